This is an optimization exercise on Yosys and OpenROAD, whose aim is small area, a short achievable clock period and few clock cycles per item, not a production implementation. Where RTL was checked, it was by simulation tests only, not by an equivalence proof against the original. The runs stand in the order in which they began. Some may have run side by side, so a run need not build on the results above it, and the first need not be the original design. Not every run is shown, and edits may drop behaviour that the tests do not exercise. The RTL of run 2 was laid out without a check of its function. No activity file was given, so power comes from the tool's default toggle rates.

<file path="design.v">
package szp_pkg;
  localparam int BATCH_PAGES_DEF    = 64;
  localparam int MAX_PAGE_WORDS_DEF = 4096;
  localparam int DATA_W        = 64;
  localparam int PAGE_WORDS_W  = 13;
  localparam int LIMIT_W       = 40;
  localparam int RUN_WORDS_W   = 19;
  localparam int CFG_DATA_W    = 40;
  localparam int CFG_INDEX_W   = 1;
  localparam int RUN_W         = 1 + RUN_WORDS_W + 1 + LIMIT_W;
  localparam logic [PAGE_WORDS_W-1:0] PAGE_WORDS_RST = 13'd512;
  localparam logic [LIMIT_W-1:0]      LIMIT_RST      = '1;
  localparam int RUN_FIFO_DEPTH = 4;
  localparam int FIFO_PTR_W     = $clog2(RUN_FIFO_DEPTH);
  localparam int FILL_W         = $clog2(RUN_FIFO_DEPTH + 1);
  typedef enum logic [CFG_INDEX_W-1:0] {
    CFG_PAGE_WORDS = 1'b0,
    CFG_CORE_LIMIT = 1'b1
  } cfg_reg_t;
  typedef enum logic {
    RUN_SKIP  = 1'b0,
    RUN_WRITE = 1'b1
  } run_kind_t;
  typedef struct packed {
    run_kind_t              kind;
    logic [RUN_WORDS_W-1:0] words;
    logic                   final_run;
    logic [LIMIT_W-1:0]     total;
  } run_t;
  typedef struct packed {
    logic [1:0] cnt;
    run_t       first;
    run_t       second;
  } push_t;
endpackage
module szp_core #(
  parameter int BATCH_PAGES    = szp_pkg::BATCH_PAGES_DEF,
  parameter int MAX_PAGE_WORDS = szp_pkg::MAX_PAGE_WORDS_DEF
) (
  input  logic                            clk,
  input  logic                            rst,
  input  logic                            advance,
  input  logic                            word_nz,
  input  logic                            last_word,
  input  logic                            cfg_write,
  input  logic [szp_pkg::CFG_INDEX_W-1:0] cfg_index,
  input  logic [szp_pkg::CFG_DATA_W-1:0]  cfg_data,
  output szp_pkg::push_t                  push
);
  localparam int WIP_W = $clog2(MAX_PAGE_WORDS + 1);
  localparam int PIB_W = $clog2(BATCH_PAGES + 1);
  logic [szp_pkg::PAGE_WORDS_W-1:0] page_words;
  logic [szp_pkg::LIMIT_W-1:0]      core_limit_words;
  logic                   page_has_data, page_has_data_next;
  logic [WIP_W-1:0]       words_in_page, words_in_page_next;
  logic [PIB_W-1:0]       pages_in_batch, pages_in_batch_next;
  szp_pkg::run_kind_t              open_run_kind, open_run_kind_next;
  logic [szp_pkg::RUN_WORDS_W-1:0] open_run_words, open_run_words_next;
  logic [szp_pkg::LIMIT_W-1:0]     accepted_words, accepted_words_next;
  logic                   limit_hit, limit_hit_next;
  logic                    take, closing, page_done, emit1, emit2, batch_end, has1;
  logic [WIP_W-1:0]        wip1;
  logic [PIB_W-1:0]        pib1;
  logic [szp_pkg::LIMIT_W-1:0]      acc1;
  logic [szp_pkg::PAGE_WORDS_W-1:0] psz;
  logic [szp_pkg::RUN_WORDS_W-1:0]  orw_a, orw_b;
  szp_pkg::run_kind_t               kind, ork_a;
  szp_pkg::run_t                    r1, r2;
  always_ff @(posedge clk) begin
    if (rst) begin
      page_words       <= szp_pkg::PAGE_WORDS_RST;
      core_limit_words <= szp_pkg::LIMIT_RST;
    end else if (cfg_write) begin
      case (cfg_index)
        szp_pkg::CFG_PAGE_WORDS: page_words       <= cfg_data[szp_pkg::PAGE_WORDS_W-1:0];
        szp_pkg::CFG_CORE_LIMIT: core_limit_words <= cfg_data[szp_pkg::LIMIT_W-1:0];
        default: ;
      endcase
    end
  end
  always_comb begin
    if (page_words == '0) begin
      psz = szp_pkg::PAGE_WORDS_W'(1);
    end else if (page_words > szp_pkg::PAGE_WORDS_W'(MAX_PAGE_WORDS)) begin
      psz = szp_pkg::PAGE_WORDS_W'(MAX_PAGE_WORDS);
    end else begin
      psz = page_words;
    end
    take      = (accepted_words < core_limit_words);
    acc1      = accepted_words + szp_pkg::LIMIT_W'(take);
    has1      = page_has_data | (take & word_nz);
    wip1      = words_in_page + WIP_W'(take);
    closing   = !take || last_word || (acc1 >= core_limit_words);
    page_done = (szp_pkg::PAGE_WORDS_W'(wip1) >= psz) || (closing && wip1 != '0);
    kind      = has1 ? szp_pkg::RUN_WRITE : szp_pkg::RUN_SKIP;
    emit1 = page_done && (open_run_words != '0) && (open_run_kind != kind);
    orw_a = emit1 ? '0 : open_run_words;
    ork_a = (page_done && orw_a == '0) ? kind : open_run_kind;
    orw_b = page_done ? orw_a + szp_pkg::RUN_WORDS_W'(wip1) : orw_a;
    pib1  = pages_in_batch + PIB_W'(page_done);
    batch_end = (pib1 >= PIB_W'(BATCH_PAGES)) || closing;
    emit2     = batch_end && (orw_b != '0);
    r1 = {open_run_kind, open_run_words, 1'b0, acc1};
    r2 = {ork_a, orw_b, closing, acc1};
    page_has_data_next  = page_has_data;
    words_in_page_next  = words_in_page;
    pages_in_batch_next = pages_in_batch;
    open_run_kind_next  = open_run_kind;
    open_run_words_next = open_run_words;
    accepted_words_next = accepted_words;
    limit_hit_next      = limit_hit;
    push.cnt            = 2'd0;
    push.first          = emit1 ? r1 : r2;
    push.second         = r2;
    if (advance) begin
      if (limit_hit) begin
        if (last_word) begin
          limit_hit_next      = 1'b0;
          accepted_words_next = '0;
        end
      end else begin
        push.cnt            = 2'(emit1) + 2'(emit2);
        page_has_data_next  = page_done ? 1'b0 : has1;
        words_in_page_next  = page_done ? '0 : wip1;
        pages_in_batch_next = batch_end ? '0 : pib1;
        open_run_kind_next  = batch_end ? szp_pkg::RUN_SKIP : ork_a;
        open_run_words_next = batch_end ? '0 : orw_b;
        accepted_words_next = acc1;
        if (closing) begin
          if (last_word) begin
            accepted_words_next = '0;
            limit_hit_next      = 1'b0;
          end else begin
            limit_hit_next      = 1'b1;
          end
        end
      end
    end
  end
  always_ff @(posedge clk) begin
    if (rst) begin
      page_has_data  <= 1'b0;
      words_in_page  <= '0;
      pages_in_batch <= '0;
      open_run_kind  <= szp_pkg::RUN_SKIP;
      open_run_words <= '0;
      accepted_words <= '0;
      limit_hit      <= 1'b0;
    end else begin
      page_has_data  <= page_has_data_next;
      words_in_page  <= words_in_page_next;
      pages_in_batch <= pages_in_batch_next;
      open_run_kind  <= open_run_kind_next;
      open_run_words <= open_run_words_next;
      accepted_words <= accepted_words_next;
      limit_hit      <= limit_hit_next;
    end
  end
endmodule
module szp_run_fifo (
  input  logic                        clk,
  input  logic                        rst,
  input  szp_pkg::push_t              push,
  output logic                        rd_valid,
  input  logic                        rd_ready,
  output szp_pkg::run_t               rd_data,
  output logic                        room2,
  output logic [szp_pkg::FILL_W-1:0]  fill
);
  logic [szp_pkg::RUN_W-1:0] mem [0:szp_pkg::RUN_FIFO_DEPTH-1];
  logic [szp_pkg::FIFO_PTR_W-1:0] wr_ptr;
  logic [szp_pkg::FIFO_PTR_W-1:0] rd_ptr;
  logic                  pop;
  assign pop      = rd_valid && rd_ready;
  assign rd_valid = (fill != '0);
  assign rd_data  = mem[rd_ptr];
  assign room2    = (fill <= szp_pkg::FILL_W'(szp_pkg::RUN_FIFO_DEPTH - 2));
  always_ff @(posedge clk) begin
    if (push.cnt != 2'd0) begin
      mem[wr_ptr] <= push.first;
    end
    if (push.cnt == 2'd2) begin
      mem[wr_ptr + szp_pkg::FIFO_PTR_W'(1)] <= push.second;
    end
  end
  always_ff @(posedge clk) begin
    if (rst) begin
      wr_ptr <= '0;
      rd_ptr <= '0;
      fill   <= '0;
    end else begin
      wr_ptr <= wr_ptr + szp_pkg::FIFO_PTR_W'(push.cnt);
      rd_ptr <= rd_ptr + szp_pkg::FIFO_PTR_W'(pop);
      fill   <= fill + szp_pkg::FILL_W'(push.cnt) - szp_pkg::FILL_W'(pop);
    end
  end
endmodule
module sparse_zero_page_run_builder #(
  parameter int BATCH_PAGES    = szp_pkg::BATCH_PAGES_DEF,
  parameter int MAX_PAGE_WORDS = szp_pkg::MAX_PAGE_WORDS_DEF
) (
  input  logic                            clk,
  input  logic                            rst,
  input  logic                            items_valid,
  output logic                            items_ready,
  input  logic [szp_pkg::DATA_W-1:0]      items_data_word,
  input  logic                            items_last_word,
  output logic                            runs_valid,
  input  logic                            runs_ready,
  output logic                            runs_run_kind,
  output logic [szp_pkg::RUN_WORDS_W-1:0] runs_run_words,
  output logic                            runs_run_final,
  output logic [szp_pkg::LIMIT_W-1:0]     runs_total_words,
  input  logic                            cfg_write,
  input  logic [szp_pkg::CFG_INDEX_W-1:0] cfg_index,
  input  logic [szp_pkg::CFG_DATA_W-1:0]  cfg_data
);
  logic              s_valid;
  logic              s_nz;
  logic              s_last;
  logic              advance;
  logic              room2;
  logic [szp_pkg::FILL_W-1:0] fill;
  szp_pkg::push_t             push;
  szp_pkg::run_t              head;
  assign advance     = s_valid && room2;
  assign items_ready = !s_valid || advance;
  always_ff @(posedge clk) begin
    if (rst) begin
      s_valid <= 1'b0;
    end else if (items_ready) begin
      s_valid <= items_valid;
    end
  end
  always_ff @(posedge clk) begin
    if (items_valid && items_ready) begin
      s_nz   <= (items_data_word != '0);
      s_last <= items_last_word;
    end
  end
  szp_core #(
    .BATCH_PAGES    (BATCH_PAGES),
    .MAX_PAGE_WORDS (MAX_PAGE_WORDS)
  ) u_core (
    .clk       (clk),
    .rst       (rst),
    .advance   (advance),
    .word_nz   (s_nz),
    .last_word (s_last),
    .cfg_write (cfg_write),
    .cfg_index (cfg_index),
    .cfg_data  (cfg_data),
    .push      (push)
  );
  szp_run_fifo u_fifo (
    .clk      (clk),
    .rst      (rst),
    .push     (push),
    .rd_valid (runs_valid),
    .rd_ready (runs_ready),
    .rd_data  (head),
    .room2    (room2),
    .fill     (fill)
  );
  assign runs_run_kind    = head.kind;
  assign runs_run_words   = head.words;
  assign runs_run_final   = head.final_run;
  assign runs_total_words = head.total;
endmodule
</file>
<file path="run.sh">
#!/bin/bash
# synth_recipe.tcl (not shown) runs the flow's synth.tcl, then flattens the netlist and writes it again
# the make line also repeats each setting of config.mk as NAME=value (left out here)
make -C /OpenROAD-flow-scripts/flow DESIGN_CONFIG=/design/flow/config.mk WORK_HOME=/design/flow/orfs CLKGATE_MAP_FILE= SYNTH_SCRIPT=/design/flow/synth_recipe.tcl finish
</file>
<file path="constraint.sdc">
create_clock -name core_clock -period 11.0 [get_ports {clk}]
set_input_delay 2.2000 -clock core_clock [delete_from_list [all_inputs] [get_ports {clk}]]
set_output_delay 2.2000 -clock core_clock [all_outputs]
set_load 0.01 [all_outputs]
</file>
<file path="config.mk">
export PLATFORM = sky130hd
export DESIGN_NAME = sparse_zero_page_run_builder
export DESIGN_NICKNAME = sparse_zero_page_run_builder
export VERILOG_FILES = /design/flow/design.v
export SDC_FILE = /design/flow/constraint.sdc
export NUM_CORES = 4
export LEC_CHECK = 0
export CAP_MARGIN = 20
export CORE_MARGIN = 2
export CORE_UTILIZATION = 40
export SLEW_MARGIN = 20
</file>
==> flow_summary.toml, run 1 <==
[pwr]
leakagePower_nw = 9.62
clock_power_share = 0.360
p_switching_mw = 1.01
power_mw = 3.75
powerDensity_nw_per_um2 = 154
p_int_mw = 2.74
swShare = 0.269
seqPwrFrac = 0.435
ir_drop_uv = 99.9
p_comb_frac = 0.205

[die]
boundaryPins = 174
die_h_um = 227
start_util = 0.405
die_w_um = 227
rows = 81
core_um2 = 49000
die_area_um2 = 51400

[cts]
cts_made_buffers = 42
h-tree-depth = 2
cts-root-buf = "clkbuf_16"
clkSinkCount = 389
clk_latency_ns = 0.58
clockBufferDepth = 3
hold_buffers = 0
path_clk_slew_ns = 0.07
cts_tree = "done"

[setup_path]
critPathRequiredTime_ns = 11.26
end_kind = "flip-flop"
arrival_ns = 10.73
cp-startpoint = "u_core.core_limit_words[33]$_SDFFE_PP1P_"
crit_type = "reg2reg"
crit_slowest_cell = "or4_1"
crit_fanout = 10
start_kind = "flip-flop"
r2r_start = "u_core.core_limit_words[33]$_SDFFE_PP1P_"
slowest_delay_ns = 0.53
critPathMostFrequentCell = "and3_4"

[synth]
synth-main-ff-cell = "edfxtp_1"
yosysSeqAreaShare = 0.517
syn_nets = 2013
yosysWarnings = 3
synth_top_area_cell = "edfxtp_1"
syn-instance-count = 1780
avgSynthCellArea_um2 = 11.1
synth_area_leaders = "edfxtp_1 37%, dfxtp_1 14%, ha_1 7.6%, mux4_2 6.9%, a21oi_1 3.6%"
synth-edff-count = 246
async_reset_ff_frac = 0
synth_seq_cells = 389
netlist_area_um2 = 19800
synth_cell_type_count = 74
synth_top_area_frac = 0.372

[hold_path]
min_from = "u_core.core_limit_words[2]$_SDFFE_PP1P_"
hp-class = "reg2reg"

[outcome]
outcome = "complete, no violations"

[routing]
vias = 14900
drt_iter0_markers = 1310
via_per_inst = 5.56
post-route-drc-count = 0
first_pass_iters = 5
wirelength_um = 53300
ant_nets = 0
avgRoutedWirePerCell_um = 20.0

[global_routing]
antenna_found_initial = 1
grt.total_usage = 0.206
grt_pass1_wl_um = 81500
grt_pass1_vias = 14300
gr-total-overflow = 0
grt_max_degree = 93

[final_layout]
layout_common_cells = "246 x edfxtp_1, 172 x clkdlybuf4s50_1, 168 x nand2_1"
syn_to_final_growth_pct = 22.4
final_layout_size_suffix_gt1_frac = 0.137
fin_area_um2 = 24300
nNetsFinal = 2207
n_antenna_cell = 0
final_common_cell = "edfxtp_1"

[timing]
setup_viol = 0
slew_viol_final = 0
timing.slew.headroom = 0.271
finalCritPeriodShare = 0.952
hold_viol = 0
worst_slew_pin_slew_ns = 1.09
finClkSkew_ns = 0.0360
period_needed_ns = 10.47
max_freq_mhz = 95.5

[place]
placed_cell_area_um2 = 22600
gp_congestion = 0.898
io_buffers = 173
dp_hpwl_um = 36600

[flow_run]
maxCapViolCount = 0
## stage by stage
step                setup TNS [ns]  instances  utilization  setup slack [ns]  hold WS, ns
floorplan                        0       1780            -            0.0166        0.435
global placement                 0       2569        0.462             0.307        0.443
detailed placement          -0.959       2569        0.462           -0.0372        0.449
CTS                              0       2645        0.489            0.0295        0.461
global route                 -5.13       2670        0.496            -0.118        0.476
finish                           0       2670        0.496             0.526        0.459
## logic make-up (layout without fill, tap and decap cells)
| kind of cell | after synthesis | count (layout) | share of synthesized area |
|---|---|---|---|
| compound gates | 369 | 369 | 0.116 |
| buf+inv | 165 | 389 | 0.0320 |
| simple gates | 584 | 586 | 0.146 |
| xor+xnor | 69 | 69 | 0.0305 |
| fa+ha+maj | 122 | 122 | 0.0777 |
| mux | 82 | 82 | 0.0807 |
| flops | 389 | 389 | 0.517 |
## worst max-delay path: cells and delay by family, from the launching register on
| family | cells | cell delay [ns] |
|---|---|---|
| buf+inv | 5 | 0.61 |
| compound gates | 11 | 2.33 |
| xor+xnor | 2 | 0.26 |
| simple gates | 20 | 4.63 |
| mux | 1 | 0.28 |
| fa+ha+maj | 6 | 1.65 |
| flops | 1 | 0.34 |
## timing repair
action	CTS	global route
pin swaps	0	14
setup buffers	0	21
endpoints found under the setup margin	79	333
cloned	0	4
gates resized for setup	2	29
## per-layer routing
layer / track usage / vias to the layer above / share of wire
li1: - / 7041 / -
met3: 0.0325 / 81 / 0.055
met5: 0 / - / 0.00013
met1: 0.268 / 7277 / 0.43
met2: 0.348 / 449 / 0.48
met4: 0.0677 / 2 / 0.029
## cells in the mapped netlist, drive strengths merged, types with 2 or more instances
library cell and instances:
a311oi 2, nor4b 3, and4 6, clkbuf 80
a2bb2oi 12, or4 5, ha 120, o21a 3
nand4 23, nand2b 6, nor4 30, a211oi 7
nand3b 8, xnor2 38, a21oi 143, a22oi 27
or3 14, a41oi 5, nand3 44, xor2 31
nor3 19, nand2 171, a211o 41, o31a 3
inv 64, or2 4, o21ai 82, mux2i 10
a31oi 15, a2111oi 3, a21o 16, fa 2
edfxtp 246, buf 21, a31o 2, and2 20
nor3b 5, mux2 11, nor2b 13, dfxtp 143
mux4 61, and3 63, nor2 148
## registers in the layout, indices dropped and copies added (netlist names), 2 cells and up
signal / count
u_core.accepted_words: 40
u_core.page_words: 13
u_fifo.rd_ptr: 2
u_core.open_run_words: 19
u_core.pages_in_batch: 7
u_core.words_in_page: 13
u_fifo.wr_ptr: 2
u_core.core_limit_words: 40
u_fifo.fill: 3
u_fifo.mem: 244
## path summary, 6_finish.rpt
path,to,slack [ns],cells past startpoint
setup / recovery,u_fifo.mem[2][0]$_DFFE_PP_,0.53,45
hold / removal,u_core.core_limit_words[2]$_SDFFE_PP1P_,0.46,1
setup reg to reg,u_fifo.mem[2][0]$_DFFE_PP_,0.53,45
hold reg to reg,u_core.core_limit_words[2]$_SDFFE_PP1P_,0.46,1
## power by group through the flow
stage	Combinational, mW	Sequential [mW]	Clock [mW]
after detailed placement	0.765	1.66	0
after global placement	0.760	1.66	0
final	0.769	1.63	1.35
after global routing	0.831	1.64	1.43
after floorplan	0.458	1.63	0
after CTS	0.769	1.63	1.38
## cell type report
class | instances | area (um^2)
multi-input combinational | 1228 | 9260
timing repair buffer | 249 | 2400
clock buffer | 51 | 1080
inverter | 64 | 243
sequential | 389 | 10300
clock inverter | 25 | 209
fill | 4365 | 24700
tap | 664 | 831
Testbench counts, summed over its fixed seeds: cycles 48,112, items 48,000.
==> inputs of run 2 (changes only) <==
==> design.v (replaced) <==
package szp_pkg;
  localparam int BATCH_PAGES_DEF    = 64;
  localparam int MAX_PAGE_WORDS_DEF = 4096;
  localparam int DATA_W        = 64;
  localparam int PAGE_WORDS_W  = 13;
  localparam int LIMIT_W       = 40;
  localparam int RUN_WORDS_W   = 19;
  localparam int CFG_DATA_W    = 40;
  localparam int CFG_INDEX_W   = 1;
  localparam logic [PAGE_WORDS_W-1:0] PAGE_WORDS_RST = 13'd512;
  localparam logic [LIMIT_W-1:0]      LIMIT_RST      = '1;
endpackage
module szp_core #(
  parameter int BATCH_PAGES    = szp_pkg::BATCH_PAGES_DEF,
  parameter int MAX_PAGE_WORDS = szp_pkg::MAX_PAGE_WORDS_DEF
) (
  input  logic                            clk,
  input  logic                            rst,
  input  logic                            w_valid,
  output logic                            w_take,
  input  logic                            w_nz,
  input  logic                            w_last,
  input  logic                            cfg_write,
  input  logic [szp_pkg::CFG_INDEX_W-1:0] cfg_index,
  input  logic [szp_pkg::CFG_DATA_W-1:0]  cfg_data,
  output logic                            runs_valid,
  input  logic                            runs_ready,
  output logic                            runs_run_kind,
  output logic [szp_pkg::RUN_WORDS_W-1:0] runs_run_words,
  output logic                            runs_run_final,
  output logic [szp_pkg::LIMIT_W-1:0]     runs_total_words
);
  localparam int PW  = szp_pkg::PAGE_WORDS_W;
  localparam int LW  = szp_pkg::LIMIT_W;
  localparam int RW  = szp_pkg::RUN_WORDS_W;
  localparam int WIP_W = $clog2(MAX_PAGE_WORDS);
  localparam int PIB_W = $clog2(BATCH_PAGES);
  logic [PW-1:0]    psz;
  logic [LW-1:0]    limit;
  logic [LW-1:0]    acc;
  logic             fresh;        
  logic             limit_hit;
  logic [WIP_W-1:0] wip;
  logic             has_data;
  logic [PIB_W-1:0] pib;
  logic             run_open;
  logic             ork;
  logic [RW-1:0]    orw;
  logic             h_valid, o_valid, o_final;
  logic             h_kind;
  logic [RW-1:0]    h_words;
  logic [PW-1:0]    cfg_psz;
  logic             pop, pend0, go;
  logic             take, closing, page_done, kind, emit1, emit2, keep, batch_end;
  logic [LW-1:0]    acc_inc;
  logic [PW-1:0]    wip1;
  logic [RW-1:0]    sum;
  always_comb begin
    if (cfg_data[PW-1:0] == '0)
      cfg_psz = PW'(1);
    else if (cfg_data[PW-1:0] > PW'(MAX_PAGE_WORDS))
      cfg_psz = PW'(MAX_PAGE_WORDS);
    else
      cfg_psz = cfg_data[PW-1:0];
  end
  always_ff @(posedge clk) begin
    if (rst) begin
      psz   <= szp_pkg::PAGE_WORDS_RST;
      limit <= szp_pkg::LIMIT_RST;
    end else if (cfg_write) begin
      if (cfg_index == 1'b0) psz   <= cfg_psz;
      else                   limit <= cfg_data[LW-1:0];
    end
  end
  assign runs_valid       = h_valid || o_valid;
  assign runs_run_kind    = h_valid ? h_kind  : ork;
  assign runs_run_words   = h_valid ? h_words : orw;
  assign runs_run_final   = !h_valid && o_final;
  assign runs_total_words = acc;
  assign pop   = runs_valid && runs_ready;
  assign pend0 = !runs_valid || (runs_ready && !(h_valid && o_valid));
  assign go    = w_valid && !fresh && pend0;
  assign w_take = go;
  always_comb begin
    take      = (acc < limit);
    acc_inc   = acc + LW'(1);
    wip1      = PW'(wip) + PW'(take);
    closing   = !take || w_last || (acc_inc == limit);
    page_done = take ? ((wip1 >= psz) || closing) : (wip != '0);
    kind      = has_data || (take && w_nz);
    emit1     = page_done && run_open && (ork != kind);
    keep      = run_open && !emit1;
    sum       = (keep ? orw : RW'(0)) + RW'(wip1);
    batch_end = closing || (page_done && (pib == PIB_W'(BATCH_PAGES - 1)));
    emit2     = batch_end && (run_open || page_done);
  end
  always_ff @(posedge clk) begin
    if (rst) begin
      acc       <= '0;
      fresh     <= 1'b0;
      limit_hit <= 1'b0;
      wip       <= '0;
      has_data  <= 1'b0;
      pib       <= '0;
      run_open  <= 1'b0;
      h_valid   <= 1'b0;
      o_valid   <= 1'b0;
    end else if (go) begin
      if (limit_hit) begin
        if (w_last) begin
          limit_hit <= 1'b0;
          acc       <= '0;
        end
        h_valid <= 1'b0;
        o_valid <= 1'b0;
      end else begin
        if (closing && w_last && !(emit1 || emit2)) acc <= '0;
        else if (take)                              acc <= acc_inc;
        fresh     <= closing && w_last && (emit1 || emit2);
        limit_hit <= closing && !w_last;
        wip       <= page_done ? '0 : WIP_W'(wip1);
        has_data  <= !page_done && kind;
        pib       <= batch_end ? '0 : pib + PIB_W'(page_done);
        run_open  <= (run_open || page_done) && !batch_end;
        h_valid   <= emit1;
        o_valid   <= emit2;
      end
    end else if (pop) begin
      if (h_valid) begin
        h_valid <= 1'b0;
      end else begin
        o_valid <= 1'b0;
      end
      if (fresh && !(h_valid && o_valid)) begin
        fresh <= 1'b0;
        acc   <= '0;
      end
    end
  end
  always_ff @(posedge clk) begin
    if (go && !limit_hit) begin
      if (page_done) begin
        orw <= sum;
        ork <= kind;
      end
      o_final <= closing;
      if (emit1) begin
        h_kind  <= ork;
        h_words <= orw;
      end
    end
  end
endmodule
module szp_run_fifo (
  input  logic clk,
  input  logic rst,
  input  logic in_valid,
  output logic in_ready,
  input  logic in_nz,
  input  logic in_last,
  output logic out_valid,
  input  logic out_take,
  output logic out_nz,
  output logic out_last
);
  logic s1_valid, s1_nz, s1_last;
  logic in_fire;
  assign in_ready = !s1_valid;
  assign in_fire  = in_valid && !s1_valid;
  always_ff @(posedge clk) begin
    if (rst) begin
      out_valid <= 1'b0;
      s1_valid  <= 1'b0;
    end else if (!out_valid || out_take) begin
      out_valid <= s1_valid || in_fire;
      s1_valid  <= 1'b0;
    end else if (in_fire) begin
      s1_valid  <= 1'b1;
    end
  end
  always_ff @(posedge clk) begin
    if (!out_valid || out_take) begin
      out_nz   <= s1_valid ? s1_nz   : in_nz;
      out_last <= s1_valid ? s1_last : in_last;
    end
  end
  always_ff @(posedge clk) begin
    if (!s1_valid) begin
      s1_nz   <= in_nz;
      s1_last <= in_last;
    end
  end
endmodule
module sparse_zero_page_run_builder #(
  parameter int BATCH_PAGES    = szp_pkg::BATCH_PAGES_DEF,
  parameter int MAX_PAGE_WORDS = szp_pkg::MAX_PAGE_WORDS_DEF
) (
  input  logic                            clk,
  input  logic                            rst,
  input  logic                            items_valid,
  output logic                            items_ready,
  input  logic [szp_pkg::DATA_W-1:0]      items_data_word,
  input  logic                            items_last_word,
  output logic                            runs_valid,
  input  logic                            runs_ready,
  output logic                            runs_run_kind,
  output logic [szp_pkg::RUN_WORDS_W-1:0] runs_run_words,
  output logic                            runs_run_final,
  output logic [szp_pkg::LIMIT_W-1:0]     runs_total_words,
  input  logic                            cfg_write,
  input  logic [szp_pkg::CFG_INDEX_W-1:0] cfg_index,
  input  logic [szp_pkg::CFG_DATA_W-1:0]  cfg_data
);
  logic w_valid, w_take, w_nz, w_last;
  szp_run_fifo u_fifo (
    .clk       (clk),
    .rst       (rst),
    .in_valid  (items_valid),
    .in_ready  (items_ready),
    .in_nz     (items_data_word != '0),
    .in_last   (items_last_word),
    .out_valid (w_valid),
    .out_take  (w_take),
    .out_nz    (w_nz),
    .out_last  (w_last)
  );
  szp_core #(
    .BATCH_PAGES    (BATCH_PAGES),
    .MAX_PAGE_WORDS (MAX_PAGE_WORDS)
  ) u_core (
    .clk              (clk),
    .rst              (rst),
    .w_valid          (w_valid),
    .w_take           (w_take),
    .w_nz             (w_nz),
    .w_last           (w_last),
    .cfg_write        (cfg_write),
    .cfg_index        (cfg_index),
    .cfg_data         (cfg_data),
    .runs_valid       (runs_valid),
    .runs_ready       (runs_ready),
    .runs_run_kind    (runs_run_kind),
    .runs_run_words   (runs_run_words),
    .runs_run_final   (runs_run_final),
    .runs_total_words (runs_total_words)
  );
endmodule
==> run 2 against run 1 <==
  * Via count fell by 33%
  * Power fell by 61%
  * Fmax rose by 15%
  * Clock-buffer cell count fell by 34
  * Sequential cell count fell by 225
  * Sequential share of layout area fell by 14 points
  * Wire length fell by 39%
  * Design area fell by 46%
  * Still clean
  * Largest power group unchanged
  * Worst hold slack improved by 0.013 ns
  * Critical path type unchanged
==> flow_summary.toml, run 2 <==
[hold_path]
min_from = "u_fifo.s1_last$_DFF_P_"
hp-class = "reg2reg"
holdPathEnd = "u_fifo.s1_last$_DFF_P_"
holdPathStages = 1

[flow_run]
maxCapViolCount = 0

[setup_path]
r2r_end = "u_core.orw[17]$_DFFE_PP_"
slowest_delay_ns = 0.57
arrival_ns = 9.27
crit_fanout = 20
start_kind = "flip-flop"
worst-r2r-setup-slack_ns = 1.92
critPathRequiredTime_ns = 11.19
end_kind = "flip-flop"
critPathMostFrequentCell = "ha_1"
crit_type = "reg2reg"
crit_slowest_cell = "nand2_1"
r2r_start = "u_core.acc[4]$_SDFFE_PP0P_"
ff2ff_path_depth = 35

[routing]
avgRoutedWirePerCell_um = 18.7
post-route-drc-count = 0
drt_iter0_markers = 865
via_per_inst = 5.66
ant_nets = 0
vias = 9894
first_pass_iters = 5
wirelength_um = 32700

[global_routing]
groute.layer.met1.usage = 0.331
gr-usage-met3 = 0.0364
grt_pass1_vias = 9346
met2_usage = 0.366
grt_max_degree = 61
antenna_found_initial = 0
gr-total-overflow = 0
globalRoute.busiestLayer = "met2"
grt.total_usage = 0.232
grt_pass1_wl_um = 52000

[synth]
synth_top_area_frac = 0.228
synth-main-ff-cell = "dfxtp_1"
syn_nets = 1458
synth-edff-count = 43
synth_top_area_cell = "dfxtp_1"
synth_seq_cells = 164
synth_common_cells = "131 x nand3_1, 121 x dfxtp_1, 107 x nand2_1"
synthMostInstantiatedCell = "nand3_1"
netlist_area_um2 = 10600
yosysWarnings = 2
async_reset_ff_frac = 0
synth_cell_type_count = 84
synth_area_leaders = "dfxtp_1 23%, edfxtp_1 12%, ha_1 8.6%, nand3_1 6.2%, xnor2_1 4.7%"
avgSynthCellArea_um2 = 8.34
yosysSeqAreaShare = 0.350
syn-instance-count = 1273

[place]
io_buffers = 173
gp_congestion = 0.897
dp_cells = 1717
dp_hpwl_um = 23800

[pwr]
power_mw = 1.46
powerDensity_nw_per_um2 = 112
ir_drop_uv = 72.1
leakagePower_nw = 5.22

[timing]
setup_viol = 0
fin_tns_setup_ns = 0
finalCritPeriodShare = 0.825
hold_viol = 0
worst_slew_pin_slew_ns = 1.04
max_freq_mhz = 110
finClkSkew_ns = 0.0160
timing.slew.headroom = 0.304
period_needed_ns = 9.08
slew_viol_final = 0
rsz0062_at_grt = "false"

[cts]
clockBufferDepth = 2
cts_made_buffers = 17
clkSinkCount = 164
cts_tree = "done"
h-tree-depth = 4
post-cts-setup-buffers = 0
cts-root-buf = "clkbuf_16"
path_clk_slew_ns = 0.07
hold_buffers = 0
clk_latency_ns = 0.44
cts_resized = 0

[die]
rows = 59
die_area_um2 = 27900
die_w_um = 167
start_util = 0.408
die_h_um = 167
core_um2 = 26100
boundaryPins = 174

[final_layout]
fin_cells = 1749
layout_common_cells = "172 x clkdlybuf4s50_1, 131 x nand3_1, 120 x dfxtp_1"
reg.largest.list = "u_core.acc x40, u_core.limit x40"
n_antenna_cell = 0
final_layout_size_suffix_gt1_frac = 0.0700
nNetsFinal = 1586
syn_to_final_growth_pct = 23.4
post-route-util = 0.503
final_common_cell = "clkdlybuf4s50_1"

[outcome]
outcome = "complete, no violations"
run 2: kinds of logic after synthesis:
kind of cell	Yosys count	share of synthesized area
AO/OA/AOI/OAI	235	0.142
XOR/XNOR	96	0.0799
adder cells (fa/ha/maj)	76	0.0898
buffers and inverters	149	0.0551
flip-flops	164	0.350
multiplexers	22	0.0232
AND/OR/NAND/NOR	531	0.260
run 2: final cells by class:
type,instances,area (um^2)
fill,2488,13000
multi-input combinational,960,6330
sequential,164,3710
timing repair buffer,182,1790
clock buffer,17,425
tap,335,419
inverter,76,287
clock inverter,15,139
run 2: worst max path at each step:
stage	start	endpoint	slack, ns
CTS	u_core.acc[4]$_SDFFE_PP0P_	u_core.orw[15]$_DFFE_PP_	2.05
global route	u_core.acc[4]$_SDFFE_PP0P_	u_core.orw[15]$_DFFE_PP_	1.14
finish	u_core.acc[4]$_SDFFE_PP0P_	u_core.orw[17]$_DFFE_PP_	1.92
floorplan	u_core.acc[5]$_SDFFE_PP0P_	u_core.orw[15]$_DFFE_PP_	3.43
detailed placement	u_core.acc[4]$_SDFFE_PP0P_	u_core.orw[15]$_DFFE_PP_	2.09
global placement	u_core.acc[4]$_SDFFE_PP0P_	u_core.orw[15]$_DFFE_PP_	2.48
run 2: critical path, delay by kind of cell, from the launching register on:
| kind | cells | cell delay [ns] |
|---|---|---|
| flip-flops | 1 | 0.44 |
| AO/OA/AOI/OAI | 14 | 3.30 |
| AND/OR/NAND/NOR | 12 | 2.92 |
| adder cells (fa/ha/maj) | 5 | 1.31 |
| buffers and inverters | 2 | 0.67 |
| XOR/XNOR | 2 | 0.20 |
run 2: per-stage QoR:
stage / hold slack (ns) / instance area [um^2] / setup WS [ns]
final: 0.473 / 13100 / 1.92
after global routing: 0.494 / 13100 / 1.14
after CTS: 0.477 / 13100 / 2.05
after detailed placement: 0.461 / 12500 / 2.09
after global placement: 0.462 / 12500 / 2.48
after floorplan: 0.437 / 10600 / 3.43
run 2: layer usage:
layer / vias up / part of all wire / routed length [um]
met3: 37 / 0.056 / 1840
met5: - / 0 / 0
li1: 4868 / - / -
met2: 329 / 0.45 / 14800
met1: 4660 / 0.47 / 15500
met4: 0 / 0.015 / 489
run 2: power by group:
part           switching, mW  total [mW]  internal [mW]
clock                  0.273       0.590          0.317
combinational          0.112       0.208         0.0959
sequential            0.0226       0.664          0.641
==> inputs of run 3 (changes only) <==
--- a/design.v
+++ b/design.v
@@ -9,6 +9,36 @@
   localparam int CFG_INDEX_W   = 1;
   localparam logic [PAGE_WORDS_W-1:0] PAGE_WORDS_RST = 13'd512;
   localparam logic [LIMIT_W-1:0]      LIMIT_RST      = '1;
+  function automatic logic [LIMIT_W-1:0] inc_f(input logic [LIMIT_W-1:0] a, input logic cin);
+    logic [LIMIT_W-1:0] s;
+    logic               cb, c;
+    cb = cin;
+    for (int j = 0; j < LIMIT_W; j = j + 4) begin
+      c = cb;
+      for (int i = j; i < j + 4; i++) begin
+        s[i] = a[i] ^ c;
+        c    = c & a[i];
+      end
+      cb = cb & (&a[j +: 4]);
+    end
+    inc_f = s;
+  endfunction
+  function automatic logic lt_t(input logic [LIMIT_W-1:0] a, input logic [LIMIT_W-1:0] b);
+    logic [63:0] l, e;
+    l = '0;
+    e = '1;
+    for (int i = 0; i < LIMIT_W; i++) begin
+      l[i] = !a[i] && b[i];
+      e[i] = !(a[i] ^ b[i]);
+    end
+    for (int s = 1; s < 64; s = s * 2) begin
+      for (int i = 0; i < 64; i = i + 2 * s) begin
+        l[i] = l[i+s] | (e[i+s] & l[i]);
+        e[i] = e[i+s] & e[i];
+      end
+    end
+    lt_t = l[0];
+  endfunction
 endpackage
 module szp_core #(
   parameter int BATCH_PAGES    = szp_pkg::BATCH_PAGES_DEF,
@@ -30,69 +60,89 @@
   output logic                            runs_run_final,
   output logic [szp_pkg::LIMIT_W-1:0]     runs_total_words
 );
-  localparam int PW  = szp_pkg::PAGE_WORDS_W;
-  localparam int LW  = szp_pkg::LIMIT_W;
-  localparam int RW  = szp_pkg::RUN_WORDS_W;
-  localparam int WIP_W = $clog2(MAX_PAGE_WORDS);
+  localparam int PW    = szp_pkg::PAGE_WORDS_W;
+  localparam int LW    = szp_pkg::LIMIT_W;
+  localparam int RW    = szp_pkg::RUN_WORDS_W;
+  localparam int WIP_W = $clog2(MAX_PAGE_WORDS) + 1;
   localparam int PIB_W = $clog2(BATCH_PAGES);
-  logic [PW-1:0]    psz;
-  logic [LW-1:0]    limit;
+  logic [WIP_W-2:0] pszm1;
+  logic [LW-1:0]    lm1;          
+  logic [1:0]       dirty;        
   logic [LW-1:0]    acc;
+  logic             take;         
   logic             fresh;        
   logic             limit_hit;
   logic [WIP_W-1:0] wip;
   logic             has_data;
+  logic             carry;        
   logic [PIB_W-1:0] pib;
   logic             run_open;
   logic             ork;
   logic [RW-1:0]    orw;
-  logic             h_valid, o_valid, o_final;
-  logic             h_kind;
-  logic [RW-1:0]    h_words;
-  logic [PW-1:0]    cfg_psz;
-  logic             pop, pend0, go;
-  logic             take, closing, page_done, kind, emit1, emit2, keep, batch_end;
+  logic             o_valid, o_final, second;
+  logic [WIP_W-2:0] cfg_pszm1;
+  logic             go, restart;
+  logic             lim_next, closing, page_full, page_done, kind, emit1, emit2, keep;
+  logic             batch_end, open_e, ork_e;
   logic [LW-1:0]    acc_inc;
-  logic [PW-1:0]    wip1;
-  logic [RW-1:0]    sum;
+  logic [RW-1:0]    orw_e, sum_keep;
+  logic [WIP_W-1:0] wip_e, wip1;
   always_comb begin
     if (cfg_data[PW-1:0] == '0)
-      cfg_psz = PW'(1);
+      cfg_pszm1 = '0;
     else if (cfg_data[PW-1:0] > PW'(MAX_PAGE_WORDS))
-      cfg_psz = PW'(MAX_PAGE_WORDS);
+      cfg_pszm1 = (WIP_W-1)'(MAX_PAGE_WORDS - 1);
     else
-      cfg_psz = cfg_data[PW-1:0];
+      cfg_pszm1 = (WIP_W-1)'(cfg_data[PW-1:0] - PW'(1));
   end
   always_ff @(posedge clk) begin
     if (rst) begin
-      psz   <= szp_pkg::PAGE_WORDS_RST;
-      limit <= szp_pkg::LIMIT_RST;
+      pszm1 <= (WIP_W-1)'(szp_pkg::PAGE_WORDS_RST - 1);
+      lm1   <= szp_pkg::LIMIT_RST - LW'(1);
+      dirty <= 2'd0;
     end else if (cfg_write) begin
-      if (cfg_index == 1'b0) psz   <= cfg_psz;
-      else                   limit <= cfg_data[LW-1:0];
-    end
-  end
-  assign runs_valid       = h_valid || o_valid;
-  assign runs_run_kind    = h_valid ? h_kind  : ork;
-  assign runs_run_words   = h_valid ? h_words : orw;
-  assign runs_run_final   = !h_valid && o_final;
+      dirty <= {cfg_index, 1'b0};
+      if (cfg_index == 1'b0) pszm1 <= cfg_pszm1;
+      else                   lm1   <= cfg_data[LW-1:0];
+    end else begin
+      dirty <= {1'b0, dirty[1]};
+      if (dirty[1]) lm1 <= ~szp_pkg::inc_f(~lm1, 1'b1);
+    end
+  end
+  assign runs_valid       = o_valid;
+  assign runs_run_kind    = ork;
+  assign runs_run_words   = orw;
+  assign runs_run_final   = o_final && !second;
   assign runs_total_words = acc;
-  assign pop   = runs_valid && runs_ready;
-  assign pend0 = !runs_valid || (runs_ready && !(h_valid && o_valid));
-  assign go    = w_valid && !fresh && pend0;
+  assign go     = w_valid && !fresh && (dirty == 2'd0) && !second && (!o_valid || runs_ready);
   assign w_take = go;
   always_comb begin
-    take      = (acc < limit);
-    acc_inc   = acc + LW'(1);
-    wip1      = PW'(wip) + PW'(take);
-    closing   = !take || w_last || (acc_inc == limit);
-    page_done = take ? ((wip1 >= psz) || closing) : (wip != '0);
-    kind      = has_data || (take && w_nz);
-    emit1     = page_done && run_open && (ork != kind);
-    keep      = run_open && !emit1;
-    sum       = (keep ? orw : RW'(0)) + RW'(wip1);
-    batch_end = closing || (page_done && (pib == PIB_W'(BATCH_PAGES - 1)));
-    emit2     = batch_end && (run_open || page_done);
+    open_e    = run_open || carry;
+    ork_e     = carry ? has_data : ork;
+    orw_e     = carry ? RW'(wip) : orw;
+    wip_e     = carry ? '0 : wip;
+    acc_inc   = szp_pkg::inc_f(acc, 1'b1);
+    lim_next  = (acc == lm1);
+    closing   = !take || w_last || lim_next;
+    page_full = carry ? (pszm1 == '0) : !szp_pkg::lt_t(LW'(wip), LW'(pszm1));
+    page_done = take ? (page_full || w_last || lim_next) : (wip_e != '0);
+    kind      = (has_data && !carry) || (take && w_nz);
+    emit1     = page_done && open_e && (ork_e != kind);
+    keep      = open_e && !emit1;
+    wip1      = WIP_W'(szp_pkg::inc_f(LW'(wip_e), take));
+    sum_keep  = orw_e + RW'(wip_e) + RW'(take);
+    batch_end = closing || (page_done && (&pib));
+    emit2     = batch_end && (open_e || page_done);
+    restart   = (limit_hit || closing) && w_last;
+  end
+  always_ff @(posedge clk) begin
+    if (rst) begin
+      take <= 1'b1;
+    end else if (dirty[0]) begin
+      take <= !szp_pkg::lt_t(lm1, acc) && !(&lm1);
+    end else if (go && restart) begin
+      take <= !(&lm1);
+    end
   end
   always_ff @(posedge clk) begin
     if (rst) begin
@@ -101,53 +151,69 @@
       limit_hit <= 1'b0;
       wip       <= '0;
       has_data  <= 1'b0;
+      carry     <= 1'b0;
       pib       <= '0;
       run_open  <= 1'b0;
-      h_valid   <= 1'b0;
       o_valid   <= 1'b0;
+      second    <= 1'b0;
     end else if (go) begin
       if (limit_hit) begin
         if (w_last) begin
           limit_hit <= 1'b0;
           acc       <= '0;
         end
-        h_valid <= 1'b0;
         o_valid <= 1'b0;
       end else begin
-        if (closing && w_last && !(emit1 || emit2)) acc <= '0;
-        else if (take)                              acc <= acc_inc;
-        fresh     <= closing && w_last && (emit1 || emit2);
+        if (restart && !(emit1 || emit2)) acc <= '0;
+        else if (take)                    acc <= acc_inc;
+        fresh     <= restart && (emit1 || emit2);
         limit_hit <= closing && !w_last;
-        wip       <= page_done ? '0 : WIP_W'(wip1);
-        has_data  <= !page_done && kind;
-        pib       <= batch_end ? '0 : pib + PIB_W'(page_done);
-        run_open  <= (run_open || page_done) && !batch_end;
-        h_valid   <= emit1;
-        o_valid   <= emit2;
-      end
-    end else if (pop) begin
-      if (h_valid) begin
-        h_valid <= 1'b0;
+        o_valid   <= emit1 || emit2;
+        second    <= emit1 && emit2;
+        pib       <= batch_end ? '0 : PIB_W'(szp_pkg::inc_f(LW'(pib), page_done));
+        if (emit1) begin
+          wip      <= wip1;
+          has_data <= kind;
+          carry    <= 1'b1;
+          run_open <= 1'b0;
+        end else begin
+          wip      <= page_done ? '0 : wip1;
+          has_data <= !page_done && kind;
+          carry    <= 1'b0;
+          run_open <= (open_e || page_done) && !batch_end;
+        end
+      end
+    end else if (o_valid && runs_ready) begin
+      if (second) begin
+        second   <= 1'b0;
+        wip      <= '0;
+        has_data <= 1'b0;
+        carry    <= 1'b0;
       end else begin
         o_valid <= 1'b0;
-      end
-      if (fresh && !(h_valid && o_valid)) begin
-        fresh <= 1'b0;
-        acc   <= '0;
+        if (fresh) begin
+          fresh <= 1'b0;
+          acc   <= '0;
+        end
       end
     end
   end
   always_ff @(posedge clk) begin
     if (go && !limit_hit) begin
-      if (page_done) begin
-        orw <= sum;
-        ork <= kind;
-      end
       o_final <= closing;
       if (emit1) begin
-        h_kind  <= ork;
-        h_words <= orw;
-      end
+        orw <= orw_e;
+        ork <= ork_e;
+      end else if (page_done) begin
+        orw <= keep ? sum_keep : RW'(wip1);
+        ork <= kind;
+      end else begin
+        orw <= orw_e;
+        ork <= ork_e;
+      end
+    end else if (o_valid && runs_ready && second) begin
+      orw <= RW'(wip);
+      ork <= has_data;
     end
   end
 endmodule
==> flow/run.sh (new file) <==
#!/bin/bash
# The standard ORFS layout (standard.sh), with two changes:
#  - repair_timing aims for 7.5 ns of setup margin at the design's 11 ns clock, so the
#    optimiser keeps working on paths the 11 ns constraint alone leaves untouched;
#  - the port buffers are sky130_fd_sc_hd__buf_1 instead of the default delay buffer.
# The SDC, clock period, floorplan, power grid and synthesis are unchanged.
set -euo pipefail
bash standard.sh SETUP_SLACK_MARGIN=7.5 "BUFFER_PORTS_ARGS=-buffer_cell sky130_fd_sc_hd__buf_1" finish > flow_make.log 2>&1
==> standard.sh (new file) <==
#!/bin/bash
# synth_recipe.tcl (not shown) runs the flow's synth.tcl, then flattens the netlist and writes it again
# the make line also repeats each setting of config.mk as NAME=value (left out here)
make -C /OpenROAD-flow-scripts/flow DESIGN_CONFIG=/design/flow/config.mk WORK_HOME=/design/flow/orfs CLKGATE_MAP_FILE= SYNTH_SCRIPT=/design/flow/synth_recipe.tcl "${@:-finish}"
removed: run.sh
==> run 3 against run 2 <==
  * Largest power group is now clock
  * First-iteration DRC count down 21%
  * Wire length down 4.4%
  * Still clean on timing, DRC and antenna
  * Sequential cell count down 16
  * Largest cell class unchanged
  * Fmax rose to 2.6 times the previous value
  * Clock-buffer cell count up 2
  * Register-to-register slack better by 5.7 ns
  * Synthesized cell count down 5.2%
==> flow_summary.toml, run 3 <==
[place]
io_buffers = 173
dp_hpwl_um = 22000
gp_congestion = 0.847
pre_cts_ws_ns = 6.46
dp_cells = 1665

[final_layout]
final_layout_size_suffix_gt1_frac = 0.0903
fin_cells = 1715
nNetsFinal = 1622
n_antenna_cell = 0
reg.largest.list = "u_core.acc x40, u_core.lm1 x40, u_core.orw x19"
final_common_cell = "buf_1"
syn_to_final_growth_pct = 20.2
layout_common_cells = "166 x buf_1, 144 x nor2_1, 137 x ha_1"
num-fill-cells = 2505

[setup_path]
crit_fanout = 5
start_kind = "primary input"
r2r_start = "u_core.wip[1]$_SDFFE_PP0P_"
critPathRequiredTime_ns = 11.29
arrival_ns = 3.82
end_kind = "flip-flop"
crit_type = "in2reg"
cp-startpoint = "cfg_data[7]"

[synth]
yosysWarnings = 2
netlist_area_um2 = 10200
syn-instance-count = 1207
synth_seq_cells = 148
synth_area_leaders = "dfxtp_1 25%, ha_1 17%, edfxtp_1 6.8%, nor2_1 5.4%, o21ai_0 3.9%"
synth_cell_type_count = 66
synth-main-ff-cell = "dfxtp_1"
synth_top_area_frac = 0.246
synth-edff-count = 23
yosysSeqAreaShare = 0.315
synth_top_area_cell = "dfxtp_1"
avgSynthCellArea_um2 = 8.41
async_reset_ff_frac = 0
syn_nets = 1457
synth_common_cells = "147 x nor2_1, 137 x ha_1, 125 x dfxtp_1"
synthMostInstantiatedCell = "nor2_1"

[pwr]
leakagePower_nw = 5.47
ir_drop_uv = 88.8
powerDensity_nw_per_um2 = 120
power_mw = 1.46

[routing]
ant_nets = 0
avgRoutedWirePerCell_um = 18.2
via_per_inst = 5.66
wl_met3_um = 1730
drt_iter0_markers = 683
met1Wirelength_um = 14300
dr_wl_met2_um = 14400
vias = 9708
wirelength_um = 31200
first_pass_iters = 5
top_layer_used = "met4"
post-route-drc-count = 0

[global_routing]
grt_pass1_wl_um = 48500
gr-total-overflow = 0
grt_pass1_vias = 9148
antenna_found_initial = 0
grt.total_usage = 0.230
grt_max_degree = 59

[timing]
finClkSkew_ns = 0.0134
hold_viol = 0
setup_slack_ns = 7.47
finalCritPeriodShare = 0.321
slew_viol_final = 0
timing.slew.headroom = 0.464
worst_slew_pin_slew_ns = 0.803
setup_viol = 0
fin_tns_setup_ns = 0
period_needed_ns = 3.53
max_freq_mhz = 283
rsz0062_at_grt = "true"

[cts]
path_clk_slew_ns = 0.06
clockBufferDepth = 2
hold_buffers = 0
clkSinkCount = 148
cts_tree = "done"
clk_latency_ns = 0.43
cts-root-buf = "clkbuf_16"
h-tree-depth = 4
cts_made_buffers = 17

[hold_path]
min_from = "u_fifo.s1_last$_DFF_P_"
hp-class = "reg2reg"

[die]
rows = 58
die_h_um = 163
core_um2 = 25000
die_w_um = 163
boundaryPins = 174
die_area_um2 = 26700
start_util = 0.405

[outcome]
outcome = "complete, no violations"

[flow_run]
maxCapViolCount = 0
-- run 3: what timing repair did --
item,CTS,global route
gates cloned,2,1
pin swaps,1,12
hold endpoints to repair,0,0
setup buffers,8,7
gates resized for setup,25,51
endpoints found under the setup margin,139,83
-- run 3: cell families (layout without fill, tap and decap cells) --
| group | Yosys count | in the layout | share of synthesized area |
|---|---|---|---|
| adder cells (fa/ha/maj) | 142 | 142 | 0.176 |
| AO/OA/AOI/OAI | 301 | 301 | 0.200 |
| buffers and inverters | 141 | 318 | 0.0529 |
| XOR/XNOR | 33 | 33 | 0.0285 |
| multiplexers | 27 | 27 | 0.0283 |
| AND/OR/NAND/NOR | 415 | 416 | 0.200 |
| flip-flops | 148 | 148 | 0.315 |
-- run 3: final cells by class --
| class | instances | area [um^2] | share of cell area |
|---|---|---|---|
| Clock inverter | 13 | 156 | 0.0128 |
| Multi-Input combinational cell | 919 | 6650 | 0.545 |
| Clock buffer | 19 | 433 | 0.0355 |
| Inverter | 86 | 354 | 0.0290 |
| Tap cell | 330 | 413 | 0.0338 |
| Timing Repair Buffer | 200 | 1000 | 0.0820 |
| Sequential cell | 148 | 3200 | 0.262 |
-- run 3: routing by layer --
metal,vias to the layer above,global-route usage
li1,4799,-
met1,4590,0.314
met2,275,0.376
met3,44,0.0345
met4,0,0.0704
met5,-,0
-- run 3: report_power, final --
| group | switching, mW | leakage [nW] | internal [mW] |
|---|---|---|---|
| Combinational | 0.163 | 3.95 | 0.0997 |
| Clock | 0.245 | 0.279 | 0.357 |
| Sequential | 0.0227 | 1.24 | 0.576 |
-- run 3: per-stage QoR --
| step | instance area (um^2) | hold WS, ns | utilization |
|---|---|---|---|
| final | 12200 | 0.475 | 0.488 |
| after global routing | 12200 | 0.502 | 0.488 |
| after CTS | 11900 | 0.480 | 0.477 |
| after detailed placement | 11200 | 0.465 | 0.445 |
| after global placement | 11200 | 0.459 | 0.445 |
| after floorplan | 10300 | 0.446 | - |
-- run 3: path summary, 6_finish.rpt --
check	cells after the start	slack [ns]	to
setup / recovery	6	7.47	u_core.pszm1[3]$_SDFFE_PP1P_
hold / removal	1	0.47	u_fifo.s1_last$_DFF_P_
setup reg to reg	11	7.59	u_core.orw[13]$_SDFFCE_PN0P_
hold reg to reg	1	0.47	u_fifo.s1_last$_DFF_P_
-- run 3: critical path, stage by stage --
cell      delay, ns
buf_8          0.11
or4_4          0.56
nor3_4         0.21
nand4b_1       0.29
a221oi_2       0.35
o21ai_1        0.10
Testbench counts for the RTL of run 3, summed over its fixed seeds: cycles 49,132, items 48,000.
==> inputs of run 4 (changes only) <==
--- a/design.v
+++ b/design.v
@@ -66,6 +66,8 @@
   localparam int WIP_W = $clog2(MAX_PAGE_WORDS) + 1;
   localparam int PIB_W = $clog2(BATCH_PAGES);
   logic [WIP_W-2:0] pszm1;
+  logic             psz_hi;       
+  logic             pdirty;
   logic [LW-1:0]    lm1;          
   logic [1:0]       dirty;        
   logic [LW-1:0]    acc;
@@ -88,24 +90,29 @@
   logic [RW-1:0]    orw_e, sum_keep;
   logic [WIP_W-1:0] wip_e, wip1;
   always_comb begin
-    if (cfg_data[PW-1:0] == '0)
+    if ({psz_hi, pszm1} == '0)
       cfg_pszm1 = '0;
-    else if (cfg_data[PW-1:0] > PW'(MAX_PAGE_WORDS))
+    else if ({psz_hi, pszm1} > PW'(MAX_PAGE_WORDS))
       cfg_pszm1 = (WIP_W-1)'(MAX_PAGE_WORDS - 1);
     else
-      cfg_pszm1 = (WIP_W-1)'(cfg_data[PW-1:0] - PW'(1));
+      cfg_pszm1 = (WIP_W-1)'(PW'({psz_hi, pszm1}) - PW'(1));
   end
   always_ff @(posedge clk) begin
     if (rst) begin
       pszm1 <= (WIP_W-1)'(szp_pkg::PAGE_WORDS_RST - 1);
       lm1   <= szp_pkg::LIMIT_RST - LW'(1);
-      dirty <= 2'd0;
+      psz_hi <= 1'b0;
+      pdirty <= 1'b0;
+      dirty  <= 2'd0;
     end else if (cfg_write) begin
-      dirty <= {cfg_index, 1'b0};
-      if (cfg_index == 1'b0) pszm1 <= cfg_pszm1;
-      else                   lm1   <= cfg_data[LW-1:0];
+      dirty  <= {cfg_index, 1'b0};
+      pdirty <= !cfg_index;
+      if (cfg_index == 1'b0) {psz_hi, pszm1} <= cfg_data[PW-1:0];
+      else                   lm1             <= cfg_data[LW-1:0];
     end else begin
-      dirty <= {1'b0, dirty[1]};
+      dirty  <= {1'b0, dirty[1]};
+      pdirty <= 1'b0;
+      if (pdirty) {psz_hi, pszm1} <= {1'b0, cfg_pszm1};
       if (dirty[1]) lm1 <= ~szp_pkg::inc_f(~lm1, 1'b1);
     end
   end
@@ -114,7 +121,7 @@
   assign runs_run_words   = orw;
   assign runs_run_final   = o_final && !second;
   assign runs_total_words = acc;
-  assign go     = w_valid && !fresh && (dirty == 2'd0) && !second && (!o_valid || runs_ready);
+  assign go     = w_valid && !fresh && (dirty == 2'd0) && !pdirty && !second && (!o_valid || runs_ready);
   assign w_take = go;
   always_comb begin
     open_e    = run_open || carry;
==> run 4 against run 3 <==
  * Clock-buffer cell count decreased by 2
  * Via count increased by 0.50%
  * Sequential power increased by 1%
  * Synthesized cell count increased by 0.91%
  * Critical endpoint is now u_core.acc[34]$_SDFFE_PP0P_
  * Largest power group is now sequential cells
  * Highest routed layer unchanged
==> flow_summary.toml, run 4 <==
[outcome]
outcome = "complete, no violations"

[cts]
cts_tree = "done"
path_clk_slew_ns = 0.06
cts_made_buffers = 17
cts-root-buf = "clkbuf_16"
clkSinkCount = 150
hold_buffers = 0
clockBufferDepth = 2
clk_latency_ns = 0.44
h-tree-depth = 4

[timing]
slew_viol_final = 0
max_freq_mhz = 290
fin_tns_setup_ns = 0
finalCritPeriodShare = 0.314
setup_slack_ns = 7.55
finClkSkew_ns = 0.0137
setup_viol = 0
hold_viol = 0
worst_slew_pin_slew_ns = 0.815
rsz0062_at_grt = "false"
timing.slew.headroom = 0.455
period_needed_ns = 3.45

[final_layout]
final_common_cell = "buf_1"
reg.largest.list = "u_core.acc x40, u_core.lm1 x40, u_core.orw x19"
syn_to_final_growth_pct = 20.3
seq_area_um2 = 3230
n_antenna_cell = 0
multiInputGateArea_um2 = 6580
nNetsFinal = 1646
final_layout_size_suffix_gt1_frac = 0.0916
num-fill-cells = 2470
layout_common_cells = "170 x buf_1, 137 x ha_1, 126 x dfxtp_1"

[hold_path]
hp-class = "reg2reg"

[global_routing]
grt_pass1_vias = 9208
grt_max_degree = 81
antenna_found_initial = 0
grt.total_usage = 0.231
gr-total-overflow = 0
grt_pass1_wl_um = 49000

[setup_path]
crit_type = "in2reg"
crit_fanout = 8
start_kind = "primary input"
end_kind = "flip-flop"
critPathRequiredTime_ns = 11.37
arrival_ns = 3.83

[die]
start_util = 0.407
die_w_um = 164
rows = 58
die_h_um = 164
boundaryPins = 174
die_area_um2 = 26900
core_um2 = 25100

[synth]
synth_seq_cells = 150
synth-main-ff-cell = "dfxtp_1"
synth_top_area_cell = "dfxtp_1"
synth-edff-count = 23
synth_area_leaders = "dfxtp_1 25%, ha_1 17%, edfxtp_1 6.8%, nor2_1 4.6%, o21ai_0 4.4%"
yosysWarnings = 2
syn_nets = 1468
syn-instance-count = 1218
netlist_area_um2 = 10200
synth_common_cells = "137 x ha_1, 127 x dfxtp_1, 124 x nor2_1"
avgSynthCellArea_um2 = 8.39
synthMostInstantiatedCell = "ha_1"
yosysSeqAreaShare = 0.316
synth_cell_type_count = 68
async_reset_ff_frac = 0
synth_top_area_frac = 0.249

[routing]
avgRoutedWirePerCell_um = 17.7
via_per_inst = 5.61
wirelength_um = 30800
ant_nets = 0
drt_iter0_markers = 784
vias = 9757
post-route-drc-count = 0
first_pass_iters = 5

[flow_run]
maxCapViolCount = 0

[place]
dp_hpwl_um = 22200
pre_cts_ws_ns = 5.95
gp_congestion = 0.879
io_buffers = 173

[pwr]
ir_drop_uv = 68.9
powerDensity_nw_per_um2 = 115
leakagePower_nw = 5.51
==> run 4: cell types whose count changed in the layout (fill, tap and decap cells not counted), sizes merged, moves of 10 or more <==
cell / delta
nand2: +10
nor2: -23
nor2b: +14
xor2: -10
a22oi: +12
buf: +19
nand3: -13
o21ai: +16
a32oi: -11
==> run 4: metal layers <==
| metal | vias up | part of all wire | routed length, um | track usage |
|---|---|---|---|---|
| met3 | 32 | 0.051 | 1580 | 0.0437 |
| met4 | 0 | 0.013 | 409 | 0.0542 |
| met5 | - | 0 | 0 | 0 |
| met1 | 4607 | 0.48 | 14800 | 0.326 |
| met2 | 263 | 0.46 | 14000 | 0.364 |
| li1 | 4855 | - | - | - |
==> run 4: repair_timing <==
item                       CTS  global route
setup endpoints to repair  142            83
setup buffers               18             9
cloned                       6             0
gates resized for setup     36            21
pin swaps                    4             4
==> run 4: power by group <==
part	switching [mW]	leakage, nW	total, mW	internal, mW
combinational	0.154	4.00	0.251	0.0965
clock	0.263	0.264	0.557	0.294
sequential	0.0249	1.25	0.607	0.583
==> run 4: logic make-up (layout without fill, tap and decap cells) <==
| family | Yosys count | in the layout | synth area share |
|---|---|---|---|
| DFF | 150 | 150 | 0.316 |
| AOI/OAI and AO/OA | 330 | 330 | 0.212 |
| and+or+nand+nor | 402 | 403 | 0.197 |
| buffers and inverters | 146 | 336 | 0.0552 |
| muxes | 26 | 26 | 0.0272 |
| xor gates and xnor gates | 25 | 25 | 0.0214 |
| adders and majority gates | 139 | 139 | 0.172 |
==> run 4: worst max-delay path: stages <==
cell       delay (ns)
buf_8            0.10
inv_12           0.03
nand2_4          0.05
and2_4           0.18
nand2_8          0.08
a211o_4          0.31
a2111oi_4        0.22
buf_6            0.19
buf_4            0.13
buf_12           0.10
buf_16           0.12
a22o_1           0.12
==> run 4: path summary, 6_finish.rpt <==
path | from | end | slack (ns) | cells past startpoint
worst max-delay path | runs_ready | u_core.acc[34]$_SDFFE_PP0P_ | 7.55 | 12
worst min-delay path | u_core.pib[5]$_SDFFE_PP0P_ | u_core.pib[5]$_SDFFE_PP0P_ | 0.47 | 2
worst max register to register | u_core.carry$_SDFFE_PP0P_ | u_core.orw[11]$_DFFE_PP_ | 7.64 | 11
worst min register to register | u_core.pib[5]$_SDFFE_PP0P_ | u_core.pib[5]$_SDFFE_PP0P_ | 0.47 | 2
==> run 4: area by class of cell <==
cell class	instances	area share
clock buffer	17	0.0346
clock inverter	15	0.00956
inverter	87	0.0286
multi-input combinational	923	0.535
sequential	150	0.263
tap	330	0.0336
timing repair buffer	216	0.0955
timing repair inverter	1	0.000610
==> run 4: per-stage QoR <==
step / std cells / utilization / hold WS, ns / area [um^2] / power (mW)
2_1_floorplan: 1218 / - / 0.435 / 10300 / 0.766
3_3_place_gp: 1674 / 0.446 / 0.459 / 11200 / 0.840
3_5_place_dp: 1674 / 0.446 / 0.459 / 11200 / 0.844
4_1_cts: 1730 / 0.484 / 0.473 / 12200 / 1.42
5_1_grt: 1739 / 0.490 / 0.494 / 12300 / 1.48
6_report: 1739 / 0.490 / 0.471 / 12300 / 1.42
Testbench counts for the RTL of run 4, summed over its fixed seeds: cycles 49,132, items 48,000.
==> inputs of run 5 (changes only) <==
--- a/design.v
+++ b/design.v
@@ -69,7 +69,9 @@
   logic             psz_hi;       
   logic             pdirty;
   logic [LW-1:0]    lm1;          
-  logic [1:0]       dirty;        
+  logic [3:0]       dstep;        
+  logic             dbor;         
+  logic             dirty;        
   logic [LW-1:0]    acc;
   logic             take;         
   logic             fresh;        
@@ -82,6 +84,7 @@
   logic             ork;
   logic [RW-1:0]    orw;
   logic             o_valid, o_final, second;
+  logic             s_final;      
   logic [WIP_W-2:0] cfg_pszm1;
   logic             go, restart;
   logic             lim_next, closing, page_full, page_done, kind, emit1, emit2, keep;
@@ -103,25 +106,34 @@
       lm1   <= szp_pkg::LIMIT_RST - LW'(1);
       psz_hi <= 1'b0;
       pdirty <= 1'b0;
-      dirty  <= 2'd0;
+      dstep  <= 4'd0;
+      dirty  <= 1'b0;
     end else if (cfg_write) begin
-      dirty  <= {cfg_index, 1'b0};
       pdirty <= !cfg_index;
-      if (cfg_index == 1'b0) {psz_hi, pszm1} <= cfg_data[PW-1:0];
-      else                   lm1             <= cfg_data[LW-1:0];
+      if (cfg_index == 1'b0) begin
+        {psz_hi, pszm1} <= cfg_data[PW-1:0];
+      end else begin
+        lm1   <= cfg_data[LW-1:0];
+        dstep <= 4'(LW / 4);
+        dbor  <= 1'b1;
+      end
     end else begin
-      dirty  <= {1'b0, dirty[1]};
       pdirty <= 1'b0;
+      dirty  <= (dstep == 4'd1);
       if (pdirty) {psz_hi, pszm1} <= {1'b0, cfg_pszm1};
-      if (dirty[1]) lm1 <= ~szp_pkg::inc_f(~lm1, 1'b1);
+      if (dstep != 4'd0) begin
+        lm1   <= {lm1[3:0] - 4'(dbor), lm1[LW-1:4]};
+        dbor  <= dbor && (lm1[3:0] == 4'd0);
+        dstep <= dstep - 4'd1;
+      end
     end
   end
   assign runs_valid       = o_valid;
   assign runs_run_kind    = ork;
   assign runs_run_words   = orw;
-  assign runs_run_final   = o_final && !second;
+  assign runs_run_final   = o_final;
   assign runs_total_words = acc;
-  assign go     = w_valid && !fresh && (dirty == 2'd0) && !pdirty && !second && (!o_valid || runs_ready);
+  assign go     = w_valid && !fresh && (dstep == 4'd0) && !dirty && !pdirty && !second && (!o_valid || runs_ready);
   assign w_take = go;
   always_comb begin
     open_e    = run_open || carry;
@@ -145,7 +157,7 @@
   always_ff @(posedge clk) begin
     if (rst) begin
       take <= 1'b1;
-    end else if (dirty[0]) begin
+    end else if (dirty) begin
       take <= !szp_pkg::lt_t(lm1, acc) && !(&lm1);
     end else if (go && restart) begin
       take <= !(&lm1);
@@ -207,7 +219,8 @@
   end
   always_ff @(posedge clk) begin
     if (go && !limit_hit) begin
-      o_final <= closing;
+      o_final <= closing && !(emit1 && emit2);
+      s_final <= closing;
       if (emit1) begin
         orw <= orw_e;
         ork <= ork_e;
@@ -219,8 +232,9 @@
         ork <= ork_e;
       end
     end else if (o_valid && runs_ready && second) begin
-      orw <= RW'(wip);
-      ork <= has_data;
+      orw     <= RW'(wip);
+      ork     <= has_data;
+      o_final <= s_final;
     end
   end
 endmodule
==> flow/run.sh (replaced) <==
#!/bin/bash
# The standard ORFS layout (standard.sh), with three changes:
#  - repair_timing aims for 7.5 ns of setup margin at the design's 11 ns clock, so the
#    optimiser keeps working on paths the 11 ns constraint alone leaves untouched;
#  - the port buffers are sky130_fd_sc_hd__buf_1 instead of the default delay buffer;
#  - the clock tree is built from sky130_fd_sc_hd__clkbuf_8.
# The SDC, clock period, floorplan, power grid and synthesis are unchanged.
set -euo pipefail
bash standard.sh SETUP_SLACK_MARGIN=7.5 "BUFFER_PORTS_ARGS=-buffer_cell sky130_fd_sc_hd__buf_1" CTS_BUF_LIST=sky130_fd_sc_hd__clkbuf_8 finish > flow_make.log 2>&1
==> run 5 against run 4 <==
  * Still clean on timing, DRC and antenna
  * Clock-buffer cell count unchanged
  * Critical path depth shrank 4
  * Sequential power is 8.2% higher
  * Fmax shrank 1.7%
  * Register-to-register slack better by 0.03 ns
  * Die area down 1.9%
  * Design area is 4.4% lower
  * Critical path type unchanged
  * Critical endpoint is now u_core.acc[33]$_SDFFE_PP0P_
  * Largest cell class unchanged
  * Largest power group unchanged
==> flow_summary.toml, run 5 <==
[pwr]
ir_drop_uv = 65.5
seqPwrFrac = 0.447
p_int_mw = 0.962
p_comb_frac = 0.248
powerDensity_nw_per_um2 = 125
clock_power_share = 0.305
swShare = 0.345
p_switching_mw = 0.507
leakagePower_nw = 5.11

[setup_path]
arrival_ns = 3.92
slowest_delay_ns = 0.48
crit_type = "in2reg"
critPathRequiredTime_ns = 11.40
crit_buf_inv = 3
start_kind = "primary input"
end_kind = "flip-flop"
crit_fanout = 6
critical_path.top_delay_family = "compound AO/OA/AOI/OAI gates"
crit_slowest_cell = "o32ai_4"
path_cells = "buf_12 -> inv_8 -> a21oi_2 -> nand4_1 -> or3_4 -> o32ai_4 -> clkbuf_16 -> a22o_1"

[synth]
synthMostInstantiatedCell = "dfxtp_1"
synth-edff-count = 25
syn-instance-count = 1141
synth_top_area_cell = "dfxtp_1"
async_reset_ff_frac = 0
synth_cell_type_count = 71
synth_top_area_frac = 0.260
yosysWarnings = 2
yosysSeqAreaShare = 0.335
synth_common_cells = "130 x dfxtp_1, 111 x ha_1, 88 x inv_1"
avgSynthCellArea_um2 = 8.78
synth_seq_cells = 155
netlist_area_um2 = 10000
syn_nets = 1365
synth-main-ff-cell = "dfxtp_1"
synth_area_leaders = "dfxtp_1 26%, ha_1 14%, edfxtp_1 7.5%, a22oi_1 3.9%, mux2i_1 3.6%"

[final_layout]
num-fill-cells = 2462
layout_common_cells = "170 x buf_1, 127 x dfxtp_1, 111 x ha_1"
final_layout_size_suffix_gt1_frac = 0.0974
n_antenna_cell = 0
fin_area_um2 = 11800
nNetsFinal = 1535
fin_cells = 1648
final_common_cell = "buf_1"
reg.largest.list = "u_core.acc x40, u_core.lm1 x40, u_core.orw x19"
syn_to_final_growth_pct = 17.4

[place]
gp_congestion = 0.802
dp_hpwl_um = 22500
placed_cell_area_um2 = 11000
pre_cts_ws_ns = 6.05
dp_cells = 1593
io_buffers = 173

[cts]
clockBufferDepth = 2
cts_tree = "done"
clk_latency_ns = 0.46
hold_buffers = 0
clkSinkCount = 155
path_clk_slew_ns = 0.09
cts-root-buf = "clkbuf_8"
h-tree-depth = 4
cts_made_buffers = 17

[global_routing]
grt.total_usage = 0.236
gr-total-overflow = 0
grt_pass1_vias = 8945
grt_max_degree = 74
antenna_found_initial = 0
grt_pass1_wl_um = 49100

[timing]
period_needed_ns = 3.51
timing.slew.headroom = 0.329
slew_viol_final = 0
fin_tns_setup_ns = 0
finalCritPeriodShare = 0.319
finClkSkew_ns = 0.0179
max_freq_mhz = 285
holdWs_ns = 0.475
worst_slew_pin_slew_ns = 1.01
setup_slack_ns = 7.49
hold_viol = 0
rsz0062_at_grt = "true"
setup_viol = 0

[outcome]
outcome = "complete, no violations"

[flow_run]
maxCapViolCount = 0

[die]
core_um2 = 24500
die_area_um2 = 26300
die_h_um = 162
start_util = 0.410
boundaryPins = 174
die_w_um = 162
rows = 57

[routing]
drt_iter0_markers = 727
ant_nets = 0
first_pass_iters = 5
avgRoutedWirePerCell_um = 19.2
wirelength_um = 31600
post-route-drc-count = 0
vias = 9427
via_per_inst = 5.72

[hold_path]
hp-class = "reg2reg"
-- run 5: logic make-up after synthesis --
| kind of cell | after synthesis | synth area share |
|---|---|---|
| xor gates and xnor gates | 27 | 0.0236 |
| adders and majority gates | 115 | 0.145 |
| DFF | 155 | 0.335 |
| AOI/OAI and AO/OA | 335 | 0.230 |
| and+or+nand+nor | 316 | 0.158 |
| buffers and inverters | 142 | 0.0562 |
| muxes | 51 | 0.0528 |
-- run 5: timing repair --
| item | 4_1_cts | 5_1_grt |
|---|---|---|
| setup endpoints to repair | 160 | 105 |
| pin swaps | 4 | 8 |
| gates cloned | 2 | 4 |
| resized for setup | 24 | 23 |
| setup buffers | 13 | 4 |
-- run 5: per-stage QoR --
step	util	total power, mW
after floorplan	-	0.895
after global placement	0.448	0.986
after detailed placement	0.449	0.995
after CTS	0.474	1.46
after global routing	0.481	1.55
final	0.481	1.47
-- run 5: power groups by stage --
stage	logic [mW]	registers, mW	clock network, mW
after floorplan	0.236	0.659	0
after detailed placement	0.326	0.668	0
after global routing	0.402	0.662	0.483
after CTS	0.349	0.655	0.456
final	0.364	0.657	0.448
after global placement	0.319	0.667	0
-- run 5: worst paths after layout --
check                                end                   startpoint  cells past startpoint  slack [ns]
min           u_core.pib[4]$_SDFFE_PP0P_   u_core.pib[4]$_SDFFE_PP0P_                      2        0.47
max reg2reg   u_core.acc[0]$_SDFFE_PP0P_  u_core.acc[34]$_SDFFE_PP0P_                     10        7.67
min reg2reg   u_core.pib[4]$_SDFFE_PP0P_   u_core.pib[4]$_SDFFE_PP0P_                      2        0.47
max          u_core.acc[33]$_SDFFE_PP0P_                   runs_ready                      8        7.49
-- run 5: layout make-up --
cell class                 count  area, um^2  share of cell area
multi-input combinational    845        6260               0.532
timing repair buffer         201         965              0.0820
sequential                   155        3360               0.285
timing repair inverter         2        15.0             0.00128
tap                          324         405              0.0344
clock inverter                15         160              0.0136
inverter                      89         367              0.0312
clock buffer                  17         234              0.0199
-- run 5: worst register-to-register path: cells and delay by family, from the launching register on --
kind            cells  cell delay [ns]
compound gates      4             1.45
flops               1             0.51
simple gates        3             0.50
fa+ha+maj           1             0.31
mux                 1             0.25
buf+inv             1             0.21
-- run 5: layer usage --
layer,track usage,routed length [um]
met2,0.398,15200
met5,0,0
met1,0.309,14100
met3,0.0495,1670
met4,0.0607,609
Testbench counts for the RTL of run 5, summed over its fixed seeds: cycles 49,140, items 48,000.
==> inputs of run 6 (changes only) <==
==> flow/run.sh (replaced) <==
#!/bin/bash
# The standard ORFS layout (standard.sh), with two changes:
#  - repair_timing aims for 7.5 ns of setup margin at the design's 11 ns clock, so the
#    optimiser keeps working on paths the 11 ns constraint alone leaves untouched;
#  - the port buffers are sky130_fd_sc_hd__buf_1 instead of the default delay buffer.
# The SDC, clock period, floorplan, power grid and synthesis are unchanged.
set -euo pipefail
bash standard.sh SETUP_SLACK_MARGIN=7.5 "BUFFER_PORTS_ARGS=-buffer_cell sky130_fd_sc_hd__buf_1" finish > flow_make.log 2>&1
==> run 6 against run 5 <==
  * Sequential power barely moved
  * Clock skew fell by 0.0055 ns
  * Still clean
  * Sequential cell count did not move
  * Via count rose by 1.1%
  * Area after synthesis did not move
  * Design area rose by 2.9%
  * Largest power group unchanged
  * Worst hold slack got worse by 0.0026 ns
  * Sequential share of layout area fell by 0.80 points
  * First-iteration DRC count rose by 0.41%
  * Clock power rose by 33%
  * Global-route usage rose by 0.25 points
  * Critical endpoint is now u_core.acc[12]$_SDFFE_PP0P_
==> flow_summary.toml, run 6 <==
[cts]
cts_made_buffers = 17
hold_buffers = 0
cts_tree = "done"
clk_latency_ns = 0.43
cts-root-buf = "clkbuf_16"
h-tree-depth = 4
clockBufferDepth = 2
path_clk_slew_ns = 0.07
clkSinkCount = 155

[die]
rows = 57
core_um2 = 24500
die_area_um2 = 26300
die_w_um = 162
boundaryPins = 174
start_util = 0.410
die_h_um = 162

[final_layout]
final_common_cell = "buf_1"
syn_to_final_growth_pct = 20.8
reg.largest.list = "u_core.acc x40, u_core.lm1 x40, u_core.orw x19"
num-fill-cells = 2414
n_antenna_cell = 0
layout_common_cells = "170 x buf_1, 128 x dfxtp_1, 111 x ha_1"
fin_cells = 1656
final_layout_size_suffix_gt1_frac = 0.102
nNetsFinal = 1543

[synth]
synthMostInstantiatedCell = "dfxtp_1"
synth-main-ff-cell = "dfxtp_1"
synth_top_area_frac = 0.260
yosysSeqAreaShare = 0.335
yosysWarnings = 2
syn_nets = 1365
synth_top_area_cell = "dfxtp_1"
syn-instance-count = 1141
avgSynthCellArea_um2 = 8.78
synth-edff-count = 25
netlist_area_um2 = 10000
async_reset_ff_frac = 0
synth_seq_cells = 155
synth_compound_area_frac = 0.230
synth-xor-area-share = 0.0236
synth_comb_area_leader = "compound AO/OA/AOI/OAI gates"
synthAdderAreaFrac = 0.145
synth_common_cells = "130 x dfxtp_1, 111 x ha_1, 88 x inv_1"
synth-simple-area-share = 0.158
synth_area_leaders = "dfxtp_1 26%, ha_1 14%, edfxtp_1 7.5%, a22oi_1 3.9%, mux2i_1 3.6%"
muxShareOfSynthArea = 0.0528
synth_cell_type_count = 71

[routing]
post-route-drc-count = 0
top_layer_used = "met4"
wl_met3_um = 1850
first_pass_iters = 7
met1Wirelength_um = 13900
via_per_inst = 5.75
wirelength_um = 31900
avgRoutedWirePerCell_um = 19.3
dr_wl_met2_um = 15500
drt_iter0_markers = 730
vias = 9526
ant_nets = 0

[timing]
rsz0062_at_grt = "true"
worst_slew_pin_slew_ns = 0.995
slew_viol_final = 0
holdWs_ns = 0.472
fin_tns_setup_ns = 0
setup_slack_ns = 7.50
hold_viol = 0
setup_viol = 0
period_needed_ns = 3.50
timing.slew.headroom = 0.336
max_freq_mhz = 286
finClkSkew_ns = 0.0124
finalCritPeriodShare = 0.318

[setup_path]
r2r_end = "u_core.acc[0]$_SDFFE_PP0P_"
end_kind = "flip-flop"
r2r_start = "u_core.acc[35]$_SDFFE_PP0P_"
start_kind = "primary input"
worst-r2r-setup-slack_ns = 7.64
crit_type = "in2reg"
arrival_ns = 3.88
ff2ff_path_depth = 11
critPathRequiredTime_ns = 11.38
crit_fanout = 7

[global_routing]
grt.total_usage = 0.239
gr-total-overflow = 0
grt_pass1_wl_um = 49700
grt_max_degree = 74
grt_pass1_vias = 9070
antenna_found_initial = 0

[pwr]
ir_drop_uv = 101
p_switching_mw = 0.534
leakagePower_nw = 5.25
seqPwrFrac = 0.402
p_comb_frac = 0.235
clock_power_share = 0.363
swShare = 0.327
p_int_mw = 1.10
powerDensity_nw_per_um2 = 135

[outcome]
outcome = "complete, no violations"

[place]
pre_cts_ws_ns = 6.05
io_buffers = 173
gp_congestion = 0.802
dp_cells = 1593
dp_hpwl_um = 22500

[hold_path]
holdPathEnd = "u_core.pib[5]$_SDFFE_PP0P_"
holdPathStages = 2
hp-class = "reg2reg"
min_from = "u_core.pib[5]$_SDFFE_PP0P_"

[flow_run]
maxCapViolCount = 0
## run 6: through the flow
stage                     instance area, um^2   util  power (mW)
after floorplan                         10100      -       0.895
after global placement                  11000  0.448       0.986
after detailed placement                11000  0.449       0.995
after CTS                               11800  0.484        1.61
after global routing                    12100  0.495        1.71
final                                   12100  0.495        1.63
## run 6: cells by family (layout without fill, tap and decap cells)
logic type               after synthesis  in the layout
AO/OA/AOI/OAI                        335            335
AND/OR/NAND/NOR                      316            317
flip-flops                           155            155
buffers and inverters                142            332
adder cells (fa/ha/maj)              115            115
multiplexers                          51             51
XOR/XNOR                              27             27
## run 6: how the worst max path moves through the flow
stage | start | end | slack, ns | cells after the start
finish | runs_ready | u_core.acc[12]$_SDFFE_PP0P_ | 7.50 | 9
global route | runs_ready | u_core.acc[9]$_SDFFE_PP0P_ | 7.43 | 9
CTS | runs_ready | u_core.acc[39]$_SDFFE_PP0P_ | 7.49 | 9
detailed placement | runs_ready | u_core.orw[10]$_DFFE_PP_ | 6.05 | 8
global placement | runs_ready | u_core.orw[10]$_DFFE_PP_ | 6.09 | 8
floorplan | runs_ready | u_core.o_final$_DFFE_PP_ | 7.20 | 9
## run 6: layout make-up
| class | instances | area, um^2 | area share |
|---|---|---|---|
| Inverter | 89 | 367 | 0.0303 |
| Sequential cell | 155 | 3360 | 0.277 |
| Timing Repair Buffer | 208 | 1110 | 0.0916 |
| Clock inverter | 13 | 126 | 0.0104 |
| Tap cell | 324 | 405 | 0.0335 |
| Clock buffer | 19 | 454 | 0.0375 |
| Timing Repair inverter | 3 | 23.8 | 0.00196 |
| Multi-Input combinational cell | 845 | 6260 | 0.517 |
## run 6: layer usage
layer  vias to the layer above  GRT usage
met4                         0     0.0784
met3                        32     0.0483
met1                      4569      0.309
met5                         -          0
li1                       4627          -
met2                       298      0.400
## run 6: repair_timing
action | in CTS | in global routing
gates resized for setup | 30 | 24
pin swaps | 3 | 34
setup buffers | 14 | 9
setup endpoints to repair | 161 | 128
cloned | 4 | 4
hold endpoints to repair | 0 | 0
## run 6: power by group through the flow
stage | clock network [mW] | registers [mW] | logic [mW]
6_report | 0.594 | 0.657 | 0.384
3_5_place_dp | 0 | 0.668 | 0.326
3_3_place_gp | 0 | 0.667 | 0.319
4_1_cts | 0.600 | 0.656 | 0.357
5_1_grt | 0.629 | 0.662 | 0.422
2_1_floorplan | 0 | 0.659 | 0.236
## run 6: critical path, cell delays in order
cell and delay [ns]:
buf_12 0.09, inv_8 0.03, a21oi_2 0.12, nand4_1 0.20, or3_4 0.48, o32ai_4 0.30, buf_12 0.19, clkbuf_16 0.15
a22o_1 0.13
==> inputs of run 7 (changes only) <==
==> flow/run.sh (replaced) <==
#!/bin/bash
# The standard ORFS layout (standard.sh), with four changes:
#  - repair_timing aims for 7.5 ns of setup margin at the design's 11 ns clock, so the
#    optimiser keeps working on paths the 11 ns constraint alone leaves untouched;
#  - the port buffers are sky130_fd_sc_hd__buf_1 instead of the default delay buffer;
#  - the clock tree is built from sky130_fd_sc_hd__clkbuf_8;
#  - the core is sized for 65% utilisation instead of 40%.
# The SDC, clock period, power grid and synthesis are unchanged.
set -euo pipefail
bash standard.sh SETUP_SLACK_MARGIN=7.5 "BUFFER_PORTS_ARGS=-buffer_cell sky130_fd_sc_hd__buf_1" CTS_BUF_LIST=sky130_fd_sc_hd__clkbuf_8 CORE_UTILIZATION=65 finish > flow_make.log 2>&1
==> run 7 against run 6 <==
  * Area after synthesis unchanged
  * Utilization is 28 points higher
  * Combinational power decreased by 3%
  * Largest cell class unchanged
  * Critical path type unchanged
==> flow_summary.toml, run 7 <==
[final_layout]
n_antenna_cell = 0
num-fill-cells = 1141
layout_common_cells = "170 x buf_1, 128 x dfxtp_1, 111 x ha_1"
multiInputGateArea_um2 = 6290
syn_to_final_growth_pct = 16.9
final_layout_size_suffix_gt1_frac = 0.101
seq_area_um2 = 3360
nNetsFinal = 1544
reg.largest.list = "u_core.acc x40, u_core.lm1 x40, u_core.orw x19"
final_common_cell = "buf_1"

[synth]
syn_nets = 1365
synth-main-ff-cell = "dfxtp_1"
synth-edff-count = 25
synthMostInstantiatedCell = "dfxtp_1"
async_reset_ff_frac = 0
syn-instance-count = 1141
synth_top_area_frac = 0.260
synth_seq_cells = 155
avgSynthCellArea_um2 = 8.78
synth_area_leaders = "dfxtp_1 26%, ha_1 14%, edfxtp_1 7.5%, a22oi_1 3.9%, mux2i_1 3.6%"
netlist_area_um2 = 10000
yosysWarnings = 2
synth_top_area_cell = "dfxtp_1"
yosysSeqAreaShare = 0.335
synth_cell_type_count = 71
synth_common_cells = "130 x dfxtp_1, 111 x ha_1, 88 x inv_1"

[pwr]
leakagePower_nw = 5.13
ir_drop_uv = 74.9
powerDensity_nw_per_um2 = 128

[cts]
cts-root-buf = "clkbuf_8"
cts_tree = "done"
path_clk_slew_ns = 0.09
clockBufferDepth = 2
clkSinkCount = 155
h-tree-depth = 4
clk_latency_ns = 0.47
cts_made_buffers = 17

[setup_path]
critPathMostFrequentCell = "buf_4"
arrival_ns = 3.88
path_cells = "buf_12 -> inv_8 -> a21oi_2 -> nand4_1 -> buf_4 -> a21o_1 -> a21oi_4 -> buf_4 -> buf_4 -> nor3b_1 -> a21oi_1 -> o211ai_1"
crit_fanout = 4
critical_path.top_delay_family = "compound AO/OA/AOI/OAI gates"
crit_buf_inv = 5
end_kind = "flip-flop"
slowest_delay_ns = 0.29
start_kind = "primary input"
critPathRequiredTime_ns = 11.35
crit_slowest_cell = "a21oi_4"
crit_type = "in2reg"

[routing]
avgRoutedWirePerCell_um = 19.4
vias = 9683
ant_nets = 0
drt_iter0_markers = 1117
first_pass_iters = 8
via_per_inst = 6.37
wirelength_um = 29500
post-route-drc-count = 0

[die]
die_area_um2 = 16400
die_h_um = 128
boundaryPins = 174
start_util = 0.662
rows = 45
die_w_um = 128
core_um2 = 15100

[timing]
finalCritPeriodShare = 0.321
period_needed_ns = 3.53
rsz0062_at_grt = "true"
worst_slew_pin_slew_ns = 0.709
finClkSkew_ns = 0.00939
timing.slew.headroom = 0.524
slew_viol_final = 0
max_freq_mhz = 284
setup_viol = 0
hold_viol = 0
holdWs_ns = 0.478
fin_tns_setup_ns = 0

[flow_run]
maxCapViolCount = 0

[outcome]
outcome = "complete, no violations"

[place]
io_buffers = 173
dp_hpwl_um = 20700
gp_congestion = 0.924

[global_routing]
grt_max_degree = 74
grt_pass1_wl_um = 45800
gr-total-overflow = 0
grt_pass1_vias = 8932
antenna_found_initial = 0
grt.total_usage = 0.355

[hold_path]
hp-class = "reg2reg"
## run 7: kinds of logic after synthesis
| logic type | after synthesis | share of synthesized area |
|---|---|---|
| buffers and inverters | 142 | 0.0562 |
| DFF | 155 | 0.335 |
| muxes | 51 | 0.0528 |
| adders and majority gates | 115 | 0.145 |
| and+or+nand+nor | 316 | 0.158 |
| AOI/OAI and AO/OA | 335 | 0.230 |
| xor gates and xnor gates | 27 | 0.0236 |
## run 7: path summary, 6_finish.rpt
check	endpoint	startpoint	cells past startpoint	slack, ns
max	u_core.acc[11]$_SDFFE_PP0P_	runs_ready	12	7.47
min	u_core.pib[5]$_SDFFE_PP0P_	u_core.pib[5]$_SDFFE_PP0P_	2	0.48
max reg2reg	u_core.acc[0]$_SDFFE_PP0P_	u_core.acc[35]$_SDFFE_PP0P_	10	7.63
min reg2reg	u_core.pib[5]$_SDFFE_PP0P_	u_core.pib[5]$_SDFFE_PP0P_	2	0.48
## run 7: report_power, final
group          total [mW]  internal (mW)  switching (mW)  leakage [nW]
Clock               0.474          0.247           0.228         0.206
Combinational       0.374          0.144           0.230          3.64
Sequential          0.656          0.618          0.0380          1.29
Total                1.50           1.01           0.496          5.13
## run 7: tightest hold or removal path, cell delays in order (launching register included)
cell	delay, ns
dfxtp_1	0.33
nand2_1	0.06
a21oi_1	0.05
## run 7: final cells by class
| cell class | instances | area share |
|---|---|---|
| clock buffer | 17 | 0.0200 |
| clock inverter | 15 | 0.0170 |
| inverter | 89 | 0.0310 |
| multi-input combinational | 846 | 0.537 |
| sequential | 155 | 0.287 |
| tap | 188 | 0.0201 |
| timing repair buffer | 208 | 0.0866 |
| timing repair inverter | 3 | 0.00182 |
## run 7: routing by layer
layer  routed length [um]  vias up  global-route usage
met5                    0        -                   0
met4                 1040        0               0.140
met3                 2200       82              0.0705
met2                14100      401               0.599
met1                12200     4565               0.450
li1                     -     4635                   -
## run 7: through the flow
| step | total power, mW | std cells | worst slack (ns) | area, um^2 | util |
|---|---|---|---|---|---|
| after floorplan | 0.895 | 1141 | 7.20 | 10100 | - |
| after global placement | 0.978 | 1457 | 6.20 | 10800 | 0.713 |
| after detailed placement | 0.985 | 1457 | 6.07 | 10800 | 0.713 |
| after CTS | 1.48 | 1510 | 7.47 | 11500 | 0.760 |
| after global routing | 1.57 | 1521 | 7.43 | 11700 | 0.773 |
| final | 1.50 | 1521 | 7.47 | 11700 | 0.773 |
## run 7: repair_timing
item,4_1_cts,5_1_grt
gates cloned,5,1
gates resized for setup,21,26
hold buffers,0,0
setup buffers,16,10
endpoints found under the setup margin,153,139
pin swaps,6,12
==> inputs of run 8 (changes only) <==
==> flow/run.sh (replaced) <==
#!/bin/bash
# The standard ORFS layout (standard.sh), with four changes:
#  - repair_timing aims for 7.5 ns of setup margin at the design's 11 ns clock, so the
#    optimiser keeps working on paths the 11 ns constraint alone leaves untouched;
#  - the port buffers are sky130_fd_sc_hd__buf_1 instead of the default delay buffer;
#  - the clock tree is built from sky130_fd_sc_hd__clkbuf_8;
#  - the core is sized for 75% utilisation instead of 40%.
# The SDC, clock period, power grid and synthesis are unchanged.
set -euo pipefail
bash standard.sh SETUP_SLACK_MARGIN=7.5 "BUFFER_PORTS_ARGS=-buffer_cell sky130_fd_sc_hd__buf_1" CTS_BUF_LIST=sky130_fd_sc_hd__clkbuf_8 CORE_UTILIZATION=75 finish > flow_make.log 2>&1
==> run 8 against run 7 <==
  * Still clean on timing, DRC and antenna
  * Sequential share of layout area is 0.11 points higher
  * Sequential power about the same
  * Non-clock buffer count shrank 3
  * Critical path depth shrank 1
  * Area after synthesis did not move
  * Synthesized cell count is the same
  * Combinational power is 4% higher
  * Design area down 0.31%
  * First-iteration DRC count up 28%
  * Fmax shrank 1.0%
  * Power rose by 0.83%
==> flow_summary.toml, run 8 <==
[outcome]
outcome = "complete, no violations"

[synth]
synth-edff-count = 25
yosysWarnings = 2
syn_nets = 1365
avgSynthCellArea_um2 = 8.78
async_reset_ff_frac = 0
synth_top_area_cell = "dfxtp_1"
synthMostInstantiatedCell = "dfxtp_1"
synth_seq_cells = 155
syn-instance-count = 1141
synth_area_leaders = "dfxtp_1 26%, ha_1 14%, edfxtp_1 7.5%, a22oi_1 3.9%, mux2i_1 3.6%"
yosysSeqAreaShare = 0.335
synth_top_area_frac = 0.260
synth-main-ff-cell = "dfxtp_1"
synth_cell_type_count = 71
synth_common_cells = "130 x dfxtp_1, 111 x ha_1, 88 x inv_1"
netlist_area_um2 = 10000

[timing]
finalCritPeriodShare = 0.324
holdWs_ns = 0.480
setup_slack_ns = 7.44
slew_viol_final = 0
setup_viol = 0
hold_viol = 0
period_needed_ns = 3.56
worst_slew_pin_slew_ns = 0.613
rsz0062_at_grt = "true"
finClkSkew_ns = 0.0116
timing.slew.headroom = 0.587
max_freq_mhz = 281
fin_tns_setup_ns = 0

[setup_path]
start_kind = "flip-flop"
critPathRequiredTime_ns = 11.36
crit_slowest_cell = "a311oi_4"
path_cells = "inv_1 -> ha_1 -> nand4_1 -> nor4_2 -> a31oi_1 -> a21boi_4 -> nand2_1 -> a311oi_4 -> o32ai_4 -> buf_12 -> a22o_1"
slowest_delay_ns = 0.52
crit_fanout = 8
crit_type = "reg2reg"
crit_buf_inv = 2
arrival_ns = 3.92
end_kind = "flip-flop"
critical_path.top_delay_family = "compound AO/OA/AOI/OAI gates"

[pwr]
power_mw = 1.52
powerDensity_nw_per_um2 = 130
leakagePower_nw = 5.13
ir_drop_uv = 103

[routing]
via_per_inst = 6.99
wirelength_um = 32400
drt_iter0_markers = 1434
first_pass_iters = 9
avgRoutedWirePerCell_um = 21.5
vias = 10500
post-route-drc-count = 0
ant_nets = 0

[die]
die_h_um = 120
rows = 42
boundaryPins = 174
start_util = 0.763
core_um2 = 13100
die_w_um = 120
die_area_um2 = 14300

[final_layout]
reg.largest.list = "u_core.acc x40, u_core.lm1 x40, u_core.orw x19"
layout_common_cells = "170 x buf_1, 128 x dfxtp_1, 111 x ha_1"
n_antenna_cell = 0
final_common_cell = "buf_1"
nNetsFinal = 1541
final_layout_size_suffix_gt1_frac = 0.0992
syn_to_final_growth_pct = 16.5

[cts]
hold_buffers = 0
clkSinkCount = 155
cts-root-buf = "clkbuf_8"
h-tree-depth = 4
clockBufferDepth = 2
cts_made_buffers = 17
clk_latency_ns = 0.48
cts_tree = "done"
path_clk_slew_ns = 0.09

[global_routing]
grt_max_degree = 74
gr-total-overflow = 0
grt_pass1_vias = 9824
grt.total_usage = 0.429
antenna_found_initial = 0
grt_pass1_wl_um = 48700

[flow_run]
maxCapViolCount = 0

[place]
dp_hpwl_um = 21000
gp_congestion = 0.947
pre_cts_ws_ns = 6.19
io_buffers = 173

[hold_path]
hp-class = "reg2reg"
run 8: cell counts after synthesis:
Identical to the previous run, type by type.
run 8: cell families after synthesis:
kind of cell / Yosys count / share of synthesized area
xor gates and xnor gates: 27 / 0.0236
DFF: 155 / 0.335
and+or+nand+nor: 316 / 0.158
muxes: 51 / 0.0528
adders and majority gates: 115 / 0.145
AOI/OAI and AO/OA: 335 / 0.230
buffers and inverters: 142 / 0.0562
run 8: worst reg2reg max path: cells and delay by family (launching register included):
kind | cells | cell delay (ns)
compound gates | 5 | 1.84
fa+ha+maj | 1 | 0.34
simple gates | 3 | 0.50
buf+inv | 2 | 0.27
flops | 1 | 0.48
run 8: final timing paths:
check	end	cells past startpoint	slack, ns	startpoint
setup / recovery	u_core.acc[36]$_SDFFE_PP0P_	11	7.44	u_core.lm1[39]$_SDFFE_PP1P_
setup reg to reg	u_core.acc[36]$_SDFFE_PP0P_	11	7.44	u_core.lm1[39]$_SDFFE_PP1P_
hold / removal	u_core.pib[0]$_SDFFE_PP0P_	2	0.48	u_core.pib[0]$_SDFFE_PP0P_
hold reg to reg	u_core.pib[0]$_SDFFE_PP0P_	2	0.48	u_core.pib[0]$_SDFFE_PP0P_
run 8: what timing repair did:
action	4_1_cts	5_1_grt
gates resized for setup	20	25
setup endpoints to repair	154	132
pin swaps	5	20
setup buffers	14	9
cloned	4	2
run 8: layer usage:
metal,vias to the layer above,GRT usage,wire (um)
li1,4648,-,-
met1,4865,0.482,11400
met2,791,0.726,15400
met3,216,0.0860,3010
met4,0,0.304,2650
met5,-,0,0
run 8: layout make-up:
type / count / area, um^2
Sequential cell: 155 / 3360
Fill cell: 679 / 1460
Inverter: 89 / 363
Multi-Input combinational cell: 846 / 6290
Timing Repair inverter: 3 / 21.3
Clock buffer: 19 / 262
Clock inverter: 13 / 169
Tap cell: 176 / 220
Timing Repair Buffer: 205 / 993
run 8: power breakdown:
group / leakage (nW) / total (mW) / switching, mW / internal [mW]
clock network: 0.210 / 0.470 / 0.232 / 0.238
logic: 3.63 / 0.389 / 0.243 / 0.147
registers: 1.29 / 0.657 / 0.0395 / 0.617
run 8: stage by stage:
| stage | util | std cells | cell area (um^2) |
|---|---|---|---|
| after global placement | 0.821 | 1445 | 10800 |
| after CTS | 0.873 | 1495 | 11500 |
| after global routing | 0.889 | 1506 | 11700 |
| after detailed placement | 0.821 | 1445 | 10800 |
| after floorplan | - | 1141 | 10100 |
| final | 0.889 | 1506 | 11700 |
==> inputs of run 9 (changes only) <==
--- a/design.v
+++ b/design.v
@@ -149,7 +149,7 @@
     emit1     = page_done && open_e && (ork_e != kind);
     keep      = open_e && !emit1;
     wip1      = WIP_W'(szp_pkg::inc_f(LW'(wip_e), take));
-    sum_keep  = orw_e + RW'(wip_e) + RW'(take);
+    sum_keep  = (carry ? RW'(0) : orw) + RW'(wip) + RW'(take);
     batch_end = closing || (page_done && (&pib));
     emit2     = batch_end && (open_e || page_done);
     restart   = (limit_hit || closing) && w_last;
@@ -221,11 +221,8 @@
     if (go && !limit_hit) begin
       o_final <= closing && !(emit1 && emit2);
       s_final <= closing;
-      if (emit1) begin
-        orw <= orw_e;
-        ork <= ork_e;
-      end else if (page_done) begin
-        orw <= keep ? sum_keep : RW'(wip1);
+      if (page_done && !emit1) begin
+        orw <= open_e ? sum_keep : RW'(wip1);
         ork <= kind;
       end else begin
         orw <= orw_e;
==> flow/run.sh (replaced) <==
#!/bin/bash
# The standard ORFS layout (standard.sh), with three changes:
#  - repair_timing aims for 7.5 ns of setup margin at the design's 11 ns clock, so the
#    optimiser keeps working on paths the 11 ns constraint alone leaves untouched;
#  - the port buffers are sky130_fd_sc_hd__buf_1 instead of the default delay buffer;
#  - the clock tree is built from sky130_fd_sc_hd__clkbuf_8.
# The SDC, clock period, floorplan, power grid and synthesis are unchanged.
set -euo pipefail
bash standard.sh SETUP_SLACK_MARGIN=7.5 "BUFFER_PORTS_ARGS=-buffer_cell sky130_fd_sc_hd__buf_1" CTS_BUF_LIST=sky130_fd_sc_hd__clkbuf_8 finish > flow_make.log 2>&1
==> run 9 against run 8 <==
  * Critical path type is now in2reg
  * Design area decreased by 2.0%
  * Clock power decreased by 1%
  * Fmax increased by 5.4%
  * Wire length decreased by 11%
  * Via count decreased by 11%
  * Clock-buffer cell count decreased by 2
  * Non-clock buffer count decreased by 6
==> flow_summary.toml, run 9 <==
[outcome]
outcome = "complete, no violations"

[final_layout]
n_antenna_cell = 0
final_layout_size_suffix_gt1_frac = 0.0662
post-route-util = 0.473
layout_common_cells = "184 x nand2_1, 170 x buf_1, 129 x dfxtp_1"
final_common_cell = "nand2_1"
reg.largest.list = "u_core.acc x40, u_core.lm1 x40, u_core.orw x19"
syn_to_final_growth_pct = 17.0
nNetsFinal = 1601

[global_routing]
grt_pass1_wl_um = 44800
gr-total-overflow = 0
grt.total_usage = 0.215
grt_max_degree = 99
antenna_found_initial = 0
grt_pass1_vias = 8647

[synth]
synth-main-ff-cell = "dfxtp_1"
netlist_area_um2 = 9780
async_reset_ff_frac = 0
synth_common_cells = "187 x nand2_1, 130 x dfxtp_1, 111 x ha_1"
synth_top_area_frac = 0.266
synth_area_leaders = "dfxtp_1 27%, ha_1 14%, edfxtp_1 7.7%, nand2_1 7.2%, a21oi_1 4.9%"
synth_cell_type_count = 66
syn_nets = 1437
yosysWarnings = 2
synthMostInstantiatedCell = "nand2_1"
synth_seq_cells = 155
synth-edff-count = 25
avgSynthCellArea_um2 = 8.06
synth_top_area_cell = "dfxtp_1"
syn-instance-count = 1213
yosysSeqAreaShare = 0.343

[timing]
period_needed_ns = 3.38
slew_viol_final = 0
worst_slew_pin_slew_ns = 0.955
setup_viol = 0
fin_tns_setup_ns = 0
max_freq_mhz = 296
finalCritPeriodShare = 0.307
hold_viol = 0
finClkSkew_ns = 0.0245
timing.slew.headroom = 0.359
rsz0062_at_grt = "false"

[cts]
clkSinkCount = 155
cts-root-buf = "clkbuf_8"
cts_tree = "done"
cts_made_buffers = 17
clockBufferDepth = 2
path_clk_slew_ns = 0.09
h-tree-depth = 4
clk_latency_ns = 0.47

[setup_path]
crit_buf_inv = 3
slowest_delay_ns = 0.31
crit_slowest_cell = "nor3b_4"
crit_fanout = 19
end_kind = "flip-flop"
cp-startpoint = "runs_ready"
critical_path.top_delay_family = "simple AND/OR/NAND/NOR gates"
worst-r2r-setup-slack_ns = 7.66
arrival_ns = 3.77
crit_type = "in2reg"
r2r_start = "u_core.lm1[24]$_SDFFE_PP1P_"
start_kind = "primary input"
endpoint = "u_core.acc[4]$_SDFFE_PP0P_"
path_cells = "clkbuf_2 -> nand2b_4 -> and4_4 -> a32oi_1 -> nor3b_4 -> buf_4 -> clkbuf_16 -> nand2_1 -> a21oi_1"
r2r_end = "u_core.pib[3]$_SDFFE_PP0P_"
path_depth = 9
critPathRequiredTime_ns = 11.39
ff2ff_path_depth = 12

[die]
die_h_um = 160
start_util = 0.405
rows = 57
core_um2 = 24200
die_w_um = 160
die_area_um2 = 25700
boundaryPins = 174

[place]
dp_hpwl_um = 20500
io_buffers = 173
gp_congestion = 0.843

[flow_run]
maxCapViolCount = 0

[routing]
wirelength_um = 28900
drt_iter0_markers = 590
via_per_inst = 5.49
vias = 9412
first_pass_iters = 5
ant_nets = 0
post-route-drc-count = 0
avgRoutedWirePerCell_um = 16.9

[hold_path]
hp-class = "reg2reg"
holdPathStages = 2

[pwr]
power_mw = 1.42
powerDensity_nw_per_um2 = 125
leakagePower_nw = 4.85
ir_drop_uv = 68.7
-- run 9: changes by cell type after synthesis, sizes merged, moves of 18 or more --
cell | previous run | this run
nand2 | 83 | 187
a22oi | 52 | 16
a22o | 30 | 0
mux2i | 36 | 6
a21oi | 72 | 96
o21ai | 67 | 90
nor2b | 4 | 22
-- run 9: how the worst min path moves through the flow --
| stage | startpoint | to | slack [ns] |
|---|---|---|---|
| 3_5_place_dp | u_fifo.s1_last$_DFF_P_ | u_fifo.s1_last$_DFF_P_ | 0.46 |
| 6_report | u_core.pib[1]$_SDFFE_PP0P_ | u_core.pib[1]$_SDFFE_PP0P_ | 0.48 |
| 4_1_cts | u_core.pib[0]$_SDFFE_PP0P_ | u_core.pib[0]$_SDFFE_PP0P_ | 0.47 |
| 2_1_floorplan | u_core.pib[2]$_SDFFE_PP0P_ | u_core.pib[2]$_SDFFE_PP0P_ | 0.44 |
| 5_1_grt | u_core.pib[0]$_SDFFE_PP0P_ | u_core.pib[0]$_SDFFE_PP0P_ | 0.49 |
| 3_3_place_gp | u_fifo.s1_last$_DFF_P_ | u_fifo.s1_last$_DFF_P_ | 0.46 |
-- run 9: power breakdown --
part	total (mW)	switching (mW)	internal [mW]
sequential	0.647	0.0343	0.613
clock	0.464	0.239	0.225
combinational	0.314	0.195	0.119
total	1.42	0.468	0.956
-- run 9: final cells by class --
| cell class | instances | area, um^2 |
|---|---|---|
| Sequential cell | 155 | 3360 |
| Clock buffer | 17 | 234 |
| Inverter | 74 | 278 |
| Timing Repair Buffer | 199 | 922 |
| Clock inverter | 15 | 174 |
| Tap cell | 324 | 405 |
| Multi-Input combinational cell | 930 | 6070 |
| Fill cell | 2443 | 12700 |
-- run 9: routing by layer --
metal	part of all wire	vias up	global-route usage
li1	-	4698	-
met1	0.44	4439	0.273
met2	0.49	231	0.367
met3	0.047	44	0.0436
met4	0.023	0	0.0725
met5	0	-	0
-- run 9: repair_timing --
item	CTS	global route
hold buffers	0	0
setup buffers	5	11
endpoints found under the setup margin	137	112
gates resized for setup	16	14
pin swaps	2	5
gates cloned	0	3
-- run 9: kinds of logic after synthesis --
| group | count (synthesis) | share of synthesized area |
|---|---|---|
| buffers and inverters | 130 | 0.0510 |
| xor gates and xnor gates | 33 | 0.0296 |
| muxes | 9 | 0.00959 |
| adders and majority gates | 114 | 0.147 |
| AOI/OAI and AO/OA | 324 | 0.207 |
| and+or+nand+nor | 448 | 0.213 |
| DFF | 155 | 0.343 |
-- run 9: stage by stage --
stage               area (um^2)  hold slack [ns]  worst slack, ns  std cells
detailed placement        10700            0.460             6.45       1663
floorplan                  9850            0.444             7.27       1213
finish                    11400            0.476             7.62       1714
global route              11400            0.495             7.51       1714
CTS                       11300            0.473             7.50       1700
global placement          10700            0.456             6.21       1663
-- run 9: tightest hold or removal path, stage by stage (launching register included) --
cell     delay [ns]
dfxtp_1        0.33
nand2_1        0.06
a21oi_1        0.05
Testbench counts for the RTL of run 9, summed over its fixed seeds: cycles 49,140, items 48,000.
==> inputs of run 10 (changes only) <==
--- a/design.v
+++ b/design.v
@@ -102,26 +102,22 @@
   end
   always_ff @(posedge clk) begin
     if (rst) begin
-      pszm1 <= (WIP_W-1)'(szp_pkg::PAGE_WORDS_RST - 1);
-      lm1   <= szp_pkg::LIMIT_RST - LW'(1);
+      pszm1  <= (WIP_W-1)'(szp_pkg::PAGE_WORDS_RST - 1);
       psz_hi <= 1'b0;
       pdirty <= 1'b0;
+      lm1    <= szp_pkg::LIMIT_RST - LW'(1);
       dstep  <= 4'd0;
       dirty  <= 1'b0;
-    end else if (cfg_write) begin
-      pdirty <= !cfg_index;
-      if (cfg_index == 1'b0) begin
-        {psz_hi, pszm1} <= cfg_data[PW-1:0];
-      end else begin
+    end else begin
+      pdirty <= cfg_write && !cfg_index;
+      if (cfg_write && !cfg_index) {psz_hi, pszm1} <= cfg_data[PW-1:0];
+      else if (pdirty)             {psz_hi, pszm1} <= {1'b0, cfg_pszm1};
+      dirty  <= (dstep == 4'd1) && !(cfg_write && cfg_index);
+      if (cfg_write && cfg_index) begin
         lm1   <= cfg_data[LW-1:0];
         dstep <= 4'(LW / 4);
         dbor  <= 1'b1;
-      end
-    end else begin
-      pdirty <= 1'b0;
-      dirty  <= (dstep == 4'd1);
-      if (pdirty) {psz_hi, pszm1} <= {1'b0, cfg_pszm1};
-      if (dstep != 4'd0) begin
+      end else if (dstep != 4'd0) begin
         lm1   <= {lm1[3:0] - 4'(dbor), lm1[LW-1:4]};
         dbor  <= dbor && (lm1[3:0] == 4'd0);
         dstep <= dstep - 4'd1;
==> run 10 against run 9 <==
  * Still clean on timing, DRC and antenna
  * Synthesized cell count shrank 4.0%
  * Clock power grew 8.6%
  * Wire length shrank 3.3%
  * Global-route usage is essentially flat
  * First-iteration DRC count shrank 21%
  * Sequential power grew 2%
  * Critical endpoint is now u_core.acc[34]$_SDFFE_PP0P_
  * Largest cell class unchanged
  * Highest routed layer is now met5
==> flow_summary.toml, run 10 <==
[outcome]
outcome = "complete, no violations"

[setup_path]
slowest_delay_ns = 0.40
crit_type = "in2reg"
start_kind = "primary input"
ff2ff_path_depth = 11
end_kind = "flip-flop"
endpoint = "u_core.acc[34]$_SDFFE_PP0P_"
crit_buf_inv = 3
worst-r2r-setup-slack_ns = 7.76
critPathRequiredTime_ns = 11.41
crit_fanout = 20
r2r_start = "u_core.carry$_SDFFE_PP0P_"
critical_path.top_delay_family = "compound AO/OA/AOI/OAI gates"
path_depth = 9
path_cells = "buf_2 -> nand2b_1 -> and4_4 -> nand2_1 -> a311o_2 -> o22ai_4 -> buf_12 -> buf_16 -> a22o_1"
r2r_end = "u_core.orw[14]$_SDFFCE_PN0P_"
arrival_ns = 3.86
cp-startpoint = "runs_ready"
crit_slowest_cell = "a311o_2"

[synth]
syn-instance-count = 1165
yosysWarnings = 2
yosysSeqAreaShare = 0.341
synth-edff-count = 25
synth-main-ff-cell = "dfxtp_1"
synth_cell_type_count = 67
synth_area_leaders = "dfxtp_1 26%, ha_1 14%, edfxtp_1 7.6%, o21ai_0 4.8%, nor2_1 3.9%"
synth_common_cells = "130 x dfxtp_1, 109 x ha_1, 103 x nor2_1"
synthMostInstantiatedCell = "dfxtp_1"
syn_nets = 1387
avgSynthCellArea_um2 = 8.44
async_reset_ff_frac = 0
synth_top_area_frac = 0.265
netlist_area_um2 = 9830
synth_seq_cells = 155
synth_top_area_cell = "dfxtp_1"

[flow_run]
maxCapViolCount = 0

[timing]
fin_tns_setup_ns = 0
finClkSkew_ns = 0.0186
period_needed_ns = 3.46
hold_viol = 0
rsz0062_at_grt = "true"
timing.slew.headroom = 0.439
worst_slew_pin_slew_ns = 0.842
setup_slack_ns = 7.54
max_freq_mhz = 289
slew_viol_final = 0
setup_viol = 0
finalCritPeriodShare = 0.314

[routing]
via_per_inst = 5.48
wl_met3_um = 1260
first_pass_iters = 5
ant_nets = 0
wirelength_um = 28000
dr_wl_met2_um = 13300
vias = 9078
drt_iter0_markers = 464
top_layer_used = "met5"
avgRoutedWirePerCell_um = 16.9
met1Wirelength_um = 13000
post-route-drc-count = 0

[global_routing]
antenna_found_initial = 2
grt_pass1_wl_um = 44800
grt_max_degree = 94
grt.total_usage = 0.215
grt_pass1_vias = 8568
gr-total-overflow = 0

[die]
core_um2 = 24200
die_h_um = 161
start_util = 0.405
die_w_um = 161
boundaryPins = 174
die_area_um2 = 25900
rows = 57

[final_layout]
final_common_cell = "buf_1"
reg.largest.list = "u_core.acc x40, u_core.lm1 x40, u_core.orw x19"
final_layout_size_suffix_gt1_frac = 0.0683
nNetsFinal = 1543
seq_area_um2 = 3350
layout_common_cells = "171 x buf_1, 129 x dfxtp_1, 109 x ha_1"
multiInputGateArea_um2 = 6080
fin_area_um2 = 11500
syn_to_final_growth_pct = 16.8
num-fill-cells = 2463

[place]
dp_hpwl_um = 19900
io_buffers = 173
gp_congestion = 0.823
placed_cell_area_um2 = 10700
pre_cts_ws_ns = 6.28

[cts]
cts-root-buf = "clkbuf_8"
clk_latency_ns = 0.46
cts_tree = "done"
hold_buffers = 0
clkSinkCount = 155
clockBufferDepth = 2
cts_made_buffers = 17
h-tree-depth = 4
path_clk_slew_ns = 0.10

[hold_path]
hp-class = "reg2reg"

[pwr]
leakagePower_nw = 4.83
ir_drop_uv = 73.7
powerDensity_nw_per_um2 = 132
run 10: cell types whose count changed in the layout (fill, tap and decap cells not counted), sizes merged, moves of 13 or more:
cell | previous run | this run
a21oi | 96 | 64
o21ai | 90 | 104
a22o | 0 | 29
a22oi | 16 | 3
nand2b | 4 | 41
nand2 | 188 | 98
run 10: final cells by class:
type                    instances  area share
multi-input cells             884       0.529
flip-flops and latches        155       0.292
repair buffers                196      0.0812
well taps                     324      0.0353
clock buffers                  19      0.0228
inverters                      67      0.0219
clock inverters                12      0.0170
diodes                          1    0.000218
run 10: per-layer routing:
layer,global-route usage,vias to the layer above
met2,0.361,211
met1,0.288,4232
met4,0.0580,2
met3,0.0364,30
li1,-,4603
met5,0,-
run 10: where the power goes:
part	total [mW]	switching, mW	internal, mW	leakage [nW]
sequential	0.659	0.0407	0.618	1.30
clock	0.504	0.223	0.281	0.239
combinational	0.347	0.210	0.137	3.29
total	1.51	0.474	1.04	4.83
run 10: per-stage QoR:
| step | power (mW) | utilization | hold WS [ns] | instances |
|---|---|---|---|---|
| final | 1.51 | 0.474 | 0.482 | 1658 |
| after global routing | 1.60 | 0.473 | 0.501 | 1657 |
| after CTS | 1.52 | 0.470 | 0.483 | 1652 |
| after detailed placement | 0.992 | 0.443 | 0.470 | 1611 |
| after global placement | 0.988 | 0.443 | 0.459 | 1611 |
| after floorplan | 0.904 | - | 0.446 | 1165 |
run 10: worst min path at each step:
stage / startpoint / endpoint / cells past startpoint
floorplan: u_fifo.s1_last$_DFF_P_ / u_fifo.s1_last$_DFF_P_ / 1
global placement: u_core.pib[4]$_SDFFE_PP0P_ / u_core.pib[4]$_SDFFE_PP0P_ / 2
detailed placement: u_core.pib[0]$_SDFFE_PP0P_ / u_core.pib[0]$_SDFFE_PP0P_ / 2
CTS: u_core.pib[0]$_SDFFE_PP0P_ / u_core.pib[0]$_SDFFE_PP0P_ / 2
global route: u_fifo.s1_last$_DFF_P_ / u_fifo.s1_last$_DFF_P_ / 1
finish: u_core.pib[0]$_SDFFE_PP0P_ / u_core.pib[0]$_SDFFE_PP0P_ / 2
run 10: tightest hold or removal path, cell delays in order, from the launching register on:
cell and delay [ns]:
dfxtp_1 0.34, nand2_1 0.06, a21oi_1 0.05
run 10: repair_timing:
action / in CTS / in global routing
pin swaps: 3 / 4
endpoints found under the setup margin: 95 / 20
setup buffers: 8 / 4
resized for setup: 21 / 5
gates cloned: 2 / 1
run 10: cell families after synthesis:
family / synth area share
AOI/OAI and AO/OA: 0.226
xor gates and xnor gates: 0.0196
adders and majority gates: 0.143
buffers and inverters: 0.0503
DFF: 0.341
muxes: 0.0104
and+or+nand+nor: 0.210
Testbench counts for the RTL of run 10, summed over its fixed seeds: cycles 49,140, items 48,000.
==> inputs of run 11 (changes only) <==
==> flow/run.sh (replaced) <==
#!/bin/bash
# The standard ORFS layout (standard.sh), with three changes:
#  - repair_timing aims for 7.7 ns of setup margin at the design's 11 ns clock, so the
#    optimiser keeps working on paths the 11 ns constraint alone leaves untouched;
#  - the port buffers are sky130_fd_sc_hd__buf_1 instead of the default delay buffer;
#  - the clock tree is built from sky130_fd_sc_hd__clkbuf_8.
# The SDC, clock period, floorplan, power grid and synthesis are unchanged.
set -euo pipefail
bash standard.sh SETUP_SLACK_MARGIN=7.7 "BUFFER_PORTS_ARGS=-buffer_cell sky130_fd_sc_hd__buf_1" CTS_BUF_LIST=sky130_fd_sc_hd__clkbuf_8 finish > flow_make.log 2>&1
==> run 11 against run 10 <==
  * Global-route usage up 0.17 points
  * Largest cell class unchanged
  * Sequential cell count unchanged
  * Critical path depth is the same
  * Clock power is 16% lower
  * Worst setup slack improved by 0.10 ns
  * Power decreased by 3.4%
  * Fmax rose by 3.0%
  * Still clean on timing, DRC and antenna
  * Area after synthesis unchanged
  * Critical path type unchanged
==> flow_summary.toml, run 11 <==
[outcome]
outcome = "complete, no violations"

[synth]
syn-instance-count = 1165
synth_seq_cells = 155
synth_cell_type_count = 67
avgSynthCellArea_um2 = 8.44
synth_area_leaders = "dfxtp_1 26%, ha_1 14%, edfxtp_1 7.6%, o21ai_0 4.8%, nor2_1 3.9%"
yosysSeqAreaShare = 0.341
synth_top_area_frac = 0.265
synthMostInstantiatedCell = "dfxtp_1"
synth-edff-count = 25
synth-main-ff-cell = "dfxtp_1"
async_reset_ff_frac = 0
netlist_area_um2 = 9830
yosysWarnings = 2
synth_top_area_cell = "dfxtp_1"
syn_nets = 1387
synth_common_cells = "130 x dfxtp_1, 109 x ha_1, 103 x nor2_1"

[cts]
clockBufferDepth = 2
cts_tree = "done"
clkSinkCount = 155
cts-root-buf = "clkbuf_8"
clk_latency_ns = 0.46
hold_buffers = 0
path_clk_slew_ns = 0.09
cts_made_buffers = 17
h-tree-depth = 4

[setup_path]
end_kind = "flip-flop"
crit_type = "in2reg"
worst-r2r-setup-slack_ns = 7.89
crit_fanout = 5
start_kind = "primary input"
critPathRequiredTime_ns = 11.38
arrival_ns = 3.74

[global_routing]
grt.total_usage = 0.217
grt_pass1_vias = 8741
grt_max_degree = 94
gr-total-overflow = 0
grt_pass1_wl_um = 45600
antenna_found_initial = 1

[timing]
fin_tns_setup_ns = 0
setup_viol = 0
timing.slew.headroom = 0.431
hold_viol = 0
rsz0062_at_grt = "true"
worst_slew_pin_slew_ns = 0.854
finClkSkew_ns = 0.0228
slew_viol_final = 0
finalCritPeriodShare = 0.305
max_freq_mhz = 298
period_needed_ns = 3.35

[die]
die_w_um = 161
rows = 57
boundaryPins = 174
core_um2 = 24200
die_h_um = 161
start_util = 0.405
die_area_um2 = 25900

[final_layout]
seq_area_um2 = 3410
multiInputGateArea_um2 = 6170
reg.largest.list = "u_core.acc x40, u_core.lm1 x40, u_core.orw x19"
final_common_cell = "buf_1"
syn_to_final_growth_pct = 20.5
nNetsFinal = 1563
final_layout_size_suffix_gt1_frac = 0.132
layout_common_cells = "161 x buf_1, 109 x ha_1, 102 x nor2_1"
num-fill-cells = 2429
fin_cells = 1679

[pwr]
leakagePower_nw = 5.01
powerDensity_nw_per_um2 = 123
ir_drop_uv = 90.3
power_mw = 1.46

[routing]
first_pass_iters = 5
via_per_inst = 5.56
vias = 9341
post-route-drc-count = 0
wirelength_um = 29300
avgRoutedWirePerCell_um = 17.4
ant_nets = 0
drt_iter0_markers = 542

[place]
dp_hpwl_um = 19700
io_buffers = 173
gp_congestion = 0.842
dp_cells = 1610

[flow_run]
maxCapViolCount = 0

[hold_path]
hp-class = "reg2reg"
[run 11: cell counts after synthesis]
Identical to the previous run, type by type.
[run 11: cell type report]
cell class | instances | area share
Clock inverter | 15 | 0.0116
Clock buffer | 17 | 0.0197
Multi-Input combinational cell | 884 | 0.521
Inverter | 67 | 0.0218
Tap cell | 324 | 0.0342
Antenna cell | 1 | 0.000211
Timing Repair inverter | 1 | 0.000634
Sequential cell | 155 | 0.288
Timing Repair Buffer | 215 | 0.103
[run 11: path summary, 6_finish.rpt]
check	start	endpoint	cells after the start
worst max register to register	u_core.lm1[14]$_SDFFE_PP1N_	u_core.pib[3]$_SDFFE_PP0P_	15
worst min register to register	u_core.pib[4]$_SDFFE_PP0P_	u_core.pib[4]$_SDFFE_PP0P_	2
worst max-delay path	runs_ready	u_core.acc[17]$_SDFFE_PP0P_	9
worst min-delay path	u_core.pib[4]$_SDFFE_PP0P_	u_core.pib[4]$_SDFFE_PP0P_	2
[run 11: per-stage QoR]
stage               area, um^2  worst slack (ns)   util  hold slack [ns]
floorplan                 9970              7.13      -            0.446
global placement         10800              6.13  0.444            0.461
detailed placement       10800              6.06  0.444            0.463
CTS                      11500              7.66  0.473            0.480
global route             11800              7.63  0.489            0.504
finish                   11900              7.65  0.489            0.477
[run 11: logic make-up (layout without fill, tap and decap cells)]
family          count (synthesis)  in the layout  share of synthesized area
mux                            10             10                     0.0104
flops                         155            155                      0.341
xor+xnor                       22             22                     0.0196
compound gates                331            332                      0.226
buf+inv                       127            315                     0.0503
fa+ha+maj                     111            111                      0.143
simple gates                  409            409                      0.210
other cells                     0              1                          0
[run 11: routing by layer]
layer	part of all wire	global-route usage	vias to the layer above	wire length, um
met1	0.46	0.293	4477	13500
li1	-	-	4643	-
met3	0.043	0.0351	24	1270
met2	0.48	0.362	197	14100
met5	0	0	-	0
met4	0.015	0.0580	0	433
[run 11: power breakdown]
part / total (mW) / leakage (nW) / internal [mW] / switching, mW
sequential: 0.660 / 1.32 / 0.618 / 0.0416
clock: 0.421 / 0.184 / 0.182 / 0.238
combinational: 0.380 / 3.50 / 0.156 / 0.224
[run 11: timing repair]
action / in CTS / in global routing
setup buffers: 15 / 11
pin swaps: 5 / 12
gates resized for setup: 49 / 65
gates cloned: 4 / 6
endpoints found under the setup margin: 119 / 112
[run 11: critical path, stage by stage]
cell and delay, ns:
buf_8 0.08, nand2b_4 0.12, and4_4 0.24, nand2_2 0.07, a311o_2 0.39, o22ai_4 0.16, buf_6 0.18, buf_6 0.15
a22o_1 0.14
==> inputs of run 12 (changes only) <==
==> flow/run.sh (replaced) <==
#!/bin/bash
# The standard ORFS layout (standard.sh), with three changes:
#  - repair_timing aims for 7.6 ns of setup margin at the design's 11 ns clock, so the
#    optimiser keeps working on paths the 11 ns constraint alone leaves untouched;
#  - the port buffers are sky130_fd_sc_hd__buf_1 instead of the default delay buffer;
#  - the clock tree is built from sky130_fd_sc_hd__clkbuf_8.
# The SDC, clock period, floorplan, power grid and synthesis are unchanged.
set -euo pipefail
bash standard.sh SETUP_SLACK_MARGIN=7.6 "BUFFER_PORTS_ARGS=-buffer_cell sky130_fd_sc_hd__buf_1" CTS_BUF_LIST=sky130_fd_sc_hd__clkbuf_8 finish > flow_make.log 2>&1
==> run 12 against run 11 <==
  * Still clean on timing, DRC and antenna
  * Register-to-register slack worse by 0.12 ns
  * Critical path depth grew 1
  * Wire length shrank 3.2%
  * Cell count fell by 0.95%
  * Design area is 2.5% lower
  * Clock-buffer cell count rose by 2
  * Critical endpoint is now u_core.acc[27]$_SDFFE_PP0P_
==> flow_summary.toml, run 12 <==
[setup_path]
ff2ff_path_depth = 10
crit_type = "in2reg"
cp-startpoint = "runs_ready"
slowest_delay_ns = 0.40
arrival_ns = 3.79
crit_fanout = 10
end_kind = "flip-flop"
start_kind = "primary input"
endpoint = "u_core.acc[27]$_SDFFE_PP0P_"
crit_slowest_cell = "a311o_2"
r2r_start = "u_core.carry$_SDFFE_PP0P_"
r2r_end = "u_core.orw[15]$_SDFFCE_PN0P_"
worst-r2r-setup-slack_ns = 7.77
critPathMostFrequentCell = "o21ai_1"
path_cells = "buf_4 -> nand2b_4 -> and4_4 -> nand2_1 -> a311o_2 -> o22ai_4 -> buf_12 -> clkbuf_16 -> o21ai_1 -> o21ai_1"
critPathRequiredTime_ns = 11.41

[global_routing]
grt.total_usage = 0.211
grt_pass1_vias = 8558
grt_pass1_wl_um = 44300
groute.layer.met1.usage = 0.283
gr-usage-met3 = 0.0346
antenna_found_initial = 1
globalRoute.busiestLayer = "met2"
met2_usage = 0.351
grt_max_degree = 94
gr-total-overflow = 0

[timing]
finalCritPeriodShare = 0.307
rsz0062_at_grt = "true"
setup_viol = 0
fin_tns_setup_ns = 0
slew_viol_final = 0
hold_viol = 0
finClkSkew_ns = 0.0204
timing.slew.headroom = 0.429
worst_slew_pin_slew_ns = 0.857
period_needed_ns = 3.38
max_freq_mhz = 296

[cts]
h-tree-depth = 4
clk_latency_ns = 0.46
cts_made_buffers = 17
clockBufferDepth = 2
cts-root-buf = "clkbuf_8"
cts_tree = "done"
path_clk_slew_ns = 0.10
clkSinkCount = 155
hold_buffers = 0

[synth]
synth_top_area_frac = 0.265
synth_top_area_cell = "dfxtp_1"
synth-main-ff-cell = "dfxtp_1"
synthMostInstantiatedCell = "dfxtp_1"
synth_seq_cells = 155
synth-edff-count = 25
yosysSeqAreaShare = 0.341
yosysWarnings = 2
synth_area_leaders = "dfxtp_1 26%, ha_1 14%, edfxtp_1 7.6%, o21ai_0 4.8%, nor2_1 3.9%"
async_reset_ff_frac = 0
synth_cell_type_count = 67
syn_nets = 1387
netlist_area_um2 = 9830
syn-instance-count = 1165
avgSynthCellArea_um2 = 8.44
synth_common_cells = "130 x dfxtp_1, 109 x ha_1, 103 x nor2_1"

[pwr]
ir_drop_uv = 73.3
leakagePower_nw = 4.85
powerDensity_nw_per_um2 = 127

[place]
dp_cells = 1611
io_buffers = 173
dp_hpwl_um = 19800
gp_congestion = 0.825

[die]
core_um2 = 24200
die_area_um2 = 25900
die_w_um = 161
start_util = 0.405
die_h_um = 161
boundaryPins = 174
rows = 57

[final_layout]
fin_cells = 1663
multiInputGateArea_um2 = 6100
seq_area_um2 = 3350
nNetsFinal = 1547
syn_to_final_growth_pct = 17.5
final_common_cell = "buf_1"
post-route-util = 0.476
layout_common_cells = "171 x buf_1, 129 x dfxtp_1, 109 x ha_1"
num-fill-cells = 2428
final_layout_size_suffix_gt1_frac = 0.0747
reg.largest.list = "u_core.acc x40, u_core.lm1 x40, u_core.orw x19"

[routing]
vias = 9178
drt_iter0_markers = 544
post-route-drc-count = 0
first_pass_iters = 5
ant_nets = 0
via_per_inst = 5.52
avgRoutedWirePerCell_um = 17.0
wirelength_um = 28300

[flow_run]
maxCapViolCount = 0

[hold_path]
hp-class = "reg2reg"

[outcome]
outcome = "complete, no violations"
-- run 12: cell counts after synthesis --
No cell type changed its count.
-- run 12: worst min path at each step --
| stage | cells after the start | slack [ns] | startpoint | to |
|---|---|---|---|---|
| global placement | 2 | 0.46 | u_core.pib[4]$_SDFFE_PP0P_ | u_core.pib[4]$_SDFFE_PP0P_ |
| global route | 2 | 0.51 | u_core.pib[1]$_SDFFE_PP0P_ | u_core.pib[1]$_SDFFE_PP0P_ |
| detailed placement | 1 | 0.47 | u_fifo.s1_last$_DFF_P_ | u_fifo.s1_last$_DFF_P_ |
| floorplan | 1 | 0.45 | u_fifo.s1_last$_DFF_P_ | u_fifo.s1_last$_DFF_P_ |
| finish | 2 | 0.48 | u_core.pib[4]$_SDFFE_PP0P_ | u_core.pib[4]$_SDFFE_PP0P_ |
| CTS | 2 | 0.48 | u_core.pib[4]$_SDFFE_PP0P_ | u_core.pib[4]$_SDFFE_PP0P_ |
-- run 12: report_power, final --
group          switching (mW)  total [mW]  internal [mW]
Combinational           0.215       0.359          0.144
Clock                   0.231       0.446          0.215
Sequential             0.0413       0.660          0.619
Total                   0.487        1.46          0.978
-- run 12: metrics by stage --
stage	cell area, um^2	power, mW	setup slack [ns]	hold slack (ns)
6_report	11600	1.46	7.62	0.481
5_1_grt	11600	1.55	7.58	0.506
4_1_cts	11300	1.46	7.61	0.483
3_5_place_dp	10700	0.993	6.31	0.469
3_3_place_gp	10700	0.989	6.38	0.459
2_1_floorplan	9950	0.906	7.13	0.446
-- run 12: layer usage --
layer	share of wire	up-vias
met5	0	-
met4	0.015	0
met3	0.045	31
met2	0.47	215
met1	0.47	4326
li1	-	4606
-- run 12: cell type report --
class                      count  area share
multi-input combinational    884       0.528
sequential                   155       0.290
timing repair buffer         200      0.0893
tap                          324      0.0351
clock buffer                  19      0.0226
inverter                      67      0.0222
clock inverter                13      0.0122
antenna                        1    0.000217
-- run 12: kinds of logic after synthesis --
family | count (synthesis) | synth area share
multiplexers | 10 | 0.0104
adder cells (fa/ha/maj) | 111 | 0.143
AND/OR/NAND/NOR | 409 | 0.210
AO/OA/AOI/OAI | 331 | 0.226
buffers and inverters | 127 | 0.0503
XOR/XNOR | 22 | 0.0196
flip-flops | 155 | 0.341
-- run 12: timing repair --
action,CTS,global route
pin swaps,3,5
setup buffers,9,3
cloned,1,6
setup endpoints to repair,101,81
resized for setup,19,19
-- run 12: worst max-delay path, delay by kind of cell --
| family | cells | cell delay [ns] |
|---|---|---|
| AO/OA/AOI/OAI | 4 | 0.69 |
| buffers and inverters | 3 | 0.45 |
| AND/OR/NAND/NOR | 3 | 0.43 |
==> inputs of run 13 (changes only) <==
==> flow/run.sh (replaced) <==
#!/bin/bash
# The standard ORFS layout (standard.sh), with four changes:
#  - repair_timing aims for 7.5 ns of setup margin at the design's 11 ns clock, so the
#    optimiser keeps working on paths the 11 ns constraint alone leaves untouched;
#  - the port buffers are sky130_fd_sc_hd__buf_1 instead of the default delay buffer;
#  - the clock tree is built from sky130_fd_sc_hd__clkbuf_8;
#  - global placement aims for a density of 0.7.
# The SDC, clock period, floorplan, power grid and synthesis are unchanged.
set -euo pipefail
bash standard.sh SETUP_SLACK_MARGIN=7.5 "BUFFER_PORTS_ARGS=-buffer_cell sky130_fd_sc_hd__buf_1" CTS_BUF_LIST=sky130_fd_sc_hd__clkbuf_8 PLACE_DENSITY=0.7 finish > flow_make.log 2>&1
==> run 13 against run 12 <==
  * Area after synthesis did not move
  * Critical path depth fell by 1
  * Sequential share of layout area rose by 0.11 points
  * Cell count rose by 0.24%
  * Worst hold slack got worse by 0.0049 ns
  * Via count rose by 1.0%
  * Clock skew rose by 0.0017 ns
  * Synthesized cell count did not move
  * Register-to-register slack got worse by 0.06 ns
  * Largest cell class unchanged
  * Still clean
  * Non-clock buffer count rose by 3
==> flow_summary.toml, run 13 <==
[timing]
finClkSkew_ns = 0.0221
max_freq_mhz = 289
slew_viol_final = 0
timing.slew.headroom = 0.441
fin_tns_setup_ns = 0
rsz0062_at_grt = "false"
finalCritPeriodShare = 0.315
period_needed_ns = 3.47
setup_viol = 0
hold_viol = 0
worst_slew_pin_slew_ns = 0.839

[global_routing]
antenna_found_initial = 1
grt_pass1_wl_um = 44200
grt_pass1_vias = 8768
grt_max_degree = 94
grt.total_usage = 0.210
gr-total-overflow = 0

[pwr]
powerDensity_nw_per_um2 = 126
leakagePower_nw = 4.83
power_mw = 1.45
ir_drop_uv = 76.4

[cts]
cts_tree = "done"
clockBufferDepth = 2
cts_made_buffers = 17
clkSinkCount = 155
path_clk_slew_ns = 0.09
h-tree-depth = 4
cts-root-buf = "clkbuf_8"
clk_latency_ns = 0.47

[routing]
ant_nets = 0
first_pass_iters = 6
avgRoutedWirePerCell_um = 16.8
post-route-drc-count = 0
vias = 9271
wirelength_um = 28000
drt_iter0_markers = 550
via_per_inst = 5.56

[synth]
synth_cell_type_count = 67
synth-main-ff-cell = "dfxtp_1"
async_reset_ff_frac = 0
synth-simple-area-share = 0.210
synth-xor-area-share = 0.0196
syn_nets = 1387
synth_top_area_frac = 0.265
synth_common_cells = "130 x dfxtp_1, 109 x ha_1, 103 x nor2_1"
netlist_area_um2 = 9830
synthMostInstantiatedCell = "dfxtp_1"
yosysWarnings = 2
muxShareOfSynthArea = 0.0104
synth_top_area_cell = "dfxtp_1"
synth_seq_cells = 155
avgSynthCellArea_um2 = 8.44
synth_area_leaders = "dfxtp_1 26%, ha_1 14%, edfxtp_1 7.6%, o21ai_0 4.8%, nor2_1 3.9%"
synth-edff-count = 25
yosysSeqAreaShare = 0.341
synth_comb_area_leader = "compound AO/OA/AOI/OAI gates"
syn-instance-count = 1165
synth_compound_area_frac = 0.226
synthAdderAreaFrac = 0.143

[final_layout]
fin_area_um2 = 11500
final_layout_size_suffix_gt1_frac = 0.0774
n_antenna_cell = 0
reg.largest.list = "u_core.acc x40, u_core.lm1 x40, u_core.orw x19"
layout_common_cells = "171 x buf_1, 128 x dfxtp_1, 109 x ha_1"
post-route-util = 0.475
num-fill-cells = 2378
final_common_cell = "buf_1"
nNetsFinal = 1552
syn_to_final_growth_pct = 17.1

[setup_path]
cp-startpoint = "runs_ready"
worst-r2r-setup-slack_ns = 7.71
critical_path.top_delay_family = "compound AO/OA/AOI/OAI gates"
endpoint = "u_core.acc[12]$_SDFFE_PP0P_"
path_cells = "buf_2 -> nand2b_4 -> and4_4 -> nand2_1 -> a311o_2 -> o22ai_4 -> buf_12 -> clkbuf_16 -> a22o_1"
crit_buf_inv = 3
start_kind = "primary input"
end_kind = "flip-flop"
path_depth = 9
ff2ff_path_depth = 11
crit_fanout = 10
r2r_start = "u_core.carry$_SDFFE_PP0P_"
arrival_ns = 3.88
slowest_delay_ns = 0.40
critPathRequiredTime_ns = 11.41
r2r_end = "u_core.orw[18]$_SDFFCE_PN0P_"
crit_type = "in2reg"
crit_slowest_cell = "a311o_2"

[flow_run]
maxCapViolCount = 0

[die]
die_w_um = 161
start_util = 0.405
boundaryPins = 174
die_h_um = 161
rows = 57
core_um2 = 24200
die_area_um2 = 25900

[place]
placed_cell_area_um2 = 10700
io_buffers = 173
dp_hpwl_um = 19500
gp_congestion = 0.889

[outcome]
outcome = "complete, no violations"

[hold_path]
hp-class = "reg2reg"
run 13: timing repair:
| action | in CTS | in global routing |
|---|---|---|
| pin swaps | 3 | 4 |
| endpoints found under the setup margin | 104 | 62 |
| resized for setup | 20 | 14 |
| gates cloned | 3 | 3 |
| setup buffers | 8 | 12 |
| hold buffers | 0 | 0 |
run 13: stage by stage:
step / worst slack [ns] / hold WS [ns] / cells
after floorplan: 7.13 / 0.446 / 1165
after global placement: 6.25 / 0.461 / 1609
after detailed placement: 6.09 / 0.465 / 1609
after CTS: 7.52 / 0.476 / 1652
after global routing: 7.51 / 0.505 / 1667
final: 7.53 / 0.476 / 1667
run 13: kinds of logic after synthesis:
group                    Yosys count
AO/OA/AOI/OAI                    331
XOR/XNOR                          22
multiplexers                      10
adder cells (fa/ha/maj)          111
AND/OR/NAND/NOR                  409
flip-flops                       155
buffers and inverters            127
run 13: worst min path at each step:
stage,start,to,slack (ns),depth (start not counted)
2_1_floorplan,u_fifo.s1_last$_DFF_P_,u_fifo.s1_last$_DFF_P_,0.45,1
3_3_place_gp,u_core.pib[4]$_SDFFE_PP0P_,u_core.pib[4]$_SDFFE_PP0P_,0.46,2
3_5_place_dp,u_core.pib[4]$_SDFFE_PP0P_,u_core.pib[4]$_SDFFE_PP0P_,0.46,2
4_1_cts,u_core.pib[4]$_SDFFE_PP0P_,u_core.pib[4]$_SDFFE_PP0P_,0.48,2
5_1_grt,u_core.pib[4]$_SDFFE_PP0P_,u_core.pib[4]$_SDFFE_PP0P_,0.51,2
6_report,u_core.pib[2]$_SDFFE_PP0P_,u_core.pib[2]$_SDFFE_PP0P_,0.48,2
run 13: layer usage:
layer	routed length (um)	share of wire	global-route usage
met5	13	0.00046	0
met3	1330	0.048	0.0408
met2	13200	0.47	0.346
met1	12800	0.46	0.278
met4	641	0.023	0.0678
run 13: worst min-delay path, delay by kind of cell, from the launching register on:
| family | cells | cell delay [ns] |
|---|---|---|
| compound gates | 1 | 0.05 |
| flops | 1 | 0.33 |
| simple gates | 1 | 0.06 |
run 13: area by class of cell:
class | instances | area (um^2) | share of cell area
Clock buffer | 18 | 248 | 0.0215
Clock inverter | 14 | 133 | 0.0115
Inverter | 67 | 258 | 0.0224
Multi-Input combinational cell | 885 | 6100 | 0.530
Sequential cell | 155 | 3360 | 0.291
Tap cell | 324 | 405 | 0.0352
Timing Repair Buffer | 203 | 1000 | 0.0872
Timing Repair inverter | 1 | 7.51 | 0.000652
run 13: where the power goes:
part           switching (mW)  internal, mW
clock                   0.238         0.190
sequential             0.0411         0.618
combinational           0.217         0.143
total                   0.496         0.952
==> inputs of run 14 (changes only) <==
==> flow/run.sh (replaced) <==
#!/bin/bash
# The standard ORFS layout (standard.sh), with four changes:
#  - repair_timing aims for 7.6 ns of setup margin at the design's 11 ns clock, so the
#    optimiser keeps working on paths the 11 ns constraint alone leaves untouched;
#  - the port buffers are sky130_fd_sc_hd__buf_1 instead of the default delay buffer;
#  - the clock tree is built from sky130_fd_sc_hd__clkbuf_8;
#  - the core is sized for 50% utilisation instead of 40%.
# The SDC, clock period, power grid and synthesis are unchanged.
set -euo pipefail
bash standard.sh SETUP_SLACK_MARGIN=7.6 "BUFFER_PORTS_ARGS=-buffer_cell sky130_fd_sc_hd__buf_1" CTS_BUF_LIST=sky130_fd_sc_hd__clkbuf_8 CORE_UTILIZATION=50 finish > flow_make.log 2>&1
==> run 14 against run 13 <==
  * Utilization up 11 points
  * Critical path type unchanged
  * Die area down 20%
  * Combinational power down 5.6%
  * Sequential cell count unchanged
  * Non-clock buffer count down 10
  * Highest routed layer is now met4
  * Register-to-register slack better by 0.02 ns
  * Worst hold slack about the same
  * Sequential share of layout area up 0.62 points
==> flow_summary.toml, run 14 <==
[outcome]
outcome = "complete, no violations"

[timing]
finClkSkew_ns = 0.0151
setup_viol = 0
fin_tns_setup_ns = 0
hold_viol = 0
rsz0062_at_grt = "true"
slew_viol_final = 0
holdWs_ns = 0.475
worst_slew_pin_slew_ns = 0.832
max_freq_mhz = 298
timing.slew.headroom = 0.446
period_needed_ns = 3.36
finalCritPeriodShare = 0.306

[routing]
ant_nets = 0
via_per_inst = 5.62
drt_iter0_markers = 404
avgRoutedWirePerCell_um = 16.6
wirelength_um = 26500
vias = 8975
first_pass_iters = 4
post-route-drc-count = 0

[cts]
clockBufferDepth = 2
clkSinkCount = 155
clk_latency_ns = 0.46
cts_tree = "done"
cts_made_buffers = 17
h-tree-depth = 4
hold_buffers = 0
path_clk_slew_ns = 0.09
cts-root-buf = "clkbuf_8"

[pwr]
ir_drop_uv = 81.4
leakagePower_nw = 4.77
p_int_mw = 0.935
p_comb_frac = 0.239
powerDensity_nw_per_um2 = 126
p_switching_mw = 0.486
clock_power_share = 0.297
swShare = 0.342
seqPwrFrac = 0.464

[synth]
synth_top_area_frac = 0.265
yosysSeqAreaShare = 0.341
synth_seq_cells = 155
synth-main-ff-cell = "dfxtp_1"
syn-instance-count = 1165
avgSynthCellArea_um2 = 8.44
yosysWarnings = 2
synth_area_leaders = "dfxtp_1 26%, ha_1 14%, edfxtp_1 7.6%, o21ai_0 4.8%, nor2_1 3.9%"
synth_top_area_cell = "dfxtp_1"
async_reset_ff_frac = 0
synth_cell_type_count = 67
syn_nets = 1387
synthMostInstantiatedCell = "dfxtp_1"
netlist_area_um2 = 9830
synth_common_cells = "130 x dfxtp_1, 109 x ha_1, 103 x nor2_1"
synth-edff-count = 25

[place]
dp_hpwl_um = 19400
dp_cells = 1552
io_buffers = 173
gp_congestion = 0.863
placed_cell_area_um2 = 10700

[setup_path]
r2r_start = "u_core.carry$_SDFFE_PP0P_"
arrival_ns = 3.69
crit_type = "in2reg"
cp-startpoint = "runs_ready"
end_kind = "flip-flop"
start_kind = "primary input"
crit_fanout = 7
critPathRequiredTime_ns = 11.33

[global_routing]
grt_max_degree = 94
gr-total-overflow = 0
grt_pass1_vias = 8201
grt.total_usage = 0.254
grt_pass1_wl_um = 41600
antenna_found_initial = 0

[final_layout]
final_layout_size_suffix_gt1_frac = 0.0714
layout_common_cells = "171 x buf_1, 128 x dfxtp_1, 109 x ha_1"
fin_area_um2 = 11300
nNetsFinal = 1540
n_antenna_cell = 0
syn_to_final_growth_pct = 14.8
fin_cells = 1596
reg.largest.list = "u_core.acc x40, u_core.lm1 x40, u_core.orw x19"
final_common_cell = "buf_1"

[die]
die_area_um2 = 20800
core_um2 = 19400
boundaryPins = 174
die_h_um = 144
rows = 51
start_util = 0.507
die_w_um = 144

[hold_path]
hp-class = "reg2reg"
min_from = "u_core.pib[4]$_SDFFE_PP0P_"

[flow_run]
maxCapViolCount = 0
## run 14: cell counts after synthesis
No cell type changed its count.
## run 14: kinds of logic after synthesis
| kind of cell | synth area share |
|---|---|
| AOI/OAI and AO/OA | 0.226 |
| xor gates and xnor gates | 0.0196 |
| adders and majority gates | 0.143 |
| buffers and inverters | 0.0503 |
| DFF | 0.341 |
| muxes | 0.0104 |
| and+or+nand+nor | 0.210 |
## run 14: power by group through the flow
stage	clock [mW]	sequential, mW	combinational, mW
6_report	0.422	0.659	0.340
2_1_floorplan	0	0.661	0.245
3_5_place_dp	0	0.672	0.320
4_1_cts	0.432	0.658	0.335
3_3_place_gp	0	0.672	0.317
5_1_grt	0.457	0.664	0.387
## run 14: what timing repair did
item,4_1_cts,5_1_grt
gates cloned,1,0
setup buffers,6,5
setup endpoints to repair,99,77
pin swaps,4,7
gates resized for setup,20,15
## run 14: layer usage
metal  wire (um)  global-route usage  vias up
met2       13100               0.444      216
met5           0                   0        -
met3        1170              0.0430       46
met4         719              0.0930        0
li1            -                   -     4586
met1       11500               0.315     4127
## run 14: worst max-delay path: stages
cell and delay [ns]:
buf_8 0.08, nand2b_4 0.11, nand4_1 0.15, nand2b_4 0.25
nor3_4 0.23, o21ai_4 0.14, or3_4 0.43, nor2_1 0.10
## run 14: cell type report
| class | count | area, um^2 |
|---|---|---|
| flip-flops and latches | 155 | 3360 |
| multi-input cells | 884 | 6090 |
| clock buffers | 17 | 234 |
| well taps | 265 | 332 |
| clock inverters | 15 | 138 |
| fillers | 1908 | 8110 |
| repair buffers | 193 | 882 |
| inverters | 67 | 255 |
## run 14: metrics by stage
stage / utilization / power (mW) / worst slack, ns
6_report: 0.582 / 1.42 / 7.64
5_1_grt: 0.582 / 1.51 / 7.57
4_1_cts: 0.576 / 1.42 / 7.62
3_5_place_dp: 0.550 / 0.992 / 6.31
3_3_place_gp: 0.550 / 0.989 / 6.39
2_1_floorplan: - / 0.906 / 7.13
## run 14: final timing paths
path                                  end  slack [ns]  depth (start not counted)
max          u_core.orw[14]$_SDFFCE_PN0P_        7.64                          8
min            u_core.pib[4]$_SDFFE_PP0P_        0.48                          2
max reg2reg  u_core.orw[18]$_SDFFCE_PN0P_        7.73                         12
min reg2reg    u_core.pib[4]$_SDFFE_PP0P_        0.48                          2
==> inputs of run 15 (changes only) <==
==> flow/run.sh (replaced) <==
#!/bin/bash
# The standard ORFS layout (standard.sh), with four changes:
#  - repair_timing aims for 7.6 ns of setup margin at the design's 11 ns clock, so the
#    optimiser keeps working on paths the 11 ns constraint alone leaves untouched;
#  - the port buffers are sky130_fd_sc_hd__buf_1 instead of the default delay buffer;
#  - the clock tree is built from sky130_fd_sc_hd__clkbuf_8;
#  - global placement is not timing driven.
# The SDC, clock period, floorplan, power grid and synthesis are unchanged.
set -euo pipefail
bash standard.sh SETUP_SLACK_MARGIN=7.6 "BUFFER_PORTS_ARGS=-buffer_cell sky130_fd_sc_hd__buf_1" CTS_BUF_LIST=sky130_fd_sc_hd__clkbuf_8 GPL_TIMING_DRIVEN=0 finish > flow_make.log 2>&1
==> run 15 against run 14 <==
  * Still clean
  * Worst hold slack worse by 0.0010 ns
  * Critical path depth up 3
  * Sequential power barely moved
  * Design area increased by 4.7%
  * Area after synthesis stayed put
  * Clock skew grew 0.0063 ns
  * Wire length rose by 15%
  * Global-route usage decreased by 2.4 points
  * Clock power is 6.9% higher
  * Combinational power up 13%
  * Synthesized cell count did not move
  * Critical path type unchanged
  * Largest power group unchanged
==> flow_summary.toml, run 15 <==
[cts]
h-tree-depth = 4
path_clk_slew_ns = 0.08
cts_made_buffers = 17
cts_tree = "done"
cts-root-buf = "clkbuf_8"
clkSinkCount = 155
clk_latency_ns = 0.46
hold_buffers = 0
clockBufferDepth = 2

[final_layout]
seq_area_um2 = 3360
final_common_cell = "buf_1"
reg.largest.list = "u_core.acc x40, u_core.lm1 x40, u_core.orw x19"
multiInputGateArea_um2 = 6100
n_antenna_cell = 0
layout_common_cells = "173 x buf_1, 126 x dfxtp_1, 109 x ha_1"
num-fill-cells = 2472
syn_to_final_growth_pct = 20.2
nNetsFinal = 1599
final_layout_size_suffix_gt1_frac = 0.0863

[global_routing]
grt_pass1_vias = 8699
gr-total-overflow = 0
groute.layer.met1.usage = 0.314
grt_max_degree = 17
antenna_found_initial = 0
grt_pass1_wl_um = 47400
met2_usage = 0.383
globalRoute.busiestLayer = "met2"
gr-usage-met3 = 0.0416
grt.total_usage = 0.230

[flow_run]
maxCapViolCount = 0

[timing]
period_needed_ns = 3.39
slew_viol_final = 0
max_freq_mhz = 295
setup_viol = 0
finClkSkew_ns = 0.0213
rsz0062_at_grt = "true"
timing.slew.headroom = 0.519
worst_slew_pin_slew_ns = 0.722
finalCritPeriodShare = 0.308
hold_viol = 0
fin_tns_setup_ns = 0

[place]
io_buffers = 173
gp_congestion = 0.893
dp_hpwl_um = 23000

[synth]
avgSynthCellArea_um2 = 8.44
yosysWarnings = 2
synth_top_area_cell = "dfxtp_1"
synth_common_cells = "130 x dfxtp_1, 109 x ha_1, 103 x nor2_1"
synth_area_leaders = "dfxtp_1 26%, ha_1 14%, edfxtp_1 7.6%, o21ai_0 4.8%, nor2_1 3.9%"
synth-edff-count = 25
synth-main-ff-cell = "dfxtp_1"
synth_cell_type_count = 67
yosysSeqAreaShare = 0.341
netlist_area_um2 = 9830
synthMostInstantiatedCell = "dfxtp_1"
synth_seq_cells = 155
syn_nets = 1387
synth_top_area_frac = 0.265
syn-instance-count = 1165
async_reset_ff_frac = 0

[routing]
drt_iter0_markers = 609
avgRoutedWirePerCell_um = 17.7
post-route-drc-count = 0
via_per_inst = 5.53
wirelength_um = 30400
first_pass_iters = 7
ant_nets = 0
vias = 9484

[die]
die_area_um2 = 25900
die_h_um = 161
die_w_um = 161
boundaryPins = 174
rows = 57
core_um2 = 24200
start_util = 0.405

[setup_path]
critical_path.top_delay_family = "buffers and inverters"
critPathRequiredTime_ns = 11.17
r2r_end = "u_core.orw[17]$_SDFFCE_PN0P_"
crit_type = "in2reg"
crit_slowest_cell = "and4_1"
arrival_ns = 3.56
slowest_delay_ns = 0.19
crit_buf_inv = 6
end_kind = "flip-flop"
crit_fanout = 5
worst-r2r-setup-slack_ns = 7.67
endpoint = "u_core.orw[1]$_DFFE_PP_"
path_depth = 11
ff2ff_path_depth = 13
path_cells = "buf_8 -> nand2b_4 -> and4_1 -> buf_6 -> nand2_4 -> and2_4 -> buf_8 -> clkbuf_16 -> a31oi_4 -> buf_6 -> buf_12"
start_kind = "primary input"
cp-startpoint = "runs_ready"
r2r_start = "u_core.carry$_SDFFE_PP0P_"

[hold_path]
hp-class = "reg2reg"

[pwr]
leakagePower_nw = 4.99
ir_drop_uv = 65.8
powerDensity_nw_per_um2 = 126
power_mw = 1.49

[outcome]
outcome = "complete, no violations"
==> run 15: cell counts after synthesis <==
No cell type changed its count.
==> run 15: repair_timing <==
action                                  in CTS  in global routing
resized for setup                           38                 38
cloned                                       2                  0
endpoints found under the setup margin     113                 94
setup buffers                               10                  8
pin swaps                                    4                  5
==> run 15: through the flow <==
step | hold WS (ns) | setup WS [ns] | cells | util | cell area, um^2
2_1_floorplan | 0.446 | 7.13 | 1165 | - | 9950
3_5_place_dp | 0.459 | 6.40 | 1662 | 0.454 | 11000
4_1_cts | 0.478 | 7.61 | 1706 | 0.482 | 11700
3_3_place_gp | 0.455 | 6.40 | 1662 | 0.454 | 11000
5_1_grt | 0.502 | 7.56 | 1714 | 0.487 | 11800
6_report | 0.474 | 7.61 | 1714 | 0.487 | 11800
==> run 15: worst min-delay path by stage <==
stage | startpoint | to | slack, ns | cells after the start
after global placement | u_fifo.s1_last$_DFF_P_ | u_fifo.s1_last$_DFF_P_ | 0.46 | 1
after global routing | u_fifo.s1_last$_DFF_P_ | u_fifo.s1_last$_DFF_P_ | 0.50 | 1
after detailed placement | u_fifo.s1_last$_DFF_P_ | u_fifo.s1_last$_DFF_P_ | 0.46 | 1
final | u_fifo.s1_last$_DFF_P_ | u_fifo.s1_last$_DFF_P_ | 0.47 | 1
after CTS | u_fifo.s1_last$_DFF_P_ | u_fifo.s1_last$_DFF_P_ | 0.48 | 1
after floorplan | u_fifo.s1_last$_DFF_P_ | u_fifo.s1_last$_DFF_P_ | 0.45 | 1
==> run 15: layout make-up <==
class / instances / share of cell area
Clock buffer: 19 / 0.0221
Multi-Input combinational cell: 883 / 0.516
Timing Repair Buffer: 193 / 0.0748
Sequential cell: 155 / 0.284
Tap cell: 324 / 0.0343
Buffer: 60 / 0.0348
Clock inverter: 13 / 0.0119
Inverter: 67 / 0.0213
==> run 15: metal layers <==
layer  part of all wire  wire length (um)
met3              0.055              1680
met5                  0                 0
met1               0.46             13800
met4             0.0099               301
met2               0.48             14600
==> run 15: power by group <==
part	internal [mW]	switching (mW)
Sequential	0.618	0.0406
Combinational	0.155	0.230
Clock	0.215	0.236
==> run 15: kinds of logic (layout without fill, tap and decap cells) <==
kind of cell,after synthesis,after routing,synth area share
and+or+nand+nor,409,409,0.210
AOI/OAI and AO/OA,331,331,0.226
DFF,155,155,0.341
buffers and inverters,127,352,0.0503
adders and majority gates,111,111,0.143
xor gates and xnor gates,22,22,0.0196
muxes,10,10,0.0104
==> inputs of run 16 (changes only) <==
==> flow/run.sh (replaced) <==
#!/bin/bash
# The standard ORFS layout (standard.sh), with four changes:
#  - repair_timing aims for 7.6 ns of setup margin at the design's 11 ns clock, so the
#    optimiser keeps working on paths the 11 ns constraint alone leaves untouched;
#  - the port buffers are sky130_fd_sc_hd__buf_1 instead of the default delay buffer;
#  - the clock tree is built from sky130_fd_sc_hd__clkbuf_8;
#  - the core is sized for 58% utilisation instead of 40%.
# The SDC, clock period, power grid and synthesis are unchanged.
set -euo pipefail
bash standard.sh SETUP_SLACK_MARGIN=7.6 "BUFFER_PORTS_ARGS=-buffer_cell sky130_fd_sc_hd__buf_1" CTS_BUF_LIST=sky130_fd_sc_hd__clkbuf_8 CORE_UTILIZATION=58 finish > flow_make.log 2>&1
==> run 16 against run 15 <==
  * First-iteration DRC count increased by 19%
  * Cell count shrank 9.5%
  * Die area is 30% lower
  * Wire length decreased by 14%
  * Sequential power barely moved
  * Critical path type unchanged
  * Largest cell class unchanged
==> flow_summary.toml, run 16 <==
[outcome]
outcome = "complete, no violations"

[setup_path]
path_cells = "buf_4 -> nand2b_4 -> nand4_1 -> nand2b_4 -> inv_1 -> buf_4 -> a31oi_4 -> buf_12"
r2r_start = "u_core.carry$_SDFFE_PP0P_"
critPathRequiredTime_ns = 11.22
crit_buf_inv = 4
arrival_ns = 3.58
critical_path.top_delay_family = "buffers and inverters"
end_kind = "flip-flop"
slowest_delay_ns = 0.33
cp-startpoint = "runs_ready"
start_kind = "primary input"
crit_slowest_cell = "buf_4"
crit_type = "in2reg"
crit_fanout = 33

[final_layout]
final_layout_size_suffix_gt1_frac = 0.0653
fin_cells = 1552
reg.largest.list = "u_core.acc x40, u_core.lm1 x40, u_core.orw x19"
syn_to_final_growth_pct = 14.2
final_common_cell = "buf_1"
n_antenna_cell = 0
nNetsFinal = 1541
layout_common_cells = "171 x buf_1, 130 x dfxtp_1, 109 x ha_1"

[flow_run]
maxCapViolCount = 0

[timing]
period_needed_ns = 3.36
fin_tns_setup_ns = 0
max_freq_mhz = 298
hold_viol = 0
slew_viol_final = 0
worst_slew_pin_slew_ns = 0.848
finClkSkew_ns = 0.0139
finalCritPeriodShare = 0.305
setup_viol = 0
timing.slew.headroom = 0.434
rsz0062_at_grt = "false"

[routing]
via_per_inst = 5.91
post-route-drc-count = 0
ant_nets = 0
vias = 9175
first_pass_iters = 6
wirelength_um = 26300
avgRoutedWirePerCell_um = 16.9
drt_iter0_markers = 724

[synth]
syn_nets = 1387
async_reset_ff_frac = 0
synth-main-ff-cell = "dfxtp_1"
avgSynthCellArea_um2 = 8.44
muxShareOfSynthArea = 0.0104
synth_seq_cells = 155
synthAdderAreaFrac = 0.143
synthMostInstantiatedCell = "dfxtp_1"
synth_top_area_cell = "dfxtp_1"
yosysWarnings = 2
synth_compound_area_frac = 0.226
synth_comb_area_leader = "compound AO/OA/AOI/OAI gates"
synth_top_area_frac = 0.265
yosysSeqAreaShare = 0.341
syn-instance-count = 1165
synth_common_cells = "130 x dfxtp_1, 109 x ha_1, 103 x nor2_1"
synth-edff-count = 25
synth_area_leaders = "dfxtp_1 26%, ha_1 14%, edfxtp_1 7.6%, o21ai_0 4.8%, nor2_1 3.9%"
synth-xor-area-share = 0.0196
netlist_area_um2 = 9830
synth-simple-area-share = 0.210
synth_cell_type_count = 67

[global_routing]
grt_pass1_vias = 8239
antenna_found_initial = 0
grt.total_usage = 0.284
grt_pass1_wl_um = 41300
gr-total-overflow = 0
grt_max_degree = 81

[place]
dp_hpwl_um = 18600
io_buffers = 173
dp_cells = 1506
gp_congestion = 0.858

[cts]
path_clk_slew_ns = 0.07
cts_made_buffers = 17
clkSinkCount = 155
clockBufferDepth = 2
cts-root-buf = "clkbuf_8"
clk_latency_ns = 0.47
h-tree-depth = 4
cts_tree = "done"

[hold_path]
min_from = "u_core.pib[1]$_SDFFE_PP0P_"
hp-class = "reg2reg"

[die]
die_w_um = 134
core_um2 = 16600
rows = 47
start_util = 0.593
boundaryPins = 174
die_area_um2 = 18000
die_h_um = 134

[pwr]
p_int_mw = 0.933
seqPwrFrac = 0.469
ir_drop_uv = 86.4
clock_power_share = 0.287
powerDensity_nw_per_um2 = 125
p_switching_mw = 0.470
p_comb_frac = 0.244
leakagePower_nw = 4.77
swShare = 0.335
-- run 16: power groups by stage --
stage / Sequential [mW] / Combinational (mW) / Clock, mW
global placement: 0.670 / 0.312 / 0
CTS: 0.656 / 0.331 / 0.405
finish: 0.658 / 0.342 / 0.402
floorplan: 0.661 / 0.245 / 0
detailed placement: 0.669 / 0.318 / 0
global route: 0.663 / 0.385 / 0.428
-- run 16: metal layers --
layer,routed length (um),vias up,part of all wire,GRT usage
li1,-,4585,-,-
met1,12600,4244,0.48,0.414
met2,11800,328,0.45,0.441
met3,1690,18,0.064,0.0499
met4,210,0,0.0080,0.0596
met5,0,-,0,0
-- run 16: worst reg2reg max path: stages (launching register included) --
cell and delay [ns]:
dfxtp_1 0.36, buf_12 0.23, nor2b_1 0.10, ha_1 0.41
a2111o_1 0.50, a311oi_1 0.45, o31ai_1 0.20, o41a_1 0.43
nand3_1 0.14, xor2_1 0.15, nor2_1 0.05
-- run 16: logic make-up after synthesis --
family / count (synthesis)
compound gates: 331
mux: 10
buf+inv: 127
xor+xnor: 22
fa+ha+maj: 111
flops: 155
simple gates: 409
-- run 16: cell type report --
type / count / area (um^2)
clock buffer: 18 / 248
clock inverter: 14 / 104
fill: 1432 / 5360
inverter: 67 / 251
multi-input combinational: 884 / 6090
sequential: 155 / 3350
tap: 220 / 275
timing repair buffer: 194 / 910
-- run 16: metrics by stage --
step	hold slack, ns	util	power (mW)	cell area (um^2)	setup WS [ns]
after floorplan	0.446	-	0.906	9950	7.13
final	0.479	0.677	1.40	11200	7.64
after global routing	0.497	0.677	1.48	11200	7.59
after CTS	0.477	0.668	1.39	11100	7.63
after detailed placement	0.466	0.640	0.987	10600	6.56
after global placement	0.460	0.640	0.982	10600	6.59
-- run 16: worst paths after layout --
| check | endpoint | depth (start not counted) | slack, ns |
|---|---|---|---|
| min reg2reg | u_core.pib[1]$_SDFFE_PP0P_ | 2 | 0.48 |
| max reg2reg | u_core.orw[15]$_SDFFCE_PN0P_ | 10 | 7.75 |
| min | u_core.pib[1]$_SDFFE_PP0P_ | 2 | 0.48 |
| max | u_core.orw[15]$_SDFFCE_PN0P_ | 8 | 7.64 |
-- run 16: timing repair --
| action | 4_1_cts | 5_1_grt |
|---|---|---|
| gates cloned | 1 | 2 |
| endpoints found under the setup margin | 105 | 83 |
| setup buffers | 6 | 5 |
| endpoints found under the hold margin | 0 | 0 |
| resized for setup | 14 | 17 |
| pin swaps | 4 | 4 |
| hold buffers | 0 | 0 |
==> inputs of run 17 (changes only) <==
==> flow/run.sh (replaced) <==
#!/bin/bash
# The standard ORFS layout (standard.sh), with four changes:
#  - repair_timing aims for 7.7 ns of setup margin at the design's 11 ns clock, so the
#    optimiser keeps working on paths the 11 ns constraint alone leaves untouched;
#  - the port buffers are sky130_fd_sc_hd__buf_1 instead of the default delay buffer;
#  - the clock tree is built from sky130_fd_sc_hd__clkbuf_8;
#  - the core is sized for 50% utilisation instead of 40%.
# The SDC, clock period, power grid and synthesis are unchanged.
set -euo pipefail
bash standard.sh SETUP_SLACK_MARGIN=7.7 "BUFFER_PORTS_ARGS=-buffer_cell sky130_fd_sc_hd__buf_1" CTS_BUF_LIST=sky130_fd_sc_hd__clkbuf_8 CORE_UTILIZATION=50 finish > flow_make.log 2>&1
==> run 17 against run 16 <==
  * Clock power up 18%
  * Largest cell class unchanged
  * Sequential cell count is the same
  * Highest routed layer unchanged
  * Critical path depth up 1
  * Fmax is 0.38% higher
  * Cell count up 4.0%
  * Largest power group unchanged
  * Register-to-register slack gained 0.13 ns
==> flow_summary.toml, run 17 <==
[synth]
yosysWarnings = 2
synth_seq_cells = 155
synth_comb_area_leader = "compound AO/OA/AOI/OAI gates"
yosysSeqAreaShare = 0.341
synth_common_cells = "130 x dfxtp_1, 109 x ha_1, 103 x nor2_1"
synth_compound_area_frac = 0.226
synth_cell_type_count = 67
synth_top_area_cell = "dfxtp_1"
syn_nets = 1387
synth_top_area_frac = 0.265
synthAdderAreaFrac = 0.143
async_reset_ff_frac = 0
avgSynthCellArea_um2 = 8.44
netlist_area_um2 = 9830
synthMostInstantiatedCell = "dfxtp_1"
syn-instance-count = 1165
synth-simple-area-share = 0.210
synth-edff-count = 25
muxShareOfSynthArea = 0.0104
synth_area_leaders = "dfxtp_1 26%, ha_1 14%, edfxtp_1 7.6%, o21ai_0 4.8%, nor2_1 3.9%"
synth-xor-area-share = 0.0196
synth-main-ff-cell = "dfxtp_1"

[cts]
path_clk_slew_ns = 0.09
cts_tree = "done"
clk_latency_ns = 0.48
cts_made_buffers = 17
clkSinkCount = 155
cts-root-buf = "clkbuf_8"
clockBufferDepth = 2
h-tree-depth = 4
hold_buffers = 0

[setup_path]
r2r_start = "u_core.carry$_SDFFE_PP0P_"
arrival_ns = 3.76
r2r_end = "u_core.orw[15]$_SDFFCE_PN0P_"
ff2ff_path_depth = 10
critPathRequiredTime_ns = 11.41
worst-r2r-setup-slack_ns = 7.88
crit_fanout = 5
start_kind = "primary input"
end_kind = "flip-flop"
crit_type = "in2reg"

[routing]
drt_iter0_markers = 404
vias = 9118
avgRoutedWirePerCell_um = 17.1
ant_nets = 0
wirelength_um = 27600
met1Wirelength_um = 12200
dr_wl_met2_um = 13600
post-route-drc-count = 0
wl_met3_um = 1240
top_layer_used = "met4"
first_pass_iters = 5
via_per_inst = 5.65

[timing]
slew_viol_final = 0
fin_tns_setup_ns = 0
timing.slew.headroom = 0.423
setup_slack_ns = 7.66
finClkSkew_ns = 0.0218
max_freq_mhz = 299
rsz0062_at_grt = "true"
period_needed_ns = 3.34
worst_slew_pin_slew_ns = 0.866
finalCritPeriodShare = 0.304
hold_viol = 0
setup_viol = 0

[die]
core_um2 = 19400
die_h_um = 144
rows = 51
boundaryPins = 174
die_area_um2 = 20800
die_w_um = 144
start_util = 0.507

[final_layout]
nNetsFinal = 1558
layout_common_cells = "160 x buf_1, 109 x ha_1, 100 x nor2_1"
syn_to_final_growth_pct = 19.3
reg.largest.list = "u_core.acc x40, u_core.lm1 x40, u_core.orw x19"
final_common_cell = "buf_1"
post-route-util = 0.605
final_layout_size_suffix_gt1_frac = 0.131
n_antenna_cell = 0
fin_area_um2 = 11700

[global_routing]
grt_max_degree = 95
antenna_found_initial = 0
gr-total-overflow = 0
grt.total_usage = 0.265
grt_pass1_wl_um = 43500
grt_pass1_vias = 8475

[pwr]
ir_drop_uv = 84.0
leakagePower_nw = 4.97
powerDensity_nw_per_um2 = 128

[place]
dp_hpwl_um = 19400
gp_congestion = 0.829
io_buffers = 173
pre_cts_ws_ns = 6.03
placed_cell_area_um2 = 10700

[hold_path]
hp-class = "reg2reg"
holdPathEnd = "u_core.acc[39]$_SDFFE_PP0P_"
holdPathStages = 1
min_from = "u_core.acc[39]$_SDFFE_PP0P_"

[outcome]
outcome = "complete, no violations"

[flow_run]
maxCapViolCount = 0
run 17: layout make-up:
| cell class | count | area (um^2) |
|---|---|---|
| Multi-Input combinational cell | 886 | 6200 |
| Clock buffer | 17 | 234 |
| Timing Repair Buffer | 209 | 1120 |
| Tap cell | 265 | 332 |
| Sequential cell | 155 | 3410 |
| Inverter | 67 | 255 |
| Fill cell | 1834 | 7660 |
| Clock inverter | 15 | 185 |
run 17: worst max-delay path by stage:
stage	from	end	slack (ns)	cells past startpoint
6_report	runs_ready	u_core.acc[0]$_SDFFE_PP0P_	7.66	9
5_1_grt	runs_ready	u_core.orw[17]$_SDFFCE_PN0P_	7.61	8
4_1_cts	runs_ready	u_core.acc[0]$_SDFFE_PP0P_	7.69	10
3_5_place_dp	rst	u_core.acc[0]$_SDFFE_PP0P_	6.03	6
3_3_place_gp	rst	u_core.acc[0]$_SDFFE_PP0P_	6.07	6
2_1_floorplan	runs_ready	u_core.orw[0]$_DFFE_PP_	7.13	8
run 17: per-layer routing:
layer  GRT usage  vias to the layer above
li1            -                     4623
met1       0.335                     4233
met2       0.466                      216
met3      0.0447                       46
met4      0.0756                        0
met5           0                        -
run 17: worst max-delay path: stages:
cell and delay [ns]:
buf_8 0.08, nand2b_4 0.11, and4_4 0.24, nand2_2 0.06
a311o_2 0.43, o22ai_4 0.19, buf_12 0.18, clkbuf_16 0.15
mux2_4 0.13
run 17: where the power goes:
part / switching [mW] / leakage [nW] / total, mW / internal [mW]
clock: 0.246 / 0.204 / 0.475 / 0.229
sequential: 0.0413 / 1.32 / 0.660 / 0.618
combinational: 0.219 / 3.45 / 0.371 / 0.152
total: 0.506 / 4.97 / 1.50 / 0.999
run 17: logic make-up (layout without fill, tap and decap cells):
| family | Yosys count | count (layout) |
|---|---|---|
| buf+inv | 127 | 308 |
| mux | 10 | 10 |
| xor+xnor | 22 | 22 |
| flops | 155 | 155 |
| compound gates | 331 | 334 |
| fa+ha+maj | 111 | 111 |
| simple gates | 409 | 409 |
run 17: what timing repair did:
item,CTS,global route
gates cloned,3,4
setup endpoints to repair,133,108
setup buffers,16,6
gates resized for setup,52,58
pin swaps,7,23
run 17: metrics by stage:
stage                     cells  hold slack, ns  total power [mW]
final                      1614           0.470              1.50
after CTS                  1604           0.484              1.49
after global routing       1614           0.490              1.59
after detailed placement   1553           0.468             0.993
after floorplan            1165           0.446             0.907
after global placement     1553           0.464             0.989
==> inputs of run 18 (changes only) <==
==> flow/run.sh (replaced) <==
#!/bin/bash
# The standard ORFS layout (standard.sh), with five changes:
#  - repair_timing aims for 7.6 ns of setup margin at the design's 11 ns clock, so the
#    optimiser keeps working on paths the 11 ns constraint alone leaves untouched;
#  - the port buffers are sky130_fd_sc_hd__buf_1 instead of the default delay buffer;
#  - the clock tree is built from sky130_fd_sc_hd__clkbuf_8;
#  - the core is sized for 50% utilisation instead of 40%;
#  - placement puts no padding around cells.
# The SDC, clock period, power grid and synthesis are unchanged.
set -euo pipefail
bash standard.sh SETUP_SLACK_MARGIN=7.6 "BUFFER_PORTS_ARGS=-buffer_cell sky130_fd_sc_hd__buf_1" CTS_BUF_LIST=sky130_fd_sc_hd__clkbuf_8 CORE_UTILIZATION=50 CELL_PAD_IN_SITES_GLOBAL_PLACEMENT=0 CELL_PAD_IN_SITES_DETAIL_PLACEMENT=0 finish > flow_make.log 2>&1
==> run 18 against run 17 <==
  * Global-route usage fell by 1.1 points
  * Sequential cell count unchanged
  * Critical path depth fell by 1
  * Synthesized cell count unchanged
  * Sequential share of layout area up 0.73 points
  * Sequential power barely moved
  * Via count shrank 1.6%
  * Largest cell class unchanged
==> flow_summary.toml, run 18 <==
[synth]
avgSynthCellArea_um2 = 8.44
synth_comb_area_leader = "compound AO/OA/AOI/OAI gates"
async_reset_ff_frac = 0
synth_top_area_cell = "dfxtp_1"
syn-instance-count = 1165
synthAdderAreaFrac = 0.143
synth_cell_type_count = 67
yosysWarnings = 2
synth_area_leaders = "dfxtp_1 26%, ha_1 14%, edfxtp_1 7.6%, o21ai_0 4.8%, nor2_1 3.9%"
synthMostInstantiatedCell = "dfxtp_1"
synth_compound_area_frac = 0.226
netlist_area_um2 = 9830
synth_seq_cells = 155
yosysSeqAreaShare = 0.341
synth_top_area_frac = 0.265
muxShareOfSynthArea = 0.0104
synth_common_cells = "130 x dfxtp_1, 109 x ha_1, 103 x nor2_1"
synth-xor-area-share = 0.0196
synth-edff-count = 25
syn_nets = 1387
synth-main-ff-cell = "dfxtp_1"
synth-simple-area-share = 0.210

[timing]
finClkSkew_ns = 0.0151
period_needed_ns = 3.36
fin_tns_setup_ns = 0
slew_viol_final = 0
hold_viol = 0
rsz0062_at_grt = "true"
timing.slew.headroom = 0.446
setup_slack_ns = 7.64
max_freq_mhz = 298
finalCritPeriodShare = 0.306
worst_slew_pin_slew_ns = 0.832
setup_viol = 0

[hold_path]
hp-class = "reg2reg"
holdPathStages = 2

[routing]
via_per_inst = 5.62
vias = 8975
post-route-drc-count = 0
ant_nets = 0
avgRoutedWirePerCell_um = 16.6
drt_iter0_markers = 404
wirelength_um = 26500
first_pass_iters = 4

[final_layout]
num-fill-cells = 1908
nNetsFinal = 1540
n_antenna_cell = 0
reg.largest.list = "u_core.acc x40, u_core.lm1 x40, u_core.orw x19"
final_layout_size_suffix_gt1_frac = 0.0714
syn_to_final_growth_pct = 14.8
post-route-util = 0.582
layout_common_cells = "171 x buf_1, 128 x dfxtp_1, 109 x ha_1"
fin_cells = 1596
final_common_cell = "buf_1"

[die]
die_h_um = 144
rows = 51
start_util = 0.507
die_w_um = 144
boundaryPins = 174
core_um2 = 19400
die_area_um2 = 20800

[setup_path]
arrival_ns = 3.69
critPathRequiredTime_ns = 11.33
ff2ff_path_depth = 12
end_kind = "flip-flop"
crit_type = "in2reg"
start_kind = "primary input"
crit_fanout = 7

[global_routing]
grt_max_degree = 94
grt_pass1_vias = 8201
grt_pass1_wl_um = 41600
grt.total_usage = 0.254
antenna_found_initial = 0
gr-total-overflow = 0

[cts]
clockBufferDepth = 2
clk_latency_ns = 0.46
h-tree-depth = 4
path_clk_slew_ns = 0.09
cts_made_buffers = 17
cts_tree = "done"
cts-root-buf = "clkbuf_8"
clkSinkCount = 155

[place]
dp_cells = 1552
gp_congestion = 0.863
pre_cts_ws_ns = 6.31
io_buffers = 173
dp_hpwl_um = 19400

[pwr]
leakagePower_nw = 4.77
powerDensity_nw_per_um2 = 126
power_mw = 1.42
ir_drop_uv = 81.4

[outcome]
outcome = "complete, no violations"

[flow_run]
maxCapViolCount = 0
==> run 18: changes by cell type in the layout (fill, tap and decap cells not counted), sizes merged <==
cell,delta
o21ai,-1
clkbuf,-11
o22ai,-1
clkinv,+4
clkinvlp,-2
buf,-5
bufinv,-2
==> run 18: worst paths after layout <==
kind,endpoint,start,slack [ns]
max,u_core.orw[14]$_SDFFCE_PN0P_,runs_ready,7.64
min,u_core.pib[4]$_SDFFE_PP0P_,u_core.pib[4]$_SDFFE_PP0P_,0.48
max reg2reg,u_core.orw[18]$_SDFFCE_PN0P_,u_core.carry$_SDFFE_PP0P_,7.73
min reg2reg,u_core.pib[4]$_SDFFE_PP0P_,u_core.pib[4]$_SDFFE_PP0P_,0.48
==> run 18: through the flow <==
stage                     hold slack, ns  instance area, um^2
after CTS                          0.481                11200
after global placement             0.465                10700
final                              0.475                11300
after global routing               0.522                11300
after floorplan                    0.446                 9950
after detailed placement           0.470                10700
==> run 18: logic make-up (layout without fill, tap and decap cells) <==
logic type | Yosys count | after routing
muxes | 10 | 10
and+or+nand+nor | 409 | 409
AOI/OAI and AO/OA | 331 | 332
xor gates and xnor gates | 22 | 22
DFF | 155 | 155
adders and majority gates | 111 | 111
buffers and inverters | 127 | 292
==> run 18: what timing repair did <==
| item | in CTS | in global routing |
|---|---|---|
| pin swaps | 4 | 7 |
| setup buffers | 6 | 5 |
| gates cloned | 1 | 0 |
| endpoints found under the hold margin | 0 | 0 |
| hold buffers | 0 | 0 |
| resized for setup | 20 | 15 |
| setup endpoints to repair | 99 | 77 |
==> run 18: layout make-up <==
type | count | area (um^2) | area share
Timing Repair Buffer | 193 | 882 | 0.0782
Clock buffer | 17 | 234 | 0.0207
Tap cell | 265 | 332 | 0.0294
Clock inverter | 15 | 138 | 0.0122
Sequential cell | 155 | 3360 | 0.298
Inverter | 67 | 255 | 0.0226
Multi-Input combinational cell | 884 | 6090 | 0.539
==> run 18: worst max-delay path, stage by stage <==
cell,delay [ns]
buf_8,0.08
nand2b_4,0.11
nand4_1,0.15
nand2b_4,0.25
nor3_4,0.23
o21ai_4,0.14
or3_4,0.43
nor2_1,0.10
==> run 18: per-layer routing <==
metal  share of wire  vias to the layer above  wire [um]  track usage
li1                -                     4586          -            -
met1            0.43                     4127      11500        0.315
met2            0.49                      216      13100        0.444
met3           0.044                       46       1170       0.0430
met4           0.027                        0        719       0.0930
met5               0                        -          0            0
==> run 18: power by group <==
part           internal (mW)  switching (mW)
clock network          0.183           0.239
logic                  0.133           0.207
registers              0.618          0.0405
==> inputs of run 19 (changes only) <==
==> flow/run.sh (replaced) <==
#!/bin/bash
# The standard ORFS layout (standard.sh), with four changes:
#  - repair_timing aims for 7.55 ns of setup margin at the design's 11 ns clock, so the
#    optimiser keeps working on paths the 11 ns constraint alone leaves untouched;
#  - the port buffers are sky130_fd_sc_hd__buf_1 instead of the default delay buffer;
#  - the clock tree is built from sky130_fd_sc_hd__clkbuf_8;
#  - the core is sized for 50% utilisation instead of 40%.
# The SDC, clock period, power grid and synthesis are unchanged.
set -euo pipefail
bash standard.sh SETUP_SLACK_MARGIN=7.55 "BUFFER_PORTS_ARGS=-buffer_cell sky130_fd_sc_hd__buf_1" CTS_BUF_LIST=sky130_fd_sc_hd__clkbuf_8 CORE_UTILIZATION=50 finish > flow_make.log 2>&1
==> run 19 against run 18 <==
  * Clock power rose by 13%
  * Wire length is 0.89% higher
  * Sequential share of layout area is 0.14 points lower
  * Sequential cell count unchanged
  * Die area is the same
  * Design area rose by 0.31%
  * Register-to-register slack improved by 0.05 ns
  * Cell count hardly changed
  * Utilization is 0.18 points higher
  * Non-clock buffer count decreased by 1
  * Largest cell class unchanged
==> flow_summary.toml, run 19 <==
[timing]
timing.slew.headroom = 0.458
setup_viol = 0
fin_tns_setup_ns = 0
finClkSkew_ns = 0.0199
rsz0062_at_grt = "false"
finalCritPeriodShare = 0.310
hold_viol = 0
max_freq_mhz = 294
slew_viol_final = 0
worst_slew_pin_slew_ns = 0.812
period_needed_ns = 3.41

[place]
dp_cells = 1554
gp_congestion = 0.847
dp_hpwl_um = 19600
io_buffers = 173

[cts]
clk_latency_ns = 0.47
path_clk_slew_ns = 0.10
clockBufferDepth = 2
cts_tree = "done"
cts_made_buffers = 17
cts-root-buf = "clkbuf_8"
h-tree-depth = 4
clkSinkCount = 155

[global_routing]
antenna_found_initial = 0
gr-total-overflow = 0
grt_pass1_wl_um = 42100
grt_max_degree = 94
grt.total_usage = 0.256
grt_pass1_vias = 8271

[synth]
synth-xor-area-share = 0.0196
synth_top_area_cell = "dfxtp_1"
synthAdderAreaFrac = 0.143
yosysWarnings = 2
synth-edff-count = 25
synth_cell_type_count = 67
synth_area_leaders = "dfxtp_1 26%, ha_1 14%, edfxtp_1 7.6%, o21ai_0 4.8%, nor2_1 3.9%"
syn_nets = 1387
syn-instance-count = 1165
netlist_area_um2 = 9830
synth_top_area_frac = 0.265
synth_common_cells = "130 x dfxtp_1, 109 x ha_1, 103 x nor2_1"
synth_compound_area_frac = 0.226
synth_seq_cells = 155
synthMostInstantiatedCell = "dfxtp_1"
synth_comb_area_leader = "compound AO/OA/AOI/OAI gates"
synth-simple-area-share = 0.210
synth-main-ff-cell = "dfxtp_1"
muxShareOfSynthArea = 0.0104
async_reset_ff_frac = 0
avgSynthCellArea_um2 = 8.44
yosysSeqAreaShare = 0.341

[pwr]
ir_drop_uv = 98.2
p_int_mw = 0.984
swShare = 0.333
leakagePower_nw = 4.77
seqPwrFrac = 0.446
powerDensity_nw_per_um2 = 130
power_mw = 1.48
clock_power_share = 0.323
p_switching_mw = 0.492
p_comb_frac = 0.230

[flow_run]
maxCapViolCount = 0

[die]
die_h_um = 144
start_util = 0.507
die_w_um = 144
die_area_um2 = 20800
boundaryPins = 174
rows = 51
core_um2 = 19400

[final_layout]
n_antenna_cell = 0
multiInputGateArea_um2 = 6070
final_common_cell = "buf_1"
reg.largest.list = "u_core.acc x40, u_core.lm1 x40, u_core.orw x19"
post-route-util = 0.584
syn_to_final_growth_pct = 15.1
num-fill-cells = 1913
final_layout_size_suffix_gt1_frac = 0.0662
fin_cells = 1595
seq_area_um2 = 3350
layout_common_cells = "171 x buf_1, 130 x dfxtp_1, 109 x ha_1"
nNetsFinal = 1539

[routing]
via_per_inst = 5.62
post-route-drc-count = 0
vias = 8959
ant_nets = 0
first_pass_iters = 5
wirelength_um = 26700
drt_iter0_markers = 481
avgRoutedWirePerCell_um = 16.8

[hold_path]
hp-class = "reg2reg"
min_from = "u_core.pib[2]$_SDFFE_PP0P_"

[setup_path]
crit_buf_inv = 2
crit_slowest_cell = "mux2_2"
start_kind = "primary input"
crit_type = "in2reg"
crit_fanout = 40
r2r_start = "u_core.carry$_SDFFE_PP0P_"
cp-startpoint = "runs_ready"
arrival_ns = 3.76
critical_path.top_delay_family = "compound AO/OA/AOI/OAI gates"
end_kind = "flip-flop"
slowest_delay_ns = 0.28
critPathRequiredTime_ns = 11.35
path_cells = "buf_2 -> nand2b_1 -> and4_4 -> o21ai_0 -> a21oi_1 -> o22ai_2 -> buf_12 -> mux2_2"

[outcome]
outcome = "complete, no violations"
-- run 19: cell counts after synthesis --
No cell type changed its count.
-- run 19: cell families (layout without fill, tap and decap cells) --
group,after synthesis,count (layout)
xor gates and xnor gates,22,22
buffers and inverters,127,291
muxes,10,10
DFF,155,155
adders and majority gates,111,111
AOI/OAI and AO/OA,331,332
and+or+nand+nor,409,409
-- run 19: layer usage --
layer  GRT usage  wire length, um
met5           0                0
met4      0.0664              413
met3      0.0474             1020
met1       0.323            11900
met2       0.451            13400
-- run 19: cell type report --
| class | count | area share |
|---|---|---|
| well taps | 265 | 0.0293 |
| clock inverters | 15 | 0.0176 |
| repair buffers | 192 | 0.0772 |
| multi-input cells | 884 | 0.537 |
| flip-flops and latches | 155 | 0.296 |
| clock buffers | 17 | 0.0207 |
| inverters | 67 | 0.0225 |
-- run 19: final timing paths --
check,to,slack (ns),cells past startpoint
setup / recovery,u_core.acc[0]$_SDFFE_PP0P_,7.59,8
hold / removal,u_core.pib[2]$_SDFFE_PP0P_,0.48,2
setup reg to reg,u_core.orw[18]$_SDFFCE_PN0P_,7.78,11
hold reg to reg,u_core.pib[2]$_SDFFE_PP0P_,0.48,2
-- run 19: worst min-delay path, stage by stage (launching register included) --
cell and delay [ns]:
dfxtp_1 0.34, nand2_1 0.06, a21oi_1 0.05
-- run 19: power by group through the flow --
stage | sequential (mW) | clock, mW | combinational, mW
2_1_floorplan | 0.661 | 0 | 0.245
3_3_place_gp | 0.671 | 0 | 0.318
3_5_place_dp | 0.672 | 0 | 0.322
4_1_cts | 0.658 | 0.487 | 0.337
5_1_grt | 0.664 | 0.508 | 0.386
6_report | 0.659 | 0.477 | 0.340
-- run 19: repair_timing --
item,in CTS,in global routing
resized for setup,16,7
endpoints found under the setup margin,97,33
setup buffers,5,2
hold buffers,0,0
pin swaps,3,3
cloned,1,1
-- run 19: per-stage QoR --
stage	worst slack [ns]	cell area [um^2]	hold WS [ns]
after floorplan	7.13	9950	0.446
after global placement	6.40	10700	0.469
after detailed placement	6.32	10700	0.471
after CTS	7.58	11200	0.486
after global routing	7.56	11300	0.509
final	7.59	11300	0.480

[port drivers added, routing unchanged]
In the flow no input, the clock included, has a driving cell. The finished layouts below were timed again as built, in two steps. Step 1 (the two cells are an assumption about what drives the block):
set clk [get_ports {clk}]
set_driving_cell -lib_cell sky130_fd_sc_hd__clkbuf_16 $clk
set_driving_cell -lib_cell sky130_fd_sc_hd__buf_2 [delete_from_list [all_inputs] $clk]
Step 2 adds t to the input delays and takes it off the output delays; t is the mean of the earliest and latest rising clock arrival at the registers after step 1. Input paths then give back, and output paths get back, about the clock's delay inside the block. Three values: ideal ports, drivers, drivers and shift; two values: the first two.
run | t, ns | setup slack, ns | latest minus earliest clock arrival (ns) | slew at the worst register clock pin (ns) | worst slew at a driven data input, ns
run 1 | 0.614 | 0.526 / 0.526 / 0.526 | 0.036 / 0.036 | 0.07 / 0.07 | 0.05
run 2 | 0.476 | 1.923 / 1.923 / 1.923 | 0.016 / 0.016 | 0.08 / 0.08 | 0.05
run 3 | 0.473 | 7.465 / 7.467 / 6.994 | 0.014 / 0.014 | 0.07 / 0.07 | 0.07
run 4 | 0.479 | 7.546 / 7.512 / 7.033 | 0.013 / 0.014 | 0.07 / 0.07 | 0.08
run 5 | 0.498 | 7.486 / 7.456 / 6.957 | 0.018 / 0.017 | 0.10 / 0.10 | 0.07
run 6 | 0.476 | 7.500 / 7.474 / 6.997 | 0.012 / 0.013 | 0.07 / 0.07 | 0.07
run 7 | 0.510 | 7.474 / 7.450 / 6.940 | 0.009 / 0.010 | 0.09 / 0.09 | 0.06
run 8 | 0.512 | 7.438 / 7.425 / 6.913 | 0.011 / 0.011 | 0.09 / 0.09 | 0.07
run 9 | 0.508 | 7.620 / 7.581 / 7.101 | 0.025 / 0.025 | 0.11 / 0.11 | 0.06
run 10 | 0.497 | 7.545 / 7.538 / 7.040 | 0.019 / 0.019 | 0.10 / 0.10 | 0.07
run 11 | 0.495 | 7.646 / 7.609 / 7.114 | 0.023 / 0.023 | 0.10 / 0.10 | 0.08
run 12 | 0.498 | 7.621 / 7.599 / 7.101 | 0.020 / 0.020 | 0.10 / 0.10 | 0.06
run 13 | 0.506 | 7.534 / 7.511 / 7.006 | 0.023 / 0.023 | 0.10 / 0.10 | 0.06
run 14 | 0.492 | 7.639 / 7.602 / 7.109 | 0.016 / 0.015 | 0.10 / 0.10 | 0.07
run 15 | 0.495 | 7.612 / 7.569 / 7.073 | 0.021 / 0.021 | 0.10 / 0.10 | 0.09
run 16 | 0.503 | 7.642 / 7.601 / 7.145 | 0.014 / 0.014 | 0.09 / 0.09 | 0.08
run 17 | 0.507 | 7.655 / 7.607 / 7.100 | 0.022 / 0.022 | 0.11 / 0.11 | 0.08
run 18 | 0.492 | 7.639 / 7.602 / 7.109 | 0.016 / 0.015 | 0.10 / 0.10 | 0.07
run 19 | 0.496 | 7.595 / 7.575 / 7.078 | 0.020 / 0.021 | 0.10 / 0.10 | 0.05
After both steps every run listed still meets setup and hold. For run 17, which loses most, drivers alone change the setup slack by -0.048 ns; drivers and shift together by -0.555 ns.
